From an optimization exercise on the open Yosys and OpenROAD flow, aimed at small area, a short achievable clock period and few clock cycles per item; shortcuts taken in it are not production practice.
Where RTL was checked, it was by simulation tests only, not by an equivalence proof against the original.
The runs stand in the order in which they began. Some may have run side by side, so a run need not build on the results above it, and the first need not be the original design.
Some runs may be left out. An edit can pass the tests and still lose a function that they never use.
No functional check of the RTL was part of runs 2 to 11, 16 and 17.

<file path="run.sh">
#!/bin/bash
# synth_recipe.tcl (not shown) runs the flow's synth.tcl, then flattens the netlist and writes it again
# the make line also repeats each setting of config.mk as NAME=value (left out here)
make -C /OpenROAD-flow-scripts/flow DESIGN_CONFIG=/design/flow/config.mk WORK_HOME=/design/flow/orfs CLKGATE_MAP_FILE= SYNTH_SCRIPT=/design/flow/synth_recipe.tcl finish
</file>
<file path="config.mk">
export PLATFORM = sky130hd
export DESIGN_NAME = bmp_stream_to_rgba_decoder
export DESIGN_NICKNAME = bmp_stream_to_rgba_decoder
export VERILOG_FILES = /design/flow/design.v
export SDC_FILE = /design/flow/constraint.sdc
export NUM_CORES = 4
export LEC_CHECK = 0
export CAP_MARGIN = 20
export CORE_MARGIN = 2
export CORE_UTILIZATION = 40
export SLEW_MARGIN = 20
</file>
<file path="constraint.sdc">
create_clock -name core_clock -period 6.0 [get_ports {aclk}]
set_input_delay 1.2000 -clock core_clock [delete_from_list [all_inputs] [get_ports {aclk}]]
set_output_delay 1.2000 -clock core_clock [all_outputs]
set_load 0.01 [all_outputs]
</file>
<file path="design.v">
`default_nettype none
package bmpd_pkg;
    localparam int unsigned MAX_WIDTH  = 4096;
    localparam int unsigned MAX_HEIGHT = 4096;
    localparam int unsigned DIM_W   = 13;
    localparam int unsigned COORD_W = 12;
    localparam int unsigned COUNT_W = 13;
    localparam int unsigned QUEUE_DEPTH = 4;
    localparam int unsigned QPTR_W      = $clog2(QUEUE_DEPTH);
    localparam int unsigned QCNT_W      = $clog2(QUEUE_DEPTH + 1);
    localparam logic [31:0] POS_SIG_B       = 32'd0;
    localparam logic [31:0] POS_SIG_M       = 32'd1;
    localparam logic [31:0] POS_OFFSET      = 32'd13;
    localparam logic [31:0] POS_INFO_SIZE   = 32'd17;
    localparam logic [31:0] POS_WIDTH       = 32'd21;
    localparam logic [31:0] POS_HEIGHT      = 32'd25;
    localparam logic [31:0] POS_PLANES      = 32'd27;
    localparam logic [31:0] POS_BPP         = 32'd29;
    localparam logic [31:0] POS_COMPRESSION = 32'd33;
    localparam logic [31:0] POS_HEADER_END  = 32'd53;
    localparam logic [31:0] PIXEL_START     = 32'd54;
    localparam logic [7:0]  CHAR_B        = 8'h42;
    localparam logic [7:0]  CHAR_M        = 8'h4D;
    localparam logic [31:0] MIN_INFO_SIZE = 32'd40;
    localparam logic [15:0] BPP_24        = 16'd24;
    localparam logic [15:0] BPP_32        = 16'd32;
    localparam logic [15:0] ONE_PLANE     = 16'd1;
    localparam logic [7:0]  ALPHA_OPAQUE  = 8'd255;
    localparam int unsigned FLAG_SIG    = 0;
    localparam int unsigned FLAG_INFO   = 1;
    localparam int unsigned FLAG_PLANES = 2;
    localparam int unsigned FLAG_BPP    = 3;
    typedef enum logic [1:0] {
        KIND_PIXEL  = 2'd0,
        KIND_HEADER = 2'd1,
        KIND_ERROR  = 2'd2
    } kind_t;
    typedef enum logic [2:0] {
        ERR_SIGNATURE = 3'd0,
        ERR_INFO_SIZE = 3'd1,
        ERR_FORMAT    = 3'd2,
        ERR_SIZE_ZERO = 3'd3,
        ERR_OFFSET    = 3'd4,
        ERR_TOO_LARGE = 3'd5,
        ERR_TRUNCATED = 3'd6
    } err_t;
    typedef struct packed {
        kind_t              kind;
        err_t               err;
        logic [DIM_W-1:0]   width;
        logic [DIM_W-1:0]   height;
        logic [COORD_W-1:0] col;
        logic [COORD_W-1:0] row;
        logic [7:0]         red;
        logic [7:0]         green;
        logic [7:0]         blue;
        logic [7:0]         last_byte;
        logic               wide;
        logic               bottom_up;
    } entry_t;
endpackage
`default_nettype wire
`default_nettype none
module bmpd_front (
    input  wire logic           aclk,
    input  wire logic           aresetn,
    input  wire logic           accept,
    input  wire logic [7:0]     data_byte,
    input  wire logic           end_of_file,
    output bmpd_pkg::entry_t    entry,
    output logic                push
);
    typedef enum logic [2:0] {
        PH_HEADER,
        PH_SKIP,
        PH_PIXELS,
        PH_PAD,
        PH_DONE,
        PH_ERROR
    } phase_t;
    phase_t                         phase_reg, phase_next;
    logic [31:0]                    pos_reg, pos_next;
    logic [31:0]                    shift_reg, shift_next;
    logic [31:0]                    offset_reg, offset_next;
    logic [31:0]                    width_reg, width_next;
    logic [31:0]                    height_reg, height_next;
    logic [3:0]                     flags_reg, flags_next;
    logic                           wide_reg, wide_next;
    logic                           bottom_up_reg, bottom_up_next;
    logic [bmpd_pkg::COUNT_W-1:0]   col_reg, col_next;
    logic [bmpd_pkg::COUNT_W-1:0]   row_reg, row_next;
    logic [1:0]                     bip_reg, bip_next;
    logic [1:0]                     pad_reg, pad_next;
    logic [23:0]                    held_reg, held_next;
    logic [15:0]                    half;
    logic [31:0]                    height_abs;
    logic [1:0]                     last_idx;
    logic [1:0]                     row_pad;
    logic [bmpd_pkg::COUNT_W-1:0]   col_inc;
    logic [bmpd_pkg::COUNT_W-1:0]   row_inc;
    logic [bmpd_pkg::DIM_W-1:0]     width_dim;
    logic [bmpd_pkg::DIM_W-1:0]     height_dim;
    assign width_dim  = width_reg[bmpd_pkg::DIM_W-1:0];
    assign height_dim = height_reg[bmpd_pkg::DIM_W-1:0];
    assign height_abs = height_reg[31] ? (32'd0 - height_reg) : height_reg;
    assign last_idx   = wide_reg ? 2'd3 : 2'd2;
    assign col_inc    = col_reg + 1'b1;
    assign row_inc    = row_reg + 1'b1;
    assign row_pad    = wide_reg ? 2'd0 : width_reg[1:0];
    always_comb begin
        phase_next     = phase_reg;
        pos_next       = pos_reg;
        shift_next     = shift_reg;
        offset_next    = offset_reg;
        width_next     = width_reg;
        height_next    = height_reg;
        flags_next     = flags_reg;
        wide_next      = wide_reg;
        bottom_up_next = bottom_up_reg;
        col_next       = col_reg;
        row_next       = row_reg;
        bip_next       = bip_reg;
        pad_next       = pad_reg;
        held_next      = held_reg;
        half           = shift_reg[31:16];
        push           = 1'b0;
        entry          = '0;
        if (accept) begin
            case (phase_reg)
                PH_HEADER: begin
                    shift_next = {data_byte, shift_reg[31:8]};
                    half       = shift_next[31:16];
                    if (pos_reg == bmpd_pkg::POS_SIG_B && data_byte == bmpd_pkg::CHAR_B) begin
                        flags_next[bmpd_pkg::FLAG_SIG] = 1'b1;
                    end
                    if (pos_reg == bmpd_pkg::POS_SIG_M && data_byte != bmpd_pkg::CHAR_M) begin
                        flags_next[bmpd_pkg::FLAG_SIG] = 1'b0;
                    end
                    if (pos_reg == bmpd_pkg::POS_OFFSET) begin
                        offset_next = shift_next;
                    end
                    if (pos_reg == bmpd_pkg::POS_INFO_SIZE
                        && shift_next >= bmpd_pkg::MIN_INFO_SIZE) begin
                        flags_next[bmpd_pkg::FLAG_INFO] = 1'b1;
                    end
                    if (pos_reg == bmpd_pkg::POS_WIDTH) begin
                        width_next = shift_next;
                    end
                    if (pos_reg == bmpd_pkg::POS_HEIGHT) begin
                        height_next = shift_next;
                    end
                    if (pos_reg == bmpd_pkg::POS_PLANES && half == bmpd_pkg::ONE_PLANE) begin
                        flags_next[bmpd_pkg::FLAG_PLANES] = 1'b1;
                    end
                    if (pos_reg == bmpd_pkg::POS_BPP) begin
                        if (half == bmpd_pkg::BPP_24 || half == bmpd_pkg::BPP_32) begin
                            flags_next[bmpd_pkg::FLAG_BPP] = 1'b1;
                        end
                        wide_next = (half == bmpd_pkg::BPP_32);
                    end
                    if (pos_reg == bmpd_pkg::POS_COMPRESSION && shift_next != 32'd0) begin
                        flags_next[bmpd_pkg::FLAG_PLANES] = 1'b0;
                    end
                    if (pos_reg != bmpd_pkg::POS_HEADER_END) begin
                        pos_next = pos_reg + 32'd1;
                    end else begin
                        bottom_up_next = ~height_reg[31];
                        height_next    = height_abs;
                        push           = 1'b1;
                        entry.kind     = bmpd_pkg::KIND_ERROR;
                        phase_next     = PH_ERROR;
                        if (!flags_reg[bmpd_pkg::FLAG_SIG]) begin
                            entry.err = bmpd_pkg::ERR_SIGNATURE;
                        end else if (!flags_reg[bmpd_pkg::FLAG_INFO]) begin
                            entry.err = bmpd_pkg::ERR_INFO_SIZE;
                        end else if (!flags_reg[bmpd_pkg::FLAG_PLANES]
                                     || !flags_reg[bmpd_pkg::FLAG_BPP]) begin
                            entry.err = bmpd_pkg::ERR_FORMAT;
                        end else if (width_reg == 32'd0 || width_reg[31]
                                     || height_abs == 32'd0) begin
                            entry.err = bmpd_pkg::ERR_SIZE_ZERO;
                        end else if (offset_reg < bmpd_pkg::PIXEL_START) begin
                            entry.err = bmpd_pkg::ERR_OFFSET;
                        end else if (width_reg > 32'(bmpd_pkg::MAX_WIDTH)
                                     || height_abs > 32'(bmpd_pkg::MAX_HEIGHT)) begin
                            entry.err = bmpd_pkg::ERR_TOO_LARGE;
                        end else begin
                            entry.kind   = bmpd_pkg::KIND_HEADER;
                            entry.width  = width_dim;
                            entry.height = height_abs[bmpd_pkg::DIM_W-1:0];
                            pos_next     = bmpd_pkg::PIXEL_START;
                            col_next     = '0;
                            row_next     = '0;
                            bip_next     = '0;
                            pad_next     = '0;
                            held_next    = '0;
                            phase_next   = (offset_reg == bmpd_pkg::PIXEL_START)
                                           ? PH_PIXELS : PH_SKIP;
                        end
                    end
                end
                PH_SKIP: begin
                    pos_next = pos_reg + 32'd1;
                    if (pos_next >= offset_reg) begin
                        phase_next = PH_PIXELS;
                    end
                end
                PH_PIXELS: begin
                    case (bip_reg)
                        2'd0:    held_next = {16'd0, data_byte};
                        2'd1:    held_next[15:8] = data_byte;
                        2'd2:    held_next[23:16] = data_byte;
                        default: held_next = held_reg;
                    endcase
                    if (bip_reg != last_idx) begin
                        bip_next = bip_reg + 2'd1;
                    end else begin
                        bip_next        = '0;
                        push            = 1'b1;
                        entry.kind      = bmpd_pkg::KIND_PIXEL;
                        entry.width     = width_dim;
                        entry.height    = height_dim;
                        entry.col       = col_reg[bmpd_pkg::COORD_W-1:0];
                        entry.row       = row_reg[bmpd_pkg::COORD_W-1:0];
                        entry.red       = held_next[23:16];
                        entry.green     = held_next[15:8];
                        entry.blue      = held_next[7:0];
                        entry.last_byte = data_byte;
                        entry.wide      = wide_reg;
                        entry.bottom_up = bottom_up_reg;
                        col_next        = col_inc;
                        if (col_inc == width_dim) begin
                            if (row_pad != 2'd0) begin
                                pad_next   = row_pad;
                                phase_next = PH_PAD;
                            end else begin
                                col_next = '0;
                                row_next = row_inc;
                                if (row_inc == height_dim) begin
                                    phase_next = PH_DONE;
                                end
                            end
                        end
                    end
                end
                PH_PAD: begin
                    pad_next = pad_reg - 2'd1;
                    if (pad_next == 2'd0) begin
                        phase_next = PH_PIXELS;
                        col_next   = '0;
                        row_next   = row_inc;
                        if (row_inc == height_dim) begin
                            phase_next = PH_DONE;
                        end
                    end
                end
                default: begin
                end
            endcase
            if (end_of_file) begin
                if (phase_next != PH_DONE && phase_next != PH_ERROR) begin
                    push       = 1'b1;
                    entry      = '0;
                    entry.kind = bmpd_pkg::KIND_ERROR;
                    entry.err  = bmpd_pkg::ERR_TRUNCATED;
                end
                phase_next = PH_HEADER;
                pos_next   = '0;
                flags_next = '0;
            end
        end
    end
    always_ff @(posedge aclk) begin
        if (!aresetn) begin
            phase_reg <= PH_HEADER;
            pos_reg   <= '0;
            flags_reg <= '0;
        end else begin
            phase_reg <= phase_next;
            pos_reg   <= pos_next;
            flags_reg <= flags_next;
        end
        shift_reg     <= shift_next;
        offset_reg    <= offset_next;
        width_reg     <= width_next;
        height_reg    <= height_next;
        wide_reg      <= wide_next;
        bottom_up_reg <= bottom_up_next;
        col_reg       <= col_next;
        row_reg       <= row_next;
        bip_reg       <= bip_next;
        pad_reg       <= pad_next;
        held_reg      <= held_next;
    end
endmodule
`default_nettype wire
`default_nettype none
module bmpd_queue (
    input  wire logic               aclk,
    input  wire logic               aresetn,
    input  wire logic               push,
    input  wire bmpd_pkg::entry_t   push_entry,
    input  wire logic               pop,
    output bmpd_pkg::entry_t        head,
    output logic                    head_valid,
    output logic                    full
);
    localparam int unsigned ENTRY_W = 89;   
    logic [ENTRY_W-1:0]                 slots_reg [0:bmpd_pkg::QUEUE_DEPTH-1];
    logic [bmpd_pkg::QPTR_W-1:0]        wr_ptr_reg, wr_ptr_next;
    logic [bmpd_pkg::QPTR_W-1:0]        rd_ptr_reg, rd_ptr_next;
    logic [bmpd_pkg::QCNT_W-1:0]        count_reg, count_next;
    logic                               do_pop;
    localparam logic [bmpd_pkg::QPTR_W-1:0] LAST_SLOT =
        bmpd_pkg::QPTR_W'(bmpd_pkg::QUEUE_DEPTH - 1);
    assign head_valid = (count_reg != '0);
    assign full       = (count_reg == bmpd_pkg::QCNT_W'(bmpd_pkg::QUEUE_DEPTH));
    assign head       = slots_reg[rd_ptr_reg];
    assign do_pop     = pop && head_valid;
    always_comb begin
        wr_ptr_next = wr_ptr_reg;
        rd_ptr_next = rd_ptr_reg;
        count_next  = count_reg;
        if (push) begin
            wr_ptr_next = (wr_ptr_reg == LAST_SLOT) ? '0 : wr_ptr_reg + 1'b1;
        end
        if (do_pop) begin
            rd_ptr_next = (rd_ptr_reg == LAST_SLOT) ? '0 : rd_ptr_reg + 1'b1;
        end
        case ({push, do_pop})
            2'b10:   count_next = count_reg + 1'b1;
            2'b01:   count_next = count_reg - 1'b1;
            default: count_next = count_reg;
        endcase
    end
    always_ff @(posedge aclk) begin
        if (!aresetn) begin
            wr_ptr_reg <= '0;
            rd_ptr_reg <= '0;
            count_reg  <= '0;
        end else begin
            wr_ptr_reg <= wr_ptr_next;
            rd_ptr_reg <= rd_ptr_next;
            count_reg  <= count_next;
        end
        if (push) begin
            slots_reg[wr_ptr_reg] <= push_entry;
        end
    end
endmodule
`default_nettype wire
`default_nettype none
module bmpd_back (
    input  wire logic               aclk,
    input  wire logic               aresetn,
    input  wire bmpd_pkg::entry_t   head,
    input  wire logic               head_valid,
    output logic                    pop,
    output logic                    m_tvalid,
    input  wire logic               m_tready,
    output logic [87:0]             m_tdata,
    output logic [1:0]              m_tuser,
    output logic                    m_tlast
);
    logic                               valid_reg, valid_next;
    logic [87:0]                        data_reg, data_next;
    logic [1:0]                         user_reg, user_next;
    logic                               last_reg, last_next;
    logic [bmpd_pkg::COORD_W-1:0]       pixel_y;
    logic [bmpd_pkg::DIM_W-1:0]         col_inc;
    logic [bmpd_pkg::DIM_W-1:0]         row_inc;
    logic [bmpd_pkg::DIM_W-1:0]         flipped;
    logic [7:0]                         alpha;
    assign pop     = head_valid && (!valid_reg || m_tready);
    assign col_inc = {1'b0, head.col} + 1'b1;
    assign row_inc = {1'b0, head.row} + 1'b1;
    assign flipped = head.height - row_inc;
    assign pixel_y = head.bottom_up ? flipped[bmpd_pkg::COORD_W-1:0] : head.row;
    assign alpha   = head.wide ? head.last_byte : bmpd_pkg::ALPHA_OPAQUE;
    always_comb begin
        valid_next = valid_reg;
        data_next  = data_reg;
        user_next  = user_reg;
        last_next  = last_reg;
        if (pop) begin
            valid_next = 1'b1;
            user_next  = head.kind;
            data_next  = '0;
            last_next  = 1'b0;
            case (head.kind)
                bmpd_pkg::KIND_PIXEL: begin
                    data_next[15:3]  = head.width;
                    data_next[28:16] = head.height;
                    data_next[40:29] = head.col;
                    data_next[52:41] = pixel_y;
                    data_next[60:53] = head.red;
                    data_next[68:61] = head.green;
                    data_next[76:69] = head.blue;
                    data_next[84:77] = alpha;
                    last_next = (col_inc == head.width) && (row_inc == head.height);
                end
                bmpd_pkg::KIND_HEADER: begin
                    data_next[15:3]  = head.width;
                    data_next[28:16] = head.height;
                end
                bmpd_pkg::KIND_ERROR: begin
                    data_next[2:0] = head.err;
                end
                default: begin
                    data_next = '0;
                end
            endcase
        end else if (m_tready) begin
            valid_next = 1'b0;
        end
    end
    always_ff @(posedge aclk) begin
        if (!aresetn) begin
            valid_reg <= 1'b0;
        end else begin
            valid_reg <= valid_next;
        end
        data_reg <= data_next;
        user_reg <= user_next;
        last_reg <= last_next;
    end
    assign m_tvalid = valid_reg;
    assign m_tdata  = data_reg;
    assign m_tuser  = user_reg;
    assign m_tlast  = last_reg;
endmodule
`default_nettype wire
`default_nettype none
module bmp_stream_to_rgba_decoder (
    input  wire logic           aclk,
    input  wire logic           aresetn,
    input  wire logic           s_tvalid,
    output logic                s_tready,
    input  wire logic [7:0]     s_tdata,     
    input  wire logic           s_tlast,     
    output logic                m_tvalid,
    input  wire logic           m_tready,
    output logic [87:0]         m_tdata,
    output logic [1:0]          m_tuser,     
    output logic                m_tlast      
);
    bmpd_pkg::entry_t   push_entry;
    bmpd_pkg::entry_t   head;
    logic               push;
    logic               pop;
    logic               head_valid;
    logic               full;
    logic               accept;
    assign s_tready = !full;
    assign accept   = s_tvalid && !full;
    bmpd_front u_front (
        .aclk        (aclk),
        .aresetn     (aresetn),
        .accept      (accept),
        .data_byte   (s_tdata),
        .end_of_file (s_tlast),
        .entry       (push_entry),
        .push        (push)
    );
    bmpd_queue u_queue (
        .aclk       (aclk),
        .aresetn    (aresetn),
        .push       (push),
        .push_entry (push_entry),
        .pop        (pop),
        .head       (head),
        .head_valid (head_valid),
        .full       (full)
    );
    bmpd_back u_back (
        .aclk       (aclk),
        .aresetn    (aresetn),
        .head       (head),
        .head_valid (head_valid),
        .pop        (pop),
        .m_tvalid   (m_tvalid),
        .m_tready   (m_tready),
        .m_tdata    (m_tdata),
        .m_tuser    (m_tuser),
        .m_tlast    (m_tlast)
    );
endmodule
`default_nettype wire
</file>
==> impl_metrics.tcl, run 1 <==
set metrics [dict create \
    status "no timing/DRC/antenna violations" \
    routabilityCongestion 0.893 \
    portBuffers 102 \
    rr_startpoint "u_front.height_reg[1]" \
    hold_viol 0 \
    rr_worst_depth 12 \
    io_pins 106 \
    multiInputGateArea_um2 10600 \
    insertion_delay_ns 0.64 \
    wire_per_inst_um 21.0 \
    grt_setup_unrepaired "false" \
    yosysTopAreaCell "edfxtp_1" \
    ant_nets 0 \
    synth_cell_types 87 \
    firstDrtPassIters 5 \
    nNetsFinal 2462 \
    fin_skew_ns 0.0555 \
    htreeDepth 3 \
    setup_violations 0 \
    cp_max_fo 12 \
    final-seq-area_um2 19600 \
    yosys_warnings 3 \
    relSlewSlack_pct 26.8 \
    cpPeakStageDelay_ns 0.69 \
    path_class "reg -> reg" \
    cp-startpoint "u_front.height_reg[1]" \
    grt_pass1_wl_mm 113 \
    largest_reg_flops 356 \
    coreArea_um2 76200 \
    ys_seq_area_share_pct 63.4 \
    critPathLaunchType "register" \
    ys_dominant_reg_cell "edfxtp_1" \
    dr_total_vias 18966 \
    cp_slowest_cell "nor2_1" \
    hold_slack_ns 0.507 \
    cp.arrival_ns 5.42 \
    worst_hold_path_type "reg -> reg" \
    dieArea_um2 79500 \
    cts.repair.resized 0 \
    maxSlewViolCount 0 \
    ctsHoldBuffers 0 \
    min_period_ns 5.09 \
    postSynth.asyncResetShare_pct 0 \
    drive_above_1_share_pct 10.9 \
    period_share_pct 84.8 \
    track_usage_pct 18.6 \
    antenna_found_initial 4 \
    die_h_um 282 \
    dp_hpwl_mm 48.2 \
    syn_area_um2 30900 \
    clk_pin_slew_worst_paths_ns 0.06 \
    fill_cells 6670 \
    cts_buffers 72 \
    num_rows 101 \
    area_growth_pct 14.6 \
    drt_iter0_markers 1656 \
    remaining_drc_errors 0 \
    cp-endpoint "u_queue.slots_reg[3][64]" \
    start_util_pct 40.5 \
    crit_chain "inv_1 > ha_1 > or4b_4 > or4_4 > nor4_2 > o22ai_1 > a2111o_1 > nor2_1 > nand4_4 > nor2_1 > nand2_1 > a311oi_1" \
    cts_buffer_depth 3 \
    grt_pass1_vias 18906 \
    post_drt_via_cell_ratio 5.46 \
    grt_overflow 0 \
    cpMostUsedCell "nor2_1" \
    cts_tree "built" \
    reg2reg_to "u_queue.slots_reg[3][64]" \
    synth.top_cell.area_share_pct 60.3 \
    root_buffer "clkbuf_16" \
    cap_violations 0 \
    worstHoldPathCells 2 \
    grt_max_degree 90 \
    synth_edf_count 620 \
    synth_area_per_cell_um2 13.5 \
    clock_sinks 669 \
    critPathCaptureType "register" \
    totalWireLength_mm 73.0 \
    cts_setup_buffers 0 \
    synth_most_common_cell "edfxtp_1" \
    worst_pin_slew_ns 1.09 \
    ys_ff_latch 669 \
    die_w_um 282 \
    yosys-top-cells-area "edfxtp_1, mux4_2, dfxtp_1, nor2_1, ha_1" \
    r2r_slack_ns 0.91 \
    cp_data_required_time_ns 6.33 \
    fmax_mhz 197 \
    synthTopCellsByCount "edfxtp_1, nor2_1, nand2_1" \
    syn_inst 2289 \
]
layer usage:
layer / track usage, % / part of all wire [%]
met1: 25.6 / 45
met2: 30.1 / 48
met3: 3.12 / 5.2
met4: 5.78 / 2.2
met5: 0 / 0
logic make-up after synthesis:
group | synth area share, %
flip-flops | 63.4
AO/OA/AOI/OAI | 6.08
buffers and inverters | 2.52
AND/OR/NAND/NOR | 13.8
XOR/XNOR | 4.21
multiplexers | 7.34
adder cells (fa/ha/maj) | 2.60
other | 0.0121
area by class of cell:
type,instances,area share [%]
clock inverter,35,1.16
sequential,669,55.4
tap,1030,3.64
timing repair buffer,135,3.72
antenna,2,0.0141
clock buffer,94,5.35
multi-input combinational,1432,29.9
inverter,76,0.806
per-stage QoR:
step / std cells / utilization (%) / setup TNS (ns) / instance area (um2) / setup slack (ns)
after floorplan: 2291 / - / -253.60 / 30900 / -0.712
after detailed placement: 3342 / 43.4 / 0 / 33100 / 1.03
after CTS: 3471 / 46.4 / 0 / 35400 / 0.963
after global routing: 3471 / 46.5 / 0 / 35400 / 0.510
final: 3473 / 46.5 / 0 / 35400 / 0.915
after global placement: 3342 / 43.4 / 0 / 33100 / 0.800
cells in the final DEF (no fill, tap or decap), types with 9 or more instances in the layout:
master             n
clkbuf_1          21
a21oi_1           69
nor3_1            42
and2_1            45
or3_1             11
ha_1              61
o31ai_1           11
nand2b_1          30
a21o_1            12
edfxtp_1         620
o21ai_0           72
xor2_1            54
nor2_1           236
or4_1             10
nor3b_1           12
mux4_2            88
xnor2_1           79
buf_4             29
nand2_1          138
nor4_1            42
mux2i_1           23
nor2b_1           69
nand4_1           33
clkdlybuf4s50_1  102
nand3_1           72
a31oi_1           21
a22oi_1           12
or2_2              9
and3_1            31
clkbuf_16         72
clkinv_1          13
dfxtp_1           47
inv_1             74
worst min path at each step:
stage / start / endpoint / slack [ns]
final: u_queue.wr_ptr_reg[0] / u_queue.wr_ptr_reg[0] / 0.51
after global placement: u_front.pos_reg[30] / u_front.pos_reg[30] / 0.48
after detailed placement: u_front.pos_reg[29] / u_front.pos_reg[29] / 0.50
after floorplan: u_front.flags_reg[3] / u_front.flags_reg[3] / 0.46
after CTS: u_queue.wr_ptr_reg[0] / u_queue.wr_ptr_reg[0] / 0.51
after global routing: u_front.pos_reg[20] / u_front.pos_reg[20] / 0.53
critical path: cells and delay by family, from the launching register on:
| family | cells | cell delay (ns) |
|---|---|---|
| AO/OA/AOI/OAI | 3 | 1.15 |
| flip-flops | 1 | 0.53 |
| adder cells (fa/ha/maj) | 1 | 0.28 |
| AND/OR/NAND/NOR | 7 | 2.71 |
| buffers and inverters | 1 | 0.11 |
Testbench counts, summed over its fixed seeds: cycles 498,304, bytes 477,256.
Power of run 1 is not shown: the default activity estimate is doubtful for this run.
==> run 2: changes to the inputs <==
==> design.v (replaced) <==
`default_nettype none
package bmpd_pkg;
    localparam logic [1:0] KIND_PIXEL  = 2'd0;
    localparam logic [1:0] KIND_HEADER = 2'd1;
    localparam logic [1:0] KIND_ERROR  = 2'd2;
    localparam logic [2:0] ERR_SIGNATURE = 3'd0;
    localparam logic [2:0] ERR_INFO_SIZE = 3'd1;
    localparam logic [2:0] ERR_FORMAT    = 3'd2;
    localparam logic [2:0] ERR_SIZE_ZERO = 3'd3;
    localparam logic [2:0] ERR_OFFSET    = 3'd4;
    localparam logic [2:0] ERR_TOO_LARGE = 3'd5;
    localparam logic [2:0] ERR_TRUNCATED = 3'd6;
endpackage
`default_nettype wire
`default_nettype none
module bmp_stream_to_rgba_decoder (
    input  wire logic           aclk,
    input  wire logic           aresetn,
    input  wire logic           s_tvalid,
    output logic                s_tready,
    input  wire logic [7:0]     s_tdata,
    input  wire logic           s_tlast,
    output logic                m_tvalid,
    input  wire logic           m_tready,
    output logic [87:0]         m_tdata,
    output logic [1:0]          m_tuser,
    output logic                m_tlast
);
    localparam int N  = 4;
    localparam int PW = (N > 1) ? $clog2(N) : 1;
    localparam int CW = $clog2(N + 1);
    logic           ph_hdr, ph_skip, ph_pix, ph_pad, ph_ign;
    logic [5:0]     pos;
    logic [31:0]    off;
    logic [12:0]    w;
    logic           w_hi, w31;
    logic [12:0]    h;           
    logic           hz, ho;      
    logic           sig_ok, info_ok, fmt_ok, wide;
    logic [12:0]    col;         
    logic [1:0]     bip;         
    logic [31:0]    q_data [0:N-1];
    logic [1:0]     q_kind [0:N-1];
    logic           q_eol  [0:N-1];
    logic           q_last [0:N-1];
    logic [PW-1:0]  wr_ptr, rd_ptr;
    logic [CW-1:0]  count;
    logic           o_valid;
    logic [1:0]     o_kind;
    logic           o_last;
    logic [2:0]     o_err;
    logic [12:0]    o_w, o_h;
    logic [11:0]    o_x, o_y;
    logic [7:0]     o_r, o_g, o_b, o_a;
    logic           o_bu, o_eol;
    logic full, acc, push, pop;
    assign full     = (count == CW'(N));
    assign s_tready = !full;
    assign acc      = s_tvalid && !full;
    assign pop      = (count != '0) && (!o_valid || m_tready);
    logic        w_zero, h_zero, w_big, h_big, off_lt, off_eq, hdr_bad;
    logic [2:0]  hdr_code;
    logic [12:0] habs;
    assign w_zero = (w == '0) && !w_hi && !w31;
    assign h_zero = hz && (h == '0);
    assign w_big  = w_hi || (w[12] && (w[11:0] != '0));
    assign h_big  = ho ? !h[12] : (hz ? (h[12] && (h[11:0] != '0)) : 1'b1);
    assign off_lt = (off[31:6] == '0) && (off[5:0] < 6'd54);
    assign off_eq = (off == 32'd54);
    assign habs   = ho ? (13'd0 - h) : h;
    always_comb begin
        hdr_bad  = 1'b1;
        hdr_code = bmpd_pkg::ERR_SIGNATURE;
        if (!sig_ok)                     hdr_code = bmpd_pkg::ERR_SIGNATURE;
        else if (!info_ok)               hdr_code = bmpd_pkg::ERR_INFO_SIZE;
        else if (!fmt_ok)                hdr_code = bmpd_pkg::ERR_FORMAT;
        else if (w31 || w_zero || h_zero) hdr_code = bmpd_pkg::ERR_SIZE_ZERO;
        else if (off_lt)                 hdr_code = bmpd_pkg::ERR_OFFSET;
        else if (w_big || h_big)         hdr_code = bmpd_pkg::ERR_TOO_LARGE;
        else                             hdr_bad  = 1'b0;
    end
    logic hdr_end, pix_end, row_eol, row_last, pad_end, row_end, ends_ok;
    assign hdr_end  = ph_hdr && (pos == 6'd53);
    assign pix_end  = ph_pix && (bip == (wide ? 2'd3 : 2'd2));
    assign row_eol  = (col == 13'd1);
    assign row_last = (h == 13'd1);
    assign pad_end  = ph_pad && (bip == (w[1:0] - 2'd1));
    assign row_end  = (pix_end && row_eol && (wide || w[1:0] == 2'd0)) || pad_end;
    assign ends_ok  = ph_ign || (hdr_end && hdr_bad) || (row_end && row_last);
    logic        trunc;
    logic [1:0]  p_kind;
    assign trunc = s_tlast && !ends_ok;
    assign push  = acc && (hdr_end || pix_end || trunc);
    always_comb begin
        if (trunc || (hdr_end && hdr_bad)) p_kind = bmpd_pkg::KIND_ERROR;
        else if (hdr_end)                  p_kind = bmpd_pkg::KIND_HEADER;
        else                               p_kind = bmpd_pkg::KIND_PIXEL;
    end
    always_ff @(posedge aclk) begin
        if (!aresetn) begin
            ph_hdr  <= 1'b1;
            ph_skip <= 1'b0;
            ph_pix  <= 1'b0;
            ph_pad  <= 1'b0;
            ph_ign  <= 1'b0;
            pos     <= '0;
        end else if (acc) begin
            if (ph_hdr) begin
                pos <= pos + 6'd1;
                case (pos)
                    6'd0:  sig_ok <= (s_tdata == 8'h42);
                    6'd1:  sig_ok <= sig_ok && (s_tdata == 8'h4D);
                    6'd10: off[7:0]   <= s_tdata;
                    6'd11: off[15:8]  <= s_tdata;
                    6'd12: off[23:16] <= s_tdata;
                    6'd13: off[31:24] <= s_tdata;
                    6'd14: info_ok <= (s_tdata >= 8'd40);
                    6'd15, 6'd16, 6'd17: info_ok <= info_ok || (s_tdata != 8'd0);
                    6'd18: w[7:0] <= s_tdata;
                    6'd19: begin
                        w[12:8] <= s_tdata[4:0];
                        w_hi    <= (s_tdata[7:5] != '0);
                    end
                    6'd20: w_hi <= w_hi || (s_tdata != 8'd0);
                    6'd21: begin
                        w_hi <= w_hi || (s_tdata[6:0] != '0);
                        w31  <= s_tdata[7];
                    end
                    6'd22: h[7:0] <= s_tdata;
                    6'd23: begin
                        h[12:8] <= s_tdata[4:0];
                        hz      <= (s_tdata[7:5] == 3'b000);
                        ho      <= (s_tdata[7:5] == 3'b111);
                    end
                    6'd24, 6'd25: begin
                        hz <= hz && (s_tdata == 8'h00);
                        ho <= ho && (s_tdata == 8'hFF);
                    end
                    6'd26: fmt_ok <= (s_tdata == 8'd1);
                    6'd28: begin
                        fmt_ok <= fmt_ok && (s_tdata == 8'd24 || s_tdata == 8'd32);
                        wide   <= (s_tdata == 8'd32);
                    end
                    6'd29: begin
                        fmt_ok <= fmt_ok && (s_tdata == 8'd0);
                        wide   <= wide && (s_tdata == 8'd0);
                    end
                    6'd27, 6'd30, 6'd31, 6'd32, 6'd33:
                        fmt_ok <= fmt_ok && (s_tdata == 8'd0);
                    6'd53: begin
                        ph_hdr <= 1'b0;
                        if (hdr_bad) begin
                            ph_ign <= 1'b1;
                        end else begin
                            h   <= habs;
                            col <= w;
                            bip <= '0;
                            if (off_eq) ph_pix  <= 1'b1;
                            else        ph_skip <= 1'b1;
                        end
                    end
                    default: ;
                endcase
            end
            if (ph_skip) begin
                off <= off - 32'd1;
                if (off == 32'd55) begin
                    ph_skip <= 1'b0;
                    ph_pix  <= 1'b1;
                end
            end
            if (ph_pix) begin
                if (pix_end) begin
                    bip <= '0;
                    col <= row_eol ? w : col - 13'd1;
                    if (row_eol && !wide && w[1:0] != 2'd0) begin
                        ph_pix <= 1'b0;
                        ph_pad <= 1'b1;
                    end
                end else begin
                    bip <= bip + 2'd1;
                end
            end
            if (ph_pad) begin
                if (pad_end) begin
                    bip    <= '0;
                    ph_pad <= 1'b0;
                    ph_pix <= 1'b1;
                end else begin
                    bip <= bip + 2'd1;
                end
            end
            if (row_end) begin
                h <= h - 13'd1;
                if (row_last) begin
                    ph_pix <= 1'b0;
                    ph_pad <= 1'b0;
                    ph_ign <= 1'b1;
                end
            end
            if (s_tlast) begin
                ph_hdr  <= 1'b1;
                ph_skip <= 1'b0;
                ph_pix  <= 1'b0;
                ph_pad  <= 1'b0;
                ph_ign  <= 1'b0;
                pos     <= '0;
            end
        end
    end
    always_ff @(posedge aclk) begin
        for (int i = 0; i < N; i++) begin
            if (!full && wr_ptr == PW'(i)) begin
                if (ph_pix) begin
                    case (bip)
                        2'd0: q_data[i][7:0]   <= s_tdata;
                        2'd1: q_data[i][15:8]  <= s_tdata;
                        2'd2: q_data[i][23:16] <= s_tdata;
                        default: q_data[i][31:24] <= s_tdata;
                    endcase
                    if (bip == 2'd2 && !wide) q_data[i][31:24] <= 8'hFF;
                end
                if (hdr_end) begin
                    q_data[i] <= hdr_bad ? {29'd0, hdr_code}
                                         : {5'd0, !ho, habs, w};
                end
                if (acc && trunc) begin
                    q_data[i][2:0] <= bmpd_pkg::ERR_TRUNCATED;
                end
                if (push) begin
                    q_kind[i] <= p_kind;
                    q_eol[i]  <= row_eol;
                    q_last[i] <= row_eol && row_last;
                end
            end
        end
    end
    always_ff @(posedge aclk) begin
        if (!aresetn) begin
            wr_ptr <= '0;
            rd_ptr <= '0;
            count  <= '0;
        end else begin
            if (push) wr_ptr <= (wr_ptr == PW'(N - 1)) ? '0 : wr_ptr + 1'b1;
            if (pop)  rd_ptr <= (rd_ptr == PW'(N - 1)) ? '0 : rd_ptr + 1'b1;
            count <= count + CW'(push) - CW'(pop);
        end
    end
    logic [31:0] hd_data;
    logic [1:0]  hd_kind;
    logic        hd_eol, hd_last;
    assign hd_data = q_data[rd_ptr];
    assign hd_kind = q_kind[rd_ptr];
    assign hd_eol  = q_eol[rd_ptr];
    assign hd_last = q_last[rd_ptr];
    logic first;
    assign first = (o_kind == bmpd_pkg::KIND_HEADER);
    always_ff @(posedge aclk) begin
        if (!aresetn) begin
            o_valid <= 1'b0;
        end else if (pop) begin
            o_valid <= 1'b1;
        end else if (m_tready) begin
            o_valid <= 1'b0;
        end
        if (pop) begin
            o_kind <= hd_kind;
            o_eol  <= hd_eol;
            o_last <= 1'b0;
            o_err  <= '0;
            o_r    <= '0;
            o_g    <= '0;
            o_b    <= '0;
            o_a    <= '0;
            case (hd_kind)
                bmpd_pkg::KIND_PIXEL: begin
                    o_last <= hd_last;
                    o_r    <= hd_data[23:16];
                    o_g    <= hd_data[15:8];
                    o_b    <= hd_data[7:0];
                    o_a    <= hd_data[31:24];
                    if (first) begin
                        o_x <= '0;
                        o_y <= o_bu ? 12'(o_h - 13'd1) : 12'd0;
                    end else if (o_eol) begin
                        o_x <= '0;
                        o_y <= o_bu ? o_y - 12'd1 : o_y + 12'd1;
                    end else begin
                        o_x <= o_x + 12'd1;
                    end
                end
                bmpd_pkg::KIND_HEADER: begin
                    o_w  <= hd_data[12:0];
                    o_h  <= hd_data[25:13];
                    o_bu <= hd_data[26];
                    o_x  <= '0;
                    o_y  <= '0;
                end
                default: begin
                    o_err <= hd_data[2:0];
                    o_w   <= '0;
                    o_h   <= '0;
                    o_x   <= '0;
                    o_y   <= '0;
                end
            endcase
        end
    end
    assign m_tvalid = o_valid;
    assign m_tuser  = o_kind;
    assign m_tlast  = o_last;
    assign m_tdata  = {3'd0, o_a, o_b, o_g, o_r, o_y, o_x, o_h, o_w, o_err};
endmodule
`default_nettype wire
==> run 2 against run 1 <==
Still clean on timing, DRC and antenna. First-iteration DRC count fell by 38%. Synthesized cell count fell by 39%. Register-to-register slack improved by 1.0 ns. Non-clock buffer count fell by 24. Critical path depth fell by 1. Sequential share of layout area fell by 2.6 points. Clock skew fell by 0.044 ns. Cell count fell by 41%. Critical path type unchanged. Largest cell class unchanged. Highest routed layer unchanged.
==> impl_metrics.tcl, run 2 <==
set metrics [dict create \
    root_buffer "clkbuf_16" \
    critPathCaptureType "register" \
    synth_most_common_cell "edfxtp_1" \
    ys_dominant_reg_cell "edfxtp_1" \
    period_share_pct 67.3 \
    synth.top_cell.area_share_pct 59.2 \
    totalWireLength_mm 39.5 \
    postSynth.asyncResetShare_pct 0 \
    path_class "reg -> reg" \
    die_h_um 204 \
    syn_area_um2 16000 \
    portBuffers 102 \
    yosys_warnings 5 \
    ys_seq_area_share_pct 61.6 \
    largest_reg_flops 128 \
    io_pins 106 \
    synthTopCellsByCount "edfxtp_1, nor2_1, nand2_1" \
    fin_skew_ns 0.0113 \
    ys_ff_latch 334 \
    yosys-top-cells-area "edfxtp_1, nor2_1, nand2_1, ha_1, a21oi_1" \
    relSlewSlack_pct 30.6 \
    yosysTopAreaCell "edfxtp_1" \
    grt_max_degree 53 \
    cpPeakStageDelay_ns 0.63 \
    status "no timing/DRC/antenna violations" \
    clk_pin_slew_worst_paths_ns 0.06 \
    fin_ws_ns 1.96 \
    ant_nets 0 \
    coreArea_um2 39500 \
    dp_hpwl_mm 27.4 \
    place_ws_ns 1.62 \
    clock_sinks 334 \
    cp_slowest_cell "nor4_1" \
    synth_edf_count 315 \
    cts.repair.resized 0 \
    setup_violations 0 \
    cp_num_buf_inv 1 \
    start_util_pct 40.4 \
    crit_chain "nor4_1 > nand3_1 > o31a_1 > o211ai_1 > a31o_2 > ha_1 > inv_1 > ha_1 > fa_1 > xnor2_1 > and2_1" \
    drt_iter0_markers 1024 \
    maxSlewViolCount 0 \
    cp.arrival_ns 4.47 \
    wire_per_inst_um 19.4 \
    layout_common_cells "edfxtp_1, nor2_1, nand2_1, clkdlybuf4s50_1, a21oi_1" \
    routabilityCongestion 0.863 \
    dieArea_um2 41600 \
    die_w_um 204 \
    worst_pin_slew_ns 1.04 \
    cts_tree "built" \
    num_rows 73 \
    cts_buffers 37 \
    cts_setup_buffers 0 \
    cp_data_required_time_ns 6.43 \
    fin_setup_tns_ns 0 \
    synth_cell_types 75 \
    remaining_drc_errors 0 \
    cp_num_cells 11 \
    grt_pass1_wl_mm 61.6 \
    post_drt_via_cell_ratio 5.57 \
    cp_max_fo 16 \
    insertion_delay_ns 0.54 \
    cap_violations 0 \
    syn_inst 1402 \
    grt_overflow 0 \
    rr_worst_depth 11 \
    htreeDepth 2 \
    antenna_found_initial 0 \
    n_antenna_cell 0 \
    synth_area_per_cell_um2 11.4 \
    worst_hold_path_type "reg -> reg" \
    track_usage_pct 18.9 \
    dr_total_vias 11332 \
    worstHoldPathCells 2 \
    cts_buffer_depth 3 \
    layout_commonest_cell "edfxtp_1" \
    grt_pass1_vias 10812 \
    firstDrtPassIters 6 \
    critPathLaunchType "register" \
    fmax_mhz 248 \
    area_growth_pct 16.5 \
    drive_above_1_share_pct 5.70 \
    cpMostUsedCell "ha_1" \
    grt_setup_unrepaired "false" \
    nNetsFinal 1532 \
    min_period_ns 4.04 \
    crit_family "compound AO/OA/AOI/OAI gates" \
    ctsHoldBuffers 0 \
    hold_viol 0 \
]
-- run 2: cell count changes after synthesis, moves of 34 or more --
cell / change
inv_1: -34
xnor2_1: -46
nor2b_1: -60
a222oi_1: +36
nand3_1: -48
edfxtp_1: -305
mux4_2: -88
-- run 2: path summary, 6_finish.rpt --
path | startpoint | to | slack (ns)
worst max-delay path | col[7] | count[2] | 1.96
worst min-delay path | ph_ign | ph_ign | 0.48
worst max register to register | col[7] | count[2] | 1.96
worst min register to register | ph_ign | ph_ign | 0.48
-- run 2: final cells by class --
type	count	area, um2
fill	3555	20900
sequential	334	9840
multi-input combinational	953	5710
timing repair buffer	111	1090
clock buffer	45	987
tap	525	657
clock inverter	23	188
inverter	42	158
-- run 2: cell families (layout without fill, tap and decap cells) --
| group | after synthesis | in the layout | synth area share [%] |
|---|---|---|---|
| AOI/OAI and AO/OA | 305 | 305 | 12.8 |
| xor gates and xnor gates | 72 | 72 | 3.95 |
| adders and majority gates | 40 | 40 | 3.23 |
| buffers and inverters | 117 | 221 | 2.89 |
| DFF | 334 | 334 | 61.6 |
| muxes | 8 | 8 | 0.501 |
| other | 1 | 3 | 0.0235 |
| and+or+nand+nor | 525 | 525 | 15.1 |
-- run 2: metal layers --
metal,up-vias,share of wire (%),track usage [%],routed length [um]
li1,5369,-,-,-
met1,5429,44,26.4,17400
met2,455,46,30.0,18200
met3,79,7.4,3.28,2900
met4,0,2.5,6.20,990
met5,-,0,0,0
-- run 2: tightest hold or removal path, cell delays in order, from the launching register on --
cell and delay (ns):
dfxtp_1 0.30, inv_1 0.07, a21oi_1 0.06
-- run 2: metrics by stage --
stage / cells / util [%] / instance area, um2 / hold slack (ns)
detailed placement: 1965 / 44.1 / 17400 / 0.464
global route: 2033 / 47.1 / 18600 / 0.497
floorplan: 1404 / - / 16000 / 0.432
finish: 2033 / 47.1 / 18600 / 0.478
global placement: 1964 / 44.1 / 17400 / 0.456
CTS: 2033 / 47.1 / 18600 / 0.473
Power of run 2 is not shown: the default activity estimate is doubtful for this run.
==> run 3: changes to the inputs <==
==> design.v (replaced) <==
`default_nettype none
package bmpd_pkg;
    localparam logic [1:0] KIND_PIXEL  = 2'd0;
    localparam logic [1:0] KIND_HEADER = 2'd1;
    localparam logic [1:0] KIND_ERROR  = 2'd2;
    localparam logic [2:0] ERR_SIGNATURE = 3'd0;
    localparam logic [2:0] ERR_INFO_SIZE = 3'd1;
    localparam logic [2:0] ERR_FORMAT    = 3'd2;
    localparam logic [2:0] ERR_SIZE_ZERO = 3'd3;
    localparam logic [2:0] ERR_OFFSET    = 3'd4;
    localparam logic [2:0] ERR_TOO_LARGE = 3'd5;
    localparam logic [2:0] ERR_TRUNCATED = 3'd6;
endpackage
`default_nettype wire
`default_nettype none
module bmp_stream_to_rgba_decoder (
    input  wire logic           aclk,
    input  wire logic           aresetn,
    input  wire logic           s_tvalid,
    output logic                s_tready,
    input  wire logic [7:0]     s_tdata,
    input  wire logic           s_tlast,
    output logic                m_tvalid,
    input  wire logic           m_tready,
    output logic [87:0]         m_tdata,
    output logic [1:0]          m_tuser,
    output logic                m_tlast
);
    localparam int N  = 3;
    localparam int CW = $clog2(N + 1);
    localparam logic [1:0] T_PIX  = 2'b00;    
    localparam logic [1:0] T_EOL  = 2'b01;    
    localparam logic [1:0] T_LAST = 2'b11;    
    localparam logic [1:0] T_INFO = 2'b10;    
    logic           ph_hdr, ph_skip, ph_pix, ph_pad, ph_ign;
    logic [5:0]     pos;         
    logic [18:0]    off_hi;      
    logic [12:0]    w;
    logic           w_hi, w31;   
    logic [12:0]    h;           
    logic           hz, ho;      
    logic           sig_ok, info_ok, fmt_ok, wide;
    logic [12:0]    col;         
    logic [31:0]    q_data [0:N-1];
    logic [1:0]     q_tag  [0:N-1];
    logic [N-1:0]   wr_sel, rd_sel;
    logic [CW-1:0]  count;
    logic           o_valid;
    logic [1:0]     o_kind;
    logic           o_last;
    logic [2:0]     o_err;
    logic [12:0]    o_w, o_h;
    logic [11:0]    o_x, o_y;
    logic [7:0]     o_r, o_g, o_b, o_a;
    logic           o_bu, o_eol;
    logic full, acc, push, pop;
    assign full     = (count == CW'(N));
    assign s_tready = !full;
    assign acc      = s_tvalid && !full;
    assign pop      = (count != '0) && (!o_valid || m_tready);
    logic [1:0]  bip;
    logic [31:0] off;
    assign bip = pos[1:0];
    assign off = {off_hi, col};
    logic        w_zero, h_zero, w_big, h_big, off_lt, off_eq, hdr_bad;
    logic [2:0]  hdr_code;
    logic [12:0] habs;
    assign w_zero = (w == '0) && !w_hi && !w31;
    assign h_zero = hz && (h == '0);
    assign w_big  = w_hi || (w[12] && (w[11:0] != '0));
    assign h_big  = ho ? !h[12] : (hz ? (h[12] && (h[11:0] != '0)) : 1'b1);
    assign off_lt = (off[31:6] == '0) && (off[5:0] < 6'd54);
    assign off_eq = (off == 32'd54);
    assign habs   = ho ? (13'd0 - h) : h;
    always_comb begin
        hdr_bad  = 1'b1;
        hdr_code = bmpd_pkg::ERR_SIGNATURE;
        if (!sig_ok)                      hdr_code = bmpd_pkg::ERR_SIGNATURE;
        else if (!info_ok)                hdr_code = bmpd_pkg::ERR_INFO_SIZE;
        else if (!fmt_ok)                 hdr_code = bmpd_pkg::ERR_FORMAT;
        else if (w31 || w_zero || h_zero) hdr_code = bmpd_pkg::ERR_SIZE_ZERO;
        else if (off_lt)                  hdr_code = bmpd_pkg::ERR_OFFSET;
        else if (w_big || h_big)          hdr_code = bmpd_pkg::ERR_TOO_LARGE;
        else                              hdr_bad  = 1'b0;
    end
    logic hdr_end, pix_end, row_eol, row_last, pad_end, row_end, ends_ok, trunc;
    assign hdr_end  = ph_hdr && (pos == 6'd53);
    assign pix_end  = ph_pix && (bip == (wide ? 2'd3 : 2'd2));
    assign row_eol  = (col == 13'd1);
    assign row_last = (h == 13'd1);
    assign pad_end  = ph_pad && (bip == (w[1:0] - 2'd1));
    assign row_end  = (pix_end && row_eol && (wide || w[1:0] == 2'd0)) || pad_end;
    assign ends_ok  = ph_ign || (hdr_end && hdr_bad) || (row_end && row_last);
    assign trunc    = s_tlast && !ends_ok;
    assign push     = acc && (hdr_end || pix_end || trunc);
    logic [12:0] col_dec;
    logic        col_borrow;
    assign {col_borrow, col_dec} = {1'b0, col} - 14'd1;
    always_ff @(posedge aclk) begin
        if (!aresetn) begin
            ph_hdr  <= 1'b1;
            ph_skip <= 1'b0;
            ph_pix  <= 1'b0;
            ph_pad  <= 1'b0;
            ph_ign  <= 1'b0;
            pos     <= '0;
        end else if (acc) begin
            if (ph_hdr) begin
                pos <= pos + 6'd1;
                case (pos)
                    6'd0:  sig_ok <= (s_tdata == 8'h42);
                    6'd1:  sig_ok <= sig_ok && (s_tdata == 8'h4D);
                    6'd10: col[7:0] <= s_tdata;
                    6'd11: begin
                        col[12:8]   <= s_tdata[4:0];
                        off_hi[2:0] <= s_tdata[7:5];
                    end
                    6'd12: off_hi[10:3]  <= s_tdata;
                    6'd13: off_hi[18:11] <= s_tdata;
                    6'd14: info_ok <= (s_tdata >= 8'd40);
                    6'd15, 6'd16, 6'd17: info_ok <= info_ok || (s_tdata != 8'd0);
                    6'd18: w[7:0] <= s_tdata;
                    6'd19: begin
                        w[12:8] <= s_tdata[4:0];
                        w_hi    <= (s_tdata[7:5] != '0);
                    end
                    6'd20: w_hi <= w_hi || (s_tdata != 8'd0);
                    6'd21: begin
                        w_hi <= w_hi || (s_tdata[6:0] != '0);
                        w31  <= s_tdata[7];
                    end
                    6'd22: h[7:0] <= s_tdata;
                    6'd23: begin
                        h[12:8] <= s_tdata[4:0];
                        hz      <= (s_tdata[7:5] == 3'b000);
                        ho      <= (s_tdata[7:5] == 3'b111);
                    end
                    6'd24, 6'd25: begin
                        hz <= hz && (s_tdata == 8'h00);
                        ho <= ho && (s_tdata == 8'hFF);
                    end
                    6'd26: fmt_ok <= (s_tdata == 8'd1);
                    6'd28: begin
                        fmt_ok <= fmt_ok && (s_tdata == 8'd24 || s_tdata == 8'd32);
                        wide   <= (s_tdata == 8'd32);
                    end
                    6'd29: begin
                        fmt_ok <= fmt_ok && (s_tdata == 8'd0);
                        wide   <= wide && (s_tdata == 8'd0);
                    end
                    6'd27, 6'd30, 6'd31, 6'd32, 6'd33:
                        fmt_ok <= fmt_ok && (s_tdata == 8'd0);
                    6'd53: begin
                        ph_hdr <= 1'b0;
                        pos    <= '0;
                        if (hdr_bad) begin
                            ph_ign <= 1'b1;
                        end else begin
                            h <= habs;
                            if (off_eq) begin
                                col    <= w;
                                ph_pix <= 1'b1;
                            end else begin
                                ph_skip <= 1'b1;
                            end
                        end
                    end
                    default: ;
                endcase
            end
            if (ph_skip) begin
                if (off == 32'd55) begin
                    col     <= w;
                    ph_skip <= 1'b0;
                    ph_pix  <= 1'b1;
                end else begin
                    col    <= col_dec;
                    off_hi <= off_hi - 19'(col_borrow);
                end
            end
            if (ph_pix) begin
                if (pix_end) begin
                    pos[1:0] <= '0;
                    col      <= row_eol ? w : col_dec;
                    if (row_eol && !wide && w[1:0] != 2'd0) begin
                        ph_pix <= 1'b0;
                        ph_pad <= 1'b1;
                    end
                end else begin
                    pos[1:0] <= bip + 2'd1;
                end
            end
            if (ph_pad) begin
                if (pad_end) begin
                    pos[1:0] <= '0;
                    ph_pad   <= 1'b0;
                    ph_pix   <= 1'b1;
                end else begin
                    pos[1:0] <= bip + 2'd1;
                end
            end
            if (row_end) begin
                h <= h - 13'd1;
                if (row_last) begin
                    ph_pix <= 1'b0;
                    ph_pad <= 1'b0;
                    ph_ign <= 1'b1;
                end
            end
            if (s_tlast) begin
                ph_hdr  <= 1'b1;
                ph_skip <= 1'b0;
                ph_pix  <= 1'b0;
                ph_pad  <= 1'b0;
                ph_ign  <= 1'b0;
                pos     <= '0;
            end
        end
    end
    logic [1:0] p_tag;
    always_comb begin
        if (trunc || hdr_end)            p_tag = T_INFO;
        else if (row_eol && row_last)    p_tag = T_LAST;
        else if (row_eol)                p_tag = T_EOL;
        else                             p_tag = T_PIX;
    end
    always_ff @(posedge aclk) begin
        for (int i = 0; i < N; i++) begin
            if (!full && wr_sel[i]) begin
                if (ph_pix) begin
                    case (bip)
                        2'd0:    q_data[i][7:0]   <= s_tdata;
                        2'd1:    q_data[i][15:8]  <= s_tdata;
                        2'd2:    q_data[i][23:16] <= s_tdata;
                        default: q_data[i][31:24] <= s_tdata;
                    endcase
                    if (bip == 2'd2 && !wide) q_data[i][31:24] <= 8'hFF;
                end
                if (hdr_end) begin
                    q_data[i] <= hdr_bad ? {1'b1, 28'd0, hdr_code}
                                         : {5'd0, !ho, habs, w};
                end
                if (acc && trunc) begin
                    q_data[i][31]  <= 1'b1;
                    q_data[i][2:0] <= bmpd_pkg::ERR_TRUNCATED;
                end
                if (push) begin
                    q_tag[i] <= p_tag;
                end
            end
        end
    end
    always_ff @(posedge aclk) begin
        if (!aresetn) begin
            wr_sel <= N'(1);
            rd_sel <= N'(1);
            count  <= '0;
        end else begin
            if (push) wr_sel <= {wr_sel[N-2:0], wr_sel[N-1]};
            if (pop)  rd_sel <= {rd_sel[N-2:0], rd_sel[N-1]};
            count <= count + CW'(push) - CW'(pop);
        end
    end
    logic [31:0] hd_data;
    logic [1:0]  hd_tag;
    always_comb begin
        hd_data = '0;
        hd_tag  = '0;
        for (int i = 0; i < N; i++) begin
            hd_data = hd_data | (q_data[i] & {32{rd_sel[i]}});
            hd_tag  = hd_tag  | (q_tag[i]  & {2{rd_sel[i]}});
        end
    end
    logic        first, hd_pix;
    logic [11:0] y_base;
    assign first  = (o_kind == bmpd_pkg::KIND_HEADER);
    assign hd_pix = (hd_tag != T_INFO);
    assign y_base = first ? (o_bu ? o_h[11:0] : 12'hFFF) : o_y;
    always_ff @(posedge aclk) begin
        if (!aresetn) begin
            o_valid <= 1'b0;
        end else if (pop) begin
            o_valid <= 1'b1;
        end else if (m_tready) begin
            o_valid <= 1'b0;
        end
        if (pop) begin
            o_eol  <= hd_tag[0];
            o_last <= 1'b0;
            o_err  <= '0;
            o_r    <= '0;
            o_g    <= '0;
            o_b    <= '0;
            o_a    <= '0;
            if (hd_pix) begin
                o_kind <= bmpd_pkg::KIND_PIXEL;
                o_last <= hd_tag[1];
                o_r    <= hd_data[23:16];
                o_g    <= hd_data[15:8];
                o_b    <= hd_data[7:0];
                o_a    <= hd_data[31:24];
                if (first || o_eol) begin
                    o_x <= '0;
                    o_y <= o_bu ? y_base - 12'd1 : y_base + 12'd1;
                end else begin
                    o_x <= o_x + 12'd1;
                end
            end else if (!hd_data[31]) begin
                o_kind <= bmpd_pkg::KIND_HEADER;
                o_w    <= hd_data[12:0];
                o_h    <= hd_data[25:13];
                o_bu   <= hd_data[26];
                o_x    <= '0;
                o_y    <= '0;
            end else begin
                o_kind <= bmpd_pkg::KIND_ERROR;
                o_err  <= hd_data[2:0];
                o_w    <= '0;
                o_h    <= '0;
                o_x    <= '0;
                o_y    <= '0;
            end
        end
    end
    assign m_tvalid = o_valid;
    assign m_tuser  = o_kind;
    assign m_tlast  = o_last;
    assign m_tdata  = {3'd0, o_a, o_b, o_g, o_r, o_y, o_x, o_h, o_w, o_err};
endmodule
`default_nettype wire
--- a/config.mk
+++ b/config.mk
@@ -5,7 +5,9 @@
 export SDC_FILE = /design/flow/constraint.sdc
 export NUM_CORES = 4
 export LEC_CHECK = 0
+export ABC_CLOCK_PERIOD_IN_PS = 2500
 export CAP_MARGIN = 20
 export CORE_MARGIN = 2
-export CORE_UTILIZATION = 40
+export CORE_UTILIZATION = 60
+export SETUP_SLACK_MARGIN = 3.5
 export SLEW_MARGIN = 20
==> run 3 against run 2 <==
Synthesized cell count down 6.5%. Area after synthesis down 12%. Non-clock buffer count up 150. Largest cell class unchanged. Still clean. Cell count down 8.0%. Global-route usage up 13 points. Flip-flop and latch count down 56.
==> impl_metrics.tcl, run 3 <==
set metrics [dict create \
    grt_max_degree 47 \
    relSlewSlack_pct 35.8 \
    firstDrtPassIters 6 \
    n_antenna_cell 0 \
    clock_sinks 278 \
    cp.arrival_ns 3.58 \
    fin_setup_tns_ns 0 \
    final_cells 1871 \
    synth_edf_count 258 \
    period_share_pct 51.3 \
    clk_pin_slew_worst_paths_ns 0.07 \
    cap_violations 0 \
    yosysTopAreaCell "edfxtp_1" \
    start_util_pct 60.6 \
    track_usage_pct 31.8 \
    crit_family "simple AND/OR/NAND/NOR gates" \
    fin_skew_ns 0.0192 \
    post_drt_via_cell_ratio 6.42 \
    ys_ff_latch 278 \
    dr_total_vias 12009 \
    nNetsFinal 1570 \
    setup_violations 0 \
    portBuffers 102 \
    fmax_mhz 325 \
    drive_above_1_share_pct 28.7 \
    routabilityCongestion 0.939 \
    crit_chain "or4_4 > or4_4 > or4b_4 > nand3b_4 > buf_6 > buf_6 > nand2_4 > buf_4 > a21oi_2 > o21a_1" \
    remaining_drc_errors 0 \
    grt_overflow 0 \
    coreArea_um2 23300 \
    worst_pin_slew_ns 0.960 \
    syn_area_um2 14100 \
    ys_seq_area_share_pct 57.8 \
    grt_pass1_vias 11058 \
    layout_commonest_cell "edfxtp_1" \
    root_buffer "clkbuf_16" \
    synth_cell_types 75 \
    yosys_warnings 3 \
    grt_setup_unrepaired "true" \
    die_w_um 157 \
    num_rows 56 \
    path_class "reg -> reg" \
    hold_viol 0 \
    wire_per_inst_um 22.4 \
    critPathCaptureType "register" \
    cp_max_fo 6 \
    synth_area_per_cell_um2 10.8 \
    place_inst 1670 \
    syn_inst 1311 \
    cp_data_required_time_ns 6.50 \
    dp_hpwl_mm 25.6 \
    synthTopCellsByCount "edfxtp_1, nor2_1, nand2_1" \
    insertion_delay_ns 0.56 \
    area_growth_pct 33.9 \
    postSynth.asyncResetShare_pct 0 \
    worst_hold_path_type "reg -> reg" \
    antenna_found_initial 0 \
    cts_tree "built" \
    largest_reg_flops 96 \
    totalWireLength_mm 41.9 \
    layout_common_cells "edfxtp_1, nor2_1, buf_4, nand2_1, dlygate4sd2_1" \
    ant_nets 0 \
    grt_pass1_wl_mm 61.1 \
    htreeDepth 1 \
    dieArea_um2 24700 \
    min_period_ns 3.08 \
    maxSlewViolCount 0 \
    cts_buffer_depth 3 \
    cpPeakStageDelay_ns 0.59 \
    die_h_um 157 \
    critPathLaunchType "register" \
    cp_slowest_cell "or4b_4" \
    io_pins 106 \
    ys_dominant_reg_cell "edfxtp_1" \
    cp_num_buf_inv 3 \
    synth_most_common_cell "edfxtp_1" \
    synth.top_cell.area_share_pct 55.0 \
    cts_buffers 28 \
    fill_cells 1387 \
    status "no timing/DRC/antenna violations" \
    drt_iter0_markers 1375 \
    yosys-top-cells-area "edfxtp_1, nor2_1, nand2_1, dfxtp_1, a21oi_1" \
]
## run 3: final cells by class
cell class,instances,area (um2),share of cell area (%)
flip-flops and latches,278,8150,43.2
well taps,319,399,2.11
inverters,38,151,0.802
multi-input cells,923,6870,36.4
clock buffers,36,752,3.98
clock inverters,16,220,1.17
repair buffers,261,2330,12.4
## run 3: cells by family (layout without fill, tap and decap cells)
logic type      count (synthesis)  after routing  share of synthesized area, %
simple gates                  519            522                          17.5
fa+ha+maj                      27             27                          2.45
xor+xnor                       41             41                          2.55
compound gates                301            301                          14.1
other cells                     1              3                        0.0266
flops                         278            278                          57.8
mux                            29             29                          2.23
buf+inv                       115            351                          3.28
## run 3: final timing paths
kind,start,end,slack [ns],cells past startpoint
worst min register to register,wr_sel[0],wr_sel[0],0.52,1
worst max register to register,off_hi[5],ph_ign,2.92,10
worst min-delay path,wr_sel[0],wr_sel[0],0.52,1
worst max-delay path,off_hi[5],ph_ign,2.92,10
## run 3: routing by layer
metal  vias up  wire length [um]  track usage (%)
li1       5370                 -                -
met1      5703             16200             42.7
met2       763             19800             52.1
met3       173              4020             5.64
met4         0              1930             11.6
met5         -                 0                0
## run 3: repair_timing
action	CTS	global route
hold buffers	0	0
cloned	4	3
endpoints found under the setup margin	482	298
setup buffers	95	47
resized for setup	245	127
pin swaps	53	49
## run 3: through the flow
stage / utilization [%] / setup WS (ns) / hold slack, ns / area [um2]
after detailed placement: 67.6 / 2.16 / 0.469 / 15700
final: 81.2 / 2.92 / 0.517 / 18900
after global placement: 67.6 / 2.23 / 0.468 / 15700
after global routing: 81.2 / 2.80 / 0.549 / 18900
after CTS: 77.2 / 3.02 / 0.484 / 18000
after floorplan: - / 2.94 / 0.441 / 14600
Power of run 3 is not shown: the default activity estimate is doubtful for this run.
==> run 4: changes to the inputs <==
--- a/config.mk
+++ b/config.mk
@@ -5,9 +5,7 @@
 export SDC_FILE = /design/flow/constraint.sdc
 export NUM_CORES = 4
 export LEC_CHECK = 0
-export ABC_CLOCK_PERIOD_IN_PS = 2500
 export CAP_MARGIN = 20
 export CORE_MARGIN = 2
 export CORE_UTILIZATION = 60
-export SETUP_SLACK_MARGIN = 3.5
 export SLEW_MARGIN = 20
==> run 4 against run 3 <==
Still clean. Area after synthesis unchanged. Non-clock buffer count down 141. Count of clock-buffer cells in the layout unchanged.
==> impl_metrics.tcl, run 4 <==
set metrics [dict create \
    root_buffer "clkbuf_16" \
    die_h_um 157 \
    relSlewSlack_pct 32.9 \
    antenna_found_initial 0 \
    fin_skew_ns 0.0159 \
    ys_ff_latch 278 \
    nNetsFinal 1427 \
    synth_edf_count 258 \
    coreArea_um2 23300 \
    synth_most_common_cell "edfxtp_1" \
    largest_reg_flops 96 \
    cts_tree "built" \
    insertion_delay_ns 0.54 \
    layout_common_cells "edfxtp_1, nor2_1, nand2_1, clkdlybuf4s50_1, a21oi_1" \
    syn_inst 1311 \
    synth.top_cell.area_share_pct 55.0 \
    cp_data_required_time_ns 6.40 \
    path_class "reg -> reg" \
    cts_buffer_depth 3 \
    cap_violations 0 \
    rr_startpoint "col[4]" \
    critPathCaptureType "register" \
    dr_total_vias 11011 \
    totalWireLength_mm 36.7 \
    clock_sinks 278 \
    period_share_pct 65.4 \
    yosysTopAreaCell "edfxtp_1" \
    area_growth_pct 15.5 \
    hold_viol 0 \
    clk_pin_slew_worst_paths_ns 0.06 \
    grt_pass1_wl_mm 57.1 \
    track_usage_pct 29.7 \
    portBuffers 102 \
    postSynth.asyncResetShare_pct 0 \
    grt_pass1_vias 10234 \
    cp.arrival_ns 4.33 \
    use_met3_pct 3.44 \
    busiest_layer "met2" \
    cp-startpoint "col[4]" \
    setup_violations 0 \
    critPathLaunchType "register" \
    ys_seq_area_share_pct 57.8 \
    firstDrtPassIters 7 \
    fmax_mhz 255 \
    ctsHoldBuffers 0 \
    status "no timing/DRC/antenna violations" \
    cts_setup_buffers 0 \
    num_rows 56 \
    grt_setup_unrepaired "false" \
    layout_commonest_cell "edfxtp_1" \
    ant_nets 0 \
    worst_pin_slew_ns 1.00 \
    dieArea_um2 24700 \
    ys_dominant_reg_cell "edfxtp_1" \
    synth_area_per_cell_um2 10.8 \
    drive_above_1_share_pct 7.03 \
    cp_max_fo 14 \
    fin_setup_tns_ns 0 \
    use_met1_pct 40.7 \
    grt_overflow 0 \
    dp_hpwl_mm 25.8 \
    io_pins 106 \
    cts_buffers 29 \
    gr-usage-met2_pct 49.4 \
    synthTopCellsByCount "edfxtp_1, nor2_1, nand2_1" \
    hold_start "ph_ign" \
    die_w_um 157 \
    n_antenna_cell 0 \
    yosys_warnings 3 \
    wire_per_inst_um 21.2 \
    cts.repair.resized 0 \
    worst_hold_path_type "reg -> reg" \
    routabilityCongestion 0.942 \
    fill_cells 1801 \
    synth_cell_types 75 \
    min_period_ns 3.92 \
    htreeDepth 1 \
    drt_iter0_markers 1122 \
    syn_area_um2 14100 \
    start_util_pct 60.6 \
    yosys-top-cells-area "edfxtp_1, nor2_1, nand2_1, dfxtp_1, a21oi_1" \
    maxSlewViolCount 0 \
    remaining_drc_errors 0 \
    post_drt_via_cell_ratio 6.37 \
    grt_max_degree 47 \
]
[run 4: layer usage]
| layer | vias to the layer above | part of all wire, % |
|---|---|---|
| li1 | 5080 | - |
| met1 | 5260 | 41 |
| met2 | 583 | 48 |
| met3 | 88 | 7.5 |
| met4 | 0 | 3.4 |
| met5 | - | 0 |
[run 4: worst paths after layout]
kind | to | slack [ns] | cells after the start
worst max-delay path | count[1] | 2.08 | 12
worst min-delay path | ph_ign | 0.48 | 1
worst max register to register | count[1] | 2.08 | 12
worst min register to register | ph_ign | 0.48 | 1
[run 4: final cells by class]
type / count / area [um2] / share of cell area [%]
clock buffer: 36 / 762 / 4.68
clock inverter: 17 / 154 / 0.945
inverter: 38 / 143 / 0.876
multi-input combinational: 920 / 5520 / 33.9
sequential: 278 / 8150 / 50.0
tap: 319 / 399 / 2.45
timing repair buffer: 120 / 1160 / 7.10
[run 4: per-stage QoR]
stage	cell area, um2	util (%)	worst slack (ns)	hold slack [ns]	cells
3_3_place_gp	15400	66.1	2.13	0.463	1675
3_5_place_dp	15400	66.1	2.05	0.463	1675
4_1_cts	16300	70.0	2.12	0.477	1728
6_report	16300	70.0	2.08	0.476	1728
2_1_floorplan	14100	-	1.14	0.441	1313
5_1_grt	16300	70.0	1.71	0.497	1728
[run 4: worst max-delay path, cell delays in order (launching register included)]
cell	delay [ns]
edfxtp_1	0.51
nor4_1	0.48
nand4b_1	0.57
o31a_1	0.68
o211ai_1	0.41
nand2_1	0.24
inv_1	0.13
ha_1	0.24
inv_1	0.06
ha_1	0.14
xor2_1	0.17
xnor2_1	0.13
nor2_1	0.05
[run 4: logic make-up after synthesis]
kind of cell	synth area share, %
mux	2.23
fa+ha+maj	2.45
buf+inv	3.28
xor+xnor	2.55
compound gates	14.1
simple gates	17.5
other cells	0.0266
flops	57.8
Power of run 4 is not shown: the default activity estimate is doubtful for this run.
==> run 5: changes to the inputs <==
--- a/design.v
+++ b/design.v
@@ -36,10 +36,15 @@
     logic [5:0]     pos;         
     logic [18:0]    off_hi;      
     logic [12:0]    w;
-    logic           w_hi, w31;   
     logic [12:0]    h;           
     logic           hz, ho;      
     logic           sig_ok, info_ok, fmt_ok, wide;
+    logic           w_sz;        
+    logic           w_big;       
+    logic           h_sz;        
+    logic           h_big;       
+    logic           off_lt;      
+    logic           off_eq;      
     logic [12:0]    col;         
     logic [31:0]    q_data [0:N-1];
     logic [1:0]     q_tag  [0:N-1];
@@ -62,26 +67,18 @@
     logic [31:0] off;
     assign bip = pos[1:0];
     assign off = {off_hi, col};
-    logic        w_zero, h_zero, w_big, h_big, off_lt, off_eq, hdr_bad;
+    logic        hdr_bad;
     logic [2:0]  hdr_code;
-    logic [12:0] habs;
-    assign w_zero = (w == '0) && !w_hi && !w31;
-    assign h_zero = hz && (h == '0);
-    assign w_big  = w_hi || (w[12] && (w[11:0] != '0));
-    assign h_big  = ho ? !h[12] : (hz ? (h[12] && (h[11:0] != '0)) : 1'b1);
-    assign off_lt = (off[31:6] == '0) && (off[5:0] < 6'd54);
-    assign off_eq = (off == 32'd54);
-    assign habs   = ho ? (13'd0 - h) : h;
     always_comb begin
         hdr_bad  = 1'b1;
         hdr_code = bmpd_pkg::ERR_SIGNATURE;
-        if (!sig_ok)                      hdr_code = bmpd_pkg::ERR_SIGNATURE;
-        else if (!info_ok)                hdr_code = bmpd_pkg::ERR_INFO_SIZE;
-        else if (!fmt_ok)                 hdr_code = bmpd_pkg::ERR_FORMAT;
-        else if (w31 || w_zero || h_zero) hdr_code = bmpd_pkg::ERR_SIZE_ZERO;
-        else if (off_lt)                  hdr_code = bmpd_pkg::ERR_OFFSET;
-        else if (w_big || h_big)          hdr_code = bmpd_pkg::ERR_TOO_LARGE;
-        else                              hdr_bad  = 1'b0;
+        if (!sig_ok)              hdr_code = bmpd_pkg::ERR_SIGNATURE;
+        else if (!info_ok)        hdr_code = bmpd_pkg::ERR_INFO_SIZE;
+        else if (!fmt_ok)         hdr_code = bmpd_pkg::ERR_FORMAT;
+        else if (w_sz || h_sz)    hdr_code = bmpd_pkg::ERR_SIZE_ZERO;
+        else if (off_lt)          hdr_code = bmpd_pkg::ERR_OFFSET;
+        else if (w_big || h_big)  hdr_code = bmpd_pkg::ERR_TOO_LARGE;
+        else                      hdr_bad  = 1'b0;
     end
     logic hdr_end, pix_end, row_eol, row_last, pad_end, row_end, ends_ok, trunc;
     assign hdr_end  = ph_hdr && (pos == 6'd53);
@@ -110,36 +107,74 @@
                 case (pos)
                     6'd0:  sig_ok <= (s_tdata == 8'h42);
                     6'd1:  sig_ok <= sig_ok && (s_tdata == 8'h4D);
-                    6'd10: col[7:0] <= s_tdata;
+                    6'd10: begin
+                        col[7:0] <= s_tdata;
+                        off_lt   <= (s_tdata[7:6] != '0);
+                    end
                     6'd11: begin
                         col[12:8]   <= s_tdata[4:0];
                         off_hi[2:0] <= s_tdata[7:5];
+                        off_lt      <= off_lt || (s_tdata != 8'd0);
+                    end
+                    6'd12: begin
+                        off_hi[10:3] <= s_tdata;
+                        off_lt       <= off_lt || (s_tdata != 8'd0);
+                    end
+                    6'd13: begin
+                        off_hi[18:11] <= s_tdata;
+                        off_lt        <= off_lt || (s_tdata != 8'd0);
+                    end
+                    6'd14: begin
+                        info_ok <= (s_tdata >= 8'd40);
+                        off_lt  <= !off_lt && (col[5:0] < 6'd54);
+                        off_eq  <= !off_lt && (col[5:0] == 6'd54);
                     end
-                    6'd12: off_hi[10:3]  <= s_tdata;
-                    6'd13: off_hi[18:11] <= s_tdata;
-                    6'd14: info_ok <= (s_tdata >= 8'd40);
                     6'd15, 6'd16, 6'd17: info_ok <= info_ok || (s_tdata != 8'd0);
-                    6'd18: w[7:0] <= s_tdata;
+                    6'd18: begin
+                        w[7:0] <= s_tdata;
+                        w_sz   <= (s_tdata != 8'd0);
+                    end
                     6'd19: begin
                         w[12:8] <= s_tdata[4:0];
-                        w_hi    <= (s_tdata[7:5] != '0);
+                        w_sz    <= w_sz || (s_tdata != 8'd0);
+                        w_big   <= (s_tdata[7:5] != '0)
+                                   || (s_tdata[4] && (s_tdata[3:0] != '0 || w[7:0] != '0));
+                    end
+                    6'd20: begin
+                        w_sz  <= w_sz || (s_tdata != 8'd0);
+                        w_big <= w_big || (s_tdata != 8'd0);
                     end
-                    6'd20: w_hi <= w_hi || (s_tdata != 8'd0);
                     6'd21: begin
-                        w_hi <= w_hi || (s_tdata[6:0] != '0);
-                        w31  <= s_tdata[7];
+                        w_sz  <= s_tdata[7] || !(w_sz || s_tdata != 8'd0);
+                        w_big <= w_big || (s_tdata[6:0] != '0);
+                    end
+                    6'd22: begin
+                        h[7:0] <= s_tdata;
+                        h_sz   <= (s_tdata != 8'd0);
                     end
-                    6'd22: h[7:0] <= s_tdata;
                     6'd23: begin
                         h[12:8] <= s_tdata[4:0];
                         hz      <= (s_tdata[7:5] == 3'b000);
                         ho      <= (s_tdata[7:5] == 3'b111);
+                        h_sz    <= h_sz || (s_tdata != 8'd0);
+                        h_big   <= s_tdata[4] && (s_tdata[3:0] != '0 || h[7:0] != '0);
                     end
-                    6'd24, 6'd25: begin
-                        hz <= hz && (s_tdata == 8'h00);
-                        ho <= ho && (s_tdata == 8'hFF);
+                    6'd24: begin
+                        hz   <= hz && (s_tdata == 8'h00);
+                        ho   <= ho && (s_tdata == 8'hFF);
+                        h_sz <= h_sz || (s_tdata != 8'd0);
+                    end
+                    6'd25: begin
+                        hz    <= hz && (s_tdata == 8'h00);
+                        ho    <= ho && (s_tdata == 8'hFF);
+                        h_sz  <= !(h_sz || s_tdata != 8'd0);
+                        h_big <= (ho && s_tdata == 8'hFF) ? !h[12]
+                               : (hz && s_tdata == 8'h00) ? h_big : 1'b1;
+                    end
+                    6'd26: begin
+                        fmt_ok <= (s_tdata == 8'd1);
+                        h      <= ho ? 13'd0 - h : h;
                     end
-                    6'd26: fmt_ok <= (s_tdata == 8'd1);
                     6'd28: begin
                         fmt_ok <= fmt_ok && (s_tdata == 8'd24 || s_tdata == 8'd32);
                         wide   <= (s_tdata == 8'd32);
@@ -156,7 +191,6 @@
                         if (hdr_bad) begin
                             ph_ign <= 1'b1;
                         end else begin
-                            h <= habs;
                             if (off_eq) begin
                                 col    <= w;
                                 ph_pix <= 1'b1;
@@ -238,7 +272,7 @@
                 end
                 if (hdr_end) begin
                     q_data[i] <= hdr_bad ? {1'b1, 28'd0, hdr_code}
-                                         : {5'd0, !ho, habs, w};
+                                         : {5'd0, !ho, h, w};
                 end
                 if (acc && trunc) begin
                     q_data[i][31]  <= 1'b1;
--- a/config.mk
+++ b/config.mk
@@ -5,7 +5,9 @@
 export SDC_FILE = /design/flow/constraint.sdc
 export NUM_CORES = 4
 export LEC_CHECK = 0
+export ABC_CLOCK_PERIOD_IN_PS = 2500
 export CAP_MARGIN = 20
 export CORE_MARGIN = 2
 export CORE_UTILIZATION = 60
+export SETUP_SLACK_MARGIN = 3.5
 export SLEW_MARGIN = 20
==> run 5 against run 4 <==
Routed wire length up 10%. Via count up 6.9%. Highest routed layer unchanged. Flip-flop and latch count up 4. Still clean on timing, DRC and antenna. Count of clock-buffer cells in the layout down 1. Non-clock buffer count up 91.
==> impl_metrics.tcl, run 5 <==
set metrics [dict create \
    grt_overflow 0 \
    totalWireLength_mm 40.4 \
    min_period_ns 2.73 \
    track_usage_pct 31.4 \
    cp_max_fo 6 \
    hold_start "wr_sel[1]" \
    nNetsFinal 1529 \
    grt_max_degree 46 \
    muxShareOfSynthArea_pct 1.51 \
    yosys-top-cells-area "edfxtp_1, nor2_1, nand2_1, dfxtp_1, o21ai_0" \
    die_h_um 159 \
    ys_ff_latch 282 \
    die_w_um 159 \
    synth.top_cell.area_share_pct 54.8 \
    n_antenna_cell 0 \
    synthXorXnorAreaFrac_pct 2.81 \
    fin_setup_tns_ns 0 \
    syn_inst 1320 \
    remaining_drc_errors 0 \
    status "no timing/DRC/antenna violations" \
    ys_seq_area_share_pct 57.6 \
    io_pins 106 \
    coreArea_um2 23500 \
    cts_buffers 29 \
    insertion_delay_ns 0.53 \
    synth_comb_area_leader "simple AND/OR/NAND/NOR gates" \
    num_rows 56 \
    routabilityCongestion 0.934 \
    maxSlewViolCount 0 \
    setup_violations 0 \
    largest_reg_flops 96 \
    grt_pass1_wl_mm 60.2 \
    cts_tree "built" \
    htreeDepth 1 \
    multiInputGateArea_um2 6540 \
    final-seq-area_um2 8290 \
    synthSimpleGateAreaFrac_pct 18.4 \
    layout_common_cells "edfxtp_1, nor2_1, nand2_1, buf_4, dlygate4sd2_1" \
    fmax_mhz 366 \
    synth_compound_area_share_pct 13.9 \
    worst_hold_path_type "reg -> reg" \
    critPathCaptureType "register" \
    grt_pass1_vias 10894 \
    clock_sinks 282 \
    hold_viol 0 \
    cts_buffer_depth 3 \
    critPathLaunchType "register" \
    ant_nets 0 \
    firstDrtPassIters 7 \
    synth_fa_ha_area_share_pct 2.41 \
    cp-startpoint "col[9]" \
    synth_area_per_cell_um2 10.9 \
    area_growth_pct 26.1 \
    dp_hpwl_mm 26.3 \
    synth_cell_types 87 \
    drive_above_1_share_pct 22.3 \
    cap_violations 0 \
    ctsHoldBuffers 0 \
    synth_most_common_cell "edfxtp_1" \
    start_util_pct 61.1 \
    dr_total_vias 11776 \
    synthTopCellsByCount "edfxtp_1, nor2_1, nand2_1" \
    fill_cells 1596 \
    antenna_found_initial 0 \
    root_buffer "clkbuf_16" \
    post_drt_via_cell_ratio 6.46 \
    path_class "reg -> reg" \
    ys_dominant_reg_cell "edfxtp_1" \
    rr_startpoint "col[9]" \
    syn_area_um2 14300 \
    wire_per_inst_um 22.2 \
    relSlewSlack_pct 47.4 \
    drt_iter0_markers 1255 \
    dieArea_um2 25200 \
    postSynth.asyncResetShare_pct 0 \
    fin_skew_ns 0.0107 \
    yosysTopAreaCell "edfxtp_1" \
    period_share_pct 45.6 \
    layout_commonest_cell "edfxtp_1" \
    portBuffers 102 \
    cp_data_required_time_ns 6.28 \
    grt_setup_unrepaired "true" \
    cp.arrival_ns 3.02 \
    synth_edf_count 262 \
    yosys_warnings 3 \
    clk_pin_slew_worst_paths_ns 0.06 \
    worst_pin_slew_ns 0.789 \
]
run 5: cell count changes after synthesis, moves of 6 or more:
cell	change
a21oi_1	-10
o21ai_0	+9
o221a_2	+14
a32oi_1	+6
o21ai_1	-30
o22ai_1	-16
nor4_1	-7
nand3_1	+10
nor3_1	+7
nand2_1	+16
run 5: path summary, 6_finish.rpt:
path	to	slack [ns]	cells past startpoint
setup / recovery	off_hi[13]	3.27	8
hold / removal	wr_sel[1]	0.50	2
setup reg to reg	off_hi[13]	3.27	8
hold reg to reg	wr_sel[1]	0.50	2
run 5: worst max-delay path, stage by stage (launching register included):
cell,delay [ns]
edfxtp_1,0.50
nor4_4,0.31
buf_4,0.20
nand2b_4,0.09
buf_12,0.14
or4_4,0.59
a21oi_4,0.26
o21ba_4,0.19
o221a_4,0.20
run 5: kinds of logic (layout without fill, tap and decap cells):
group / after synthesis / after routing
and+or+nand+nor: 550 / 552
xor gates and xnor gates: 46 / 46
buffers and inverters: 113 / 294
other: 1 / 3
AOI/OAI and AO/OA: 280 / 280
DFF: 282 / 282
adders and majority gates: 27 / 27
muxes: 21 / 21
run 5: per-layer routing:
| layer | wire length (um) | global-route usage [%] | vias up |
|---|---|---|---|
| li1 | - | - | 5297 |
| met1 | 15300 | 40.3 | 5694 |
| met2 | 19700 | 53.1 | 657 |
| met3 | 3340 | 4.06 | 128 |
| met4 | 2080 | 14.9 | 0 |
| met5 | 0 | 0 | - |
run 5: what timing repair did:
item	in CTS	in global routing
resized for setup	229	83
endpoints found under the setup margin	540	206
setup buffers	65	31
pin swaps	46	45
cloned	3	0
run 5: layout make-up:
cell class                 instances  share of cell area, %
sequential                       282                   45.8
multi-input combinational        929                   36.2
tap                              319                   2.21
timing repair buffer             211                   9.98
clock inverter                    12                  0.865
timing repair inverter             1                 0.0415
inverter                          35                  0.775
clock buffer                      35                   4.14
run 5: per-stage QoR:
stage               area (um2)  hold slack [ns]  std cells  worst slack [ns]  utilization (%)
detailed placement       15800            0.477       1678              2.32             67.2
global placement         15800            0.479       1678              2.37             67.2
finish                   18100            0.497       1824              3.27             77.1
floorplan                14600            0.443       1322              2.90                -
CTS                      17600            0.496       1793              3.35             74.9
global route             18100            0.513       1824              3.22             77.1
Power of run 5 is not shown: the default activity estimate is doubtful for this run.
==> run 6: changes to the inputs <==
--- a/design.v
+++ b/design.v
@@ -39,6 +39,8 @@
     logic [12:0]    h;           
     logic           hz, ho;      
     logic           sig_ok, info_ok, fmt_ok, wide;
+    logic           eol_f;       
+    logic           last_f;      
     logic           w_sz;        
     logic           w_big;       
     logic           h_sz;        
@@ -50,6 +52,7 @@
     logic [1:0]     q_tag  [0:N-1];
     logic [N-1:0]   wr_sel, rd_sel;
     logic [CW-1:0]  count;
+    logic           full, nonempty;      
     logic           o_valid;
     logic [1:0]     o_kind;
     logic           o_last;
@@ -58,11 +61,10 @@
     logic [11:0]    o_x, o_y;
     logic [7:0]     o_r, o_g, o_b, o_a;
     logic           o_bu, o_eol;
-    logic full, acc, push, pop;
-    assign full     = (count == CW'(N));
+    logic acc, push, pop;
     assign s_tready = !full;
     assign acc      = s_tvalid && !full;
-    assign pop      = (count != '0) && (!o_valid || m_tready);
+    assign pop      = nonempty && (!o_valid || m_tready);
     logic [1:0]  bip;
     logic [31:0] off;
     assign bip = pos[1:0];
@@ -83,16 +85,17 @@
     logic hdr_end, pix_end, row_eol, row_last, pad_end, row_end, ends_ok, trunc;
     assign hdr_end  = ph_hdr && (pos == 6'd53);
     assign pix_end  = ph_pix && (bip == (wide ? 2'd3 : 2'd2));
-    assign row_eol  = (col == 13'd1);
-    assign row_last = (h == 13'd1);
+    assign row_eol  = eol_f;
+    assign row_last = last_f;
     assign pad_end  = ph_pad && (bip == (w[1:0] - 2'd1));
     assign row_end  = (pix_end && row_eol && (wide || w[1:0] == 2'd0)) || pad_end;
     assign ends_ok  = ph_ign || (hdr_end && hdr_bad) || (row_end && row_last);
     assign trunc    = s_tlast && !ends_ok;
     assign push     = acc && (hdr_end || pix_end || trunc);
+    logic w_is1;
+    assign w_is1 = (w == 13'd1);
     logic [12:0] col_dec;
-    logic        col_borrow;
-    assign {col_borrow, col_dec} = {1'b0, col} - 14'd1;
+    assign col_dec = col - 13'd1;
     always_ff @(posedge aclk) begin
         if (!aresetn) begin
             ph_hdr  <= 1'b1;
@@ -183,7 +186,11 @@
                         fmt_ok <= fmt_ok && (s_tdata == 8'd0);
                         wide   <= wide && (s_tdata == 8'd0);
                     end
-                    6'd27, 6'd30, 6'd31, 6'd32, 6'd33:
+                    6'd27: begin
+                        fmt_ok <= fmt_ok && (s_tdata == 8'd0);
+                        last_f <= (h == 13'd1);
+                    end
+                    6'd30, 6'd31, 6'd32, 6'd33:
                         fmt_ok <= fmt_ok && (s_tdata == 8'd0);
                     6'd53: begin
                         ph_hdr <= 1'b0;
@@ -193,6 +200,7 @@
                         end else begin
                             if (off_eq) begin
                                 col    <= w;
+                                eol_f  <= w_is1;
                                 ph_pix <= 1'b1;
                             end else begin
                                 ph_skip <= 1'b1;
@@ -205,17 +213,19 @@
             if (ph_skip) begin
                 if (off == 32'd55) begin
                     col     <= w;
+                    eol_f   <= w_is1;
                     ph_skip <= 1'b0;
                     ph_pix  <= 1'b1;
                 end else begin
                     col    <= col_dec;
-                    off_hi <= off_hi - 19'(col_borrow);
+                    if (col == '0) off_hi <= off_hi - 19'd1;
                 end
             end
             if (ph_pix) begin
                 if (pix_end) begin
                     pos[1:0] <= '0;
                     col      <= row_eol ? w : col_dec;
+                    eol_f    <= row_eol ? w_is1 : (col == 13'd2);
                     if (row_eol && !wide && w[1:0] != 2'd0) begin
                         ph_pix <= 1'b0;
                         ph_pad <= 1'b1;
@@ -234,7 +244,8 @@
                 end
             end
             if (row_end) begin
-                h <= h - 13'd1;
+                h      <= h - 13'd1;
+                last_f <= (h == 13'd2);
                 if (row_last) begin
                     ph_pix <= 1'b0;
                     ph_pad <= 1'b0;
@@ -284,15 +295,21 @@
             end
         end
     end
+    logic [CW-1:0] count_next;
+    assign count_next = count + CW'(push) - CW'(pop);
     always_ff @(posedge aclk) begin
         if (!aresetn) begin
             wr_sel <= N'(1);
             rd_sel <= N'(1);
-            count  <= '0;
+            count    <= '0;
+            full     <= 1'b0;
+            nonempty <= 1'b0;
         end else begin
             if (push) wr_sel <= {wr_sel[N-2:0], wr_sel[N-1]};
             if (pop)  rd_sel <= {rd_sel[N-2:0], rd_sel[N-1]};
-            count <= count + CW'(push) - CW'(pop);
+            count    <= count_next;
+            full     <= (count_next == CW'(N));
+            nonempty <= (count_next != '0);
         end
     end
     logic [31:0] hd_data;
==> run 6 against run 5 <==
Flip-flop and latch count grew 4. Worst setup slack worse by 0.081 ns. Clock skew rose by 0.010 ns. Register-to-register slack got worse by 0.08 ns. Hold slack got worse by 0.0037 ns. Critical path depth grew 5. Count of clock-buffer cells in the layout unchanged. Non-clock buffer count down 25. Highest routed layer unchanged. Via count fell by 0.36%. Synthesized cell count grew 2.5%. Design area decreased by 0.91%. First-iteration DRC count down 0.96%.
==> impl_metrics.tcl, run 6 <==
set metrics [dict create \
    synthTopCellsByCount "edfxtp_1, nor2_1, nand2_1" \
    wire_per_inst_um 21.1 \
    totalWireLength_mm 38.9 \
    fin_setup_tns_ns 0 \
    hold_viol 0 \
    cp.arrival_ns 3.26 \
    area_growth_pct 24.5 \
    ant_nets 0 \
    drive_above_1_share_pct 18.7 \
    period_share_pct 46.9 \
    n_antenna_cell 0 \
    worst_pin_slew_ns 1.03 \
    dieArea_um2 25200 \
    ys_seq_area_share_pct 58.1 \
    critPathCaptureType "register" \
    remaining_drc_errors 0 \
    num_rows 56 \
    postSynth.asyncResetShare_pct 0 \
    cts_buffer_depth 3 \
    syn_area_um2 14400 \
    start_util_pct 61.1 \
    layout_commonest_cell "edfxtp_1" \
    dp_hpwl_mm 25.5 \
    cts_tree "built" \
    track_usage_pct 29.4 \
    post_drt_via_cell_ratio 6.37 \
    path_class "reg -> reg" \
    fill_cells 1560 \
    grt_setup_unrepaired "true" \
    drt_iter0_markers 1243 \
    synth.top_cell.area_share_pct 55.1 \
    setup_violations 0 \
    clk_pin_slew_worst_paths_ns 0.06 \
    insertion_delay_ns 0.56 \
    die_w_um 159 \
    synth_edf_count 264 \
    htreeDepth 1 \
    cap_violations 0 \
    cts_buffers 31 \
    status "no timing/DRC/antenna violations" \
    cp_max_fo 4 \
    yosysTopAreaCell "edfxtp_1" \
    synth_most_common_cell "edfxtp_1" \
    relSlewSlack_pct 31.3 \
    ctsHoldBuffers 0 \
    clock_sinks 286 \
    critPathLaunchType "register" \
    routabilityCongestion 0.930 \
    portBuffers 102 \
    fmax_mhz 355 \
    maxSlewViolCount 0 \
    synth_area_per_cell_um2 10.6 \
    nNetsFinal 1539 \
    yosys_warnings 3 \
    synth_cell_types 78 \
    root_buffer "clkbuf_16" \
    io_pins 106 \
    antenna_found_initial 0 \
    worst_hold_path_type "reg -> reg" \
    ys_dominant_reg_cell "edfxtp_1" \
    coreArea_um2 23500 \
    yosys-top-cells-area "edfxtp_1, nor2_1, nand2_1, dfxtp_1, a222oi_1" \
    min_period_ns 2.82 \
    grt_overflow 0 \
    grt_max_degree 46 \
    largest_reg_flops 96 \
    syn_inst 1353 \
    layout_common_cells "edfxtp_1, nor2_1, nand2_1, dlygate4sd2_1, buf_4" \
    fin_ws_ns 3.18 \
    grt_pass1_wl_mm 59.5 \
    dr_total_vias 11734 \
    grt_pass1_vias 10968 \
    place_ws_ns 2.01 \
    firstDrtPassIters 6 \
    die_h_um 159 \
    ys_ff_latch 286 \
    cp_data_required_time_ns 6.44 \
    fin_skew_ns 0.0212 \
]
[run 6: changes by cell type after synthesis, sizes merged, moves of 6 or more]
cell and change:
a211oi +10, buf -6, clkbuf +7, nand2 -6
nor2 +18, o221a -10, xnor2 -7
[run 6: per-layer routing]
| layer | part of all wire (%) | GRT usage (%) | up-vias |
|---|---|---|---|
| li1 | - | - | 5364 |
| met1 | 40 | 39.9 | 5591 |
| met2 | 47 | 48.1 | 647 |
| met3 | 8.2 | 3.55 | 132 |
| met4 | 4.9 | 13.0 | 0 |
| met5 | 0 | 0 | - |
[run 6: cell type report]
cell class / instances / area, um2 / area share (%)
flip-flops and latches: 286 / 8380 / 46.7
multi-input cells: 953 / 6360 / 35.5
repair buffers: 186 / 1570 / 8.76
clock buffers: 35 / 791 / 4.41
well taps: 319 / 399 / 2.23
clock inverters: 22 / 246 / 1.38
inverters: 39 / 163 / 0.908
repair inverters: 2 / 12.5 / 0.0698
[run 6: stage by stage]
stage          hold slack [ns]  area, um2  util, %  instances
3_5_place_dp             0.486      15700     66.9       1710
2_1_floorplan            0.460      14500        -       1355
5_1_grt                  0.512      17900     76.1       1842
3_3_place_gp             0.478      15700     66.9       1710
4_1_cts                  0.496      17300     73.4       1809
6_report                 0.494      17900     76.1       1842
[run 6: final timing paths]
| kind | from | to | slack, ns | cells after the start |
|---|---|---|---|---|
| worst max-delay path | w[1] | nonempty | 3.18 | 13 |
| worst min-delay path | wr_sel[0] | wr_sel[0] | 0.49 | 2 |
| worst max register to register | w[1] | nonempty | 3.18 | 13 |
| worst min register to register | wr_sel[0] | wr_sel[0] | 0.49 | 2 |
[run 6: critical path, cell delays in order, from the launching register on]
cell and delay, ns:
edfxtp_1 0.39, inv_2 0.11, ha_4 0.14, or3b_4 0.38, a211o_4 0.37, nand2_8 0.07, a41o_4 0.25, ha_4 0.15
inv_4 0.03, ha_4 0.15, xnor2_2 0.13, xnor2_1 0.13, and2_1 0.16, or2_4 0.22
[run 6: what timing repair did]
action | 4_1_cts | 5_1_grt
setup buffers | 38 | 33
pin swaps | 19 | 38
gates resized for setup | 192 | 97
cloned | 4 | 0
endpoints found under the setup margin | 460 | 229
[run 6: logic make-up (layout without fill, tap and decap cells)]
kind of cell	Yosys count	after routing	share of synthesized area (%)
compound gates	294	294	14.2
xor+xnor	44	44	2.68
fa+ha+maj	27	27	2.40
buf+inv	118	284	3.19
flops	286	286	58.1
mux	14	14	0.982
other cells	1	3	0.0261
simple gates	569	571	18.4
Power of run 6 is not shown: the default activity estimate is doubtful for this run.
==> run 7: changes to the inputs <==
--- a/design.v
+++ b/design.v
@@ -269,25 +269,35 @@
         else if (row_eol)                p_tag = T_EOL;
         else                             p_tag = T_PIX;
     end
+    logic [3:0] lane_we;
+    logic       fill_a, err_w;
+    logic [2:0] err_code;
+    always_comb begin
+        lane_we = '0;
+        if (ph_pix) lane_we[bip] = 1'b1;
+        if (ph_hdr) begin
+            case (pos)
+                6'd18:   lane_we[0] = 1'b1;
+                6'd19:   lane_we[1] = 1'b1;
+                6'd22:   lane_we[2] = 1'b1;
+                6'd23:   lane_we[3] = 1'b1;
+                default: ;
+            endcase
+        end
+    end
+    assign fill_a   = ph_pix && !wide && (bip == 2'd2);
+    assign err_w    = (hdr_end && hdr_bad) || (acc && trunc);
+    assign err_code = (hdr_end && hdr_bad) ? hdr_code : bmpd_pkg::ERR_TRUNCATED;
     always_ff @(posedge aclk) begin
         for (int i = 0; i < N; i++) begin
             if (!full && wr_sel[i]) begin
-                if (ph_pix) begin
-                    case (bip)
-                        2'd0:    q_data[i][7:0]   <= s_tdata;
-                        2'd1:    q_data[i][15:8]  <= s_tdata;
-                        2'd2:    q_data[i][23:16] <= s_tdata;
-                        default: q_data[i][31:24] <= s_tdata;
-                    endcase
-                    if (bip == 2'd2 && !wide) q_data[i][31:24] <= 8'hFF;
-                end
-                if (hdr_end) begin
-                    q_data[i] <= hdr_bad ? {1'b1, 28'd0, hdr_code}
-                                         : {5'd0, !ho, h, w};
-                end
-                if (acc && trunc) begin
-                    q_data[i][31]  <= 1'b1;
-                    q_data[i][2:0] <= bmpd_pkg::ERR_TRUNCATED;
+                if (lane_we[0]) q_data[i][7:0]   <= s_tdata;
+                if (lane_we[1]) q_data[i][15:8]  <= s_tdata;
+                if (lane_we[2]) q_data[i][23:16] <= s_tdata;
+                if (lane_we[3] || fill_a) q_data[i][31:24] <= s_tdata | {8{fill_a}};
+                if (err_w) begin
+                    q_data[i][2:0] <= err_code;
+                    q_data[i][15]  <= 1'b1;
                 end
                 if (push) begin
                     q_tag[i] <= p_tag;
@@ -308,8 +318,8 @@
             if (push) wr_sel <= {wr_sel[N-2:0], wr_sel[N-1]};
             if (pop)  rd_sel <= {rd_sel[N-2:0], rd_sel[N-1]};
             count    <= count_next;
-            full     <= (count_next == CW'(N));
-            nonempty <= (count_next != '0);
+            full     <= full ? !pop : (count == CW'(N - 1)) && push && !pop;
+            nonempty <= nonempty ? !((count == CW'(1)) && pop && !push) : push;
         end
     end
     logic [31:0] hd_data;
@@ -356,11 +366,11 @@
                 end else begin
                     o_x <= o_x + 12'd1;
                 end
-            end else if (!hd_data[31]) begin
+            end else if (!hd_data[15]) begin
                 o_kind <= bmpd_pkg::KIND_HEADER;
                 o_w    <= hd_data[12:0];
-                o_h    <= hd_data[25:13];
-                o_bu   <= hd_data[26];
+                o_h    <= hd_data[31] ? 13'd0 - hd_data[28:16] : hd_data[28:16];
+                o_bu   <= !hd_data[31];
                 o_x    <= '0;
                 o_y    <= '0;
             end else begin
==> run 7 against run 6 <==
Maximum frequency rose by 5.2%. Non-clock buffer count is 43 higher. Clock skew fell by 0.0031 ns. Cell count barely moved.
==> impl_metrics.tcl, run 7 <==
set metrics [dict create \
    wire_per_inst_um 21.6 \
    grt_setup_unrepaired "true" \
    clk_pin_slew_worst_paths_ns 0.07 \
    dr_total_vias 11722 \
    remaining_drc_errors 0 \
    cp_data_required_time_ns 6.36 \
    yosysTopAreaCell "edfxtp_1" \
    coreArea_um2 23500 \
    firstDrtPassIters 7 \
    layout_commonest_cell "edfxtp_1" \
    min_period_ns 2.68 \
    synthTopCellsByCount "edfxtp_1, nor2_1, nand2_1" \
    io_pins 106 \
    totalWireLength_mm 39.7 \
    path_class "reg -> reg" \
    antenna_found_initial 0 \
    cts_buffer_depth 3 \
    grt_overflow 0 \
    crit_family "simple AND/OR/NAND/NOR gates" \
    synth_area_per_cell_um2 11.0 \
    dp_hpwl_mm 24.2 \
    cts_buffers 29 \
    yosys_warnings 3 \
    syn_inst 1304 \
    cp_num_buf_inv 2 \
    start_util_pct 61.2 \
    critPathLaunchType "register" \
    relSlewSlack_pct 46.2 \
    area_growth_pct 27.3 \
    fmax_mhz 374 \
    cp_slowest_cell "or4b_4" \
    synth_edf_count 264 \
    die_w_um 159 \
    grt_pass1_wl_mm 59.6 \
    critPathCaptureType "register" \
    nNetsFinal 1541 \
    ys_seq_area_share_pct 58.2 \
    postSynth.asyncResetShare_pct 0 \
    portBuffers 102 \
    cpPeakStageDelay_ns 0.50 \
    fin_skew_ns 0.0180 \
    drive_above_1_share_pct 22.7 \
    fill_cells 1512 \
    n_antenna_cell 0 \
    yosys-top-cells-area "edfxtp_1, nor2_1, dfxtp_1, nand2_1, a222oi_1" \
    routabilityCongestion 0.957 \
    cts_tree "built" \
    num_rows 56 \
    syn_area_um2 14400 \
    synth_cell_types 82 \
    worst_hold_path_type "reg -> reg" \
    period_share_pct 44.6 \
    insertion_delay_ns 0.57 \
    layout_common_cells "edfxtp_1, nor2_1, buf_4, nand2_1, dlygate4sd2_1" \
    hold_viol 0 \
    grt_max_degree 47 \
    dieArea_um2 25200 \
    post_drt_via_cell_ratio 6.37 \
    root_buffer "clkbuf_16" \
    setup_violations 0 \
    clock_sinks 286 \
    crit_chain "buf_6 > or4b_4 > or4_4 > or3_4 > buf_12 > mux2i_1 > a222oi_1" \
    synth.top_cell.area_share_pct 55.2 \
    grt_pass1_vias 11037 \
    track_usage_pct 29.5 \
    htreeDepth 1 \
    ant_nets 0 \
    ys_dominant_reg_cell "edfxtp_1" \
    worst_pin_slew_ns 0.808 \
    drt_iter0_markers 1266 \
    fin_setup_tns_ns 0 \
    status "no timing/DRC/antenna violations" \
    die_h_um 159 \
    cp.arrival_ns 3.04 \
    ys_ff_latch 286 \
    cap_violations 0 \
    largest_reg_flops 96 \
    cp_max_fo 4 \
    synth_most_common_cell "edfxtp_1" \
    maxSlewViolCount 0 \
]
[run 7: changes by cell type in the layout (fill, tap and decap cells not counted), moves of 16 or more]
cell | before | now
nor2_1 | 191 | 175
buf_4 | 76 | 112
o21ai_0 | 58 | 35
nand2_1 | 129 | 106
clkdlybuf4s15_1 | 3 | 21
dlygate4sd2_1 | 88 | 70
[run 7: worst register-to-register path, stage by stage, from the launching register on]
cell and delay (ns):
edfxtp_1 0.43, buf_6 0.14, or4b_4 0.50, or4_4 0.43
or3_4 0.39, buf_12 0.15, mux2i_1 0.11, a222oi_1 0.32
[run 7: final timing paths]
kind         startpoint  cells after the start  slack (ns)  endpoint
max reg2reg      col[7]                      7        3.32    col[3]
min reg2reg    count[1]                      2        0.54      full
max              col[7]                      7        3.32    col[3]
min            count[1]                      2        0.54      full
[run 7: what timing repair did]
item | CTS | global route
setup buffers | 69 | 41
hold buffers | 0 | 0
cloned | 4 | 4
endpoints found under the setup margin | 393 | 180
gates resized for setup | 192 | 108
pin swaps | 33 | 31
[run 7: stage by stage]
step | instance area (um2) | util [%] | std cells | setup WS (ns) | hold WS (ns)
after detailed placement | 15800 | 67.1 | 1669 | 1.97 | 0.508
after CTS | 17600 | 74.8 | 1796 | 3.35 | 0.518
after floorplan | 14600 | - | 1306 | 2.58 | 0.464
after global placement | 15800 | 67.1 | 1669 | 2.02 | 0.498
after global routing | 18300 | 77.9 | 1841 | 3.21 | 0.553
final | 18300 | 77.9 | 1841 | 3.32 | 0.545
[run 7: area by class of cell]
cell class                 count  area (um2)  share of cell area [%]
timing repair inverter         2        15.0                  0.0821
clock inverter                20         229                    1.25
timing repair buffer         229        1980                    10.8
sequential                   286        8380                    45.8
clock buffer                  34         774                    4.23
multi-input combinational    913        6360                    34.8
inverter                      38         156                   0.855
tap                          319         399                    2.18
[run 7: per-layer routing]
metal  global-route usage (%)  up-vias  part of all wire, %  wire length (um)
li1                         -     5317                    -                 -
met2                     49.2      671                   48             19200
met3                     4.55      130                  8.2              3260
met5                        0        -                    0                 0
met4                     11.9        0                  4.3              1720
met1                     39.1     5604                   39             15600
[run 7: cells by family after synthesis]
group                    after synthesis  synth area share, %
AND/OR/NAND/NOR                      528                 17.7
flip-flops                           286                 58.2
AO/OA/AOI/OAI                        278                 13.6
buffers and inverters                111                 3.34
XOR/XNOR                              54                 3.34
adder cells (fa/ha/maj)               29                 2.58
multiplexers                          17                 1.22
other                                  1               0.0261
Power of run 7 is not shown: the default activity estimate is doubtful for this run.
==> run 8: changes to the inputs <==
--- a/config.mk
+++ b/config.mk
@@ -8,6 +8,7 @@
 export ABC_CLOCK_PERIOD_IN_PS = 2500
 export CAP_MARGIN = 20
 export CORE_MARGIN = 2
-export CORE_UTILIZATION = 60
-export SETUP_SLACK_MARGIN = 3.5
+export CORE_UTILIZATION = 70
+export CTS_BUF_LIST = sky130_fd_sc_hd__clkbuf_4 sky130_fd_sc_hd__clkbuf_8
+export SETUP_SLACK_MARGIN = 4.0
 export SLEW_MARGIN = 20
==> run 8 against run 7 <==
Synthesized cell count did not move. The run now fails in global routing (5_1_grt). Area after synthesis did not move.
==> impl_metrics.tcl, run 8 <==
set metrics [dict create \
    yosys_warnings 3 \
    synth.top_cell.area_share_pct 55.2 \
    worst_endpoint "col[5]$_DFFE_PP_/D" \
    ys_dominant_reg_cell "edfxtp_1" \
    syn_inst 1304 \
    yosys-top-cells-area "edfxtp_1, nor2_1, dfxtp_1, nand2_1, a222oi_1" \
    root_buffer "clkbuf_8" \
    ys_seq_area_share_pct 58.2 \
    synthTopCellsByCount "edfxtp_1, nor2_1, nand2_1" \
    htreeDepth 2 \
    tool.error "[ERROR DPL-0038] Utilization greater than 100%, impossible to legalize" \
    status "stopped before the end" \
    die_h_um 147 \
    start_util_pct 71.3 \
    haltStage "global routing (5_1_grt)" \
    cts_buffer_depth 3 \
    die_w_um 147 \
    synth_edf_count 264 \
    grt_max_degree 35 \
    num_rows 52 \
    dp_hpwl_mm 24.6 \
    synth_area_per_cell_um2 11.0 \
    io_pins 106 \
    synth_cell_types 82 \
    routabilityCongestion 0.963 \
    clock_sinks 286 \
    postSynth.asyncResetShare_pct 0 \
    ctsHoldBuffers 0 \
    place_ws_ns 2.02 \
    syn_area_um2 14400 \
    yosysTopAreaCell "edfxtp_1" \
    synth_most_common_cell "edfxtp_1" \
    ys_ff_latch 286 \
    worst-ep-kind "sequential cell input" \
    portBuffers 102 \
    cts_buffers 43 \
]
-- run 8: worst max path at each step --
stage          startpoint        to  slack (ns)  depth (start not counted)
2_1_floorplan    m_tready  count[1]        2.58                         10
3_3_place_gp      aresetn      w_sz        2.06                          6
3_5_place_dp      aresetn      w_sz        2.02                          6
4_1_cts            col[1]    col[5]        3.43                          6
-- run 8: kinds of logic after synthesis --
kind of cell               count (synthesis)  synth area share, %
buffers and inverters                    111                 3.34
muxes                                     17                 1.22
DFF                                      286                 58.2
adders and majority gates                 29                 2.58
other                                      1               0.0261
xor gates and xnor gates                  54                 3.34
and+or+nand+nor                          528                 17.7
AOI/OAI and AO/OA                        278                 13.6
-- run 8: metrics by stage --
stage | cell area (um2) | instances | utilization [%]
3_5_place_dp | 16100 | 1619 | 79.8
4_1_cts | 19400 | 1901 | 96.0
3_3_place_gp | 16100 | 1619 | 79.8
2_1_floorplan | 15200 | 1306 | -
-- run 8: timing repair --
action,CTS
pin swaps,82
setup buffers,186
cloned,19
setup endpoints to repair,512
gates resized for setup,650
==> run 9: changes to the inputs <==
--- a/design.v
+++ b/design.v
@@ -41,6 +41,7 @@
     logic           sig_ok, info_ok, fmt_ok, wide;
     logic           eol_f;       
     logic           last_f;      
+    logic           has_pad;     
     logic           w_sz;        
     logic           w_big;       
     logic           h_sz;        
@@ -69,26 +70,31 @@
     logic [31:0] off;
     assign bip = pos[1:0];
     assign off = {off_hi, col};
-    logic        hdr_bad;
-    logic [2:0]  hdr_code;
+    logic        v_bad, hdr_bad;
+    logic [2:0]  v_code, hdr_code;
     always_comb begin
-        hdr_bad  = 1'b1;
-        hdr_code = bmpd_pkg::ERR_SIGNATURE;
-        if (!sig_ok)              hdr_code = bmpd_pkg::ERR_SIGNATURE;
-        else if (!info_ok)        hdr_code = bmpd_pkg::ERR_INFO_SIZE;
-        else if (!fmt_ok)         hdr_code = bmpd_pkg::ERR_FORMAT;
-        else if (w_sz || h_sz)    hdr_code = bmpd_pkg::ERR_SIZE_ZERO;
-        else if (off_lt)          hdr_code = bmpd_pkg::ERR_OFFSET;
-        else if (w_big || h_big)  hdr_code = bmpd_pkg::ERR_TOO_LARGE;
-        else                      hdr_bad  = 1'b0;
+        v_bad  = 1'b1;
+        v_code = bmpd_pkg::ERR_SIGNATURE;
+        if (!sig_ok)              v_code = bmpd_pkg::ERR_SIGNATURE;
+        else if (!info_ok)        v_code = bmpd_pkg::ERR_INFO_SIZE;
+        else if (!fmt_ok)         v_code = bmpd_pkg::ERR_FORMAT;
+        else if (w_sz || h_sz)    v_code = bmpd_pkg::ERR_SIZE_ZERO;
+        else if (off_lt)          v_code = bmpd_pkg::ERR_OFFSET;
+        else if (w_big || h_big)  v_code = bmpd_pkg::ERR_TOO_LARGE;
+        else                      v_bad  = 1'b0;
+    end
+    always_ff @(posedge aclk) begin
+        hdr_bad  <= v_bad;
+        hdr_code <= v_code;
     end
     logic hdr_end, pix_end, row_eol, row_last, pad_end, row_end, ends_ok, trunc;
     assign hdr_end  = ph_hdr && (pos == 6'd53);
     assign pix_end  = ph_pix && (bip == (wide ? 2'd3 : 2'd2));
     assign row_eol  = eol_f;
     assign row_last = last_f;
-    assign pad_end  = ph_pad && (bip == (w[1:0] - 2'd1));
-    assign row_end  = (pix_end && row_eol && (wide || w[1:0] == 2'd0)) || pad_end;
+    assign pad_end  = ph_pad && ((w[1:0] == 2'd1 && bip == 2'd0) || (w[1:0] == 2'd2 && bip == 2'd1)
+                                 || (w[1:0] == 2'd3 && bip == 2'd2));
+    assign row_end  = (pix_end && row_eol && !has_pad) || pad_end;
     assign ends_ok  = ph_ign || (hdr_end && hdr_bad) || (row_end && row_last);
     assign trunc    = s_tlast && !ends_ok;
     assign push     = acc && (hdr_end || pix_end || trunc);
@@ -190,7 +196,11 @@
                         fmt_ok <= fmt_ok && (s_tdata == 8'd0);
                         last_f <= (h == 13'd1);
                     end
-                    6'd30, 6'd31, 6'd32, 6'd33:
+                    6'd30: begin
+                        fmt_ok  <= fmt_ok && (s_tdata == 8'd0);
+                        has_pad <= !wide && (w[1:0] != 2'd0);
+                    end
+                    6'd31, 6'd32, 6'd33:
                         fmt_ok <= fmt_ok && (s_tdata == 8'd0);
                     6'd53: begin
                         ph_hdr <= 1'b0;
@@ -226,7 +236,7 @@
                     pos[1:0] <= '0;
                     col      <= row_eol ? w : col_dec;
                     eol_f    <= row_eol ? w_is1 : (col == 13'd2);
-                    if (row_eol && !wide && w[1:0] != 2'd0) begin
+                    if (row_eol && has_pad) begin
                         ph_pix <= 1'b0;
                         ph_pad <= 1'b1;
                     end
--- a/config.mk
+++ b/config.mk
@@ -8,7 +8,6 @@
 export ABC_CLOCK_PERIOD_IN_PS = 2500
 export CAP_MARGIN = 20
 export CORE_MARGIN = 2
-export CORE_UTILIZATION = 70
-export CTS_BUF_LIST = sky130_fd_sc_hd__clkbuf_4 sky130_fd_sc_hd__clkbuf_8
-export SETUP_SLACK_MARGIN = 4.0
+export CORE_UTILIZATION = 60
+export SETUP_SLACK_MARGIN = 3.5
 export SLEW_MARGIN = 20
==> run 9 against run 8 <==
Now clean on timing, DRC and antenna. Area after synthesis down 0.63%. Synthesized cell count shrank 0.61%.
==> impl_metrics.tcl, run 9 <==
set metrics [dict create \
    area_growth_pct 26.5 \
    grt_max_degree 47 \
    critPathLaunchType "register" \
    cp_max_fo 6 \
    totalWireLength_mm 38.2 \
    grt_pass1_wl_mm 57.7 \
    maxSlewViolCount 0 \
    drive_above_1_share_pct 22.3 \
    ys_seq_area_share_pct 59.4 \
    rr_startpoint "off_hi[2]" \
    ctsHoldBuffers 0 \
    routabilityCongestion 0.916 \
    firstDrtPassIters 6 \
    setup_violations 0 \
    fill_cells 1555 \
    period_share_pct 44.7 \
    grt_overflow 0 \
    critPathCaptureType "register" \
    insertion_delay_ns 0.57 \
    nNetsFinal 1521 \
    synthTopCellsByCount "edfxtp_1, nor2_1, nand2_1" \
    layout_commonest_cell "edfxtp_1" \
    remaining_drc_errors 0 \
    worst_pin_slew_ns 0.816 \
    design_area_um2 18100 \
    io_pins 106 \
    postSynth.asyncResetShare_pct 0 \
    yosys-top-cells-area "edfxtp_1, nor2_1, dfxtp_1, nand2_1, a21oi_1" \
    muxShareOfSynthArea_pct 0.710 \
    track_usage_pct 29.7 \
    wire_per_inst_um 21.0 \
    syn_area_um2 14300 \
    hold_start "wr_sel[0]" \
    cp.arrival_ns 2.99 \
    synthXorXnorAreaFrac_pct 3.13 \
    synthSimpleGateAreaFrac_pct 17.4 \
    start_util_pct 61.0 \
    hold_viol 0 \
    num_rows 56 \
    syn_inst 1296 \
    die_h_um 158 \
    fin_ws_ns 3.32 \
    coreArea_um2 23400 \
    cap_violations 0 \
    cts_buffer_depth 3 \
    synth_edf_count 265 \
    root_buffer "clkbuf_16" \
    ys_dominant_reg_cell "edfxtp_1" \
    cts_buffers 29 \
    worstHoldEndpoint "wr_sel[0]" \
    relSlewSlack_pct 45.0 \
    yosys_warnings 3 \
    synth_most_common_cell "edfxtp_1" \
    synth_compound_area_share_pct 14.1 \
    synth_cell_types 73 \
    synth_area_per_cell_um2 11.0 \
    fin_skew_ns 0.00959 \
    grt_setup_unrepaired "true" \
    clk_pin_slew_worst_paths_ns 0.06 \
    synth_fa_ha_area_share_pct 2.42 \
    portBuffers 102 \
    place_ws_ns 2.10 \
    cp-startpoint "off_hi[2]" \
    grt_pass1_vias 10666 \
    path_class "reg -> reg" \
    layout_common_cells "edfxtp_1, nor2_1, buf_4, nand2_1, dlygate4sd2_1" \
    cp_data_required_time_ns 6.31 \
    cts_tree "built" \
    drt_iter0_markers 1249 \
    ys_ff_latch 291 \
    dp_hpwl_mm 24.4 \
    synth.top_cell.area_share_pct 55.7 \
    min_period_ns 2.68 \
    status "no timing/DRC/antenna violations" \
    n_antenna_cell 0 \
    dpl_cell_area_um2 15800 \
    fin_setup_tns_ns 0 \
    worst_hold_path_type "reg -> reg" \
    dr_total_vias 11536 \
    fmax_mhz 373 \
    post_drt_via_cell_ratio 6.33 \
    dieArea_um2 25100 \
    r2r_slack_ns 3.32 \
    reg2reg_to "col[0]" \
    ant_nets 0 \
    antenna_found_initial 0 \
    clock_sinks 291 \
    synth_comb_area_leader "simple AND/OR/NAND/NOR gates" \
    die_w_um 158 \
    largest_reg_flops 96 \
    worstHoldPathCells 1 \
    htreeDepth 1 \
    yosysTopAreaCell "edfxtp_1" \
    rr_worst_depth 5 \
]
[run 9: cell types whose count changed after synthesis, sizes merged, moves of 6 or more]
cell,delta
and2,-6
xnor2,-10
nor2,+12
nand2,-10
a222oi,-6
a211oi,+10
and3,-7
a221o,+6
clkbuf,-8
o22ai,+9
xor2,+7
[run 9: how the worst max path moves through the flow]
stage,to,slack [ns],cells after the start
5_1_grt,col[1],3.25,6
4_1_cts,col[7],3.32,6
2_1_floorplan,count[1],2.77,9
6_report,col[0],3.32,5
3_3_place_gp,w_sz,2.14,6
3_5_place_dp,w_sz,2.10,6
[run 9: through the flow]
| stage | std cells | hold slack, ns | utilization [%] |
|---|---|---|---|
| detailed placement | 1670 | 0.513 | 67.6 |
| finish | 1823 | 0.523 | 77.2 |
| global placement | 1670 | 0.507 | 67.6 |
| CTS | 1785 | 0.520 | 74.3 |
| floorplan | 1298 | 0.465 | - |
| global route | 1823 | 0.561 | 77.2 |
[run 9: cells by family (layout without fill, tap and decap cells)]
logic type      after synthesis  in the layout
buf+inv                     104            308
fa+ha+maj                    27             27
xor+xnor                     51             51
other cells                   1              3
simple gates                523            525
flops                       291            291
compound gates              289            289
mux                          10             10
[run 9: layout make-up]
type	instances	area [um2]	share of cell area (%)
Sequential cell	291	8500	47.0
Clock buffer	31	733	4.06
Tap cell	319	399	2.21
Clock inverter	23	188	1.04
Inverter	38	150	0.831
Multi-Input combinational cell	905	6220	34.4
Timing Repair Buffer	215	1870	10.4
Timing Repair inverter	1	7.51	0.0416
[run 9: routing by layer]
metal | track usage [%] | up-vias | part of all wire, %
li1 | - | 5277 | -
met1 | 40.0 | 5596 | 40
met2 | 49.4 | 565 | 49
met3 | 4.19 | 98 | 7.3
met4 | 11.5 | 0 | 3.8
met5 | 0 | - | 0
[run 9: critical path, cell delays in order, from the launching register on]
cell and delay, ns:
edfxtp_1 0.51, nor4_4 0.44, nand4b_1 0.36, o31a_1 0.50, o21a_4 0.28, a221o_2 0.35
[run 9: repair_timing]
action / CTS / global route
pin swaps: 22 / 46
setup buffers: 58 / 38
resized for setup: 194 / 108
cloned: 3 / 0
endpoints found under the setup margin: 434 / 208
Power of run 9 is not shown: the default activity estimate is doubtful for this run.
==> run 10: changes to the inputs <==
==> flow/run.sh (new file) <==
#!/bin/bash
# Own layout flow: the standard flow (standard.sh) with one change, the buffer cell put on
# every input and output port (buf_2 instead of the one buffer_ports picks by itself).
# Each tool's output is in orfs/logs/; this script's own output goes to run_flow.log.
set -euo pipefail
bash standard.sh "BUFFER_PORTS_ARGS=-buffer_cell sky130_fd_sc_hd__buf_2" finish > run_flow.log 2>&1
==> standard.sh (new file) <==
#!/bin/bash
# synth_recipe.tcl (not shown) runs the flow's synth.tcl, then flattens the netlist and writes it again
# the make line also repeats each setting of config.mk as NAME=value (left out here)
make -C /OpenROAD-flow-scripts/flow DESIGN_CONFIG=/design/flow/config.mk WORK_HOME=/design/flow/orfs CLKGATE_MAP_FILE= SYNTH_SCRIPT=/design/flow/synth_recipe.tcl "${@:-finish}"
removed: run.sh
==> run 10 against run 9 <==
Cell count down 0.49%. Synthesized cell count unchanged. Maximum frequency up 0.87%. Critical path depth up 1. Clock skew rose by 0.0021 ns. Non-clock buffer count is 13 lower. Count of clock-buffer cells in the layout up 13. Global-route usage shrank 0.57 points.
==> impl_metrics.tcl, run 10 <==
set metrics [dict create \
    post_drt_via_cell_ratio 6.25 \
    final_core_util_pct 74.8 \
    yosys-top-cells-area "edfxtp_1, nor2_1, dfxtp_1, nand2_1, a21oi_1" \
    htreeDepth 1 \
    clock_sinks 291 \
    io_pins 106 \
    drt-met1-wl_mm 15.6 \
    setup_violations 0 \
    area_growth_pct 22.6 \
    clk_pin_slew_worst_paths_ns 0.07 \
    wl_met2_mm 18.3 \
    layout_commonest_cell "edfxtp_1" \
    grt_max_degree 54 \
    track_usage_pct 29.2 \
    critPathLaunchType "register" \
    dr_wl_met3_mm 2.72 \
    synth_area_per_cell_um2 11.0 \
    ant_nets 0 \
    worst_pin_slew_ns 0.865 \
    synth_edf_count 265 \
    routed.top_layer "met4" \
    syn_inst 1296 \
    yosysTopAreaCell "edfxtp_1" \
    die_w_um 158 \
    fin_ws_ns 3.34 \
    hold_viol 0 \
    grt_pass1_vias 10414 \
    ys_seq_area_share_pct 59.4 \
    grt_pass1_wl_mm 57.2 \
    cp_max_fo 6 \
    worst_hold_path_type "reg -> reg" \
    wire_per_inst_um 20.7 \
    status "no timing/DRC/antenna violations" \
    rr_startpoint "col[3]" \
    syn_area_um2 14300 \
    rr_worst_depth 6 \
    fin_setup_tns_ns 0 \
    cts_buffer_depth 3 \
    critPathCaptureType "register" \
    firstDrtPassIters 8 \
    grt_overflow 0 \
    cp.arrival_ns 2.98 \
    reg2reg_to "col[7]" \
    drive_above_1_share_pct 26.4 \
    cp-endpoint "col[7]" \
    relSlewSlack_pct 42.0 \
    min_period_ns 2.66 \
    remaining_drc_errors 0 \
    worstHoldPathCells 1 \
    cp-startpoint "col[3]" \
    dp_hpwl_mm 23.4 \
    grt_setup_unrepaired "true" \
    n_antenna_cell 0 \
    dr_total_vias 11336 \
    largest_reg_flops 96 \
    coreArea_um2 23400 \
    cts_tree "built" \
    portBuffers 102 \
    totalWireLength_mm 37.5 \
    ys_ff_latch 291 \
    drt_iter0_markers 1299 \
    synth_cell_types 73 \
    insertion_delay_ns 0.56 \
    antenna_found_initial 0 \
    ys_dominant_reg_cell "edfxtp_1" \
    dieArea_um2 25100 \
    synth.top_cell.area_share_pct 55.7 \
    cts_buffers 30 \
    start_util_pct 61.0 \
    fmax_mhz 376 \
    routabilityCongestion 0.950 \
    postSynth.asyncResetShare_pct 0 \
    synthTopCellsByCount "edfxtp_1, nor2_1, nand2_1" \
    root_buffer "clkbuf_16" \
    yosys_warnings 3 \
    layout_common_cells "edfxtp_1, nor2_1, nand2_1, buf_2, buf_4" \
    die_h_um 158 \
    period_share_pct 44.3 \
    maxSlewViolCount 0 \
    place_ws_ns 2.42 \
    hold_slack_ns 0.525 \
    nNetsFinal 1511 \
    cap_violations 0 \
    num_rows 56 \
    fin_skew_ns 0.0117 \
    path_class "reg -> reg" \
    r2r_slack_ns 3.34 \
    synth_most_common_cell "edfxtp_1" \
    cp_data_required_time_ns 6.32 \
]
[run 10: timing repair]
item / in CTS / in global routing
hold buffers: 0 / 0
pin swaps: 26 / 38
endpoints found under the hold margin: 0 / 0
setup buffers: 43 / 45
setup endpoints to repair: 225 / 195
resized for setup: 71 / 60
cloned: 4 / 1
[run 10: cell type report]
type                       instances  area [um2]
inverter                          38         150
tap                              319         399
sequential                       291        8490
fill                            1640        5890
timing repair buffer             202        1340
clock buffer                      44         885
clock inverter                    12         104
timing repair inverter             1        5.00
multi-input combinational        907        6140
[run 10: how the worst min path moves through the flow]
stage	from	end	slack [ns]
finish	fmt_ok	hdr_code[1]	0.53
global route	fmt_ok	hdr_code[1]	0.54
CTS	fmt_ok	hdr_code[1]	0.51
detailed placement	fmt_ok	hdr_code[1]	0.50
global placement	fmt_ok	hdr_code[1]	0.50
floorplan	h_big	hdr_bad	0.47
[run 10: stage by stage]
| step | instances | instance area, um2 |
|---|---|---|
| final | 1814 | 17500 |
| after global routing | 1814 | 17500 |
| after CTS | 1768 | 16900 |
| after detailed placement | 1665 | 15300 |
| after global placement | 1665 | 15300 |
| after floorplan | 1298 | 14600 |
[run 10: cell families (layout without fill, tap and decap cells)]
family | Yosys count | after routing | synth area share [%]
other cells | 1 | 3 | 0.0263
buf+inv | 104 | 297 | 2.83
xor+xnor | 51 | 51 | 3.13
fa+ha+maj | 27 | 27 | 2.42
mux | 10 | 10 | 0.710
simple gates | 523 | 526 | 17.4
compound gates | 289 | 290 | 14.1
flops | 291 | 291 | 59.4
[run 10: metal layers]
metal | track usage (%) | vias to the layer above
met5 | 0 | -
met4 | 8.11 | 0
met3 | 3.89 | 72
met2 | 48.5 | 507
met1 | 40.7 | 5501
li1 | - | 5256
[run 10: critical path: stages, from the launching register on]
cell and delay [ns]:
edfxtp_1 0.45, nand4b_1 0.30, or4_4 0.58, o31a_1 0.43, o21a_4 0.27, a32o_1 0.22
a21o_1 0.15
Power of run 10 is not shown: the default activity estimate is doubtful for this run.
==> run 11: changes to the inputs <==
--- a/design.v
+++ b/design.v
@@ -27,7 +27,6 @@
     output logic                m_tlast
 );
     localparam int N  = 3;
-    localparam int CW = $clog2(N + 1);
     localparam logic [1:0] T_PIX  = 2'b00;    
     localparam logic [1:0] T_EOL  = 2'b01;    
     localparam logic [1:0] T_LAST = 2'b11;    
@@ -37,6 +36,7 @@
     logic [18:0]    off_hi;      
     logic [12:0]    w;
     logic [12:0]    h;           
+    logic [12:0]    rows;        
     logic           hz, ho;      
     logic           sig_ok, info_ok, fmt_ok, wide;
     logic           eol_f;       
@@ -52,19 +52,22 @@
     logic [31:0]    q_data [0:N-1];
     logic [1:0]     q_tag  [0:N-1];
     logic [N-1:0]   wr_sel, rd_sel;
-    logic [CW-1:0]  count;
-    logic           full, nonempty;      
+    logic [N-1:0]   occ;         
+    logic           full, nonempty;
+    assign full     = occ[N-1];
+    assign nonempty = occ[0];
     logic           o_valid;
     logic [1:0]     o_kind;
     logic           o_last;
     logic [2:0]     o_err;
-    logic [12:0]    o_w, o_h;
     logic [11:0]    o_x, o_y;
     logic [7:0]     o_r, o_g, o_b, o_a;
-    logic           o_bu, o_eol;
+    logic           o_eol;
     logic acc, push, pop;
-    assign s_tready = !full;
-    assign acc      = s_tvalid && !full;
+    logic hold;
+    assign hold     = ph_hdr && (pos == 6'd18) && (nonempty || o_valid);
+    assign s_tready = !full && !hold;
+    assign acc      = s_tvalid && s_tready;
     assign pop      = nonempty && (!o_valid || m_tready);
     logic [1:0]  bip;
     logic [31:0] off;
@@ -194,6 +197,7 @@
                     end
                     6'd27: begin
                         fmt_ok <= fmt_ok && (s_tdata == 8'd0);
+                        rows   <= h;
                         last_f <= (h == 13'd1);
                     end
                     6'd30: begin
@@ -254,8 +258,8 @@
                 end
             end
             if (row_end) begin
-                h      <= h - 13'd1;
-                last_f <= (h == 13'd2);
+                rows   <= rows - 13'd1;
+                last_f <= (rows == 13'd2);
                 if (row_last) begin
                     ph_pix <= 1'b0;
                     ph_pad <= 1'b0;
@@ -285,15 +289,6 @@
     always_comb begin
         lane_we = '0;
         if (ph_pix) lane_we[bip] = 1'b1;
-        if (ph_hdr) begin
-            case (pos)
-                6'd18:   lane_we[0] = 1'b1;
-                6'd19:   lane_we[1] = 1'b1;
-                6'd22:   lane_we[2] = 1'b1;
-                6'd23:   lane_we[3] = 1'b1;
-                default: ;
-            endcase
-        end
     end
     assign fill_a   = ph_pix && !wide && (bip == 2'd2);
     assign err_w    = (hdr_end && hdr_bad) || (acc && trunc);
@@ -305,31 +300,24 @@
                 if (lane_we[1]) q_data[i][15:8]  <= s_tdata;
                 if (lane_we[2]) q_data[i][23:16] <= s_tdata;
                 if (lane_we[3] || fill_a) q_data[i][31:24] <= s_tdata | {8{fill_a}};
-                if (err_w) begin
-                    q_data[i][2:0] <= err_code;
-                    q_data[i][15]  <= 1'b1;
-                end
+                if (err_w) q_data[i][2:0] <= err_code;
+                if (err_w || hdr_end) q_data[i][15] <= err_w;
                 if (push) begin
                     q_tag[i] <= p_tag;
                 end
             end
         end
     end
-    logic [CW-1:0] count_next;
-    assign count_next = count + CW'(push) - CW'(pop);
     always_ff @(posedge aclk) begin
         if (!aresetn) begin
             wr_sel <= N'(1);
             rd_sel <= N'(1);
-            count    <= '0;
-            full     <= 1'b0;
-            nonempty <= 1'b0;
+            occ    <= '0;
         end else begin
             if (push) wr_sel <= {wr_sel[N-2:0], wr_sel[N-1]};
             if (pop)  rd_sel <= {rd_sel[N-2:0], rd_sel[N-1]};
-            count    <= count_next;
-            full     <= full ? !pop : (count == CW'(N - 1)) && push && !pop;
-            nonempty <= nonempty ? !((count == CW'(1)) && pop && !push) : push;
+            if (push && !pop)      occ <= {occ[N-2:0], 1'b1};
+            else if (pop && !push) occ <= {1'b0, occ[N-1:1]};
         end
     end
     logic [31:0] hd_data;
@@ -346,7 +334,7 @@
     logic [11:0] y_base;
     assign first  = (o_kind == bmpd_pkg::KIND_HEADER);
     assign hd_pix = (hd_tag != T_INFO);
-    assign y_base = first ? (o_bu ? o_h[11:0] : 12'hFFF) : o_y;
+    assign y_base = first ? (!ho ? h[11:0] : 12'hFFF) : o_y;
     always_ff @(posedge aclk) begin
         if (!aresetn) begin
             o_valid <= 1'b0;
@@ -372,22 +360,17 @@
                 o_a    <= hd_data[31:24];
                 if (first || o_eol) begin
                     o_x <= '0;
-                    o_y <= o_bu ? y_base - 12'd1 : y_base + 12'd1;
+                    o_y <= !ho ? y_base - 12'd1 : y_base + 12'd1;
                 end else begin
                     o_x <= o_x + 12'd1;
                 end
             end else if (!hd_data[15]) begin
                 o_kind <= bmpd_pkg::KIND_HEADER;
-                o_w    <= hd_data[12:0];
-                o_h    <= hd_data[31] ? 13'd0 - hd_data[28:16] : hd_data[28:16];
-                o_bu   <= !hd_data[31];
                 o_x    <= '0;
                 o_y    <= '0;
             end else begin
                 o_kind <= bmpd_pkg::KIND_ERROR;
                 o_err  <= hd_data[2:0];
-                o_w    <= '0;
-                o_h    <= '0;
                 o_x    <= '0;
                 o_y    <= '0;
             end
@@ -396,6 +379,9 @@
     assign m_tvalid = o_valid;
     assign m_tuser  = o_kind;
     assign m_tlast  = o_last;
-    assign m_tdata  = {3'd0, o_a, o_b, o_g, o_r, o_y, o_x, o_h, o_w, o_err};
+    logic [12:0] show_w, show_h;
+    assign show_w   = o_kind[1] ? 13'd0 : w;
+    assign show_h   = o_kind[1] ? 13'd0 : h;
+    assign m_tdata  = {3'd0, o_a, o_b, o_g, o_r, o_y, o_x, show_h, show_w, o_err};
 endmodule
 `default_nettype wire
==> run.sh (new file) <==
#!/bin/bash
# synth_recipe.tcl (not shown) runs the flow's synth.tcl, then flattens the netlist and writes it again
# the make line also repeats each setting of config.mk as NAME=value (left out here)
make -C /OpenROAD-flow-scripts/flow DESIGN_CONFIG=/design/flow/config.mk WORK_HOME=/design/flow/orfs CLKGATE_MAP_FILE= SYNTH_SCRIPT=/design/flow/synth_recipe.tcl finish
removed: flow/run.sh
removed: standard.sh
==> run 11 against run 10 <==
Non-clock buffer count is 48 higher. Largest cell class unchanged. Still clean on timing, DRC and antenna. Routed wire length grew 6.4%. Maximum frequency fell by 9.5%. Design area is 2.6% higher. Critical path depth did not move. Hold slack lost 0.019 ns.
==> impl_metrics.tcl, run 11 <==
set metrics [dict create \
    cts_buffer_depth 3 \
    root_buffer "clkbuf_16" \
    routabilityCongestion 0.920 \
    critPathLaunchType "register" \
    yosys_warnings 3 \
    cpPeakStageDelay_ns 0.35 \
    portBuffers 102 \
    firstDrtPassIters 6 \
    htreeDepth 1 \
    worst_pin_slew_ns 0.863 \
    cp_data_required_time_ns 4.80 \
    fmax_mhz 340 \
    rr_worst_depth 11 \
    fill_cells 1436 \
    ys_dominant_reg_cell "edfxtp_1" \
    totalWireLength_mm 39.9 \
    cp_max_fo 3 \
    reg2reg_to "o_y[8]" \
    dieArea_um2 24400 \
    drive_above_1_share_pct 24.4 \
    maxSlewViolCount 0 \
    synthTopCellsByCount "edfxtp_1, nor2_1, nand2_1" \
    path_class "reg -> out" \
    num_rows 55 \
    rr_startpoint "o_kind[1]" \
    cap_violations 0 \
    final_cells 1789 \
    n_antenna_cell 0 \
    relSlewSlack_pct 42.5 \
    r2r_slack_ns 3.07 \
    critPathCaptureType "primary output" \
    cp-endpoint "s_tready" \
    grt_pass1_wl_mm 59.0 \
    layout_common_cells "edfxtp_1, nor2_1, buf_4, nand2_1, dlygate4sd2_1" \
    start_util_pct 61.2 \
    cp_slowest_cell "dfxtp_4" \
    hold_viol 0 \
    worst_hold_path_type "reg -> reg" \
    grt_pass1_vias 10777 \
    io_pins 106 \
    status "no timing/DRC/antenna violations" \
    yosysTopAreaCell "edfxtp_1" \
    die_w_um 156 \
    grt_overflow 0 \
    cp-startpoint "pos[0]" \
    fin_skew_ns 0.0151 \
    cp.arrival_ns 1.74 \
    clock_sinks 276 \
    dp_hpwl_mm 23.9 \
    area_growth_pct 29.3 \
    cts_buffers 29 \
    grt_max_degree 46 \
    cts_tree "built" \
    nNetsFinal 1521 \
    place_inst 1598 \
    synth_cell_types 83 \
    syn_inst 1263 \
    postSynth.asyncResetShare_pct 0 \
    coreArea_um2 22700 \
    layout_commonest_cell "edfxtp_1" \
    synth_area_per_cell_um2 11.0 \
    ctsHoldBuffers 0 \
    synth_edf_count 251 \
    antenna_found_initial 0 \
    yosys-top-cells-area "edfxtp_1, nor2_1, dfxtp_1, nand2_1, a222oi_1" \
    ys_seq_area_share_pct 57.9 \
    wire_per_inst_um 22.3 \
    ys_ff_latch 276 \
    insertion_delay_ns 0.57 \
    synth.top_cell.area_share_pct 54.3 \
    dr_total_vias 11468 \
    clk_pin_slew_worst_paths_ns 0.06 \
    largest_reg_flops 96 \
    period_share_pct 49.0 \
    ant_nets 0 \
    synth_most_common_cell "edfxtp_1" \
    remaining_drc_errors 0 \
    min_period_ns 2.94 \
    drt_iter0_markers 1242 \
    fin_setup_tns_ns 0 \
    post_drt_via_cell_ratio 6.41 \
    die_h_um 156 \
    syn_area_um2 13900 \
    setup_violations 0 \
    grt_setup_unrepaired "true" \
    crit_chain "inv_4 > ha_4 > nand3b_1 > nor3_2 > nor2_2 > buf_2" \
    track_usage_pct 31.2 \
]
-- run 11: changes by cell type after synthesis, moves of 8 or more --
| cell | change |
|---|---|
| and2_1 | +11 |
| xnor2_1 | +12 |
| a221o_1 | +12 |
| nor2_1 | -28 |
| edfxtp_1 | -14 |
| nor2b_1 | +26 |
| a221o_2 | -8 |
| o21ai_0 | +13 |
| xor2_1 | -14 |
| a21oi_1 | -26 |
| a211oi_1 | -13 |
-- run 11: cells by family (layout without fill, tap and decap cells) --
group	Yosys count	after routing	share of synthesized area, %
adders and majority gates	27	27	2.49
AOI/OAI and AO/OA	258	258	13.3
and+or+nand+nor	533	536	18.9
DFF	276	276	57.9
other	1	3	0.0270
buffers and inverters	105	341	3.30
xor gates and xnor gates	49	49	3.09
muxes	14	14	1.04
-- run 11: final cells by class --
type	instances	area, um2	share of cell area (%)
Multi-Input combinational cell	887	6170	34.4
Tap cell	285	357	1.98
Clock buffer	46	870	4.84
Clock inverter	8	76.3	0.425
Timing Repair Buffer	250	2280	12.7
Sequential cell	276	8060	44.8
Inverter	37	153	0.849
-- run 11: worst min-delay path by stage --
stage | start | end | slack, ns | cells past startpoint
2_1_floorplan | wr_sel[2] | wr_sel[2] | 0.46 | 2
5_1_grt | wr_sel[0] | wr_sel[1] | 0.55 | 2
3_5_place_dp | wr_sel[2] | wr_sel[2] | 0.50 | 2
3_3_place_gp | wr_sel[2] | wr_sel[2] | 0.48 | 2
6_report | wr_sel[2] | wr_sel[2] | 0.51 | 2
4_1_cts | wr_sel[2] | wr_sel[2] | 0.50 | 2
-- run 11: metrics by stage --
stage	setup slack, ns	area [um2]	util [%]	hold WS [ns]
5_1_grt	2.98	18000	79.1	0.551
3_3_place_gp	2.24	15300	67.3	0.483
2_1_floorplan	3.15	14100	-	0.455
3_5_place_dp	2.23	15300	67.3	0.500
6_report	3.06	18000	79.1	0.507
4_1_cts	3.07	17100	75.5	0.498
-- run 11: metal layers --
layer  up-vias  wire length (um)  GRT usage (%)
met5         -                 0              0
met4         0              1540           12.2
met3       124              3620           4.83
met2       670             19000           50.7
met1      5492             15700           42.7
li1       5182                 -              -
-- run 11: critical path, delay by kind of cell, from the launching register on --
| kind | cells | cell delay [ns] |
|---|---|---|
| flops | 1 | 0.35 |
| fa+ha+maj | 1 | 0.13 |
| simple gates | 3 | 0.50 |
| buf+inv | 2 | 0.20 |
-- run 11: what timing repair did --
item,CTS,global route
setup buffers,71,57
endpoints found under the hold margin,0,0
pin swaps,29,35
cloned,5,4
resized for setup,284,83
setup endpoints to repair,357,173
Power of run 11 is not shown: the default activity estimate is doubtful for this run.
==> run 12: changes to the inputs <==
--- a/design.v
+++ b/design.v
@@ -34,9 +34,9 @@
     logic           ph_hdr, ph_skip, ph_pix, ph_pad, ph_ign;
     logic [5:0]     pos;         
     logic [18:0]    off_hi;      
+    logic           off_hi_z;    
     logic [12:0]    w;
     logic [12:0]    h;           
-    logic [12:0]    rows;        
     logic           hz, ho;      
     logic           sig_ok, info_ok, fmt_ok, wide;
     logic           eol_f;       
@@ -53,21 +53,21 @@
     logic [1:0]     q_tag  [0:N-1];
     logic [N-1:0]   wr_sel, rd_sel;
     logic [N-1:0]   occ;         
-    logic           full, nonempty;
+    logic           full, nonempty, ready;
     assign full     = occ[N-1];
     assign nonempty = occ[0];
     logic           o_valid;
     logic [1:0]     o_kind;
     logic           o_last;
     logic [2:0]     o_err;
+    logic [12:0]    o_w, o_h;
     logic [11:0]    o_x, o_y;
     logic [7:0]     o_r, o_g, o_b, o_a;
-    logic           o_eol;
+    logic           o_bu, o_eol;
+    logic           o_first;     
     logic acc, push, pop;
-    logic hold;
-    assign hold     = ph_hdr && (pos == 6'd18) && (nonempty || o_valid);
-    assign s_tready = !full && !hold;
-    assign acc      = s_tvalid && s_tready;
+    assign s_tready = ready;     
+    assign acc      = s_tvalid && !full;
     assign pop      = nonempty && (!o_valid || m_tready);
     logic [1:0]  bip;
     logic [31:0] off;
@@ -87,6 +87,7 @@
         else                      v_bad  = 1'b0;
     end
     always_ff @(posedge aclk) begin
+        off_hi_z <= (off_hi == '0);
         hdr_bad  <= v_bad;
         hdr_code <= v_code;
     end
@@ -197,7 +198,6 @@
                     end
                     6'd27: begin
                         fmt_ok <= fmt_ok && (s_tdata == 8'd0);
-                        rows   <= h;
                         last_f <= (h == 13'd1);
                     end
                     6'd30: begin
@@ -225,7 +225,7 @@
                 endcase
             end
             if (ph_skip) begin
-                if (off == 32'd55) begin
+                if (off_hi_z && col == 13'd55) begin
                     col     <= w;
                     eol_f   <= w_is1;
                     ph_skip <= 1'b0;
@@ -258,8 +258,8 @@
                 end
             end
             if (row_end) begin
-                rows   <= rows - 13'd1;
-                last_f <= (rows == 13'd2);
+                h      <= h - 13'd1;
+                last_f <= (h == 13'd2);
                 if (row_last) begin
                     ph_pix <= 1'b0;
                     ph_pad <= 1'b0;
@@ -289,6 +289,15 @@
     always_comb begin
         lane_we = '0;
         if (ph_pix) lane_we[bip] = 1'b1;
+        if (ph_hdr) begin
+            case (pos)
+                6'd18:   lane_we[0] = 1'b1;
+                6'd19:   lane_we[1] = 1'b1;
+                6'd22:   lane_we[2] = 1'b1;
+                6'd23:   lane_we[3] = 1'b1;
+                default: ;
+            endcase
+        end
     end
     assign fill_a   = ph_pix && !wide && (bip == 2'd2);
     assign err_w    = (hdr_end && hdr_bad) || (acc && trunc);
@@ -300,8 +309,10 @@
                 if (lane_we[1]) q_data[i][15:8]  <= s_tdata;
                 if (lane_we[2]) q_data[i][23:16] <= s_tdata;
                 if (lane_we[3] || fill_a) q_data[i][31:24] <= s_tdata | {8{fill_a}};
-                if (err_w) q_data[i][2:0] <= err_code;
-                if (err_w || hdr_end) q_data[i][15] <= err_w;
+                if (err_w) begin
+                    q_data[i][2:0] <= err_code;
+                    q_data[i][15]  <= 1'b1;
+                end
                 if (push) begin
                     q_tag[i] <= p_tag;
                 end
@@ -313,11 +324,17 @@
             wr_sel <= N'(1);
             rd_sel <= N'(1);
             occ    <= '0;
+            ready  <= 1'b1;
         end else begin
             if (push) wr_sel <= {wr_sel[N-2:0], wr_sel[N-1]};
             if (pop)  rd_sel <= {rd_sel[N-2:0], rd_sel[N-1]};
-            if (push && !pop)      occ <= {occ[N-2:0], 1'b1};
-            else if (pop && !push) occ <= {1'b0, occ[N-1:1]};
+            if (push && !pop) begin
+                occ   <= {occ[N-2:0], 1'b1};
+                ready <= !occ[N-2];
+            end else if (pop && !push) begin
+                occ   <= {1'b0, occ[N-1:1]};
+                ready <= 1'b1;
+            end
         end
     end
     logic [31:0] hd_data;
@@ -331,10 +348,11 @@
         end
     end
     logic        first, hd_pix;
-    logic [11:0] y_base;
-    assign first  = (o_kind == bmpd_pkg::KIND_HEADER);
+    logic [11:0] y_first, y_step;
+    assign first  = o_first;
     assign hd_pix = (hd_tag != T_INFO);
-    assign y_base = first ? (!ho ? h[11:0] : 12'hFFF) : o_y;
+    assign y_first = o_bu ? 12'(o_h - 13'd1) : 12'd0;
+    assign y_step  = o_bu ? o_y - 12'd1 : o_y + 12'd1;
     always_ff @(posedge aclk) begin
         if (!aresetn) begin
             o_valid <= 1'b0;
@@ -344,7 +362,8 @@
             o_valid <= 1'b0;
         end
         if (pop) begin
-            o_eol  <= hd_tag[0];
+            o_eol   <= hd_tag[0];
+            o_first <= !hd_pix && !hd_data[15];
             o_last <= 1'b0;
             o_err  <= '0;
             o_r    <= '0;
@@ -360,17 +379,22 @@
                 o_a    <= hd_data[31:24];
                 if (first || o_eol) begin
                     o_x <= '0;
-                    o_y <= !ho ? y_base - 12'd1 : y_base + 12'd1;
+                    o_y <= first ? y_first : y_step;
                 end else begin
                     o_x <= o_x + 12'd1;
                 end
             end else if (!hd_data[15]) begin
                 o_kind <= bmpd_pkg::KIND_HEADER;
+                o_w    <= hd_data[12:0];
+                o_h    <= hd_data[31] ? 13'd0 - hd_data[28:16] : hd_data[28:16];
+                o_bu   <= !hd_data[31];
                 o_x    <= '0;
                 o_y    <= '0;
             end else begin
                 o_kind <= bmpd_pkg::KIND_ERROR;
                 o_err  <= hd_data[2:0];
+                o_w    <= '0;
+                o_h    <= '0;
                 o_x    <= '0;
                 o_y    <= '0;
             end
@@ -379,9 +403,6 @@
     assign m_tvalid = o_valid;
     assign m_tuser  = o_kind;
     assign m_tlast  = o_last;
-    logic [12:0] show_w, show_h;
-    assign show_w   = o_kind[1] ? 13'd0 : w;
-    assign show_h   = o_kind[1] ? 13'd0 : h;
-    assign m_tdata  = {3'd0, o_a, o_b, o_g, o_r, o_y, o_x, show_h, show_w, o_err};
+    assign m_tdata  = {3'd0, o_a, o_b, o_g, o_r, o_y, o_x, o_h, o_w, o_err};
 endmodule
 `default_nettype wire
==> flow/run.sh (new file) <==
#!/bin/bash
# Own layout flow: the standard flow (standard.sh) with one change, the buffer cell put on
# every input and output port (buf_2 instead of the one buffer_ports picks by itself).
# Each tool's output is in orfs/logs/; this script's own output goes to run_flow.log.
set -euo pipefail
bash standard.sh "BUFFER_PORTS_ARGS=-buffer_cell sky130_fd_sc_hd__buf_2" finish > run_flow.log 2>&1
==> standard.sh (new file) <==
#!/bin/bash
# synth_recipe.tcl (not shown) runs the flow's synth.tcl, then flattens the netlist and writes it again
# the make line also repeats each setting of config.mk as NAME=value (left out here)
make -C /OpenROAD-flow-scripts/flow DESIGN_CONFIG=/design/flow/config.mk WORK_HOME=/design/flow/orfs CLKGATE_MAP_FILE= SYNTH_SCRIPT=/design/flow/synth_recipe.tcl "${@:-finish}"
removed: run.sh
==> run 12 against run 11 <==
Still clean. Area after synthesis grew 5.1%. Synthesized cell count grew 5.5%. Cell count grew 0.73%. Worst setup slack gained 0.42 ns. Flip-flop and latch count grew 17. Hold slack lost 0.024 ns. Count of clock-buffer cells in the layout is the same. Non-clock buffer count shrank 87. Clock skew grew 0.0033 ns. Via count shrank 0.78%. First-iteration DRC count grew 1.7%. Design area shrank 4.6%.
==> impl_metrics.tcl, run 12 <==
set metrics [dict create \
    min_period_ns 2.52 \
    hold_start "off_hi[18]" \
    layout_commonest_cell "edfxtp_1" \
    fin_ws_ns 3.48 \
    grt_overflow 0 \
    root_buffer "clkbuf_16" \
    synth_area_per_cell_um2 11.0 \
    syn_area_um2 14600 \
    rr_worst_depth 4 \
    hold_viol 0 \
    relSlewSlack_pct 36.7 \
    dp_hpwl_mm 24.3 \
    ys_ff_latch 293 \
    drive_above_1_share_pct 21.7 \
    worstHoldEndpoint "off_hi_z" \
    totalWireLength_mm 37.7 \
    cts_buffers 31 \
    worstHoldPathCells 1 \
    routabilityCongestion 0.923 \
    largest_reg_flops 96 \
    start_util_pct 60.6 \
    place_ws_ns 2.70 \
    r2r_slack_ns 3.48 \
    drt_iter0_markers 1263 \
    clock_sinks 293 \
    ys_dominant_reg_cell "edfxtp_1" \
    insertion_delay_ns 0.56 \
    ys_seq_area_share_pct 58.4 \
    fin_setup_tns_ns 0 \
    cts_tree "built" \
    clk_pin_slew_worst_paths_ns 0.06 \
    portBuffers 102 \
    cp_max_fo 10 \
    htreeDepth 1 \
    die_w_um 160 \
    postSynth.asyncResetShare_pct 0 \
    firstDrtPassIters 8 \
    path_class "reg -> reg" \
    grt_pass1_vias 10725 \
    fill_cells 1798 \
    grt_max_degree 56 \
    critPathCaptureType "register" \
    remaining_drc_errors 0 \
    ctsHoldBuffers 0 \
    post_drt_via_cell_ratio 6.31 \
    yosys-top-cells-area "edfxtp_1, nor2_1, dfxtp_1, a21oi_1, nand2_1" \
    synth_edf_count 266 \
    antenna_found_initial 0 \
    cap_violations 0 \
    nNetsFinal 1494 \
    worst_hold_path_type "reg -> reg" \
    coreArea_um2 24100 \
    cp_data_required_time_ns 6.18 \
    track_usage_pct 28.6 \
    period_share_pct 42.0 \
    syn_inst 1332 \
    grt_setup_unrepaired "true" \
    synth.top_cell.area_share_pct 54.7 \
    grt_pass1_wl_mm 58.5 \
    fin_skew_ns 0.0184 \
    area_growth_pct 17.4 \
    maxSlewViolCount 0 \
    cts_buffer_depth 3 \
    critPathLaunchType "register" \
    die_h_um 160 \
    ant_nets 0 \
    final_core_util_pct 71.1 \
    synthTopCellsByCount "edfxtp_1, nor2_1, nand2_1" \
    wire_per_inst_um 20.9 \
    setup_violations 0 \
    yosysTopAreaCell "edfxtp_1" \
    layout_common_cells "edfxtp_1, nor2_1, buf_2, nand2_1, a21oi_1" \
    yosys_warnings 3 \
    fmax_mhz 397 \
    cp.arrival_ns 2.70 \
    rr_startpoint "pos[4]" \
    io_pins 106 \
    status "no timing/DRC/antenna violations" \
    synth_cell_types 81 \
    dieArea_um2 25600 \
    synth_most_common_cell "edfxtp_1" \
    reg2reg_to "q_data[0][29]" \
    n_antenna_cell 0 \
    dr_total_vias 11379 \
    worst_pin_slew_ns 0.944 \
    num_rows 57 \
]
==> run 12: critical path, stage by stage (launching register included) <==
cell      delay (ns)
dfxtp_1         0.51
nand2b_1        0.22
nor3b_4         0.51
a31oi_1         0.26
nor2_1          0.65
==> run 12: stage by stage <==
stage          cell area [um2]  hold WS, ns  instances
6_report                 17100        0.482       1802
5_1_grt                  17100        0.511       1802
2_1_floorplan            14800        0.429       1334
4_1_cts                  16800        0.482       1781
3_5_place_dp             15500        0.458       1697
3_3_place_gp             15500        0.462       1697
==> run 12: cell type report <==
| class | count | area (um2) | share of cell area (%) |
|---|---|---|---|
| flip-flops and latches | 293 | 8550 | 49.9 |
| repair inverters | 1 | 5.00 | 0.0292 |
| well taps | 324 | 405 | 2.36 |
| clock buffers | 46 | 862 | 5.03 |
| clock inverters | 11 | 105 | 0.613 |
| inverters | 30 | 120 | 0.701 |
| repair buffers | 163 | 987 | 5.76 |
| multi-input cells | 934 | 6110 | 35.6 |
==> run 12: repair_timing <==
item / CTS / global route
cloned: 1 / 1
pin swaps: 10 / 24
setup buffers: 26 / 20
gates resized for setup: 44 / 54
endpoints found under the setup margin: 233 / 146
==> run 12: logic make-up after synthesis <==
| logic type | count (synthesis) | synth area share, % |
|---|---|---|
| fa+ha+maj | 27 | 2.36 |
| other cells | 1 | 0.0257 |
| mux | 5 | 0.343 |
| buf+inv | 108 | 3.01 |
| xor+xnor | 58 | 3.48 |
| simple gates | 535 | 18.1 |
| compound gates | 305 | 14.3 |
| flops | 293 | 58.4 |
==> run 12: routing by layer <==
| layer | share of wire (%) | track usage (%) | wire length [um] |
|---|---|---|---|
| met1 | 41 | 39.9 | 15500 |
| met2 | 48 | 47.5 | 18100 |
| met3 | 8.1 | 3.71 | 3050 |
| met4 | 2.9 | 8.72 | 1080 |
| met5 | 0 | 0 | 0 |
==> run 12: worst max-delay path by stage <==
stage | startpoint | to | slack, ns | depth (start not counted)
2_1_floorplan | s_tvalid | w_sz | 3.15 | 7
4_1_cts | rd_sel[1] | o_h[10] | 3.47 | 7
3_3_place_gp | s_tvalid | w_sz | 2.72 | 7
5_1_grt | pos[4] | q_data[0][29] | 3.32 | 4
3_5_place_dp | s_tvalid | w_sz | 2.70 | 7
6_report | pos[4] | q_data[0][29] | 3.48 | 4
Testbench counts for the RTL of run 12, summed over its fixed seeds: cycles 520,358, bytes 477,256.
Power of run 12 is not shown: the default activity estimate is doubtful for this run.
==> run 13: changes to the inputs <==
--- a/config.mk
+++ b/config.mk
@@ -5,9 +5,10 @@
 export SDC_FILE = /design/flow/constraint.sdc
 export NUM_CORES = 4
 export LEC_CHECK = 0
-export ABC_CLOCK_PERIOD_IN_PS = 2500
 export CAP_MARGIN = 20
 export CORE_MARGIN = 2
 export CORE_UTILIZATION = 60
+export CTS_CLUSTER_DIAMETER = 100
+export CTS_CLUSTER_SIZE = 30
 export SETUP_SLACK_MARGIN = 3.5
 export SLEW_MARGIN = 20
==> run 13 against run 12 <==
Flip-flop and latch count stayed put. Via count is 1.1% lower. Routed wire length is 1.7% lower. Non-clock buffer count is 17 higher. Synthesized cell count stayed put. Critical endpoint is now w_sz. Still clean.
==> impl_metrics.tcl, run 13 <==
set metrics [dict create \
    dieArea_um2 25600 \
    fin_setup_tns_ns 0 \
    ys_dominant_reg_cell "edfxtp_1" \
    grt_pass1_wl_mm 57.3 \
    cts_buffers 14 \
    grt_overflow 0 \
    cp.arrival_ns 2.77 \
    min_period_ns 2.51 \
    synthTopCellsByCount "edfxtp_1, nor2_1, nand2_1" \
    rr_startpoint "off_hi[7]" \
    final_core_util_pct 69.6 \
    clk_pin_slew_worst_paths_ns 0.12 \
    ys_seq_area_share_pct 58.4 \
    fmax_mhz 398 \
    n_antenna_cell 0 \
    design_area_um2 16800 \
    ant_nets 0 \
    r2r_slack_ns 3.53 \
    fin_skew_ns 0.0248 \
    setup_violations 0 \
    layout_commonest_cell "edfxtp_1" \
    clock_sinks 293 \
    grt_pass1_vias 10477 \
    routabilityCongestion 0.923 \
    place_inst 1697 \
    cp_max_fo 20 \
    relSlewSlack_pct 40.9 \
    cp_num_cells 5 \
    ctsHoldBuffers 0 \
    synth.top_cell.area_share_pct 54.7 \
    totalWireLength_mm 37.1 \
    track_usage_pct 28.1 \
    area_growth_pct 14.9 \
    yosysTopAreaCell "edfxtp_1" \
    coreArea_um2 24100 \
    worst_pin_slew_ns 0.881 \
    synth_comb_area_leader "simple AND/OR/NAND/NOR gates" \
    cp_slowest_cell "or4_4" \
    grt_setup_unrepaired "true" \
    portBuffers 102 \
    cp_num_buf_inv 1 \
    start_util_pct 60.6 \
    final_cells 1786 \
    yosys-top-cells-area "edfxtp_1, nor2_1, dfxtp_1, a21oi_1, nand2_1" \
    cap_violations 0 \
    drive_above_1_share_pct 22.0 \
    hold_viol 0 \
    period_share_pct 41.9 \
    cts_buffer_depth 3 \
    num_rows 57 \
    cts_tree "built" \
    synthSimpleGateAreaFrac_pct 18.1 \
    htreeDepth 1 \
    grt_max_degree 56 \
    maxSlewViolCount 0 \
    status "no timing/DRC/antenna violations" \
    dpl_cell_area_um2 15500 \
    path_class "in -> reg" \
    synth_edf_count 266 \
    critPathCaptureType "register" \
    crit_chain "clkbuf_4 > or2_4 > or4_4 > a221oi_2 > a22oi_1" \
    post_drt_via_cell_ratio 6.30 \
    reg2reg_to "off_hi[17]" \
    antenna_found_initial 0 \
    rr_worst_depth 6 \
    cp-startpoint "s_tdata[6]" \
    synthXorXnorAreaFrac_pct 3.48 \
    critPathLaunchType "input port" \
    drt_iter0_markers 1236 \
    dp_hpwl_mm 24.3 \
    die_h_um 160 \
    cp_data_required_time_ns 6.26 \
    crit_family "simple AND/OR/NAND/NOR gates" \
    postSynth.asyncResetShare_pct 0 \
    insertion_delay_ns 0.51 \
    worst_hold_path_type "reg -> reg" \
    cp-endpoint "w_sz" \
    remaining_drc_errors 0 \
    io_pins 106 \
    firstDrtPassIters 8 \
    wire_per_inst_um 20.8 \
    syn_inst 1332 \
    largest_reg_flops 96 \
    root_buffer "clkbuf_16" \
    synth_most_common_cell "edfxtp_1" \
    syn_area_um2 14600 \
    layout_common_cells "edfxtp_1, nor2_1, buf_2, nand2_1, a21oi_1" \
    synth_cell_types 81 \
    die_w_um 160 \
    synth_area_per_cell_um2 11.0 \
    synth_compound_area_share_pct 14.3 \
    synth_fa_ha_area_share_pct 2.36 \
    ys_ff_latch 293 \
    nNetsFinal 1494 \
    dr_total_vias 11249 \
    muxShareOfSynthArea_pct 0.343 \
    yosys_warnings 3 \
    cpPeakStageDelay_ns 0.56 \
]
[run 13: worst reg2reg max path, cell delays in order (launching register included)]
cell and delay (ns):
edfxtp_1 0.42, or3_4 0.42, or4_4 0.46, or4_4 0.54, nor4_4 0.16, mux2i_1 0.10
a21o_1 0.15
[run 13: final cells by class]
class                   instances  area [um2]
fillers                      1828        7320
multi-input cells             934        6140
repair inverters                1        5.00
flip-flops and latches        293        8550
well taps                     324         405
repair buffers                180        1130
clock inverters                 4        45.0
inverters                      30         124
clock buffers                  20         394
[run 13: layer usage]
layer  up-vias  part of all wire [%]  wire length [um]  global-route usage [%]
met2       502                    48             17600                    46.6
met4         0                   3.2              1200                    8.80
met1      5397                    41             15300                    39.1
li1       5262                     -                 -                       -
met3        88                   7.8              2890                    3.38
met5         -                     0                 0                       0
[run 13: timing repair]
item / CTS / global route
setup endpoints to repair: 241 / 137
pin swaps: 10 / 23
gates cloned: 1 / 1
setup buffers: 27 / 36
gates resized for setup: 55 / 54
[run 13: logic make-up (layout without fill, tap and decap cells)]
logic type | Yosys count | in the layout
adder cells (fa/ha/maj) | 27 | 27
AND/OR/NAND/NOR | 535 | 536
AO/OA/AOI/OAI | 305 | 305
multiplexers | 5 | 5
buffers and inverters | 108 | 235
flip-flops | 293 | 293
XOR/XNOR | 58 | 58
other | 1 | 3
[run 13: per-stage QoR]
stage                     worst slack (ns)  hold WS (ns)
after floorplan                       3.15         0.429
after global placement                2.72         0.462
after detailed placement              2.70         0.458
after CTS                             3.48         0.485
after global routing                  3.44         0.520
final                                 3.49         0.493
[run 13: how the worst min path moves through the flow]
stage | from | end | slack, ns | cells past startpoint
floorplan | off_hi[18] | off_hi_z | 0.43 | 1
global placement | off_hi[18] | off_hi_z | 0.46 | 1
detailed placement | off_hi[18] | off_hi_z | 0.46 | 1
CTS | off_hi[18] | off_hi_z | 0.49 | 1
global route | off_hi[18] | off_hi_z | 0.52 | 1
finish | off_hi[18] | off_hi_z | 0.49 | 1
Power of run 13 is not shown: the default activity estimate is doubtful for this run.
==> run 14: changes to the inputs <==
--- a/design.v
+++ b/design.v
@@ -86,7 +86,10 @@
         else if (w_big || h_big)  v_code = bmpd_pkg::ERR_TOO_LARGE;
         else                      v_bad  = 1'b0;
     end
+    logic br_lo, br_hi;
     always_ff @(posedge aclk) begin
+        br_lo    <= acc && ph_skip && !(off_hi_z && col == 13'd55) && (col == '0);
+        br_hi    <= br_lo && (off_hi[9:0] == '0);
         off_hi_z <= (off_hi == '0);
         hdr_bad  <= v_bad;
         hdr_code <= v_code;
@@ -104,6 +107,14 @@
     assign push     = acc && (hdr_end || pix_end || trunc);
     logic w_is1;
     assign w_is1 = (w == 13'd1);
+    logic       hb_v;
+    logic [5:0] hb_pos;
+    logic [7:0] hb_d;
+    always_ff @(posedge aclk) begin
+        hb_v   <= aresetn && acc && ph_hdr;
+        hb_pos <= pos;
+        hb_d   <= s_tdata;
+    end
     logic [12:0] col_dec;
     assign col_dec = col - 13'd1;
     always_ff @(posedge aclk) begin
@@ -114,99 +125,106 @@
             ph_pad  <= 1'b0;
             ph_ign  <= 1'b0;
             pos     <= '0;
-        end else if (acc) begin
-            if (ph_hdr) begin
-                pos <= pos + 6'd1;
-                case (pos)
-                    6'd0:  sig_ok <= (s_tdata == 8'h42);
-                    6'd1:  sig_ok <= sig_ok && (s_tdata == 8'h4D);
+        end else begin
+            if (br_lo) off_hi[9:0]   <= off_hi[9:0] - 10'd1;
+            if (br_hi) off_hi[18:10] <= off_hi[18:10] - 9'd1;
+            if (hb_v) begin
+                case (hb_pos)
+                    6'd0:  sig_ok <= (hb_d == 8'h42);
+                    6'd1:  sig_ok <= sig_ok && (hb_d == 8'h4D);
                     6'd10: begin
-                        col[7:0] <= s_tdata;
-                        off_lt   <= (s_tdata[7:6] != '0);
+                        col[7:0] <= hb_d;
+                        off_lt   <= (hb_d[7:6] != '0);
                     end
                     6'd11: begin
-                        col[12:8]   <= s_tdata[4:0];
-                        off_hi[2:0] <= s_tdata[7:5];
-                        off_lt      <= off_lt || (s_tdata != 8'd0);
+                        col[12:8]   <= hb_d[4:0];
+                        off_hi[2:0] <= hb_d[7:5];
+                        off_lt      <= off_lt || (hb_d != 8'd0);
                     end
                     6'd12: begin
-                        off_hi[10:3] <= s_tdata;
-                        off_lt       <= off_lt || (s_tdata != 8'd0);
+                        off_hi[10:3] <= hb_d;
+                        off_lt       <= off_lt || (hb_d != 8'd0);
                     end
                     6'd13: begin
-                        off_hi[18:11] <= s_tdata;
-                        off_lt        <= off_lt || (s_tdata != 8'd0);
+                        off_hi[18:11] <= hb_d;
+                        off_lt        <= off_lt || (hb_d != 8'd0);
                     end
                     6'd14: begin
-                        info_ok <= (s_tdata >= 8'd40);
+                        info_ok <= (hb_d >= 8'd40);
                         off_lt  <= !off_lt && (col[5:0] < 6'd54);
                         off_eq  <= !off_lt && (col[5:0] == 6'd54);
                     end
-                    6'd15, 6'd16, 6'd17: info_ok <= info_ok || (s_tdata != 8'd0);
+                    6'd15, 6'd16, 6'd17: info_ok <= info_ok || (hb_d != 8'd0);
                     6'd18: begin
-                        w[7:0] <= s_tdata;
-                        w_sz   <= (s_tdata != 8'd0);
+                        w[7:0] <= hb_d;
+                        w_sz   <= (hb_d != 8'd0);
                     end
                     6'd19: begin
-                        w[12:8] <= s_tdata[4:0];
-                        w_sz    <= w_sz || (s_tdata != 8'd0);
-                        w_big   <= (s_tdata[7:5] != '0)
-                                   || (s_tdata[4] && (s_tdata[3:0] != '0 || w[7:0] != '0));
+                        w[12:8] <= hb_d[4:0];
+                        w_sz    <= w_sz || (hb_d != 8'd0);
+                        w_big   <= (hb_d[7:5] != '0)
+                                   || (hb_d[4] && (hb_d[3:0] != '0 || w[7:0] != '0));
                     end
                     6'd20: begin
-                        w_sz  <= w_sz || (s_tdata != 8'd0);
-                        w_big <= w_big || (s_tdata != 8'd0);
+                        w_sz  <= w_sz || (hb_d != 8'd0);
+                        w_big <= w_big || (hb_d != 8'd0);
                     end
                     6'd21: begin
-                        w_sz  <= s_tdata[7] || !(w_sz || s_tdata != 8'd0);
-                        w_big <= w_big || (s_tdata[6:0] != '0);
+                        w_sz  <= hb_d[7] || !(w_sz || hb_d != 8'd0);
+                        w_big <= w_big || (hb_d[6:0] != '0);
                     end
                     6'd22: begin
-                        h[7:0] <= s_tdata;
-                        h_sz   <= (s_tdata != 8'd0);
+                        h[7:0] <= hb_d;
+                        h_sz   <= (hb_d != 8'd0);
                     end
                     6'd23: begin
-                        h[12:8] <= s_tdata[4:0];
-                        hz      <= (s_tdata[7:5] == 3'b000);
-                        ho      <= (s_tdata[7:5] == 3'b111);
-                        h_sz    <= h_sz || (s_tdata != 8'd0);
-                        h_big   <= s_tdata[4] && (s_tdata[3:0] != '0 || h[7:0] != '0);
+                        h[12:8] <= hb_d[4:0];
+                        hz      <= (hb_d[7:5] == 3'b000);
+                        ho      <= (hb_d[7:5] == 3'b111);
+                        h_sz    <= h_sz || (hb_d != 8'd0);
+                        h_big   <= hb_d[4] && (hb_d[3:0] != '0 || h[7:0] != '0);
                     end
                     6'd24: begin
-                        hz   <= hz && (s_tdata == 8'h00);
-                        ho   <= ho && (s_tdata == 8'hFF);
-                        h_sz <= h_sz || (s_tdata != 8'd0);
+                        hz   <= hz && (hb_d == 8'h00);
+                        ho   <= ho && (hb_d == 8'hFF);
+                        h_sz <= h_sz || (hb_d != 8'd0);
                     end
                     6'd25: begin
-                        hz    <= hz && (s_tdata == 8'h00);
-                        ho    <= ho && (s_tdata == 8'hFF);
-                        h_sz  <= !(h_sz || s_tdata != 8'd0);
-                        h_big <= (ho && s_tdata == 8'hFF) ? !h[12]
-                               : (hz && s_tdata == 8'h00) ? h_big : 1'b1;
+                        hz    <= hz && (hb_d == 8'h00);
+                        ho    <= ho && (hb_d == 8'hFF);
+                        h_sz  <= !(h_sz || hb_d != 8'd0);
+                        h_big <= (ho && hb_d == 8'hFF) ? !h[12]
+                               : (hz && hb_d == 8'h00) ? h_big : 1'b1;
                     end
                     6'd26: begin
-                        fmt_ok <= (s_tdata == 8'd1);
+                        fmt_ok <= (hb_d == 8'd1);
                         h      <= ho ? 13'd0 - h : h;
                     end
                     6'd28: begin
-                        fmt_ok <= fmt_ok && (s_tdata == 8'd24 || s_tdata == 8'd32);
-                        wide   <= (s_tdata == 8'd32);
+                        fmt_ok <= fmt_ok && (hb_d == 8'd24 || hb_d == 8'd32);
+                        wide   <= (hb_d == 8'd32);
                     end
                     6'd29: begin
-                        fmt_ok <= fmt_ok && (s_tdata == 8'd0);
-                        wide   <= wide && (s_tdata == 8'd0);
+                        fmt_ok <= fmt_ok && (hb_d == 8'd0);
+                        wide   <= wide && (hb_d == 8'd0);
                     end
                     6'd27: begin
-                        fmt_ok <= fmt_ok && (s_tdata == 8'd0);
+                        fmt_ok <= fmt_ok && (hb_d == 8'd0);
                         last_f <= (h == 13'd1);
                     end
                     6'd30: begin
-                        fmt_ok  <= fmt_ok && (s_tdata == 8'd0);
+                        fmt_ok  <= fmt_ok && (hb_d == 8'd0);
                         has_pad <= !wide && (w[1:0] != 2'd0);
                     end
                     6'd31, 6'd32, 6'd33:
-                        fmt_ok <= fmt_ok && (s_tdata == 8'd0);
-                    6'd53: begin
+                        fmt_ok <= fmt_ok && (hb_d == 8'd0);
+                    default: ;
+                endcase
+            end
+          if (acc) begin
+            if (ph_hdr) begin
+                pos <= pos + 6'd1;
+                if (pos == 6'd53) begin
                         ph_hdr <= 1'b0;
                         pos    <= '0;
                         if (hdr_bad) begin
@@ -220,9 +238,7 @@
                                 ph_skip <= 1'b1;
                             end
                         end
-                    end
-                    default: ;
-                endcase
+                end
             end
             if (ph_skip) begin
                 if (off_hi_z && col == 13'd55) begin
@@ -232,7 +248,6 @@
                     ph_pix  <= 1'b1;
                 end else begin
                     col    <= col_dec;
-                    if (col == '0) off_hi <= off_hi - 19'd1;
                 end
             end
             if (ph_pix) begin
@@ -274,6 +289,7 @@
                 ph_ign  <= 1'b0;
                 pos     <= '0;
             end
+          end
         end
     end
     logic [1:0] p_tag;
==> run 14 against run 13 <==
Clock skew up 0.0028 ns. Register-to-register slack is essentially flat. Synthesized cell count is 0.38% higher. Critical endpoint is now h[10]. Sequential share of layout area rose by 1.8 points. Still clean on timing, DRC and antenna. Worst setup slack better by 0.040 ns. Global-route usage shrank 1.8 points. Routed wire length is 3.9% lower. Die area grew 2.5%.
==> impl_metrics.tcl, run 14 <==
set metrics [dict create \
    rr_startpoint "pos[1]" \
    routed.top_layer "met4" \
    maxSlewViolCount 0 \
    coreArea_um2 24400 \
    nNetsFinal 1493 \
    fin_skew_ns 0.0277 \
    die_w_um 162 \
    ys_ff_latch 310 \
    synth_most_common_cell "edfxtp_1" \
    syn_area_um2 15000 \
    period_share_pct 41.2 \
    firstDrtPassIters 7 \
    yosysTopAreaCell "edfxtp_1" \
    synth_edf_count 266 \
    clk_pin_slew_worst_paths_ns 0.12 \
    grt_overflow 0 \
    final-seq-area_um2 8880 \
    fmax_mhz 405 \
    postSynth.asyncResetShare_pct 0 \
    worst_hold_path_type "reg -> reg" \
    yosys-top-cells-area "edfxtp_1, dfxtp_1, nor2_1, nand2_1, ha_1" \
    fin_setup_tns_ns 0 \
    grt_pass1_wl_mm 54.9 \
    largest_reg_flops 96 \
    wl_met2_mm 17.3 \
    syn_inst 1337 \
    area_growth_pct 12.6 \
    ys_seq_area_share_pct 59.2 \
    track_usage_pct 26.3 \
    cts_buffers 14 \
    min_period_ns 2.47 \
    relSlewSlack_pct 36.2 \
    synth_cell_types 82 \
    ys_dominant_reg_cell "edfxtp_1" \
    status "no timing/DRC/antenna violations" \
    die_h_um 162 \
    setup_violations 0 \
    start_util_pct 61.4 \
    path_class "reg -> reg" \
    synth_comb_area_leader "simple AND/OR/NAND/NOR gates" \
    critPathCaptureType "register" \
    dr_wl_met3_mm 2.18 \
    multiInputGateArea_um2 6040 \
    grt_pass1_vias 10284 \
    layout_commonest_cell "edfxtp_1" \
    totalWireLength_mm 35.6 \
    synth_compound_area_share_pct 12.4 \
    post_drt_via_cell_ratio 6.17 \
    dr_total_vias 10991 \
    fill_cells 1829 \
    cp_data_required_time_ns 6.28 \
    io_pins 106 \
    num_rows 57 \
    cp.arrival_ns 2.76 \
    cap_violations 0 \
    worst_pin_slew_ns 0.958 \
    synthTopCellsByCount "edfxtp_1, nor2_1, nand2_1" \
    drt-met1-wl_mm 14.9 \
    synthXorXnorAreaFrac_pct 3.86 \
    yosys_warnings 3 \
    critPathLaunchType "register" \
    htreeDepth 1 \
    cts_tree "built" \
    synth_fa_ha_area_share_pct 2.79 \
    synth_area_per_cell_um2 11.2 \
    muxShareOfSynthArea_pct 1.71 \
    wire_per_inst_um 20.0 \
    grt_max_degree 63 \
    ant_nets 0 \
    cp-startpoint "pos[1]" \
    dieArea_um2 26200 \
    root_buffer "clkbuf_16" \
    insertion_delay_ns 0.52 \
    synth.top_cell.area_share_pct 53.3 \
    routabilityCongestion 0.909 \
    n_antenna_cell 0 \
    synthSimpleGateAreaFrac_pct 17.2 \
    drive_above_1_share_pct 17.2 \
    remaining_drc_errors 0 \
    dp_hpwl_mm 23.3 \
    clock_sinks 310 \
    layout_common_cells "edfxtp_1, nor2_1, nand2_1, buf_2, a21oi_1" \
    r2r_slack_ns 3.53 \
    portBuffers 102 \
    drt_iter0_markers 1126 \
    hold_start "pos[0]" \
    hold_viol 0 \
    cp_max_fo 13 \
    cts_buffer_depth 3 \
    antenna_found_initial 0 \
    grt_setup_unrepaired "true" \
]
## run 14: cell count changes in the layout (fill, tap and decap cells not counted), moves of 8 or more
cell      before  now
and3_1        22   13
nor2_2        19    2
o221ai_1       1   11
o21ai_0       39   30
nor3_1        24   42
dfxtp_1       21   36
ha_1          16   24
nand2_1       98  109
nor2_1       190  199
buf_4         73   52
mux2i_1        5   19
a21oi_1       80   65
## run 14: cell families (layout without fill, tap and decap cells)
family / Yosys count / after routing
AND/OR/NAND/NOR: 539 / 539
adder cells (fa/ha/maj): 33 / 33
AO/OA/AOI/OAI: 262 / 264
other: 1 / 3
multiplexers: 25 / 25
buffers and inverters: 101 / 216
XOR/XNOR: 66 / 66
flip-flops: 310 / 310
## run 14: final timing paths
kind                    end  cells after the start
setup / recovery      h[10]                     10
hold / removal    hb_pos[0]                      0
setup reg to reg      h[10]                     10
hold reg to reg   hb_pos[0]                      0
## run 14: metrics by stage
stage / instance area (um2) / hold slack (ns) / worst slack [ns] / util (%) / std cells
floorplan: 15000 / 0.329 / 3.30 / - / 1339
global placement: 15800 / 0.424 / 2.87 / 64.7 / 1715
detailed placement: 15800 / 0.422 / 2.82 / 64.7 / 1715
CTS: 16400 / 0.431 / 3.42 / 67.1 / 1745
global route: 16900 / 0.440 / 3.45 / 69.1 / 1780
finish: 16900 / 0.435 / 3.53 / 69.1 / 1780
## run 14: timing repair
action	CTS	global route
gates cloned	0	3
setup buffers	6	32
pin swaps	5	13
gates resized for setup	24	49
hold buffers	0	0
setup endpoints to repair	89	109
## run 14: worst max-delay path: stages, from the launching register on
cell	delay, ns
dfxtp_4	0.42
inv_1	0.09
ha_1	0.22
a21oi_1	0.25
a211oi_4	0.11
buf_4	0.17
o21ai_2	0.18
buf_6	0.20
o21ai_0	0.10
and3_1	0.20
a311o_1	0.30
## run 14: layout make-up
class,instances,area share (%)
Clock buffer,22,2.38
Clock inverter,2,0.148
Inverter,32,0.735
Multi-Input combinational cell,930,35.8
Sequential cell,310,52.7
Tap cell,324,2.40
Timing Repair Buffer,160,5.83
## run 14: routing by layer
metal  vias up  global-route usage, %
li1       5216                      -
met1      5263                   35.6
met2       427                   44.7
met3        85                   2.81
met4         0                   9.05
met5         -                      0
Testbench counts for the RTL of run 14, summed over its fixed seeds: cycles 520,358, bytes 477,256.
Power of run 14 is not shown: the default activity estimate is doubtful for this run.
==> run 15: changes to the inputs <==
--- a/config.mk
+++ b/config.mk
@@ -10,5 +10,5 @@
 export CORE_UTILIZATION = 60
 export CTS_CLUSTER_DIAMETER = 100
 export CTS_CLUSTER_SIZE = 30
-export SETUP_SLACK_MARGIN = 3.5
+export SETUP_SLACK_MARGIN = 3.9
 export SLEW_MARGIN = 20
==> run 15 against run 14 <==
Largest cell class unchanged. Area after synthesis stayed put. Flip-flop and latch count stayed put. First-iteration DRC count is 5.9% lower. Cell count is 8.4% higher. Register-to-register slack worse by 0.08 ns.
==> impl_metrics.tcl, run 15 <==
set metrics [dict create \
    routabilityCongestion 0.874 \
    worst_pin_slew_ns 0.834 \
    path_class "reg -> reg" \
    die_w_um 162 \
    worst_hold_path_type "reg -> reg" \
    die_h_um 162 \
    synthTopCellsByCount "edfxtp_1, nor2_1, nand2_1" \
    io_pins 106 \
    remaining_drc_errors 0 \
    largest_reg_flops 96 \
    cts_buffer_depth 3 \
    period_share_pct 42.5 \
    dp_hpwl_mm 23.8 \
    dpl_cell_area_um2 16100 \
    n_antenna_cell 0 \
    synth_edf_count 266 \
    cts_buffers 14 \
    postSynth.asyncResetShare_pct 0 \
    grt_max_degree 51 \
    yosysTopAreaCell "edfxtp_1" \
    start_util_pct 61.4 \
    drive_above_1_share_pct 34.5 \
    synth.top_cell.area_share_pct 53.3 \
    portBuffers 102 \
    fin_skew_ns 0.0221 \
    worstHoldPathCells 0 \
    firstDrtPassIters 7 \
    ys_ff_latch 310 \
    cp.arrival_ns 2.83 \
    wire_per_inst_um 21.1 \
    drt_iter0_markers 1060 \
    htreeDepth 1 \
    nNetsFinal 1643 \
    dr_total_vias 12054 \
    layout_commonest_cell "edfxtp_1" \
    track_usage_pct 29.4 \
    syn_inst 1337 \
    synth_area_per_cell_um2 11.2 \
    ctsHoldBuffers 0 \
    yosys-top-cells-area "edfxtp_1, dfxtp_1, nor2_1, nand2_1, ha_1" \
    rr_worst_depth 9 \
    ys_dominant_reg_cell "edfxtp_1" \
    insertion_delay_ns 0.51 \
    layout_common_cells "edfxtp_1, nor2_1, buf_4, buf_2, nand2_1" \
    grt_pass1_wl_mm 61.1 \
    coreArea_um2 24400 \
    totalWireLength_mm 40.8 \
    antenna_found_initial 0 \
    fmax_mhz 392 \
    clock_sinks 310 \
    hold_slack_ns 0.428 \
    root_buffer "clkbuf_16" \
    dieArea_um2 26200 \
    clk_pin_slew_worst_paths_ns 0.12 \
    fin_setup_tns_ns 0 \
    setup_violations 0 \
    multiInputGateArea_um2 6990 \
    synth_most_common_cell "edfxtp_1" \
    fill_cells 1532 \
    synth_cell_types 82 \
    hold_viol 0 \
    grt_setup_unrepaired "true" \
    syn_area_um2 15000 \
    cp_data_required_time_ns 6.28 \
    status "no timing/DRC/antenna violations" \
    yosys_warnings 3 \
    critPathCaptureType "register" \
    area_growth_pct 28.5 \
    critPathLaunchType "register" \
    maxSlewViolCount 0 \
    grt_overflow 0 \
    cts_tree "built" \
    final_core_util_pct 78.9 \
    ys_seq_area_share_pct 59.2 \
    cap_violations 0 \
    grt_pass1_vias 11426 \
    min_period_ns 2.55 \
    final-seq-area_um2 8920 \
    cp_max_fo 11 \
    relSlewSlack_pct 44.0 \
    design_area_um2 19300 \
    ant_nets 0 \
    post_drt_via_cell_ratio 6.25 \
    num_rows 57 \
]
run 15: changes by cell type in the layout (fill, tap and decap cells not counted), moves of 12 or more:
cell / change
nor2_1: -25
buf_4: +114
buf_6: +26
o21ai_0: -12
a21oi_1: -17
a21oi_2: +13
nor2_2: +14
nand2_1: -15
run 15: final timing paths:
check         start   endpoint  slack [ns]
max            o_bu    o_y[11]        3.45
min          pos[1]  hb_pos[1]        0.43
max reg2reg    o_bu    o_y[11]        3.45
min reg2reg  pos[1]  hb_pos[1]        0.43
run 15: timing repair:
| action | CTS | global route |
|---|---|---|
| resized for setup | 157 | 106 |
| pin swaps | 54 | 53 |
| setup endpoints to repair | 462 | 305 |
| gates cloned | 6 | 1 |
| setup buffers | 122 | 68 |
run 15: final cells by class:
class                   instances  share of cell area, %
clock buffers                  22                   2.09
clock inverters                 2                  0.130
inverters                      32                  0.656
multi-input cells             931                   36.3
flip-flops and latches        310                   46.3
well taps                     324                   2.11
repair buffers                308                   12.3
repair inverters                1                 0.0390
run 15: worst max-delay path, cell delays in order (launching register included):
cell and delay [ns]:
edfxtp_1 0.43, buf_12 0.17, buf_4 0.15, ha_4 0.28, o211ai_1 0.11, o211ai_1 0.18
nand2_1 0.11, mux2i_1 0.15, nor4_2 0.38, mux2_2 0.37
run 15: kinds of logic (layout without fill, tap and decap cells):
| kind of cell | count (synthesis) | count (layout) | synth area share (%) |
|---|---|---|---|
| flip-flops | 310 | 310 | 59.2 |
| adder cells (fa/ha/maj) | 33 | 33 | 2.79 |
| XOR/XNOR | 66 | 66 | 3.86 |
| AO/OA/AOI/OAI | 262 | 265 | 12.4 |
| AND/OR/NAND/NOR | 539 | 539 | 17.2 |
| buffers and inverters | 101 | 365 | 2.77 |
| multiplexers | 25 | 25 | 1.71 |
| other | 1 | 3 | 0.0250 |
run 15: stage by stage:
| step | setup WS (ns) | std cells |
|---|---|---|
| floorplan | 3.30 | 1339 |
| global placement | 2.54 | 1708 |
| detailed placement | 2.64 | 1709 |
| CTS | 3.57 | 1861 |
| global route | 3.38 | 1930 |
| finish | 3.45 | 1930 |
run 15: per-layer routing:
layer / part of all wire (%) / up-vias / GRT usage (%)
met5: 0 / - / 0
met3: 6.2 / 140 / 3.14
met1: 38 / 5837 / 38.4
met2: 51 / 548 / 51.3
li1: - / 5529 / -
met4: 4.5 / 0 / 10.5
Power of run 15 is not shown: the default activity estimate is doubtful for this run.
==> run 16: changes to the inputs <==
--- a/design.v
+++ b/design.v
@@ -108,12 +108,10 @@
     logic w_is1;
     assign w_is1 = (w == 13'd1);
     logic       hb_v;
-    logic [5:0] hb_pos;
     logic [7:0] hb_d;
     always_ff @(posedge aclk) begin
-        hb_v   <= aresetn && acc && ph_hdr;
-        hb_pos <= pos;
-        hb_d   <= s_tdata;
+        hb_v <= aresetn && acc && ph_hdr;
+        hb_d <= s_tdata;
     end
     logic [12:0] col_dec;
     assign col_dec = col - 13'd1;
@@ -129,94 +127,94 @@
             if (br_lo) off_hi[9:0]   <= off_hi[9:0] - 10'd1;
             if (br_hi) off_hi[18:10] <= off_hi[18:10] - 9'd1;
             if (hb_v) begin
-                case (hb_pos)
-                    6'd0:  sig_ok <= (hb_d == 8'h42);
-                    6'd1:  sig_ok <= sig_ok && (hb_d == 8'h4D);
-                    6'd10: begin
+                case (pos)
+                    6'd1:  sig_ok <= (hb_d == 8'h42);
+                    6'd2:  sig_ok <= sig_ok && (hb_d == 8'h4D);
+                    6'd11: begin
                         col[7:0] <= hb_d;
                         off_lt   <= (hb_d[7:6] != '0);
                     end
-                    6'd11: begin
+                    6'd12: begin
                         col[12:8]   <= hb_d[4:0];
                         off_hi[2:0] <= hb_d[7:5];
                         off_lt      <= off_lt || (hb_d != 8'd0);
                     end
-                    6'd12: begin
+                    6'd13: begin
                         off_hi[10:3] <= hb_d;
                         off_lt       <= off_lt || (hb_d != 8'd0);
                     end
-                    6'd13: begin
+                    6'd14: begin
                         off_hi[18:11] <= hb_d;
                         off_lt        <= off_lt || (hb_d != 8'd0);
                     end
-                    6'd14: begin
+                    6'd15: begin
                         info_ok <= (hb_d >= 8'd40);
                         off_lt  <= !off_lt && (col[5:0] < 6'd54);
                         off_eq  <= !off_lt && (col[5:0] == 6'd54);
                     end
-                    6'd15, 6'd16, 6'd17: info_ok <= info_ok || (hb_d != 8'd0);
-                    6'd18: begin
+                    6'd16, 6'd17, 6'd18: info_ok <= info_ok || (hb_d != 8'd0);
+                    6'd19: begin
                         w[7:0] <= hb_d;
                         w_sz   <= (hb_d != 8'd0);
                     end
-                    6'd19: begin
+                    6'd20: begin
                         w[12:8] <= hb_d[4:0];
                         w_sz    <= w_sz || (hb_d != 8'd0);
                         w_big   <= (hb_d[7:5] != '0)
                                    || (hb_d[4] && (hb_d[3:0] != '0 || w[7:0] != '0));
                     end
-                    6'd20: begin
+                    6'd21: begin
                         w_sz  <= w_sz || (hb_d != 8'd0);
                         w_big <= w_big || (hb_d != 8'd0);
                     end
-                    6'd21: begin
+                    6'd22: begin
                         w_sz  <= hb_d[7] || !(w_sz || hb_d != 8'd0);
                         w_big <= w_big || (hb_d[6:0] != '0);
                     end
-                    6'd22: begin
+                    6'd23: begin
                         h[7:0] <= hb_d;
                         h_sz   <= (hb_d != 8'd0);
                     end
-                    6'd23: begin
+                    6'd24: begin
                         h[12:8] <= hb_d[4:0];
                         hz      <= (hb_d[7:5] == 3'b000);
                         ho      <= (hb_d[7:5] == 3'b111);
                         h_sz    <= h_sz || (hb_d != 8'd0);
                         h_big   <= hb_d[4] && (hb_d[3:0] != '0 || h[7:0] != '0);
                     end
-                    6'd24: begin
+                    6'd25: begin
                         hz   <= hz && (hb_d == 8'h00);
                         ho   <= ho && (hb_d == 8'hFF);
                         h_sz <= h_sz || (hb_d != 8'd0);
                     end
-                    6'd25: begin
+                    6'd26: begin
                         hz    <= hz && (hb_d == 8'h00);
                         ho    <= ho && (hb_d == 8'hFF);
                         h_sz  <= !(h_sz || hb_d != 8'd0);
                         h_big <= (ho && hb_d == 8'hFF) ? !h[12]
                                : (hz && hb_d == 8'h00) ? h_big : 1'b1;
                     end
-                    6'd26: begin
+                    6'd27: begin
                         fmt_ok <= (hb_d == 8'd1);
                         h      <= ho ? 13'd0 - h : h;
                     end
-                    6'd28: begin
+                    6'd29: begin
                         fmt_ok <= fmt_ok && (hb_d == 8'd24 || hb_d == 8'd32);
                         wide   <= (hb_d == 8'd32);
                     end
-                    6'd29: begin
+                    6'd30: begin
                         fmt_ok <= fmt_ok && (hb_d == 8'd0);
                         wide   <= wide && (hb_d == 8'd0);
                     end
-                    6'd27: begin
+                    6'd28: begin
                         fmt_ok <= fmt_ok && (hb_d == 8'd0);
                         last_f <= (h == 13'd1);
                     end
-                    6'd30: begin
+                    6'd31: begin
                         fmt_ok  <= fmt_ok && (hb_d == 8'd0);
                         has_pad <= !wide && (w[1:0] != 2'd0);
                     end
-                    6'd31, 6'd32, 6'd33:
+                    6'd32, 6'd33, 6'd34:
                         fmt_ok <= fmt_ok && (hb_d == 8'd0);
                     default: ;
                 endcase
--- a/config.mk
+++ b/config.mk
@@ -7,8 +7,8 @@
 export LEC_CHECK = 0
 export CAP_MARGIN = 20
 export CORE_MARGIN = 2
-export CORE_UTILIZATION = 60
+export CORE_UTILIZATION = 70
 export CTS_CLUSTER_DIAMETER = 100
 export CTS_CLUSTER_SIZE = 30
-export SETUP_SLACK_MARGIN = 3.9
+export SETUP_SLACK_MARGIN = 3.4
 export SLEW_MARGIN = 20
==> run 16 against run 15 <==
Still clean. First-iteration DRC count is 8.4% lower. Via count is 10% lower. Register-to-register slack worse by 0.05 ns. Global-route usage is 0.81 points higher. Hold slack better by 0.076 ns. Count of clock-buffer cells in the layout is 1 lower. Non-clock buffer count is 168 lower. Synthesized cell count is 3.5% lower. Sequential share of layout area is 7.5 points higher. Routed wire length is 17% lower. Die area is 16% lower. Area after synthesis is 2.0% lower.
==> impl_metrics.tcl, run 16 <==
set metrics [dict create \
    fin_skew_ns 0.0148 \
    rr_startpoint "pos[0]" \
    synth_cell_types 80 \
    grt_setup_unrepaired "true" \
    muxShareOfSynthArea_pct 1.68 \
    worstHoldPathCells 1 \
    num_rows 52 \
    totalWireLength_mm 34.0 \
    synth.top_cell.area_share_pct 54.4 \
    wire_per_inst_um 20.5 \
    die_w_um 149 \
    synth_area_per_cell_um2 11.4 \
    cts_tree "built" \
    status "no timing/DRC/antenna violations" \
    portBuffers 102 \
    yosysTopAreaCell "edfxtp_1" \
    die_h_um 149 \
    remaining_drc_errors 0 \
    dpl_cell_area_um2 15400 \
    synth_most_common_cell "edfxtp_1" \
    synth_edf_count 266 \
    start_util_pct 71.9 \
    cts_buffer_depth 3 \
    firstDrtPassIters 6 \
    dp_hpwl_mm 22.7 \
    routabilityCongestion 0.991 \
    drt_iter0_markers 971 \
    clock_sinks 304 \
    ys_dominant_reg_cell "edfxtp_1" \
    synth_comb_area_leader "simple AND/OR/NAND/NOR gates" \
    worst_pin_slew_ns 1.02 \
    rr_worst_depth 9 \
    ys_ff_latch 304 \
    ys_seq_area_share_pct 59.6 \
    fmax_mhz 385 \
    synth_compound_area_share_pct 12.3 \
    critPathLaunchType "register" \
    layout_commonest_cell "edfxtp_1" \
    critPathCaptureType "register" \
    synth_fa_ha_area_share_pct 2.86 \
    nNetsFinal 1429 \
    syn_inst 1290 \
    grt_overflow 0 \
    yosys_warnings 3 \
    hold_start "off_hi[9]" \
    fin_setup_tns_ns 0 \
    reg2reg_to "occ[0]" \
    hold_slack_ns 0.505 \
    yosys-top-cells-area "edfxtp_1, dfxtp_1, nor2_1, nand2_1, ha_1" \
    setup_violations 0 \
    dr_total_vias 10794 \
    syn_area_um2 14700 \
    cp_data_required_time_ns 6.39 \
    hold_viol 0 \
    htreeDepth 1 \
    largest_reg_flops 96 \
    maxSlewViolCount 0 \
    grt_pass1_vias 10045 \
    io_pins 106 \
    antenna_found_initial 0 \
    postSynth.asyncResetShare_pct 0 \
    coreArea_um2 20400 \
    insertion_delay_ns 0.50 \
    ant_nets 0 \
    root_buffer "clkbuf_16" \
    relSlewSlack_pct 32.1 \
    n_antenna_cell 0 \
    synthSimpleGateAreaFrac_pct 16.4 \
    drive_above_1_share_pct 16.2 \
    worstHoldEndpoint "br_hi" \
    period_share_pct 43.3 \
    area_growth_pct 10.8 \
    min_period_ns 2.60 \
    cap_violations 0 \
    dieArea_um2 22200 \
    layout_common_cells "edfxtp_1, nor2_1, nand2_1, buf_2, a21oi_1" \
    synthTopCellsByCount "edfxtp_1, nor2_1, nand2_1" \
    path_class "reg -> reg" \
    design_area_um2 16300 \
    cts_buffers 14 \
    grt_max_degree 71 \
    track_usage_pct 30.2 \
    grt_pass1_wl_mm 52.8 \
    cp_max_fo 7 \
    synthXorXnorAreaFrac_pct 4.53 \
    clk_pin_slew_worst_paths_ns 0.12 \
    cp.arrival_ns 2.98 \
    post_drt_via_cell_ratio 6.50 \
    worst_hold_path_type "reg -> reg" \
    ctsHoldBuffers 0 \
    r2r_slack_ns 3.40 \
]
==> run 16: worst max-delay path: stages, from the launching register on <==
cell and delay, ns:
dfxtp_4 0.40, clkinvlp_4 0.16, ha_4 0.20, mux2_2 0.28, a31o_4 0.27, o21ai_4 0.20, a31oi_4 0.13, a21oi_4 0.22
ha_4 0.26, o311a_1 0.36
==> run 16: metrics by stage <==
step	utilization, %	setup slack, ns	std cells
after global routing	79.7	3.33	1661
after detailed placement	75.2	2.43	1606
after CTS	78.0	3.25	1638
after floorplan	-	3.30	1292
final	79.7	3.40	1661
after global placement	75.2	2.49	1606
==> run 16: what timing repair did <==
action	4_1_cts	5_1_grt
setup buffers	7	20
setup endpoints to repair	181	213
pin swaps	4	7
gates cloned	1	2
resized for setup	21	37
==> run 16: cell families after synthesis <==
kind of cell,count (synthesis)
buf+inv,95
compound gates,265
xor+xnor,76
other cells,1
fa+ha+maj,33
simple gates,492
mux,24
flops,304
==> run 16: layer usage <==
metal	GRT usage, %	vias up	part of all wire [%]
met2	53.0	555	51
met1	39.8	5169	39
met3	3.58	68	7.3
li1	-	5002	-
met4	9.38	0	2.8
met5	0	-	0
==> run 16: worst max path at each step <==
| stage | depth (start not counted) | end | slack (ns) | start |
|---|---|---|---|---|
| 2_1_floorplan | 4 | o_a[0] | 3.30 | m_tready |
| 3_3_place_gp | 4 | o_a[1] | 2.49 | m_tready |
| 3_5_place_dp | 4 | o_a[2] | 2.43 | m_tready |
| 6_report | 9 | occ[0] | 3.40 | pos[0] |
| 5_1_grt | 9 | occ[0] | 3.33 | pos[0] |
| 4_1_cts | 6 | rd_sel[0] | 3.25 | m_tready |
==> run 16: area by class of cell <==
class                           instances  area (um2)
Timing Repair inverter                  3        22.5
Timing Repair Buffer                  140         827
Multi-Input combinational cell        893        5780
Clock inverter                          3        33.8
Sequential cell                       304        8760
Tap cell                              270         338
Clock buffer                           21         398
Inverter                               27         113
Fill cell                            1284        4150
Power of run 16 is not shown: the default activity estimate is doubtful for this run.
==> run 17: changes to the inputs <==
--- a/config.mk
+++ b/config.mk
@@ -10,5 +10,5 @@
 export CORE_UTILIZATION = 70
 export CTS_CLUSTER_DIAMETER = 100
 export CTS_CLUSTER_SIZE = 30
-export SETUP_SLACK_MARGIN = 3.4
+export SETUP_SLACK_MARGIN = 3.6
 export SLEW_MARGIN = 20
==> run 17 against run 16 <==
Count of clock-buffer cells in the layout did not move. Worst setup slack improved by 0.045 ns. Non-clock buffer count rose by 40. Design area rose by 4.1%. Register-to-register slack improved by 0.05 ns.
==> impl_metrics.tcl, run 17 <==
set metrics [dict create \
    grt_max_degree 71 \
    cp_slowest_cell "dfxtp_4" \
    grt_overflow 0 \
    root_buffer "clkbuf_16" \
    cp_num_cells 11 \
    num_rows 52 \
    yosys_warnings 3 \
    post_drt_via_cell_ratio 6.53 \
    ys_dominant_reg_cell "edfxtp_1" \
    dp_hpwl_mm 23.0 \
    cp_data_required_time_ns 6.25 \
    wire_per_inst_um 21.2 \
    cts_buffers 14 \
    grt_pass1_wl_mm 54.8 \
    cp.arrival_ns 2.80 \
    synth_cell_types 80 \
    antenna_found_initial 0 \
    start_util_pct 71.9 \
    cpPeakStageDelay_ns 0.41 \
    nNetsFinal 1470 \
    worst_pin_slew_ns 0.909 \
    synthTopCellsByCount "edfxtp_1, nor2_1, nand2_1" \
    fin_skew_ns 0.0415 \
    cp-endpoint "q_tag[1][1]" \
    place_ws_ns 2.43 \
    n_antenna_cell 0 \
    cp_num_buf_inv 4 \
    critPathLaunchType "register" \
    fmax_mhz 392 \
    ys_ff_latch 304 \
    status "no timing/DRC/antenna violations" \
    dr_total_vias 11111 \
    hold_viol 0 \
    rr_worst_depth 11 \
    die_w_um 149 \
    portBuffers 102 \
    worst_hold_path_type "reg -> reg" \
    cap_violations 0 \
    clock_sinks 304 \
    fin_ws_ns 3.45 \
    cts_tree "built" \
    htreeDepth 1 \
    drive_above_1_share_pct 21.8 \
    period_share_pct 42.5 \
    setup_violations 0 \
    cpMostUsedCell "buf_6" \
    grt_pass1_vias 10488 \
    postSynth.asyncResetShare_pct 0 \
    fin_setup_tns_ns 0 \
    yosysTopAreaCell "edfxtp_1" \
    drt_iter0_markers 1286 \
    cts_buffer_depth 3 \
    yosys-top-cells-area "edfxtp_1, dfxtp_1, nor2_1, nand2_1, ha_1" \
    largest_reg_flops 96 \
    die_h_um 149 \
    area_growth_pct 15.4 \
    track_usage_pct 31.4 \
    grt_setup_unrepaired "true" \
    cp-startpoint "pos[1]" \
    critPathCaptureType "register" \
    min_period_ns 2.55 \
    maxSlewViolCount 0 \
    ant_nets 0 \
    layout_common_cells "edfxtp_1, nor2_1, nand2_1, buf_2, a21oi_1" \
    coreArea_um2 20400 \
    dieArea_um2 22200 \
    io_pins 106 \
    routabilityCongestion 0.986 \
    remaining_drc_errors 0 \
    ys_seq_area_share_pct 59.6 \
    totalWireLength_mm 36.1 \
    syn_area_um2 14700 \
    clk_pin_slew_worst_paths_ns 0.12 \
    syn_inst 1290 \
    relSlewSlack_pct 39.4 \
    synth_edf_count 266 \
    synth.top_cell.area_share_pct 54.4 \
    cp_max_fo 5 \
    firstDrtPassIters 6 \
    layout_commonest_cell "edfxtp_1" \
    synth_most_common_cell "edfxtp_1" \
    rr_startpoint "pos[1]" \
    r2r_slack_ns 3.45 \
    reg2reg_to "q_tag[1][1]" \
    insertion_delay_ns 0.52 \
    crit_family "compound AO/OA/AOI/OAI gates" \
    crit_chain "clkinvlp_4 > ha_4 > mux2_4 > a31o_4 > o21ai_4 > a31oi_4 > a21oi_4 > buf_6 > buf_6 > buf_6 > and2_4" \
    synth_area_per_cell_um2 11.4 \
    path_class "reg -> reg" \
]
run 17: changes by cell type in the layout (fill, tap and decap cells not counted), sizes merged:
cell	previous run	this run
buf	140	178
nor3	37	38
clkbuf	21	23
run 17: layout make-up:
| class | instances | area [um2] |
|---|---|---|
| flip-flops and latches | 304 | 8770 |
| multi-input cells | 894 | 6100 |
| fillers | 1115 | 3480 |
| repair buffers | 180 | 1180 |
| clock buffers | 21 | 377 |
| well taps | 270 | 338 |
| inverters | 27 | 113 |
| clock inverters | 3 | 48.8 |
| repair inverters | 3 | 22.5 |
run 17: cell families after synthesis:
| family | synth area share, % |
|---|---|
| simple gates | 16.4 |
| flops | 59.6 |
| compound gates | 12.3 |
| buf+inv | 2.64 |
| xor+xnor | 4.53 |
| fa+ha+maj | 2.86 |
| mux | 1.68 |
| other cells | 0.0255 |
run 17: timing repair:
action	in CTS	in global routing
gates resized for setup	52	84
endpoints found under the setup margin	289	281
cloned	3	3
pin swaps	9	30
setup buffers	34	32
hold buffers	0	0
run 17: routing by layer:
layer	global-route usage (%)	share of wire, %
met5	0	0
met4	12.1	3.3
met3	3.46	7.5
met2	55.0	51
met1	40.5	38
run 17: worst reg2reg max path: stages, from the launching register on:
cell	delay (ns)
dfxtp_4	0.41
clkinvlp_4	0.15
ha_4	0.20
mux2_4	0.28
a31o_4	0.24
o21ai_4	0.18
a31oi_4	0.12
a21oi_4	0.21
buf_6	0.14
buf_6	0.09
buf_6	0.10
and2_4	0.15
run 17: worst min-delay path by stage:
stage | start | to | cells past startpoint
finish | wr_sel[2] | wr_sel[2] | 2
global route | off_hi[9] | br_hi | 1
CTS | wr_sel[2] | wr_sel[2] | 2
detailed placement | off_hi[17] | off_hi_z | 1
global placement | wr_sel[2] | wr_sel[2] | 2
floorplan | hb_d[7] | w[7] | 0
run 17: stage by stage:
step	util, %	hold WS, ns	instance area, um2	std cells
global placement	75.3	0.481	15400	1606
detailed placement	75.3	0.488	15400	1606
finish	83.0	0.504	16900	1702
floorplan	-	0.406	14700	1292
CTS	79.8	0.509	16300	1667
global route	83.0	0.524	16900	1702
Power of run 17 is not shown: the default activity estimate is doubtful for this run.
==> run 18: changes to the inputs <==
--- a/design.v
+++ b/design.v
@@ -219,75 +219,73 @@
                     default: ;
                 endcase
             end
-          if (acc) begin
-            if (ph_hdr) begin
-                pos <= pos + 6'd1;
-                if (pos == 6'd53) begin
+            if (acc) begin
+                if (ph_hdr) begin
+                    pos <= pos + 6'd1;
+                    if (pos == 6'd53) begin
                         ph_hdr <= 1'b0;
                         pos    <= '0;
                         if (hdr_bad) begin
                             ph_ign <= 1'b1;
+                        end else if (off_eq) begin
+                            col    <= w;
+                            eol_f  <= w_is1;
+                            ph_pix <= 1'b1;
                         end else begin
-                            if (off_eq) begin
-                                col    <= w;
-                                eol_f  <= w_is1;
-                                ph_pix <= 1'b1;
-                            end else begin
-                                ph_skip <= 1'b1;
-                            end
+                            ph_skip <= 1'b1;
                         end
+                    end
                 end
-            end
-            if (ph_skip) begin
-                if (off_hi_z && col == 13'd55) begin
-                    col     <= w;
-                    eol_f   <= w_is1;
-                    ph_skip <= 1'b0;
-                    ph_pix  <= 1'b1;
-                end else begin
-                    col    <= col_dec;
+                if (ph_skip) begin
+                    if (off_hi_z && col == 13'd55) begin
+                        col     <= w;
+                        eol_f   <= w_is1;
+                        ph_skip <= 1'b0;
+                        ph_pix  <= 1'b1;
+                    end else begin
+                        col    <= col_dec;
+                    end
                 end
-            end
-            if (ph_pix) begin
-                if (pix_end) begin
-                    pos[1:0] <= '0;
-                    col      <= row_eol ? w : col_dec;
-                    eol_f    <= row_eol ? w_is1 : (col == 13'd2);
-                    if (row_eol && has_pad) begin
-                        ph_pix <= 1'b0;
-                        ph_pad <= 1'b1;
+                if (ph_pix) begin
+                    if (pix_end) begin
+                        pos[1:0] <= '0;
+                        col      <= row_eol ? w : col_dec;
+                        eol_f    <= row_eol ? w_is1 : (col == 13'd2);
+                        if (row_eol && has_pad) begin
+                            ph_pix <= 1'b0;
+                            ph_pad <= 1'b1;
+                        end
+                    end else begin
+                        pos[1:0] <= bip + 2'd1;
                     end
-                end else begin
-                    pos[1:0] <= bip + 2'd1;
                 end
-            end
-            if (ph_pad) begin
-                if (pad_end) begin
-                    pos[1:0] <= '0;
-                    ph_pad   <= 1'b0;
-                    ph_pix   <= 1'b1;
-                end else begin
-                    pos[1:0] <= bip + 2'd1;
+                if (ph_pad) begin
+                    if (pad_end) begin
+                        pos[1:0] <= '0;
+                        ph_pad   <= 1'b0;
+                        ph_pix   <= 1'b1;
+                    end else begin
+                        pos[1:0] <= bip + 2'd1;
+                    end
                 end
-            end
-            if (row_end) begin
-                h      <= h - 13'd1;
-                last_f <= (h == 13'd2);
-                if (row_last) begin
-                    ph_pix <= 1'b0;
-                    ph_pad <= 1'b0;
-                    ph_ign <= 1'b1;
+                if (row_end) begin
+                    h      <= h - 13'd1;
+                    last_f <= (h == 13'd2);
+                    if (row_last) begin
+                        ph_pix <= 1'b0;
+                        ph_pad <= 1'b0;
+                        ph_ign <= 1'b1;
+                    end
+                end
+                if (s_tlast) begin
+                    ph_hdr  <= 1'b1;
+                    ph_skip <= 1'b0;
+                    ph_pix  <= 1'b0;
+                    ph_pad  <= 1'b0;
+                    ph_ign  <= 1'b0;
+                    pos     <= '0;
                 end
             end
-            if (s_tlast) begin
-                ph_hdr  <= 1'b1;
-                ph_skip <= 1'b0;
-                ph_pix  <= 1'b0;
-                ph_pad  <= 1'b0;
-                ph_ign  <= 1'b0;
-                pos     <= '0;
-            end
-          end
         end
     end
     logic [1:0] p_tag;
@@ -378,12 +376,12 @@
         if (pop) begin
             o_eol   <= hd_tag[0];
             o_first <= !hd_pix && !hd_data[15];
-            o_last <= 1'b0;
-            o_err  <= '0;
-            o_r    <= '0;
-            o_g    <= '0;
-            o_b    <= '0;
-            o_a    <= '0;
+            o_last  <= 1'b0;
+            o_err   <= '0;
+            o_r     <= '0;
+            o_g     <= '0;
+            o_b     <= '0;
+            o_a     <= '0;
             if (hd_pix) begin
                 o_kind <= bmpd_pkg::KIND_PIXEL;
                 o_last <= hd_tag[1];
--- a/config.mk
+++ b/config.mk
@@ -10,5 +10,5 @@
 export CORE_UTILIZATION = 70
 export CTS_CLUSTER_DIAMETER = 100
 export CTS_CLUSTER_SIZE = 30
-export SETUP_SLACK_MARGIN = 3.6
+export SETUP_SLACK_MARGIN = 3.5
 export SLEW_MARGIN = 20
==> run 18 against run 17 <==
Global-route usage decreased by 0.17 points. Die area is the same. Cell count decreased by 1.5%. Critical path type unchanged. Area after synthesis unchanged. Non-clock buffer count decreased by 25. Still clean. Register-to-register slack worse by 0.03 ns. Count of clock-buffer cells in the layout did not move.
==> impl_metrics.tcl, run 18 <==
set metrics [dict create \
    cts_buffer_depth 3 \
    dr_total_vias 10951 \
    dieArea_um2 22200 \
    largest_reg_flops 96 \
    portBuffers 102 \
    synth_area_per_cell_um2 11.4 \
    worst_pin_slew_ns 0.900 \
    nNetsFinal 1445 \
    synth.top_cell.area_share_pct 54.4 \
    fmax_mhz 387 \
    status "no timing/DRC/antenna violations" \
    grt_pass1_vias 10392 \
    track_usage_pct 31.2 \
    post_drt_via_cell_ratio 6.53 \
    ys_dominant_reg_cell "edfxtp_1" \
    die_h_um 149 \
    relSlewSlack_pct 40.0 \
    cts_buffers 14 \
    fin_ws_ns 3.42 \
    n_antenna_cell 0 \
    ctsHoldBuffers 0 \
    yosysTopAreaCell "edfxtp_1" \
    fin_skew_ns 0.0224 \
    synth_most_common_cell "edfxtp_1" \
    syn_inst 1290 \
    cts_tree "built" \
    period_share_pct 43.1 \
    remaining_drc_errors 0 \
    dp_hpwl_mm 23.0 \
    cp_max_fo 12 \
    cap_violations 0 \
    critPathLaunchType "register" \
    place_ws_ns 2.40 \
    drt_iter0_markers 1312 \
    final_core_util_pct 80.8 \
    ys_ff_latch 304 \
    wire_per_inst_um 20.8 \
    yosys_warnings 3 \
    grt_max_degree 71 \
    min_period_ns 2.58 \
    layout_common_cells "edfxtp_1, nor2_1, nand2_1, buf_2, a21oi_1" \
    path_class "reg -> reg" \
    totalWireLength_mm 34.8 \
    ys_seq_area_share_pct 59.6 \
    synth_cell_types 80 \
    num_rows 52 \
    syn_area_um2 14700 \
    insertion_delay_ns 0.50 \
    io_pins 106 \
    firstDrtPassIters 8 \
    grt_setup_unrepaired "true" \
    grt_pass1_wl_mm 54.7 \
    fin_setup_tns_ns 0 \
    cp_data_required_time_ns 6.27 \
    synthTopCellsByCount "edfxtp_1, nor2_1, nand2_1" \
    start_util_pct 71.9 \
    drive_above_1_share_pct 17.6 \
    yosys-top-cells-area "edfxtp_1, dfxtp_1, nor2_1, nand2_1, ha_1" \
    coreArea_um2 20400 \
    grt_overflow 0 \
    setup_violations 0 \
    worst_hold_path_type "reg -> reg" \
    synth_edf_count 266 \
    ant_nets 0 \
    routabilityCongestion 1.00 \
    critPathCaptureType "register" \
    area_growth_pct 12.5 \
    cp.arrival_ns 2.85 \
    die_w_um 149 \
    clk_pin_slew_worst_paths_ns 0.11 \
    htreeDepth 1 \
    maxSlewViolCount 0 \
    hold_viol 0 \
    layout_commonest_cell "edfxtp_1" \
    root_buffer "clkbuf_16" \
    postSynth.asyncResetShare_pct 0 \
    antenna_found_initial 0 \
    clock_sinks 304 \
]
==> run 18: worst paths after layout <==
check                   end  depth (start not counted)      start  slack [ns]
setup / recovery     col[8]                          6     pos[2]        3.42
hold / removal    wr_sel[1]                          2  wr_sel[0]        0.50
setup reg to reg     col[8]                          6     pos[2]        3.42
hold reg to reg   wr_sel[1]                          2  wr_sel[0]        0.50
==> run 18: what timing repair did <==
item,4_1_cts,5_1_grt
setup buffers,20,20
gates resized for setup,33,38
cloned,3,2
pin swaps,12,15
endpoints found under the setup margin,217,206
==> run 18: metal layers <==
layer | track usage, % | share of wire (%) | up-vias
li1 | - | - | 5037
met1 | 41.4 | 39 | 5237
met2 | 53.8 | 50 | 576
met3 | 3.67 | 7.9 | 101
met4 | 11.1 | 3.9 | 0
met5 | 0 | 0 | -
==> run 18: area by class of cell <==
class | count | area (um2)
Clock inverter | 3 | 57.6
Sequential cell | 304 | 8760
Clock buffer | 21 | 398
Fill cell | 1253 | 3910
Timing Repair Buffer | 155 | 946
Tap cell | 270 | 338
Inverter | 27 | 113
Timing Repair inverter | 3 | 22.5
Multi-Input combinational cell | 894 | 5880
==> run 18: critical path, cell delays in order (launching register included) <==
cell,delay (ns)
dfxtp_1,0.62
nand2_1,0.24
nor3_2,0.47
nand3_2,0.41
mux2i_1,0.31
o22ai_1,0.14
a21o_1,0.16
==> run 18: kinds of logic after synthesis <==
| family | after synthesis | synth area share [%] |
|---|---|---|
| buf+inv | 95 | 2.64 |
| compound gates | 265 | 12.3 |
| other cells | 1 | 0.0255 |
| simple gates | 492 | 16.4 |
| xor+xnor | 76 | 4.53 |
| fa+ha+maj | 33 | 2.86 |
| flops | 304 | 59.6 |
| mux | 24 | 1.68 |
==> run 18: per-stage QoR <==
stage | std cells | cell area [um2] | hold slack, ns
global placement | 1608 | 15400 | 0.478
floorplan | 1292 | 14700 | 0.406
finish | 1677 | 16500 | 0.503
global route | 1677 | 16500 | 0.522
detailed placement | 1608 | 15400 | 0.487
CTS | 1655 | 16200 | 0.501
Testbench counts for the RTL of run 18, summed over its fixed seeds: cycles 520,358, bytes 477,256.
Power of run 18 is not shown: the default activity estimate is doubtful for this run.
==> run 19: changes to the inputs <==
--- a/config.mk
+++ b/config.mk
@@ -7,7 +7,7 @@
 export LEC_CHECK = 0
 export CAP_MARGIN = 20
 export CORE_MARGIN = 2
-export CORE_UTILIZATION = 70
+export CORE_UTILIZATION = 78
 export CTS_CLUSTER_DIAMETER = 100
 export CTS_CLUSTER_SIZE = 30
 export SETUP_SLACK_MARGIN = 3.5
==> run 19 against run 18 <==
Still clean. Non-clock buffer count increased by 1. Worst setup slack improved by 0.023 ns. Sequential share of layout area grew 0.28 points. Hold slack better by 0.011 ns. First-iteration DRC count grew 54%. Maximum frequency is 0.88% higher. Synthesized cell count unchanged. Die area decreased by 10%. Clock skew increased by 0.028 ns. Largest cell class unchanged. Highest routed layer unchanged.
==> impl_metrics.tcl, run 19 <==
set metrics [dict create \
    grt_setup_unrepaired "true" \
    largest_reg_flops 96 \
    min_period_ns 2.56 \
    critPathCaptureType "register" \
    cts_tree "built" \
    nNetsFinal 1443 \
    cp_data_required_time_ns 6.23 \
    insertion_delay_ns 0.51 \
    synth_edf_count 266 \
    synthTopCellsByCount "edfxtp_1, nor2_1, nand2_1" \
    antenna_found_initial 0 \
    cap_violations 0 \
    io_pins 106 \
    track_usage_pct 37.3 \
    cp_max_fo 21 \
    die_w_um 141 \
    dr_total_vias 11604 \
    synth.top_cell.area_share_pct 54.4 \
    synth_cell_types 80 \
    cts_buffer_depth 3 \
    fmax_mhz 390 \
    firstDrtPassIters 8 \
    layout_commonest_cell "edfxtp_1" \
    worst_pin_slew_ns 0.899 \
    hold_viol 0 \
    relSlewSlack_pct 40.0 \
    syn_area_um2 14700 \
    portBuffers 102 \
    fin_setup_tns_ns 0 \
    post_drt_via_cell_ratio 7.08 \
    ant_nets 0 \
    root_buffer "clkbuf_16" \
    drt_iter0_markers 2022 \
    fin_skew_ns 0.0508 \
    dp_hpwl_mm 23.7 \
    routed.top_layer "met4" \
    yosys_warnings 3 \
    maxSlewViolCount 0 \
    cts_buffers 14 \
    critPathLaunchType "register" \
    dr_wl_met3_mm 3.95 \
    htreeDepth 1 \
    clock_sinks 304 \
    period_share_pct 42.7 \
    die_h_um 141 \
    cp.arrival_ns 2.80 \
    num_rows 50 \
    synth_most_common_cell "edfxtp_1" \
    postSynth.asyncResetShare_pct 0 \
    n_antenna_cell 0 \
    synth_area_per_cell_um2 11.4 \
    totalWireLength_mm 39.1 \
    grt_overflow 0 \
    setup_violations 0 \
    drive_above_1_share_pct 17.8 \
    layout_common_cells "edfxtp_1, nor2_1, nand2_1, buf_2, a21oi_1" \
    path_class "reg -> reg" \
    syn_inst 1290 \
    area_growth_pct 12.0 \
    yosys-top-cells-area "edfxtp_1, dfxtp_1, nor2_1, nand2_1, ha_1" \
    ys_dominant_reg_cell "edfxtp_1" \
    grt_pass1_wl_mm 58.5 \
    status "no timing/DRC/antenna violations" \
    grt_max_degree 71 \
    coreArea_um2 18600 \
    grt_pass1_vias 10819 \
    ys_seq_area_share_pct 59.6 \
    remaining_drc_errors 0 \
    dieArea_um2 19900 \
    drt-met1-wl_mm 13.7 \
    wl_met2_mm 20.0 \
    clk_pin_slew_worst_paths_ns 0.12 \
    worst_hold_path_type "reg -> reg" \
    wire_per_inst_um 23.9 \
    ys_ff_latch 304 \
    routabilityCongestion 1.00 \
    yosysTopAreaCell "edfxtp_1" \
    start_util_pct 79.0 \
]
## run 19: critical path: stages (launching register included)
cell      delay [ns]
dfxtp_4         0.43
buf_6           0.20
a222oi_1        0.48
buf_4           0.23
and2_1          0.20
nand4_1         0.22
o21bai_1        0.27
xnor2_1         0.17
nor2_1          0.09
## run 19: final timing paths
path	start	endpoint	slack [ns]	depth (start not counted)
min reg2reg	off_hi[9]	br_hi	0.51	1
max reg2reg	rd_sel[0]	o_h[10]	3.44	8
max	rd_sel[0]	o_h[10]	3.44	8
min	off_hi[9]	br_hi	0.51	1
## run 19: cell families after synthesis
group / count (synthesis) / share of synthesized area [%]
buffers and inverters: 95 / 2.64
multiplexers: 24 / 1.68
other: 1 / 0.0255
flip-flops: 304 / 59.6
adder cells (fa/ha/maj): 33 / 2.86
AND/OR/NAND/NOR: 492 / 16.4
XOR/XNOR: 76 / 4.53
AO/OA/AOI/OAI: 265 / 12.3
## run 19: through the flow
step                      std cells  worst slack [ns]  area, um2  hold WS, ns  util (%)
after floorplan                1292              3.30      14700        0.406         -
after global placement         1573              2.48      15400        0.476      82.6
after detailed placement       1573              2.46      15400        0.486      82.6
after CTS                      1619              3.33      16100        0.503      86.5
after global routing           1639              3.35      16400        0.531      88.5
final                          1639              3.44      16400        0.514      88.5
## run 19: cell type report
cell class	count	area, um2
clock buffers	23	405
flip-flops and latches	304	8760
repair inverters	1	7.51
fillers	837	2140
well taps	234	293
clock inverters	1	30.0
inverters	27	109
repair buffers	156	951
multi-input cells	893	5880
## run 19: timing repair
item                                    4_1_cts  5_1_grt
resized for setup                            30       44
pin swaps                                    10       16
gates cloned                                  1        0
setup buffers                                21       19
hold buffers                                  0        0
endpoints found under the setup margin      215      180
## run 19: per-layer routing
metal | global-route usage (%) | vias up
met5 | 0 | -
met1 | 47.5 | 5493
met2 | 66.8 | 933
met3 | 4.21 | 155
met4 | 13.4 | 0
li1 | - | 5023
Power of run 19 is not shown: the default activity estimate is doubtful for this run.
==> run 20: changes to the inputs <==
==> design.v: back to that of run 14 <==
--- a/config.mk
+++ b/config.mk
@@ -7,7 +7,7 @@
 export LEC_CHECK = 0
 export CAP_MARGIN = 20
 export CORE_MARGIN = 2
-export CORE_UTILIZATION = 78
+export CORE_UTILIZATION = 70
 export CTS_CLUSTER_DIAMETER = 100
 export CTS_CLUSTER_SIZE = 30
 export SETUP_SLACK_MARGIN = 3.5
==> run 20 against run 19 <==
Routed wire length decreased by 9.3%. Cell count increased by 5.8%. Still clean on timing, DRC and antenna. Die area increased by 13%. Global-route usage decreased by 7.3 points. Clock skew decreased by 0.032 ns. Count of clock-buffer cells in the layout decreased by 2. Sequential share of layout area decreased by 0.38 points. Design area increased by 2.1%. Utilization decreased by 8.7 points. Non-clock buffer count increased by 7. Hold slack got worse by 0.077 ns.
==> impl_metrics.tcl, run 20 <==
set metrics [dict create \
    die_w_um 150 \
    post_drt_via_cell_ratio 6.52 \
    status "no timing/DRC/antenna violations" \
    fin_setup_tns_ns 0 \
    period_share_pct 41.2 \
    cts_buffers 14 \
    r2r_slack_ns 3.53 \
    relSlewSlack_pct 40.3 \
    critPathLaunchType "register" \
    synth_most_common_cell "edfxtp_1" \
    cp_num_buf_inv 3 \
    die_h_um 150 \
    cts_tree "built" \
    ys_dominant_reg_cell "edfxtp_1" \
    clock_sinks 310 \
    maxSlewViolCount 0 \
    synth_edf_count 266 \
    antenna_found_initial 1 \
    layout_commonest_cell "edfxtp_1" \
    remaining_drc_errors 0 \
    crit_family "compound AO/OA/AOI/OAI gates" \
    firstDrtPassIters 8 \
    fin_skew_ns 0.0185 \
    grt_pass1_wl_mm 53.5 \
    multiInputGateArea_um2 5990 \
    final_cells 1734 \
    synthTopCellsByCount "edfxtp_1, nor2_1, nand2_1" \
    yosys_warnings 3 \
    io_pins 106 \
    synth_cell_types 82 \
    cp_max_fo 9 \
    ys_seq_area_share_pct 59.2 \
    yosysTopAreaCell "edfxtp_1" \
    final-seq-area_um2 8880 \
    synth_area_per_cell_um2 11.2 \
    insertion_delay_ns 0.51 \
    nNetsFinal 1495 \
    cp_slowest_cell "dfxtp_4" \
    min_period_ns 2.47 \
    coreArea_um2 21000 \
    cts_buffer_depth 3 \
    worst_hold_path_type "reg -> reg" \
    syn_area_um2 15000 \
    htreeDepth 1 \
    syn_inst 1337 \
    hold_viol 0 \
    dr_total_vias 11307 \
    ant_nets 0 \
    wire_per_inst_um 20.5 \
    root_buffer "clkbuf_16" \
    setup_violations 0 \
    track_usage_pct 30.0 \
    dieArea_um2 22600 \
    ys_ff_latch 310 \
    crit_chain "inv_1 > ha_1 > mux2i_4 > a211oi_4 > buf_4 > o21ai_2 > buf_6 > o21ai_0 > and3_1 > a311o_1" \
    grt_overflow 0 \
    routabilityCongestion 0.888 \
    grt_setup_unrepaired "true" \
    place_inst 1664 \
    num_rows 53 \
    cpPeakStageDelay_ns 0.42 \
    fill_cells 1296 \
    drt_iter0_markers 1018 \
    grt_pass1_vias 10387 \
    place_ws_ns 2.68 \
    cap_violations 0 \
    fmax_mhz 405 \
    clk_pin_slew_worst_paths_ns 0.11 \
    cp.arrival_ns 2.73 \
    grt_max_degree 53 \
    portBuffers 102 \
    cp_data_required_time_ns 6.26 \
    ctsHoldBuffers 0 \
    yosys-top-cells-area "edfxtp_1, dfxtp_1, nor2_1, nand2_1, ha_1" \
    start_util_pct 71.2 \
    synth.top_cell.area_share_pct 53.3 \
    dp_hpwl_mm 23.1 \
    worst_pin_slew_ns 0.893 \
    postSynth.asyncResetShare_pct 0 \
    largest_reg_flops 96 \
    layout_common_cells "edfxtp_1, nor2_1, nand2_1, buf_2, a21oi_1" \
    path_class "reg -> reg" \
    totalWireLength_mm 35.5 \
    final_core_util_pct 79.8 \
    fin_ws_ns 3.53 \
    critPathCaptureType "register" \
    area_growth_pct 12.0 \
    drive_above_1_share_pct 17.4 \
]
==> run 20: changes by cell type in the layout (fill, tap and decap cells not counted), moves of 9 or more <==
cell      change
o221ai_1     +11
nand3_1      +13
o21ai_0       -9
xor2_1       -16
o22ai_1      -25
nor2_1       +38
==> run 20: per-layer routing <==
metal	share of wire (%)	vias to the layer above	track usage, %
met4	3.6	0	10.9
met2	50	606	52.5
met5	0	-	0
li1	-	5217	-
met3	7.6	98	3.21
met1	39	5386	39.0
==> run 20: cell type report <==
class / count / share of cell area [%]
antenna: 1 / 0.0149
clock buffer: 21 / 2.39
clock inverter: 3 / 0.149
inverter: 32 / 0.738
tap: 275 / 2.05
multi-input combinational: 929 / 35.7
timing repair buffer: 163 / 6.02
sequential: 310 / 52.9
==> run 20: cell families after synthesis <==
kind of cell	Yosys count	share of synthesized area (%)
AND/OR/NAND/NOR	539	17.2
flip-flops	310	59.2
AO/OA/AOI/OAI	262	12.4
buffers and inverters	101	2.77
XOR/XNOR	66	3.86
adder cells (fa/ha/maj)	33	2.79
multiplexers	25	1.71
other	1	0.0250
==> run 20: repair_timing <==
item                                   4_1_cts  5_1_grt
endpoints found under the hold margin        0        0
pin swaps                                    9       10
setup endpoints to repair                  100      138
setup buffers                               15       28
gates resized for setup                     26       45
gates cloned                                 0        2
==> run 20: path summary, 6_finish.rpt <==
path / depth (start not counted) / end / start
worst max-delay path: 10 / h[10] / pos[0]
worst min-delay path: 0 / hb_pos[0] / pos[0]
worst max register to register: 10 / h[10] / pos[0]
worst min register to register: 0 / hb_pos[0] / pos[0]
==> run 20: metrics by stage <==
stage	cell area, um2	hold slack (ns)
2_1_floorplan	15000	0.329
3_3_place_gp	15700	0.426
3_5_place_dp	15700	0.417
4_1_cts	16400	0.431
5_1_grt	16800	0.438
6_report	16800	0.437
Testbench counts for the RTL of run 20, summed over its fixed seeds: cycles 520,358, bytes 477,256.
Power of run 20 is not shown: the default activity estimate is doubtful for this run.
==> run 21: changes to the inputs <==
==> design.v: back to that of run 18 <==
--- a/config.mk
+++ b/config.mk
@@ -8,7 +8,7 @@
 export CAP_MARGIN = 20
 export CORE_MARGIN = 2
 export CORE_UTILIZATION = 70
-export CTS_CLUSTER_DIAMETER = 100
-export CTS_CLUSTER_SIZE = 30
+export CTS_CLUSTER_DIAMETER = 80
+export CTS_CLUSTER_SIZE = 24
 export SETUP_SLACK_MARGIN = 3.5
 export SLEW_MARGIN = 20
==> run 21 against run 20 <==
Utilization is 1.0 points higher. Synthesized cell count is 3.5% lower. Design area is 1.6% lower. Die area is 1.9% lower. Flip-flop and latch count is 6 lower. Maximum frequency is 3.6% lower. Highest routed layer unchanged. Largest cell class unchanged. First-iteration DRC count is 11% higher. Critical path depth is 6 lower. Via count is 3.9% lower.
==> impl_metrics.tcl, run 21 <==
set metrics [dict create \
    critPathCaptureType "register" \
    track_usage_pct 30.9 \
    grt_overflow 0 \
    grt_pass1_wl_mm 54.2 \
    coreArea_um2 20400 \
    insertion_delay_ns 0.50 \
    synthTopCellsByCount "edfxtp_1, nor2_1, nand2_1" \
    grt_setup_unrepaired "true" \
    synth.top_cell.area_share_pct 54.4 \
    root_buffer "clkbuf_16" \
    yosys_warnings 3 \
    remaining_drc_errors 0 \
    relSlewSlack_pct 40.8 \
    n_antenna_cell 0 \
    drt-met1-wl_mm 13.4 \
    period_share_pct 42.7 \
    wl_met2_mm 17.5 \
    largest_reg_flops 96 \
    yosysTopAreaCell "edfxtp_1" \
    hold_viol 0 \
    layout_commonest_cell "edfxtp_1" \
    routed.top_layer "met4" \
    cap_violations 0 \
    layout_common_cells "edfxtp_1, nor2_1, nand2_1, buf_2, a21oi_1" \
    ys_dominant_reg_cell "edfxtp_1" \
    final-seq-area_um2 8760 \
    synth_most_common_cell "edfxtp_1" \
    wire_per_inst_um 20.6 \
    yosys-top-cells-area "edfxtp_1, dfxtp_1, nor2_1, nand2_1, ha_1" \
    syn_area_um2 14700 \
    multiInputGateArea_um2 5860 \
    grt_pass1_vias 10311 \
    num_rows 52 \
    cpPeakStageDelay_ns 0.73 \
    hold_start "off_hi[9]" \
    synth_area_per_cell_um2 11.4 \
    fin_skew_ns 0.0161 \
    ys_seq_area_share_pct 59.6 \
    dr_wl_met3_mm 2.61 \
    totalWireLength_mm 34.6 \
    cts_tree "built" \
    fill_cells 1260 \
    min_period_ns 2.56 \
    syn_inst 1290 \
    clk_pin_slew_worst_paths_ns 0.08 \
    worst_pin_slew_ns 0.888 \
    rr_startpoint "pos[1]" \
    critPathLaunchType "input port" \
    portBuffers 102 \
    fmax_mhz 390 \
    area_growth_pct 12.4 \
    synth_cell_types 80 \
    cts_buffers 17 \
    cp.arrival_ns 2.61 \
    dp_hpwl_mm 23.0 \
    ant_nets 0 \
    worst_hold_path_type "reg -> reg" \
    postSynth.asyncResetShare_pct 0 \
    ys_ff_latch 304 \
    place_inst 1608 \
    status "no timing/DRC/antenna violations" \
    routabilityCongestion 1.00 \
    dr_total_vias 10862 \
    cts_buffer_depth 3 \
    cp_max_fo 14 \
    path_class "in -> reg" \
    cp_data_required_time_ns 6.05 \
    clock_sinks 304 \
    fin_setup_tns_ns 0 \
    crit_chain "buf_2 > nor2b_4 > nand2b_2 > clkinvlp_2" \
    die_h_um 149 \
    maxSlewViolCount 0 \
    die_w_um 149 \
    grt_max_degree 71 \
    final_cells 1678 \
    nNetsFinal 1444 \
    cp-startpoint "m_tready" \
    htreeDepth 1 \
    post_drt_via_cell_ratio 6.47 \
    io_pins 106 \
    setup_violations 0 \
    antenna_found_initial 0 \
    drive_above_1_share_pct 17.3 \
    drt_iter0_markers 1133 \
    firstDrtPassIters 7 \
    cp_slowest_cell "clkinvlp_2" \
    start_util_pct 71.9 \
    dieArea_um2 22200 \
    synth_edf_count 266 \
]
-- run 21: cell types whose count changed in the layout (fill, tap and decap cells not counted), sizes merged, moves of 9 or more --
cell	before	now
buf	162	152
nand3	43	30
nor2	204	172
nor3b	12	3
o221ai	11	0
o22ai	7	32
xor2	27	43
-- run 21: stage by stage --
stage               utilization [%]  hold slack, ns  worst slack [ns]  cell area [um2]
global placement               75.3           0.478              2.49            15400
CTS                            79.0           0.499              3.38            16100
global route                   80.8           0.519              3.33            16500
finish                         80.8           0.508              3.44            16500
detailed placement             75.3           0.487              2.40            15400
floorplan                         -           0.406              3.30            14700
-- run 21: critical path, delay by kind of cell --
| kind | cells | cell delay (ns) |
|---|---|---|
| AND/OR/NAND/NOR | 2 | 0.56 |
| buffers and inverters | 2 | 0.84 |
-- run 21: worst paths after layout --
check	endpoint	slack [ns]	cells past startpoint
worst max-delay path	o_g[7]	3.44	4
worst min-delay path	br_hi	0.51	1
worst max register to register	occ[1]	3.48	11
worst min register to register	br_hi	0.51	1
-- run 21: kinds of logic after synthesis --
group                    after synthesis  share of synthesized area (%)
AND/OR/NAND/NOR                      492                           16.4
multiplexers                          24                           1.68
XOR/XNOR                              76                           4.53
AO/OA/AOI/OAI                        265                           12.3
other                                  1                         0.0255
flip-flops                           304                           59.6
adder cells (fa/ha/maj)               33                           2.86
buffers and inverters                 95                           2.64
-- run 21: area by class of cell --
| class | instances | share of cell area, % |
|---|---|---|
| clock buffers | 25 | 2.76 |
| clock inverters | 4 | 0.227 |
| inverters | 27 | 0.682 |
| multi-input cells | 894 | 35.5 |
| flip-flops and latches | 304 | 53.0 |
| well taps | 270 | 2.05 |
| repair buffers | 152 | 5.65 |
| repair inverters | 2 | 0.0758 |
-- run 21: layer usage --
| layer | global-route usage (%) | vias to the layer above |
|---|---|---|
| met5 | 0 | - |
| met4 | 10.7 | 0 |
| met3 | 3.73 | 86 |
| met2 | 53.4 | 548 |
| met1 | 41.1 | 5188 |
| li1 | - | 5040 |
-- run 21: repair_timing --
item | 4_1_cts | 5_1_grt
gates resized for setup | 28 | 34
gates cloned | 3 | 1
hold buffers | 0 | 0
pin swaps | 5 | 17
setup buffers | 13 | 24
setup endpoints to repair | 211 | 230
Testbench counts for the RTL of run 21, summed over its fixed seeds: cycles 520,358, bytes 477,256.
Power of run 21 is not shown: the default activity estimate is doubtful for this run.
==> run 22: changes to the inputs <==
==> design.v: back to that of run 14 <==
--- a/config.mk
+++ b/config.mk
@@ -8,7 +8,8 @@
 export CAP_MARGIN = 20
 export CORE_MARGIN = 2
 export CORE_UTILIZATION = 70
-export CTS_CLUSTER_DIAMETER = 80
-export CTS_CLUSTER_SIZE = 24
+export CTS_CLUSTER_DIAMETER = 100
+export CTS_CLUSTER_SIZE = 30
+export PLACE_DENSITY = 0.8
 export SETUP_SLACK_MARGIN = 3.5
 export SLEW_MARGIN = 20
==> run 22 against run 21 <==
Still clean. Global-route usage rose by 1.3 points. Maximum frequency barely moved. First-iteration DRC count rose by 7.9%. Area after synthesis rose by 2.0%. Critical path depth rose by 6. Clock skew fell by 0.0020 ns. Critical endpoint is now h[10]. Largest cell class unchanged.
==> impl_metrics.tcl, run 22 <==
set metrics [dict create \
    worstHoldPathCells 0 \
    synth_most_common_cell "edfxtp_1" \
    fin_skew_ns 0.0141 \
    layout_common_cells "edfxtp_1, nor2_1, nand2_1, buf_2, a21oi_1" \
    postSynth.asyncResetShare_pct 0 \
    synth.top_cell.area_share_pct 53.3 \
    num_rows 53 \
    busiest_layer "met2" \
    cts_tree "built" \
    cp.arrival_ns 2.82 \
    rr_worst_depth 10 \
    fmax_mhz 390 \
    cts_buffer_depth 3 \
    critPathCaptureType "register" \
    grt_overflow 0 \
    worst_hold_path_type "reg -> reg" \
    antenna_found_initial 1 \
    critPathLaunchType "register" \
    ant_nets 0 \
    path_class "reg -> reg" \
    synth_edf_count 266 \
    synth_cell_types 82 \
    cap_violations 0 \
    nNetsFinal 1492 \
    synthTopCellsByCount "edfxtp_1, nor2_1, nand2_1" \
    syn_inst 1337 \
    worstHoldEndpoint "hb_pos[3]" \
    grt_pass1_vias 10774 \
    cts_buffers 14 \
    grt_max_degree 54 \
    die_w_um 150 \
    synth_area_per_cell_um2 11.2 \
    drt_iter0_markers 1222 \
    worst_pin_slew_ns 0.968 \
    fill_cells 1237 \
    remaining_drc_errors 0 \
    ys_ff_latch 310 \
    ys_seq_area_share_pct 59.2 \
    maxSlewViolCount 0 \
    coreArea_um2 21000 \
    hold_start "pos[3]" \
    dr_total_vias 11514 \
    yosysTopAreaCell "edfxtp_1" \
    relSlewSlack_pct 35.4 \
    hold_viol 0 \
    io_pins 106 \
    track_usage_pct 32.3 \
    clock_sinks 310 \
    reg2reg_to "h[10]" \
    root_buffer "clkbuf_16" \
    rr_startpoint "pos[1]" \
    insertion_delay_ns 0.50 \
    status "no timing/DRC/antenna violations" \
    routabilityCongestion 0.914 \
    yosys_warnings 3 \
    portBuffers 102 \
    gr-usage-met2_pct 56.1 \
    cp_max_fo 13 \
    use_met1_pct 42.0 \
    dp_hpwl_mm 23.9 \
    wire_per_inst_um 21.9 \
    fin_setup_tns_ns 0 \
    yosys-top-cells-area "edfxtp_1, dfxtp_1, nor2_1, nand2_1, ha_1" \
    layout_commonest_cell "edfxtp_1" \
    die_h_um 150 \
    start_util_pct 71.2 \
    use_met3_pct 3.39 \
    setup_violations 0 \
    htreeDepth 1 \
    r2r_slack_ns 3.44 \
    drive_above_1_share_pct 17.9 \
    period_share_pct 42.7 \
    grt_setup_unrepaired "true" \
    dieArea_um2 22600 \
    cp_data_required_time_ns 6.25 \
    grt_pass1_wl_mm 57.0 \
    area_growth_pct 12.9 \
    n_antenna_cell 0 \
    min_period_ns 2.56 \
    syn_area_um2 15000 \
    largest_reg_flops 96 \
    post_drt_via_cell_ratio 6.66 \
    clk_pin_slew_worst_paths_ns 0.11 \
    ys_dominant_reg_cell "edfxtp_1" \
    totalWireLength_mm 37.9 \
    firstDrtPassIters 9 \
    ctsHoldBuffers 0 \
]
-- run 22: timing repair --
item | CTS | global route
setup endpoints to repair | 160 | 129
gates cloned | 1 | 3
gates resized for setup | 34 | 64
pin swaps | 13 | 21
setup buffers | 24 | 18
-- run 22: worst max-delay path by stage --
stage,start,endpoint,slack (ns),cells past startpoint
2_1_floorplan,m_tready,o_a[0],3.30,4
3_5_place_dp,m_tready,o_g[0],2.45,4
5_1_grt,hb_pos[2],off_hi[11],3.36,4
6_report,pos[1],h[10],3.44,10
3_3_place_gp,m_tready,o_b[4],2.59,4
4_1_cts,m_tready,rd_sel[0],3.33,6
-- run 22: worst max-delay path, cell delays in order, from the launching register on --
cell and delay [ns]:
dfxtp_4 0.43, inv_2 0.07, ha_1 0.21, mux2i_1 0.26, a211oi_2 0.16, buf_4 0.17
o21ai_2 0.20, buf_6 0.20, o21ai_0 0.10, and3_1 0.19, a311o_1 0.31
-- run 22: per-stage QoR --
| step | hold slack [ns] | area (um2) | util (%) | std cells | setup WS [ns] |
|---|---|---|---|---|---|
| floorplan | 0.329 | 15000 | - | 1339 | 3.30 |
| global placement | 0.425 | 15700 | 74.5 | 1658 | 2.59 |
| detailed placement | 0.421 | 15700 | 74.6 | 1660 | 2.45 |
| CTS | 0.428 | 16400 | 78.2 | 1709 | 3.33 |
| global route | 0.455 | 16900 | 80.4 | 1730 | 3.36 |
| finish | 0.444 | 16900 | 80.4 | 1730 | 3.44 |
-- run 22: cell families (layout without fill, tap and decap cells) --
kind of cell,count (synthesis),after routing,share of synthesized area (%)
other,1,3,0.0250
multiplexers,25,25,1.71
AO/OA/AOI/OAI,262,262,12.4
buffers and inverters,101,217,2.77
adder cells (fa/ha/maj),33,33,2.79
AND/OR/NAND/NOR,539,539,17.2
flip-flops,310,310,59.2
XOR/XNOR,66,66,3.86
-- run 22: cell type report --
type	instances	area [um2]	area share [%]
flip-flops and latches	310	8890	52.6
well taps	275	344	2.04
clock inverters	2	25.0	0.148
multi-input cells	928	6090	36.1
repair buffers	158	1010	5.95
repair inverters	3	22.5	0.133
clock buffers	22	402	2.38
inverters	32	124	0.733
-- run 22: routing by layer --
layer / part of all wire (%) / up-vias
met5: 0.034 / -
met4: 4.1 / 2
met3: 7.4 / 124
met2: 51 / 663
met1: 37 / 5517
li1: - / 5208
Testbench counts for the RTL of run 22, summed over its fixed seeds: cycles 520,358, bytes 477,256.
Power of run 22 is not shown: the default activity estimate is doubtful for this run.
==> run 23: changes to the inputs <==
--- a/config.mk
+++ b/config.mk
@@ -10,6 +10,6 @@
 export CORE_UTILIZATION = 70
 export CTS_CLUSTER_DIAMETER = 100
 export CTS_CLUSTER_SIZE = 30
-export PLACE_DENSITY = 0.8
+export PLACE_DENSITY = 0.9
 export SETUP_SLACK_MARGIN = 3.5
 export SLEW_MARGIN = 20
==> run 23 against run 22 <==
Cell count rose by 1.2%. Critical path type unchanged. Highest routed layer is now met4. Critical path depth shrank 1. Utilization is 0.36 points higher. Area after synthesis unchanged. Count of clock-buffer cells in the layout down 1.
==> impl_metrics.tcl, run 23 <==
set metrics [dict create \
    layout_common_cells "edfxtp_1, nor2_1, nand2_1, buf_2" \
    cts_buffers 14 \
    synth_area_per_cell_um2 11.2 \
    syn_inst 1337 \
    critPathCaptureType "register" \
    nNetsFinal 1513 \
    muxShareOfSynthArea_pct 1.71 \
    ant_nets 0 \
    htreeDepth 1 \
    die_h_um 150 \
    ys_dominant_reg_cell "edfxtp_1" \
    grt_overflow 0 \
    grt_pass1_vias 11498 \
    grt_max_degree 52 \
    firstDrtPassIters 9 \
    grt_pass1_wl_mm 62.0 \
    layout_commonest_cell "edfxtp_1" \
    post_drt_via_cell_ratio 6.97 \
    antenna_found_initial 1 \
    cts_tree "built" \
    totalWireLength_mm 41.6 \
    relSlewSlack_pct 35.7 \
    cap_violations 0 \
    path_class "reg -> reg" \
    status "no timing/DRC/antenna violations" \
    grt_setup_unrepaired "true" \
    io_pins 106 \
    synth_most_common_cell "edfxtp_1" \
    dp_hpwl_mm 24.9 \
    start_util_pct 71.2 \
    root_buffer "clkbuf_16" \
    portBuffers 102 \
    setup_violations 0 \
    cp_data_required_time_ns 6.28 \
    ctsHoldBuffers 0 \
    fin_ws_ns 3.25 \
    cp_max_fo 6 \
    synth_cell_types 82 \
    dr_total_vias 12206 \
    final_cells 1750 \
    period_share_pct 45.8 \
    crit_chain "buf_6 > buf_6 > ha_4 > o211ai_1 > o211ai_1 > nand2_1 > mux2i_1 > nor4_2 > mux2_2" \
    maxSlewViolCount 0 \
    die_w_um 150 \
    syn_area_um2 15000 \
    insertion_delay_ns 0.52 \
    dieArea_um2 22600 \
    num_rows 53 \
    routabilityCongestion 0.942 \
    ys_seq_area_share_pct 59.2 \
    fin_setup_tns_ns 0 \
    drive_above_1_share_pct 18.6 \
    track_usage_pct 35.3 \
    worst_hold_path_type "reg -> reg" \
    fin_skew_ns 0.0246 \
    cp_slowest_cell "edfxtp_1" \
    n_antenna_cell 0 \
    cpPeakStageDelay_ns 0.45 \
    min_period_ns 2.75 \
    synth_fa_ha_area_share_pct 2.79 \
    synthTopCellsByCount "edfxtp_1, nor2_1, nand2_1" \
    cts_buffer_depth 3 \
    drt_iter0_markers 2074 \
    clk_pin_slew_worst_paths_ns 0.12 \
    postSynth.asyncResetShare_pct 0 \
    cp.arrival_ns 3.03 \
    fmax_mhz 364 \
    synthXorXnorAreaFrac_pct 3.86 \
    clock_sinks 310 \
    worst_pin_slew_ns 0.964 \
    synth.top_cell.area_share_pct 53.3 \
    synthSimpleGateAreaFrac_pct 17.2 \
    yosys_warnings 3 \
    hold_slack_ns 0.431 \
    yosys-top-cells-area "edfxtp_1, dfxtp_1, nor2_1, nand2_1, ha_1" \
    hold_viol 0 \
    largest_reg_flops 96 \
    remaining_drc_errors 0 \
    area_growth_pct 13.4 \
    synth_compound_area_share_pct 12.4 \
    place_inst 1660 \
    synth_edf_count 266 \
    ys_ff_latch 310 \
    coreArea_um2 21000 \
    critPathLaunchType "register" \
    wire_per_inst_um 23.8 \
    synth_comb_area_leader "simple AND/OR/NAND/NOR gates" \
    yosysTopAreaCell "edfxtp_1" \
    place_ws_ns 2.49 \
]
run 23: cell types whose count changed in the layout (fill, tap and decap cells not counted), moves of 2 or more:
cell,change
buf_4,+21
dfxtp_4,-2
inv_1,+2
buf_6,-2
ha_4,-5
ha_1,+4
inv_2,-2
run 23: worst paths after layout:
check | startpoint | to | slack (ns) | cells past startpoint
min reg2reg | pos[3] | hb_pos[3] | 0.43 | 0
min | pos[3] | hb_pos[3] | 0.43 | 0
max | o_bu | o_y[11] | 3.25 | 9
max reg2reg | o_bu | o_y[11] | 3.25 | 9
run 23: final cells by class:
class,instances,area (um2)
Clock buffer,21,398
Clock inverter,2,25.0
Fill cell,1126,4040
Inverter,32,124
Multi-Input combinational cell,929,6030
Sequential cell,310,8880
Tap cell,275,344
Timing Repair Buffer,178,1160
Timing Repair inverter,3,22.5
run 23: layer usage:
metal	vias to the layer above	wire length [um]	global-route usage [%]
met5	-	0	0
met4	0	2460	16.7
met3	214	4510	6.24
met2	1051	20100	59.2
met1	5688	14600	44.8
li1	5253	-	-
run 23: through the flow:
stage	cell area, um2	utilization, %
after floorplan	15000	-
after global placement	15700	74.5
after detailed placement	15700	74.6
after CTS	16600	78.8
after global routing	17000	80.8
final	17000	80.8
run 23: cell families (layout without fill, tap and decap cells):
group / after synthesis / count (layout)
AO/OA/AOI/OAI: 262 / 263
XOR/XNOR: 66 / 66
adder cells (fa/ha/maj): 33 / 33
buffers and inverters: 101 / 236
flip-flops: 310 / 310
multiplexers: 25 / 25
other: 1 / 3
AND/OR/NAND/NOR: 539 / 539
run 23: critical path, delay by kind of cell (launching register included):
| family | cells | cell delay, ns |
|---|---|---|
| adders and majority gates | 1 | 0.29 |
| DFF | 1 | 0.45 |
| buffers and inverters | 2 | 0.32 |
| AOI/OAI and AO/OA | 2 | 0.39 |
| muxes | 2 | 0.56 |
| and+or+nand+nor | 2 | 0.50 |
run 23: timing repair:
item / 4_1_cts / 5_1_grt
gates resized for setup: 41 / 44
pin swaps: 20 / 10
setup buffers: 31 / 31
setup endpoints to repair: 152 / 100
cloned: 3 / 2
Power of run 23 is not shown: the default activity estimate is doubtful for this run.

==> port drivers added, routing unchanged <==
No port has a modelled driver above. Below, the same layouts with a new extraction and two added sets of constraints.
Step 1 assumes that a clkbuf_16 drives the clock port and a buf_2 every other input.
Step 2 also shifts input and output timing later by t, the mid clock arrival at the registers, as if the neighbouring blocks saw the same clock.
Three values: ideal, step 1, step 2; two values: the first two.
run	shift t [ns]	setup slack, ns	clock arrival spread, ns	slew at the worst register clock pin (ns)	worst data-port slew with drivers (ns)
run 1	0.672	0.915 / 0.915 / 0.915	0.055 / 0.055	0.07 / 0.07	0.04
run 2	0.587	1.964 / 1.964 / 1.577	0.011 / 0.012	0.06 / 0.06	0.04
run 3	0.597	2.922 / 2.922 / 2.687	0.019 / 0.019	0.07 / 0.07	0.06
run 4	0.578	2.075 / 2.075 / 2.057	0.016 / 0.016	0.07 / 0.07	0.06
run 5	0.575	3.266 / 3.266 / 2.799	0.011 / 0.011	0.06 / 0.06	0.03
run 6	0.598	3.185 / 3.185 / 2.643	0.022 / 0.022	0.07 / 0.07	0.03
run 7	0.611	3.325 / 3.325 / 2.956	0.019 / 0.019	0.07 / 0.07	0.06
run 9	0.615	3.319 / 3.319 / 2.958	0.009 / 0.009	0.07 / 0.07	0.04
run 10	0.607	3.342 / 3.342 / 2.989	0.013 / 0.013	0.07 / 0.07	0.04
run 11	0.611	3.061 / 3.011 / 2.922	0.016 / 0.016	0.07 / 0.07	0.06
run 12	0.607	3.482 / 3.482 / 2.940	0.023 / 0.023	0.06 / 0.06	0.05
run 13	0.544	3.488 / 3.511 / 2.966	0.025 / 0.025	0.12 / 0.12	0.05
run 14	0.554	3.528 / 3.500 / 3.038	0.028 / 0.028	0.12 / 0.12	0.07
run 15	0.550	3.452 / 3.452 / 3.199	0.022 / 0.022	0.12 / 0.12	0.06
run 16	0.545	3.403 / 3.403 / 3.005	0.018 / 0.018	0.12 / 0.12	0.04
run 17	0.554	3.449 / 3.449 / 3.153	0.044 / 0.044	0.12 / 0.12	0.03
run 18	0.540	3.416 / 3.416 / 3.052	0.023 / 0.023	0.12 / 0.12	0.04
run 19	0.532	3.439 / 3.439 / 3.154	0.051 / 0.051	0.12 / 0.12	0.04
run 20	0.542	3.530 / 3.530 / 3.046	0.019 / 0.019	0.12 / 0.12	0.07
run 21	0.543	3.437 / 3.466 / 2.923	0.016 / 0.016	0.09 / 0.09	0.03
run 22	0.542	3.439 / 3.439 / 3.016	0.017 / 0.018	0.12 / 0.12	0.06
run 23	0.550	3.254 / 3.254 / 3.032	0.027 / 0.027	0.12 / 0.12	0.06
After both steps every run listed still meets setup and hold.
